Background: an optimization exercise with open tools, aiming at small area. Do not read the settings as production practice. At most, simulation tests tie the RTL to the original design; equivalence was not proved. Order is by start time. A run may have started before the one above it ended, and the first run may already hold edits. Not every run is shown, and edits may drop behaviour that the tests do not exercise. No functional check of the RTL was part of runs 2 to 5, 7 and 11.

**flow/design.v**
```verilog
package llse_pkg;
  localparam logic signed [23:0] LAT_SPAN = 24'sd5184000;
  localparam logic signed [23:0] LAT_MIN  = -24'sd5184000;
  localparam logic signed [26:0] TURN     = 27'sd20736000;
  localparam logic signed [26:0] NEG_TURN = -27'sd20736000;
  localparam logic signed [26:0] TURN2    = 27'sd41472000;
  localparam logic [24:0]        DEG_16THS = 25'd57600;
  localparam logic [15:0]        MIN_16THS = 16'd960;
  localparam logic [15:0]        LON_DEG_MULT = 16'd181;
  localparam logic [33:0] DEG_RECIP = 34'd74566;
  localparam logic [20:0] MIN_RECIP = 21'd1093;
  typedef struct packed {
    logic s6;
    logic s5;
    logic s4;
    logic s3;
    logic s2;
    logic s1;
  } llse_en_t;
  typedef struct packed {
    logic [8:0] deg;
    logic [5:0] mnt;
    logic [5:0] sec;
    logic [3:0] six;
  } llse_parts_t;
  typedef struct packed {
    logic [1:0] q;
    logic [3:0] r;
  } llse_d15_t;
  function automatic llse_d15_t div15(input logic [5:0] s);
    logic [1:0] q;
    logic [5:0] r;
    if (s >= 6'd45) begin
      q = 2'd3;
      r = s - 6'd45;
    end else if (s >= 6'd30) begin
      q = 2'd2;
      r = s - 6'd30;
    end else if (s >= 6'd15) begin
      q = 2'd1;
      r = s - 6'd15;
    end else begin
      q = 2'd0;
      r = s;
    end
    div15 = {q, r[3:0]};
  endfunction
endpackage
module llse_prep (
  input  logic                  clk,
  input  llse_pkg::llse_en_t    en,
  input  logic signed [23:0]    lat_sixteenths,
  input  logic signed [25:0]    lon_sixteenths,
  output logic                  ok,
  output logic [23:0]           la,
  output logic [24:0]           lo
);
  logic               in_range;
  logic               pole;
  logic signed [24:0] lat_off;
  logic signed [26:0] lon_x;
  logic signed [26:0] lon_w;
  assign in_range = (lat_sixteenths >= llse_pkg::LAT_MIN) &&
                    (lat_sixteenths <= llse_pkg::LAT_SPAN);
  assign pole     = (lat_sixteenths == llse_pkg::LAT_MIN) ||
                    (lat_sixteenths == llse_pkg::LAT_SPAN);
  assign lat_off  = {lat_sixteenths[23], lat_sixteenths} +
                    {llse_pkg::LAT_SPAN[23], llse_pkg::LAT_SPAN};
  assign lon_x = {lon_sixteenths[25], lon_sixteenths};
  always_comb begin
    if (lon_x < llse_pkg::NEG_TURN) begin
      lon_w = lon_x + llse_pkg::TURN2;
    end else if (lon_x < 27'sd0) begin
      lon_w = lon_x + llse_pkg::TURN;
    end else if (lon_x >= llse_pkg::TURN) begin
      lon_w = lon_x - llse_pkg::TURN;
    end else begin
      lon_w = lon_x;
    end
  end
  always_ff @(posedge clk) begin
    if (en.s1) begin
      ok <= in_range;
      la <= lat_off[23:0];
      lo <= pole ? 25'd0 : lon_w[24:0];
    end
  end
endmodule
module llse_split (
  input  logic                  clk,
  input  llse_pkg::llse_en_t    en,
  input  logic [24:0]           a,
  output llse_pkg::llse_parts_t parts
);
  logic [24:0] a2;
  logic [33:0] p1;
  logic [8:0]  deg3;
  logic [8:0]  deg4;
  logic [15:0] r1;
  logic [15:0] r1_4;
  logic [20:0] p2;
  logic [24:0] r1_full;
  logic [15:0] r2;
  logic [5:0]  mnt_q;
  always_ff @(posedge clk) begin
    if (en.s2) begin
      a2 <= a;
      p1 <= 34'(a[24:8]) * llse_pkg::DEG_RECIP;
    end
  end
  assign r1_full = a2 - 25'(p1[32:24]) * llse_pkg::DEG_16THS;
  always_ff @(posedge clk) begin
    if (en.s3) begin
      deg3 <= p1[32:24];
      r1   <= r1_full[15:0];
    end
  end
  always_ff @(posedge clk) begin
    if (en.s4) begin
      deg4 <= deg3;
      r1_4 <= r1;
      p2   <= 21'(r1[15:6]) * llse_pkg::MIN_RECIP;
    end
  end
  assign mnt_q = p2[19:14];
  assign r2    = r1_4 - 16'(mnt_q) * llse_pkg::MIN_16THS;
  always_ff @(posedge clk) begin
    if (en.s5) begin
      parts.deg <= deg4;
      parts.mnt <= mnt_q;
      parts.sec <= r2[9:4];
      parts.six <= r2[3:0];
    end
  end
endmodule
module llse_pack (
  input  logic                  clk,
  input  llse_pkg::llse_en_t    en,
  input  logic                  ok,
  input  llse_pkg::llse_parts_t lat_p,
  input  llse_pkg::llse_parts_t lon_p,
  output logic                  valid_res,
  output logic [47:0]           code
);
  logic [15:0]         dd;
  llse_pkg::llse_d15_t lat_s;
  llse_pkg::llse_d15_t lon_s;
  logic [7:0]          b2;
  logic [7:0]          b3;
  logic [7:0]          b4;
  logic [7:0]          b5;
  assign dd = 16'(lat_p.deg) + 16'(lon_p.deg) * llse_pkg::LON_DEG_MULT;
  assign lat_s = llse_pkg::div15(lat_p.sec);
  assign lon_s = llse_pkg::div15(lon_p.sec);
  assign b2 = {lat_p.mnt[5:2], lon_p.mnt[5:2]};
  assign b3 = {lat_p.mnt[1:0], lon_p.mnt[1:0], lat_s.q, lon_s.q};
  assign b4 = {lat_s.r, lon_s.r};
  assign b5 = {lat_p.six, lon_p.six};
  always_ff @(posedge clk) begin
    if (en.s6) begin
      valid_res <= ok;
      code      <= ok ? {dd, b2, b3, b4, b5} : 48'd0;
    end
  end
endmodule
module latlon_six_byte_encoder (
  input  logic               clk,
  input  logic               rst,
  input  logic               coord_valid,
  output logic               coord_ready,
  input  logic signed [23:0] coord_lat_sixteenths,
  input  logic signed [25:0] coord_lon_sixteenths,
  output logic               result_valid,
  input  logic               result_ready,
  output logic               result_valid_res,
  output logic [47:0]        result_code
);
  logic [6:1]            v;
  logic [7:1]            en_v;
  llse_pkg::llse_en_t    en;
  logic                  ok1;
  logic                  ok2;
  logic                  ok3;
  logic                  ok4;
  logic                  ok5;
  logic [23:0]           la;
  logic [24:0]           lo;
  llse_pkg::llse_parts_t lat_p;
  llse_pkg::llse_parts_t lon_p;
  always_comb begin
    en_v[7] = result_ready;
    for (int k = 6; k >= 1; k--) begin
      en_v[k] = !v[k] || en_v[k + 1];
    end
  end
  assign en           = llse_pkg::llse_en_t'(en_v[6:1]);
  assign coord_ready  = en_v[1];
  assign result_valid = v[6];
  always_ff @(posedge clk) begin
    if (rst) begin
      v <= '0;
    end else begin
      if (en_v[1]) begin
        v[1] <= coord_valid;
      end
      for (int k = 2; k <= 6; k++) begin
        if (en_v[k]) begin
          v[k] <= v[k - 1];
        end
      end
    end
  end
  always_ff @(posedge clk) begin
    if (en.s2) begin
      ok2 <= ok1;
    end
    if (en.s3) begin
      ok3 <= ok2;
    end
    if (en.s4) begin
      ok4 <= ok3;
    end
    if (en.s5) begin
      ok5 <= ok4;
    end
  end
  llse_prep u_prep (
    .clk            (clk),
    .en             (en),
    .lat_sixteenths (coord_lat_sixteenths),
    .lon_sixteenths (coord_lon_sixteenths),
    .ok             (ok1),
    .la             (la),
    .lo             (lo)
  );
  llse_split u_split_lat (
    .clk   (clk),
    .en    (en),
    .a     ({1'b0, la}),
    .parts (lat_p)
  );
  llse_split u_split_lon (
    .clk   (clk),
    .en    (en),
    .a     (lo),
    .parts (lon_p)
  );
  llse_pack u_pack (
    .clk       (clk),
    .en        (en),
    .ok        (ok5),
    .lat_p     (lat_p),
    .lon_p     (lon_p),
    .valid_res (result_valid_res),
    .code      (result_code)
  );
endmodule
```
**flow/run.sh**
```bash
#!/bin/bash
# synth_recipe.tcl (not shown) runs the flow's synth.tcl, then flattens the netlist and writes it again
# the make line also repeats each setting of config.mk as NAME=value (left out here)
make -C /OpenROAD-flow-scripts/flow DESIGN_CONFIG=/design/flow/config.mk WORK_HOME=/design/flow/orfs CLKGATE_MAP_FILE= SYNTH_SCRIPT=/design/flow/synth_recipe.tcl finish
```
**flow/config.mk**
```make
export PLATFORM = sky130hd
export DESIGN_NAME = latlon_six_byte_encoder
export DESIGN_NICKNAME = latlon_six_byte_encoder
export VERILOG_FILES = /design/flow/design.v
export SDC_FILE = /design/flow/constraint.sdc
export NUM_CORES = 4
export LEC_CHECK = 0
export CAP_MARGIN = 20
export CORE_MARGIN = 2
export CORE_UTILIZATION = 40
export SLEW_MARGIN = 20
```
**flow/constraint.sdc**
```tcl
create_clock -name core_clock -period 7.0 [get_ports {clk}]
set_input_delay 1.4000 -clock core_clock [delete_from_list [all_inputs] [get_ports {clk}]]
set_output_delay 1.4000 -clock core_clock [all_outputs]
set_load 0.01 [all_outputs]
```
==> results.txt, run 1 <==
antenna viol nets, final 0; CP required 7.29 ns; initial antenna violation count 0; Ant. Diodes 0; Post-synth EDFFs 303; WP data arrival 5.82 ns; core area 57700 µm²; Setup CP Type flip-flop to flip-flop; Hold Crit Depth 0; Vias 13700; Initial Util 0.405; Synth Warn # 4; Post-synth top cells ha_1 (478), inv_1 (368), edfxtp_1 (303); Syn Nets 2597; GPL Wtd Cong 0.891; Mapped Area 23400 µm²; FF-to-FF setup slack 1.48 ns; Critical Path Fanout Max 6; cell with the most instances after synthesis ha_1; maximum clock frequency 0.181 GHz; Post-CTS Hold Fix Bufs 0; R2R depth 19; post-synthesis async set-or-reset flop share 0; port buffer count 104; CP Capture Type flip-flop; headroom to the max-slew limit 0.309; worst-path cell chain ha_1 > ha_1 > inv_1 > fa_1 > inv_1 > ha_1 > fa_1 > inv_1 > fa_1 > inv_1 > ha_1 > o21ai_0 > o21ai_0 > o21ai_0 > a21boi_0 > o21a_1 > o21ai_0 > or4b_2 > xor2_1; CTS tree built; Avg WL per Cell 14.8 µm; die area 60400 µm²; Primary FF master, synth edfxtp_1; first-pass GRT wire length 71700 µm; Clock Tree Buf Depth 3; outcome no timing/DRC/antenna violations; Hold Startpoint u_split_lon.deg4[6]; H-Tree Depth 2; clk root buf clkbuf_16; Reg clk slew, reported paths 0.06 ns; top cell type's share of synthesized area 0.389; gr ovfl total 0; Top Layer Used met4; PostCTS Resize Cnt 0; worst setup path endpoint u_split_lon.p1[24]; min-delay worst type flip-flop to flip-flop; Seq cells post-synth 309; final WL 41900 µm; Die Y-Extent 246 µm; Layout area overhead 13.6%; Initial DRC Count 503; Num CTS Buffers 37; area leader, netlist edfxtp_1; largest net degree at the start of global routing 53; measured slew at the worst slew-check pin 1.04 ns; period utilisation layout 0.789; CP delay by family, top adder cells; gr usage total 0.147; final setup fails 0; worst setup path start u_prep.lo[9]; Detailed Place HPWL 33500 µm; drt drc 0; Seq/Total Area, Yosys 0.395; final setup TNS 0 ns; synthesized area per cell 12.2 µm²; Ports 105; number of global-route vias before repair 14500; main area contributors after synthesis edfxtp_1 (39%), ha_1 (26%), fa_1 (13%); WP buf/inv 4; Slowest-stage cell, CP or4b_2; CTS Sinks 309; Hold Vio Cnt, Final 0; RSZ-0062 raised after global routing false; Post-Synthesis Cells 1911; # rows 88; max_cap viols 0; r2r endpoint u_split_lon.p1[24]; Distinct cells, synth 67; Max stage delay on crit path 0.62 ns; Worst Setup Start Kind flip-flop; final net count 2725; # Post-CTS Setup Buffers 0; first-pass iteration count of the detailed router 5; skew final 0.0150 ns; reg-to-reg startpoint u_prep.lo[9]; met1 WL 20200 µm; met2 wire length 19100 µm; routed via count divided by cell count 4.82; Slew Limit Fails 0; fin crit period 5.52 ns; Worst path depth 19; met3 wire len 1510 µm; worst-skew pair later-pin latency 0.56 ns; share of layout cells above drive strength 1 0.0382; Die X 246 µm
==> worst register-to-register path, delay by kind of cell (launching register included) <==
kind	cells	cell delay (ns)
buffers and inverters	4	0.20
AND/OR/NAND/NOR	1	0.62
AO/OA/AOI/OAI	6	1.07
flip-flops	1	0.52
XOR/XNOR	1	0.17
adder cells (fa/ha/maj)	7	2.69
==> metal layers <==
| layer | global-route usage | up-vias |
|---|---|---|
| met5 | 0 | - |
| met3 | 0.0205 | 67 |
| met4 | 0.0455 | 0 |
| met2 | 0.246 | 238 |
| met1 | 0.199 | 6519 |
| li1 | - | 6834 |
==> logic make-up (layout without fill, tap and decap cells) <==
logic type,after synthesis,in the layout,share of synthesized area
muxes,3,3,0.00134
buffers and inverters,389,545,0.0633
xor gates and xnor gates,101,101,0.0379
and+or+nand+nor,270,270,0.0582
adders and majority gates,632,632,0.388
DFF,309,309,0.395
AOI/OAI and AO/OA,207,207,0.0568
==> flip-flops by register name, summed over array words and instances (netlist names), 6 cells and up <==
name / cells
u_pack.code: 48
u_prep.la: 24
u_prep.lo: 25
u_split_lat.a2: 16
u_split_lat.deg3: 9
u_split_lat.deg4: 9
u_split_lat.p1: 9
u_split_lat.p2: 8
u_split_lat.parts: 25
u_split_lat.r1: 16
u_split_lat.r1_4: 8
u_split_lon.a2: 16
u_split_lon.deg3: 9
u_split_lon.deg4: 9
u_split_lon.p1: 9
u_split_lon.p2: 8
u_split_lon.parts: 25
u_split_lon.r1: 16
u_split_lon.r1_4: 8
v: 6
==> how the worst min path moves through the flow <==
| stage | to | slack [ns] |
|---|---|---|
| floorplan | ok2 | 0.40 |
| global placement | u_split_lon.r1[1] | 0.40 |
| detailed placement | ok3 | 0.40 |
| CTS | u_split_lon.parts[16] | 0.41 |
| global route | u_split_lon.parts[23] | 0.42 |
| finish | u_split_lon.parts[22] | 0.41 |
==> cells in the final DEF, fill, tap and decap left out, types with 34 or more instances in the layout <==
cell type / n
a21oi_1: 64
clkbuf_16: 38
clkdlybuf4s50_1: 104
edfxtp_1: 303
fa_1: 154
ha_1: 478
inv_1: 366
nand2_1: 34
nor2_1: 84
o21ai_0: 43
xnor2_1: 73
==> cell type report <==
cell class              count  area (µm²)
repair buffers            110        1110
clock buffers              54        1030
clock inverters            13         156
inverters                 368        1380
well taps                 765         957
flip-flops and latches    309        9220
multi-input cells        1213       12700
fillers                  5278       31200
==> stage by stage <==
step                hold slack [ns]  utilization  cells  setup WS (ns)  instance area, µm²
global route                  0.416        0.460   2832           1.10               26500
finish                        0.407        0.460   2832           1.48               26500
CTS                           0.413        0.460   2832           1.44               26500
global placement              0.402        0.439   2764           1.56               25300
floorplan                     0.400            -   1911           1.96               23400
detailed placement            0.405        0.439   2765           1.50               25300
Power of run 1 is left out: the tool's default activity adds up to more than one toggle a clock period on the data nets, which glitch-free logic cannot reach.
==> run 2, diff against run 1 <==
==> flow/design.v (replaced) <==
package llse_pkg;
  localparam logic signed [23:0] LAT_SPAN = 24'sd5184000;
  localparam logic signed [23:0] LAT_MIN  = -24'sd5184000;
  localparam logic signed [25:0] TURN     = 26'sd20736000;
  localparam logic signed [25:0] NEG_TURN = -26'sd20736000;
  function automatic logic [3:0] rot1(input logic [3:0] a);
    rot1 = {a[2:0], a[3]};
  endfunction
  function automatic logic [8:0] csa15(input logic [3:0] a, input logic [3:0] b,
                                       input logic [3:0] c);
    logic [3:0] m;
    m     = (a & b) | (a & c) | (b & c);
    csa15 = {m[3], rot1(m), a ^ b ^ c};
  endfunction
  function automatic logic [3:0] add15(input logic [3:0] a, input logic [3:0] b);
    logic [4:0] t0;
    logic [4:0] t1;
    t0    = {1'b0, a} + {1'b0, b};
    t1    = {1'b0, a} + {1'b0, b} + 5'd1;
    add15 = ((&a) && (&b)) ? 4'd0 : t1[4] ? t1[3:0] : t0[3:0];
  endfunction
  function automatic logic [31:0] csa(input logic [15:0] a, input logic [15:0] b,
                                      input logic [15:0] c);
    csa = {((a & b) | (a & c) | (b & c)) << 1, a ^ b ^ c};
  endfunction
  function automatic logic [7:0] lut_a(input logic [3:0] p, input logic b);
    logic [4:0] i;
    i = {b, p};
    lut_a[0] = (i == 5'd1) | (i == 5'd3) | (i == 5'd5) | (i == 5'd7) |
                (i == 5'd9) | (i == 5'd11) | (i == 5'd13) | (i == 5'd15) |
                (i == 5'd16) | (i == 5'd18) | (i == 5'd20) | (i == 5'd22) |
                (i == 5'd24) | (i == 5'd26) | (i == 5'd28) | (i == 5'd30);
    lut_a[1] = (i == 5'd1) | (i == 5'd2) | (i == 5'd5) | (i == 5'd6) |
                (i == 5'd9) | (i == 5'd10) | (i == 5'd13) | (i == 5'd14) |
                (i == 5'd18) | (i == 5'd19) | (i == 5'd22) | (i == 5'd23) |
                (i == 5'd26) | (i == 5'd27) | (i == 5'd30) | (i == 5'd31);
    lut_a[2] = (i == 5'd1) | (i == 5'd2) | (i == 5'd3) | (i == 5'd4) |
                (i == 5'd9) | (i == 5'd10) | (i == 5'd11) | (i == 5'd12) |
                (i == 5'd18) | (i == 5'd19) | (i == 5'd20) | (i == 5'd21) |
                (i == 5'd26) | (i == 5'd27) | (i == 5'd28) | (i == 5'd29);
    lut_a[3] = (i == 5'd1) | (i == 5'd2) | (i == 5'd3) | (i == 5'd4) |
                (i == 5'd5) | (i == 5'd6) | (i == 5'd7) | (i == 5'd8) |
                (i == 5'd18) | (i == 5'd19) | (i == 5'd20) | (i == 5'd21) |
                (i == 5'd22) | (i == 5'd23) | (i == 5'd24) | (i == 5'd25);
    lut_a[4] = (i == 5'd1) | (i == 5'd2) | (i == 5'd3) | (i == 5'd4) |
                (i == 5'd5) | (i == 5'd6) | (i == 5'd7) | (i == 5'd8) |
                (i == 5'd9) | (i == 5'd10) | (i == 5'd11) | (i == 5'd12) |
                (i == 5'd13) | (i == 5'd14) | (i == 5'd15) | (i == 5'd18) |
                (i == 5'd19) | (i == 5'd20) | (i == 5'd21) | (i == 5'd22) |
                (i == 5'd23) | (i == 5'd24) | (i == 5'd25) | (i == 5'd26) |
                (i == 5'd27) | (i == 5'd28) | (i == 5'd29) | (i == 5'd30) |
                (i == 5'd31);
    lut_a[5] = (i == 5'd2) | (i == 5'd4) | (i == 5'd6) | (i == 5'd8) |
                (i == 5'd10) | (i == 5'd12) | (i == 5'd14) | (i == 5'd16) |
                (i == 5'd19) | (i == 5'd21) | (i == 5'd23) | (i == 5'd25) |
                (i == 5'd27) | (i == 5'd29) | (i == 5'd31);
    lut_a[6] = (i == 5'd1) | (i == 5'd4) | (i == 5'd5) | (i == 5'd8) |
                (i == 5'd9) | (i == 5'd12) | (i == 5'd13) | (i == 5'd18) |
                (i == 5'd21) | (i == 5'd22) | (i == 5'd25) | (i == 5'd26) |
                (i == 5'd29) | (i == 5'd30);
    lut_a[7] = (i == 5'd1) | (i == 5'd2) | (i == 5'd3) | (i == 5'd8) |
                (i == 5'd9) | (i == 5'd10) | (i == 5'd11) | (i == 5'd18) |
                (i == 5'd19) | (i == 5'd20) | (i == 5'd25) | (i == 5'd26) |
                (i == 5'd27) | (i == 5'd28);
  endfunction
  function automatic logic [8:0] lut_b(input logic [3:0] p, input logic b);
    logic [4:0] i;
    i = {b, p};
    lut_b[0] = (i == 5'd1) | (i == 5'd3) | (i == 5'd5) | (i == 5'd7) |
                (i == 5'd9) | (i == 5'd11) | (i == 5'd13) | (i == 5'd15) |
                (i == 5'd16) | (i == 5'd18) | (i == 5'd20) | (i == 5'd22) |
                (i == 5'd24) | (i == 5'd26) | (i == 5'd28) | (i == 5'd30);
    lut_b[1] = (i == 5'd1) | (i == 5'd2) | (i == 5'd5) | (i == 5'd6) |
                (i == 5'd9) | (i == 5'd10) | (i == 5'd13) | (i == 5'd14) |
                (i == 5'd18) | (i == 5'd19) | (i == 5'd22) | (i == 5'd23) |
                (i == 5'd26) | (i == 5'd27) | (i == 5'd30) | (i == 5'd31);
    lut_b[2] = (i == 5'd1) | (i == 5'd2) | (i == 5'd3) | (i == 5'd4) |
                (i == 5'd9) | (i == 5'd10) | (i == 5'd11) | (i == 5'd12) |
                (i == 5'd18) | (i == 5'd19) | (i == 5'd20) | (i == 5'd21) |
                (i == 5'd26) | (i == 5'd27) | (i == 5'd28) | (i == 5'd29);
    lut_b[3] = (i == 5'd1) | (i == 5'd2) | (i == 5'd3) | (i == 5'd4) |
                (i == 5'd5) | (i == 5'd6) | (i == 5'd7) | (i == 5'd8) |
                (i == 5'd18) | (i == 5'd19) | (i == 5'd20) | (i == 5'd21) |
                (i == 5'd22) | (i == 5'd23) | (i == 5'd24) | (i == 5'd25);
    lut_b[4] = (i == 5'd1) | (i == 5'd2) | (i == 5'd3) | (i == 5'd4) |
                (i == 5'd5) | (i == 5'd6) | (i == 5'd7) | (i == 5'd8) |
                (i == 5'd9) | (i == 5'd10) | (i == 5'd11) | (i == 5'd12) |
                (i == 5'd13) | (i == 5'd14) | (i == 5'd15) | (i == 5'd18) |
                (i == 5'd19) | (i == 5'd20) | (i == 5'd21) | (i == 5'd22) |
                (i == 5'd23) | (i == 5'd24) | (i == 5'd25) | (i == 5'd26) |
                (i == 5'd27) | (i == 5'd28) | (i == 5'd29) | (i == 5'd30) |
                (i == 5'd31);
    lut_b[5] = (i == 5'd2) | (i == 5'd4) | (i == 5'd6) | (i == 5'd8) |
                (i == 5'd10) | (i == 5'd12) | (i == 5'd14) | (i == 5'd16) |
                (i == 5'd19) | (i == 5'd21) | (i == 5'd23) | (i == 5'd25) |
                (i == 5'd27) | (i == 5'd29) | (i == 5'd31);
    lut_b[6] = (i == 5'd1) | (i == 5'd4) | (i == 5'd5) | (i == 5'd8) |
                (i == 5'd9) | (i == 5'd12) | (i == 5'd13) | (i == 5'd18) |
                (i == 5'd21) | (i == 5'd22) | (i == 5'd25) | (i == 5'd26) |
                (i == 5'd29) | (i == 5'd30);
    lut_b[7] = (i == 5'd1) | (i == 5'd2) | (i == 5'd3) | (i == 5'd8) |
                (i == 5'd9) | (i == 5'd10) | (i == 5'd11) | (i == 5'd18) |
                (i == 5'd19) | (i == 5'd20) | (i == 5'd25) | (i == 5'd26) |
                (i == 5'd27) | (i == 5'd28);
    lut_b[8] = (i == 5'd2) | (i == 5'd4) | (i == 5'd6) | (i == 5'd9) |
                (i == 5'd11) | (i == 5'd13) | (i == 5'd15) | (i == 5'd16) |
                (i == 5'd19) | (i == 5'd21) | (i == 5'd23) | (i == 5'd26) |
                (i == 5'd28) | (i == 5'd30);
  endfunction
endpackage
module llse_prep #(
  parameter int LON = 0
) (
  input  logic [21:0] y,           
  output logic [3:0]  mq,
  output logic [3:0]  p,
  output logic [3:0]  sr,
  output logic        b            
);
  logic       s;
  logic       b24;
  logic [3:0] y0, z0, z1, z2, z3;
  logic [3:0] ru;                  
  logic [3:0] rf;                  
  logic [8:0] k1, k2, k3;
  logic [8:0] f1, f2, f3, f4;
  logic [8:0] k5;
  logic       c15;
  logic       c30;
  logic [2:0] wc;
  assign s   = y[21];
  assign b24 = y[20];
  assign y0  = y[3:0];
  assign z0  = y[7:4];
  assign z1  = y[11:8];
  assign z2  = y[15:12];
  assign z3  = y[19:16];
  always_comb begin
    if (LON != 0) begin
      ru = {s, s, s & b24, s ^ b24};
      rf = {s & b24, s ^ b24, s, 1'b0};
    end else begin
      ru = {s, s, s, 1'b0};
      rf = {s, 1'b0, s, 1'b0};
    end
  end
  assign k1 = llse_pkg::csa15(z0, z1, z2);
  assign k2 = llse_pkg::csa15(k1[3:0], k1[7:4], z3);
  assign k3 = llse_pkg::csa15(k2[3:0], k2[7:4], ru);
  assign f1 = llse_pkg::csa15(z1, llse_pkg::rot1(z2), z3);
  assign f2 = llse_pkg::csa15(f1[3:0], f1[7:4], llse_pkg::rot1(z3));
  assign f3 = llse_pkg::csa15(f2[3:0], f2[7:4], {rf[3:1], k1[8]});
  assign c30 = (&k3[3:0]) & (&k3[7:4]);
  assign c15 = ({1'b0, k3[3:0]} + {1'b0, k3[7:4]} + 5'd1) >= 5'd16;
  assign wc  = 3'(k2[8]) + 3'(k3[8]) + 3'(c15) + 3'(c30);
  assign f4 = llse_pkg::csa15(f3[3:0], f3[7:4], {1'b0, wc});
  assign mq = llse_pkg::add15(f4[3:0], f4[7:4]);
  assign k5 = llse_pkg::csa15(k3[3:0], k3[7:4], y0);
  assign sr = llse_pkg::add15(k5[3:0], k5[7:4]);
  assign {b, p} = {1'b0, sr} - {1'b0, y0};
endmodule
module llse_split (
  input  logic signed [23:0] lat,
  output logic               ok,
  output logic               pole
);
  assign ok   = (lat >= llse_pkg::LAT_MIN) && (lat <= llse_pkg::LAT_SPAN);
  assign pole = (lat == llse_pkg::LAT_MIN) || (lat == llse_pkg::LAT_SPAN);
endmodule
module llse_pack (
  input  logic        ok,          
  input  logic [7:0]  pz_a,        
  input  logic [8:0]  pz_b,        
  input  logic [12:0] low_a,       
  input  logic [12:0] low_b,       
  input  logic [3:0]  x_a,
  input  logic [3:0]  x_b,
  output logic        valid_res,
  output logic [47:0] code
);
  logic        b_a;
  logic        b_b;
  logic [7:0]  d_a;
  logic [8:0]  d_b;
  logic [31:0] c1, c2, c3, c4;
  logic [15:0] dd;
  assign b_a = low_a[12];
  assign b_b = low_b[12];
  assign d_a = pz_a + {low_a[11:8], low_a[11:8]} + llse_pkg::lut_a(low_a[7:4], b_a);
  assign d_b = pz_b + {low_b[8], low_b[11:8], low_b[11:8]} + llse_pkg::lut_b(low_b[7:4], b_b);
  assign c1 = llse_pkg::csa(16'(d_b), {5'b0, d_b, 2'b0}, {3'b0, d_b, 4'b0});
  assign c2 = llse_pkg::csa({2'b0, d_b, 5'b0}, {d_b, 7'b0}, 16'(d_a));
  assign c3 = llse_pkg::csa(c1[15:0], c1[31:16], c2[15:0]);
  assign c4 = llse_pkg::csa(c3[15:0], c3[31:16], c2[31:16]);
  assign dd = c4[15:0] + c4[31:16];
  assign valid_res = ok;
  assign code      = {dd, low_a[11:8], low_b[11:8], low_a[7:6], low_b[7:6],
                      low_a[5:4], low_b[5:4], low_a[3:0], low_b[3:0], x_a, x_b};
endmodule
module latlon_six_byte_encoder (
  input  logic               clk,
  input  logic               rst,
  input  logic               coord_valid,
  output logic               coord_ready,
  input  logic signed [23:0] coord_lat_sixteenths,
  input  logic signed [25:0] coord_lon_sixteenths,
  output logic               result_valid,
  input  logic               result_ready,
  output logic               result_valid_res,
  output logic [47:0]        result_code
);
  logic        v;
  logic        ok_in;
  logic        pole_in;
  logic [3:0]  mq_a, p_a, sr_a;
  logic [3:0]  mq_b, p_b, sr_b;
  logic        b_a_in, b_b_in;
  logic        lon_zero;
  logic [8:0]  lon_z;
  logic [8:0]  wrap;
  logic [7:0]  pz_a_in;
  logic [8:0]  pz_b_in;
  logic        ok;
  logic [7:0]  pz_a;
  logic [12:0] low_a;
  logic [3:0]  x_a;
  logic [8:0]  pz_b;
  logic [12:0] low_b;
  logic [3:0]  x_b;
  assign coord_ready  = !v || result_ready;
  assign result_valid = v;
  always_ff @(posedge clk) begin
    if (rst) begin
      v <= 1'b0;
    end else if (coord_ready) begin
      v <= coord_valid;
    end
  end
  llse_split u_split (
    .lat  (coord_lat_sixteenths),
    .ok   (ok_in),
    .pole (pole_in)
  );
  llse_prep #(.LON(0)) u_prep_a (
    .y  ({{2{coord_lat_sixteenths[23]}}, coord_lat_sixteenths[23:4]}),
    .mq (mq_a),
    .p  (p_a),
    .sr (sr_a),
    .b  (b_a_in)
  );
  llse_prep #(.LON(1)) u_prep_b (
    .y  (coord_lon_sixteenths[25:4]),
    .mq (mq_b),
    .p  (p_b),
    .sr (sr_b),
    .b  (b_b_in)
  );
  assign pz_a_in = coord_lat_sixteenths[15:8] + {coord_lat_sixteenths[10:8], 5'b0} + 8'd90;
  assign lon_z   = coord_lon_sixteenths[16:8];
  always_comb begin
    if (coord_lon_sixteenths >= llse_pkg::TURN) begin
      wrap = 9'd152;               
    end else if (!coord_lon_sixteenths[25]) begin
      wrap = 9'd0;
    end else if (coord_lon_sixteenths >= llse_pkg::NEG_TURN) begin
      wrap = 9'd360;
    end else begin
      wrap = 9'd208;               
    end
  end
  assign pz_b_in = lon_z + {lon_z[3:0], 5'b0} + {lon_z[0], 8'b0} + wrap;
  assign lon_zero = pole_in || !ok_in;
  always_ff @(posedge clk) begin
    if (coord_ready) begin
      ok    <= ok_in;
      pz_a  <= ok_in ? pz_a_in : 8'd0;
      low_a <= ok_in ? {b_a_in, mq_a, p_a, sr_a} : 13'd0;
      x_a   <= ok_in ? coord_lat_sixteenths[3:0] : 4'd0;
      pz_b  <= lon_zero ? 9'd0 : pz_b_in;
      low_b <= lon_zero ? 13'd0 : {b_b_in, mq_b, p_b, sr_b};
      x_b   <= lon_zero ? 4'd0 : coord_lon_sixteenths[3:0];
    end
  end
  llse_pack u_pack (
    .ok        (ok),
    .pz_a      (pz_a),
    .pz_b      (pz_b),
    .low_a     (low_a),
    .low_b     (low_b),
    .x_a       (x_a),
    .x_b       (x_b),
    .valid_res (result_valid_res),
    .code      (result_code)
  );
endmodule
==> run 2 against run 1 <==
  * First-iteration DRC count is 44% lower
  * Via count is 51% lower
  * Flip-flop and latch count is 256 lower
  * Clock skew is 0.012 ns lower
  * The layout now fails its checks (setup timing)
==> results.txt, run 2 <==
outcome failed layout checks; Layout Check Fails setup timing; Max stage delay on crit path 0.54 ns (-0.08 ns); Hold Vio Cnt, Final 0 (unchanged); Post-synth top cells inv_1 (124), ha_1 (113), fa_1 (111); final setup TNS -2.12 ns (-2.12 ns); Seq/Total Area, Yosys 0.188 (-0.207); post-synthesis async set-or-reset flop share 0 (unchanged); min-delay worst type flip-flop to flip-flop; Post-CTS Hold Fix Bufs 0 (unchanged); Place WS -0.607 ns (-2.11 ns); Setup CP Type flip-flop to output pin; final net count 1389 (-49%); Primary FF master, synth edfxtp_1; WP buf/inv 4 (unchanged); crit-path most repeated cell fa_2; Avg WL per Cell 14.5 µm (-2.1%); commonest cells after routing, fill and taps aside buf_4 (170), inv_1 (114), fa_1 (102); die area 22300 µm² (-63%); worst-skew pair later-pin latency 0.31 ns (-0.25 ns); CP Capture Type output pin; H-Tree Depth 2 (unchanged); Ant. Diodes 0 (unchanged); WP data arrival 6.06 ns (+0.24 ns); final setup fails 7 (+7); fin crit period 7.46 ns (+1.94 ns); Synth Warn # 4 (unchanged); Die X 149 µm (-39%); area leader, netlist fa_1; drt drc 0 (unchanged); Num CTS Buffers 5 (-86%); first-pass iteration count of the detailed router 4 (-1); Post-Layout Cell Count 1387 (-51%); headroom to the max-slew limit 0.524 (+0.215); number of global-route vias before repair 7035 (-51%); RSZ-0062 raised after global routing true; CTS tree built; clk root buf clkbuf_16; Slowest-stage cell, CP fa_2; Post-synth EDFFs 52 (-83%); port buffer count 104 (unchanged); max_cap viols 0 (unchanged); share of layout cells above drive strength 1 0.244 (+0.205); Layout area overhead 37.5%; CTS Sinks 53 (-83%); Initial DRC Count 284 (-44%); Worst Setup Start Kind flip-flop; Ports 105 (unchanged); initial antenna violation count 0 (unchanged); Mapped Area 8430 µm² (-64%); Post-Synthesis Cells 832 (-56%); first-pass GRT wire length 33600 µm (-53%); synthesized area per cell 10.1 µm² (-17%); cell with the most instances after synthesis inv_1; CP required 5.60 ns (-1.69 ns); skew final 0.00341 ns (-0.0116 ns); core area 20800 µm² (-64%); Distinct cells, synth 60 (-10%); period utilisation layout 1.07 (+0.277); main area contributors after synthesis fa_1 (26%), edfxtp_1 (19%), ha_1 (17%); post-route cell area 11600 µm² (-56%); CP delay by family, top adder cells; Initial Util 0.405 (about the same); Reg clk slew, reported paths 0.08 ns (+0.02 ns); gr ovfl total 0 (unchanged); gr usage total 0.188 (+0.0408); maximum clock frequency 0.134 GHz (-26%); commonest non-fill, non-tap cell in the layout buf_4; antenna viol nets, final 0 (unchanged); Placed Instance Area 11200 µm² (-56%); worst-path cell chain buf_4 > a21oi_2 > xnor2_2 > fa_2 > fa_2 > a21o_1 > a21oi_2 > o21ai_1 > a21oi_1 > xor2_1 > buf_4 > fa_2 > fa_2 > fa_2 > inv_2 > ha_4 > a2111oi_4 > o211ai_1 > a41o_1 > a21o_1 > a21oi_2 > xnor2_1 > buf_2; Vias 6732 (-51%); # rows 53 (-40%); Syn Nets 1110 (-57%); GPL Wtd Cong 0.861 (-3.4%); final WL 20100 µm (-52%); Placed Cells 1361 (-51%); Clock Tree Buf Depth 2 (-1); Final WS setup -0.462 ns (-1.94 ns); routed via count divided by cell count 4.85 (+0.64%); Seq cells post-synth 53 (-83%); Slew Limit Fails 0 (unchanged); Die Y-Extent 149 µm (-39%); Critical Path Fanout Max 4 (-2); Detailed Place HPWL 17200 µm (-49%); top cell type's share of synthesized area 0.264 (-0.126); measured slew at the worst slew-check pin 0.714 ns (-0.321 ns); biggest registers after layout low_a x13, low_b x13, pz_b x9; largest net degree at the start of global routing 54 (+1.9%)
## run 2: cell count changes in the layout (fill, tap and decap cells not counted), moves of 17 or more
cell             previous run  this run
clkbuf_16                  38         5
nor2_1                     84        42
buf_4                       5       170
a21oi_1                    64        37
fa_1                      154       102
inv_1                     366       114
xnor2_1                    73        34
edfxtp_1                  303        52
ha_1                      478       101
clkdlybuf4s50_1           104        87
## run 2: layout make-up
cell class | instances | area, µm²
fill | 1880 | 9230
inverter | 125 | 474
clock inverter | 3 | 26.3
multi-input combinational | 646 | 6690
tap | 275 | 344
sequential | 53 | 1580
clock buffer | 5 | 125
timing repair buffer | 280 | 2350
## run 2: worst paths after layout
check                     to  slack (ns)     start  depth (start not counted)
max          result_code[45]       -0.46  low_b[4]                         23
min                        v        1.02         v                          3
max reg2reg        low_b[11]        5.61         v                          2
min reg2reg                v        1.02         v                          3
## run 2: layer usage
layer	GRT usage	wire, µm	up-vias
met1	0.249	9160	3211
met5	0	0	-
met2	0.332	10000	92
met4	0.0343	186	0
li1	-	-	3417
met3	0.0266	689	12
## run 2: cells by family (layout without fill, tap and decap cells)
kind of cell               after synthesis  count (layout)  share of synthesized area
buffers and inverters                  133             413                     0.0603
xor gates and xnor gates                67              67                     0.0729
and+or+nand+nor                        204             204                      0.134
DFF                                     53              53                      0.188
AOI/OAI and AO/OA                      151             151                      0.114
adders and majority gates              224             224                      0.431
## run 2: per-stage QoR
| step | util | hold WS, ns |
|---|---|---|
| 5_1_grt | 0.557 | 1.10 |
| 3_5_place_dp | 0.536 | 1.05 |
| 6_report | 0.557 | 1.02 |
| 3_3_place_gp | 0.536 | 1.06 |
| 2_1_floorplan | - | 1.47 |
| 4_1_cts | 0.546 | 1.07 |
## run 2: worst register-to-register path: stages, from the launching register on
cell and delay (ns):
dfxtp_1 0.32, nand2b_2 0.09, buf_4 0.57
## run 2: repair_timing
| action | 4_1_cts | 5_1_grt |
|---|---|---|
| setup buffers | 8 | 9 |
| cloned | 0 | 1 |
| resized for setup | 43 | 46 |
| endpoints found under the setup margin | 10 | 21 |
| pin swaps | 20 | 44 |
Power of run 2 is left out for the same reason.
==> run 3, diff against run 2 <==
--- a/flow/config.mk
+++ b/flow/config.mk
@@ -7,5 +7,7 @@
 export LEC_CHECK = 0
 export CAP_MARGIN = 20
 export CORE_MARGIN = 2
-export CORE_UTILIZATION = 40
+export CORE_UTILIZATION = 65
+export GPL_TIMING_DRIVEN = 0
+export PLACE_DENSITY = 0.75
 export SLEW_MARGIN = 20
==> run 3 against run 2 <==
  * Largest cell class unchanged
  * Clock-buffer cell count did not move
  * Design area fell by 7.4%
  * Synthesized cell count is the same
  * Via count rose by 9.2%
  * Setup slack got worse by 0.53 ns
  * Sequential share of layout area increased by 1.1 points
  * Global-route usage rose by 13 points
  * The layout still fails its checks (setup timing)
  * Highest routed layer unchanged
==> results.txt, run 3 <==
first-pass iteration count of the detailed router 5 (+1); Synth Warn # 4 (unchanged); share of layout cells above drive strength 1 0.174 (-0.0697); Placed Cells 1108 (-19%); Vias 7351 (+9.2%); CTS tree built; Post-synth EDFFs 52 (unchanged); top cell type's share of synthesized area 0.264 (unchanged); Post-synth top cells inv_1 (124), ha_1 (113), fa_1 (111); routed via count divided by cell count 6.30 (+30%); min-delay worst type flip-flop to flip-flop; largest net degree at the start of global routing 55 (+1.9%); number of global-route vias before repair 7495 (+6.5%); post-synthesis async set-or-reset flop share 0 (unchanged); measured slew at the worst slew-check pin 1.00 ns (+0.289 ns); Reg clk slew, reported paths 0.08 ns (about the same); Worst Setup Start Kind flip-flop; Final WS setup -0.997 ns (-0.534 ns); Distinct cells, synth 60 (unchanged); max_cap viols 0 (unchanged); final WL 25300 µm (+26%); RSZ-0062 raised after global routing true; first-pass GRT wire length 36000 µm (+7.3%); Hold Vio Cnt, Final 0 (unchanged); Post-Synthesis Cells 832 (unchanged); die area 13900 µm² (-38%); Initial Util 0.668 (+0.263); area leader, netlist fa_1; antenna viol nets, final 0 (unchanged); Ports 105 (unchanged); Primary FF master, synth edfxtp_1; Seq/Total Area, Yosys 0.188 (unchanged); drt drc 0 (unchanged); port buffer count 104 (unchanged); Detailed Place HPWL 16500 µm (-3.9%); final net count 1271 (-8.5%); initial antenna violation count 1 (+1); Die Y-Extent 118 µm (-21%); Layout area overhead 27.3%; synthesized area per cell 10.1 µm² (unchanged); headroom to the max-slew limit 0.325 (-0.199); # rows 41 (-23%); core area 12600 µm² (-39%); commonest cells after routing, fill and taps aside inv_1 (118), fa_1 (104), ha_1 (97); worst-skew pair later-pin latency 0.31 ns (about the same); Initial DRC Count 581 (+100%); Avg WL per Cell 21.7 µm (+50%); Syn Nets 1110 (unchanged); biggest registers after layout low_a x13, low_b x13, pz_b x9; commonest non-fill, non-tap cell in the layout inv_1; CTS Sinks 53 (unchanged); final setup fails 8 (+1); skew final 0.00404 ns (+0.000632 ns); Post-CTS Hold Fix Bufs 0 (unchanged); WP data arrival 6.60 ns (+0.54 ns); Critical Path Fanout Max 9 (+5); main area contributors after synthesis fa_1 (26%), edfxtp_1 (19%), ha_1 (17%); gr usage total 0.323 (+0.134); Post-Layout Cell Count 1166 (-16%); Mapped Area 8430 µm² (unchanged); gr ovfl total 0 (unchanged); CP required 5.60 ns (about the same); outcome failed layout checks; Die X 118 µm (-21%); clk root buf clkbuf_16; Slew Limit Fails 0 (unchanged); fin crit period 8.00 ns (+0.534 ns); GPL Wtd Cong 0.913 (+6.1%); CP Capture Type output pin; H-Tree Depth 2 (unchanged); Seq cells post-synth 53 (unchanged); period utilisation layout 1.14 (+0.0763); maximum clock frequency 0.125 GHz (-6.7%); Num CTS Buffers 5 (unchanged); Layout Check Fails setup timing; cell with the most instances after synthesis inv_1; Clock Tree Buf Depth 2 (unchanged); Ant. Diodes 0 (unchanged); Setup CP Type flip-flop to output pin
[run 3: cell counts after synthesis]
Identical to the previous run, type by type.
[run 3: worst paths after layout]
| check | start | endpoint | slack (ns) | cells after the start |
|---|---|---|---|---|
| worst max-delay path | low_b[7] | result_code[45] | -1.0 | 24 |
| worst max register to register | v | x_b[3] | 5.69 | 1 |
| worst min register to register | v | v | 1.10 | 2 |
| worst min-delay path | v | v | 1.10 | 2 |
[run 3: kinds of logic (layout without fill, tap and decap cells)]
group                      count (synthesis)  count (layout)  share of synthesized area
and+or+nand+nor                          204             204                      0.134
DFF                                       53              53                      0.188
adders and majority gates                224             224                      0.431
buffers and inverters                    133             295                     0.0603
AOI/OAI and AO/OA                        151             151                      0.114
xor gates and xnor gates                  67              67                     0.0729
[run 3: area by class of cell]
| type | count | area, µm² |
|---|---|---|
| plain buffers | 7 | 67.6 |
| clock buffers | 5 | 125 |
| clock inverters | 3 | 28.8 |
| fillers | 648 | 1880 |
| inverters | 125 | 474 |
| multi-input cells | 646 | 6850 |
| flip-flops and latches | 53 | 1580 |
| well taps | 172 | 215 |
| repair buffers | 155 | 1390 |
[run 3: timing repair]
item,CTS,global route
endpoints found under the setup margin,18,23
pin swaps,36,36
gates resized for setup,69,75
setup buffers,29,23
[run 3: worst max-delay path, cell delays in order (launching register included)]
cell       delay, ns
edfxtp_1        0.42
clkbuf_8        0.17
buf_4           0.17
o21ai_0         0.31
o21ai_0         0.24
nor2_1          0.20
a21oi_1         0.10
fa_1            0.54
ha_2            0.32
a21o_1          0.22
a21oi_4         0.18
xor2_2          0.24
ha_4            0.25
xnor2_2         0.14
fa_1            0.49
inv_1           0.05
fa_1            0.53
ha_4            0.24
a2111oi_4       0.28
o211ai_1        0.18
a41o_1          0.25
a21o_1          0.20
a21oi_2         0.18
xnor2_1         0.17
buf_2           0.17
[run 3: metal layers]
metal	global-route usage	routed length, µm
met2	0.573	12800
met3	0.0480	1820
met1	0.397	9300
met4	0.124	1330
met5	0	0
[run 3: through the flow]
step                      area, µm²  hold slack (ns)  worst slack [ns]  utilization    TNS, ns
final                         10700             1.10            -0.997        0.851      -5.50
after CTS                     10400             1.12            -0.592        0.822      -2.52
after global placement         9910             1.94            -0.825        0.785      -6.12
after floorplan                8650             1.47         -0.000828            -  -0.000828
after global routing          10700             1.18             -1.19        0.851      -7.07
after detailed placement       9910             1.11            -0.950        0.786      -9.64
Power of run 3 is left out for the same reason.
==> run 4, diff against run 3 <==
--- a/flow/config.mk
+++ b/flow/config.mk
@@ -7,7 +7,6 @@
 export LEC_CHECK = 0
 export CAP_MARGIN = 20
 export CORE_MARGIN = 2
-export CORE_UTILIZATION = 65
+export CORE_UTILIZATION = 40
 export GPL_TIMING_DRIVEN = 0
-export PLACE_DENSITY = 0.75
 export SLEW_MARGIN = 20
==> run 4 against run 3 <==
  * Still fails the layout checks on setup timing
  * Die area grew 60%
  * Via count is 14% lower
  * Flip-flop and latch count unchanged
  * Final cell count is 7.5% higher
  * Critical path depth did not move
  * Design area down 0.55%
  * Largest cell class unchanged
==> results.txt, run 4 <==
Setup CP Type flip-flop to output pin; antenna viol nets, final 0 (unchanged); synthesized area per cell 10.1 µm² (unchanged); met1 WL 8670 µm (-6.7%); period utilisation layout 1.07 (-0.0760); Max stage delay on crit path 0.54 ns (about the same); skew final 0.00437 ns (+0.000327 ns); R2R depth 2 (+1); largest net degree at the start of global routing 42 (-24%); Post-synth top cells inv_1 (124), ha_1 (113), fa_1 (111); Ant. Diodes 0 (unchanged); WP data arrival 6.06 ns (-0.54 ns); crit-path most repeated cell fa_2; Initial Util 0.405 (-0.263); cell with the most instances after synthesis inv_1; final setup fails 7 (-1); first-pass iteration count of the detailed router 4 (-1); commonest non-fill, non-tap cell in the layout inv_1; Top Layer Used met4; measured slew at the worst slew-check pin 0.868 ns (-0.135 ns); Syn Nets 1110 (unchanged); Vias 6338 (-14%); Seq cells post-synth 53 (unchanged); main area contributors after synthesis fa_1 (26%), edfxtp_1 (19%), ha_1 (17%); top cell type's share of synthesized area 0.264 (unchanged); Post-Synthesis Cells 832 (unchanged); Multi-input gate area 6760 µm² (-1.3%); CP required 5.60 ns (about the same); r2r endpoint low_a[10]; Primary FF master, synth edfxtp_1; Slowest-stage cell, CP fa_2; FF-to-FF setup slack 5.83 ns (+0.14 ns); Critical Path Fanout Max 6 (-3); Final WS setup -0.464 ns (+0.532 ns); XOR/XNOR Fraction of Synth Area 0.0729 (unchanged); Final Core Density 0.513 (-0.338); Die Y-Extent 149 µm (+27%); met2 wire length 9390 µm (-27%); core area 20800 µm² (+65%); Detailed Place HPWL 15700 µm (-5.1%); Num CTS Buffers 5 (unchanged); Ports 105 (unchanged); Worst Setup Start Kind flip-flop; headroom to the max-slew limit 0.416 (+0.0910); Clock Tree Buf Depth 2 (unchanged); clk root buf clkbuf_16; worst-path cell chain nor2b_4 > xnor2_2 > fa_1 > inv_1 > ha_2 > fa_2 > a21oi_2 > nor2_1 > nor2_1 > o21bai_1 > a21oi_2 > xnor2_2 > fa_1 > fa_2 > fa_2 > inv_2 > ha_4 > a2111oi_4 > o211ai_1 > a41o_1 > a21o_1 > o22ai_2 > xor2_1 > buf_2; Hold Crit Depth 1 (-1); CP Capture Type output pin; Seq/Total Area, Yosys 0.188 (unchanged); largest family of logic cells by synthesized area adder cells; first-pass GRT wire length 31800 µm (-12%); FILL cells 1922 (+200%); final net count 1255 (-1.3%); Hold Vio Cnt, Final 0 (unchanged); Reg area 1580 µm² (unchanged); Slew Limit Fails 0 (unchanged); die area 22300 µm² (+60%); Layout area overhead 26.6%; outcome failed layout checks; post-synthesis async set-or-reset flop share 0 (unchanged); RSZ-0062 raised after global routing true; share of layout cells above drive strength 1 0.139 (-0.0350); CTS tree built; area leader, netlist fa_1; gr usage total 0.177 (-0.145); biggest registers after layout low_a x13, low_b x13, pz_b x9; min-delay worst type flip-flop to flip-flop; met3 wire len 545 µm (-70%); routed via count divided by cell count 5.06 (-20%); Synth Warn # 4 (unchanged); number of global-route vias before repair 6490 (-13%); post-synthesis adder-cell area fraction 0.431 (unchanged); GPL Wtd Cong 0.857 (-6.1%); drt drc 0 (unchanged); Distinct cells, synth 60 (unchanged); Die X 149 µm (+27%); commonest cells after routing, fill and taps aside inv_1 (119), fa_1 (103), ha_1 (101); port buffer count 104 (unchanged); worst setup path start low_a[12]; reg-to-reg startpoint v; post-synthesis mux area share 0 (unchanged); simple-gate share of the synthesized area 0.134 (unchanged); initial antenna violation count 0 (-1); fin crit period 7.46 ns (-0.532 ns); max_cap viols 0 (unchanged); # rows 53 (+29%); Compound-Gate Fraction of Synth Area 0.114 (unchanged); Avg WL per Cell 15.0 µm (-31%); CTS Sinks 53 (unchanged); H-Tree Depth 2 (unchanged); Hold Startpoint v; Reg clk slew, reported paths 0.07 ns (about the same); Layout Check Fails setup timing; hold endpoint x_a[1]; final WL 18800 µm (-26%); Post-CTS Hold Fix Bufs 0 (unchanged); Initial DRC Count 233 (-60%); Mapped Area 8430 µm² (unchanged); Post-synth EDFFs 52 (unchanged); worst-skew pair later-pin latency 0.29 ns (-0.02 ns); gr ovfl total 0 (unchanged); maximum clock frequency 0.134 GHz (+7.1%)
-- run 4: cell counts after synthesis --
No cell type changed its count.
-- run 4: per-layer routing --
| metal | track usage | vias up |
|---|---|---|
| met5 | 0 | - |
| met4 | 0.0290 | 0 |
| met3 | 0.0278 | 9 |
| met2 | 0.308 | 81 |
| met1 | 0.239 | 3089 |
| li1 | - | 3159 |
-- run 4: timing repair --
item                                    4_1_cts  5_1_grt
setup buffers                                25        9
pin swaps                                    30       37
gates cloned                                  1        0
endpoints found under the hold margin         0        0
gates resized for setup                      44       68
endpoints found under the setup margin       18       22
-- run 4: area by class of cell --
| class | instances | share of cell area |
|---|---|---|
| buffer | 6 | 0.00516 |
| clock buffer | 6 | 0.0121 |
| clock inverter | 2 | 0.00129 |
| inverter | 125 | 0.0444 |
| multi-input combinational | 646 | 0.633 |
| sequential | 53 | 0.148 |
| tap | 275 | 0.0322 |
| timing repair buffer | 140 | 0.123 |
-- run 4: logic make-up after synthesis --
group / after synthesis
adders and majority gates: 224
AOI/OAI and AO/OA: 151
DFF: 53
xor gates and xnor gates: 67
buffers and inverters: 133
and+or+nand+nor: 204
-- run 4: how the worst max path moves through the flow --
| stage | cells after the start | endpoint | slack, ns |
|---|---|---|---|
| global placement | 24 | result_code[47] | -0.96 |
| finish | 24 | result_code[47] | -0.46 |
| global route | 24 | result_code[47] | -0.74 |
| CTS | 25 | result_code[46] | -0.56 |
| floorplan | 23 | result_code[47] | -0.0008 |
| detailed placement | 25 | result_code[46] | -0.95 |
-- run 4: per-stage QoR --
step           area, µm²  setup TNS (ns)  setup WS, ns  cells  hold WS [ns]
2_1_floorplan       8650       -0.000828     -0.000828    832          1.47
3_5_place_dp       10100           -9.47        -0.948   1212         0.702
4_1_cts            10500           -3.49        -0.561   1246         0.718
3_3_place_gp       10000           -9.90        -0.963   1211          1.94
5_1_grt            10700           -4.02        -0.738   1253         0.752
6_report           10700           -2.03        -0.464   1253         0.712
-- run 4: critical path, delay by kind of cell (launching register included) --
kind / cells / cell delay, ns
AND/OR/NAND/NOR: 3 / 0.40
XOR/XNOR: 3 / 0.39
AO/OA/AOI/OAI: 8 / 1.44
flip-flops: 1 / 0.53
adder cells (fa/ha/maj): 7 / 2.77
buffers and inverters: 3 / 0.24
Power of run 4 is left out for the same reason.
==> run 5, diff against run 4 <==
==> flow/flow/run.sh (new file) <==
#!/bin/bash
# Standard layout, but with the smallest buffer on the ports instead of the
# default delay-cell buffer. Each tool's output goes to a log file here.
set -euo pipefail
bash standard.sh "BUFFER_PORTS_ARGS=-buffer_cell sky130_fd_sc_hd__buf_1" finish > standard.log 2>&1
==> flow/standard.sh (new file) <==
#!/bin/bash
# synth_recipe.tcl (not shown) runs the flow's synth.tcl, then flattens the netlist and writes it again
# the make line also repeats each setting of config.mk as NAME=value (left out here)
make -C /OpenROAD-flow-scripts/flow DESIGN_CONFIG=/design/flow/config.mk WORK_HOME=/design/flow/orfs CLKGATE_MAP_FILE= SYNTH_SCRIPT=/design/flow/synth_recipe.tcl "${@:-finish}"
removed: flow/run.sh
==> run 5 against run 4 <==
  * The layout still fails its checks (setup timing)
  * Core utilization shrank 2.8 points
  * Area after synthesis is the same
  * Design area shrank 5.4%
  * Global-route usage shrank 0.80 points
  * Largest cell class unchanged
==> results.txt, run 5 <==
CTS tree built; post-route cell area 10100 µm² (-5.4%); Ports 105 (unchanged); antenna viol nets, final 0 (unchanged); initial antenna violation count 0 (unchanged); Post-Synthesis Cells 832 (unchanged); area leader, netlist fa_1; # rows 53 (unchanged); drt drc 0 (unchanged); outcome failed layout checks; Vias 6241 (-1.5%); Detailed Place HPWL 15200 µm (-3.1%); Avg WL per Cell 14.6 µm (-2.6%); routed via count divided by cell count 4.97 (-1.7%); r2r endpoint pz_b[8]; Place WS -0.490 ns (+0.459 ns); Hold Vio Cnt, Final 0 (unchanged); synthesized area per cell 10.1 µm² (unchanged); period utilisation layout 1.07 (+0.00288); main area contributors after synthesis fa_1 (26%), edfxtp_1 (19%), ha_1 (17%); RSZ-0062 raised after global routing true; Setup CP Type flip-flop to output pin; core area 20800 µm² (unchanged); Post-synth EDFFs 52 (unchanged); hold endpoint v; CTS Sinks 53 (unchanged); Post-synth top cells inv_1 (124), ha_1 (113), fa_1 (111); Syn Nets 1110 (unchanged); Placed Instance Area 9390 µm² (-6.7%); FILL cells 2024 (+5.3%); final setup fails 7 (unchanged); gr usage total 0.169 (-0.00802); Hold Crit Depth 2 (+1); Final Core Density 0.485 (-0.0279); port buffer count 104 (unchanged); measured slew at the worst slew-check pin 0.909 ns (+0.0411 ns); Initial Util 0.405 (unchanged); skew final 0.00836 ns (+0.00399 ns); Hold Startpoint v; Seq/Total Area, Yosys 0.188 (unchanged); CP Capture Type output pin; first-pass iteration count of the detailed router 4 (unchanged); Worst Setup Start Kind flip-flop; Final WS setup -0.484 ns (-0.0201 ns); WP data arrival 6.08 ns (+0.02 ns); commonest non-fill, non-tap cell in the layout inv_1; Distinct cells, synth 60 (unchanged); maximum clock frequency 0.134 GHz (-0.27%); Num CTS Buffers 5 (unchanged); post-synthesis async set-or-reset flop share 0 (unchanged); Post-Layout Cell Count 1255 (+0.16%); cell with the most instances after synthesis inv_1; Critical Path Fanout Max 6 (unchanged); GPL Wtd Cong 0.841 (-1.9%); Placed Cells 1211 (-0.083%); CP required 5.60 ns (about the same); Die X 149 µm (unchanged); H-Tree Depth 2 (unchanged); biggest registers after layout low_a x13, low_b x13, pz_b x9; Ant. Diodes 0 (unchanged); Primary FF master, synth edfxtp_1; reg-to-reg startpoint v; die area 22300 µm² (unchanged); Synth Warn # 4 (unchanged); headroom to the max-slew limit 0.389 (-0.0277); commonest cells after routing, fill and taps aside inv_1 (117), fa_1 (104), ha_1 (102); Reg clk slew, reported paths 0.07 ns (about the same); Seq cells post-synth 53 (unchanged); top cell type's share of synthesized area 0.264 (unchanged); worst-skew pair later-pin latency 0.30 ns (about the same); Layout Check Fails setup timing; R2R depth 1 (-1); number of global-route vias before repair 6253 (-3.7%); share of layout cells above drive strength 1 0.141 (+0.00176); first-pass GRT wire length 30300 µm (-4.7%); gr ovfl total 0 (unchanged); Die Y-Extent 149 µm (unchanged); final net count 1257 (+0.16%); min-delay worst type flip-flop to flip-flop; max_cap viols 0 (unchanged); largest net degree at the start of global routing 55 (+31%); Mapped Area 8430 µm² (unchanged); FF-to-FF setup slack 5.70 ns (-0.13 ns); Initial DRC Count 294 (+26%); Slew Limit Fails 0 (unchanged); Layout area overhead 19.8%; fin crit period 7.48 ns (+0.0201 ns); final WL 18300 µm (-2.4%); Clock Tree Buf Depth 2 (unchanged); clk root buf clkbuf_16
run 5: cell types whose count changed in the layout (fill, tap and decap cells not counted), sizes merged:
cell,change
buf,+90
clkdlybuf4s50,-72
clkbuf,+4
dlymetal6s2s,-17
dlygate4sd2,-3
run 5: repair_timing:
item / 4_1_cts / 5_1_grt
hold endpoints to repair: 0 / 0
pin swaps: 26 / 13
setup endpoints to repair: 10 / 12
setup buffers: 25 / 11
gates resized for setup: 28 / 39
hold buffers: 0 / 0
run 5: per-stage QoR:
stage / setup TNS (ns) / hold WS [ns]
2_1_floorplan: -0.000828 / 1.47
3_3_place_gp: -2.14 / 1.55
3_5_place_dp: -1.89 / 1.11
4_1_cts: -2.31 / 1.12
5_1_grt: -4.15 / 1.18
6_report: -2.15 / 1.06
run 5: logic make-up after synthesis:
family	after synthesis	synth area share
flops	53	0.188
buf+inv	133	0.0603
simple gates	204	0.134
xor+xnor	67	0.0729
compound gates	151	0.114
fa+ha+maj	224	0.431
run 5: worst max path at each step:
| stage | startpoint | to | slack (ns) | cells after the start |
|---|---|---|---|---|
| 2_1_floorplan | low_b[5] | result_code[47] | -0.0008 | 23 |
| 3_3_place_gp | low_b[12] | result_code[47] | -0.53 | 24 |
| 3_5_place_dp | low_b[12] | result_code[45] | -0.49 | 24 |
| 4_1_cts | low_b[4] | result_code[45] | -0.50 | 24 |
| 5_1_grt | low_b[7] | result_code[47] | -0.75 | 24 |
| 6_report | low_b[12] | result_code[46] | -0.48 | 24 |
run 5: cell type report:
class	count	area, µm²	share of cell area
Buffer	8	71.3	0.00706
Clock buffer	6	129	0.0128
Clock inverter	2	13.8	0.00136
Inverter	125	479	0.0475
Multi-Input combinational cell	646	6770	0.670
Sequential cell	53	1580	0.157
Tap cell	275	344	0.0341
Timing Repair Buffer	140	712	0.0705
run 5: per-layer routing:
layer,GRT usage,up-vias,part of all wire
li1,-,3158,-
met1,0.226,2973,0.46
met2,0.295,99,0.50
met3,0.0263,11,0.034
met4,0.0295,0,0.0085
met5,0,-,0
run 5: worst max-delay path, cell delays in order, from the launching register on:
cell,delay (ns)
edfxtp_1,0.41
buf_4,0.18
or3_1,0.38
o21ai_2,0.08
fa_1,0.48
ha_4,0.33
nand3_4,0.08
o2111ai_4,0.22
a21o_1,0.20
a21oi_4,0.08
xor2_2,0.16
buf_4,0.16
buf_6,0.10
a211o_1,0.28
fa_1,0.53
inv_2,0.04
fa_1,0.54
inv_2,0.04
ha_4,0.22
a211o_1,0.30
a211oi_2,0.25
o31ai_2,0.12
or4_1,0.42
nand3_2,0.08
buf_6,0.10
Power of run 5 is left out for the same reason.
==> run 6, diff against run 5 <==
==> flow/design.v (replaced) <==
package llse_pkg;
  localparam logic signed [23:0] LAT_SPAN = 24'sd5184000;
  localparam logic signed [23:0] LAT_MIN  = -24'sd5184000;
  localparam logic signed [25:0] TURN     = 26'sd20736000;
  localparam logic signed [25:0] NEG_TURN = -26'sd20736000;
  function automatic logic [3:0] rot1(input logic [3:0] a);
    rot1 = {a[2:0], a[3]};
  endfunction
  function automatic logic [8:0] csa15(input logic [3:0] a, input logic [3:0] b,
                                       input logic [3:0] c);
    logic [3:0] m;
    m     = (a & b) | (a & c) | (b & c);
    csa15 = {m[3], rot1(m), a ^ b ^ c};
  endfunction
  function automatic logic [3:0] add15(input logic [3:0] a, input logic [3:0] b);
    logic [4:0] t0;
    logic [4:0] t1;
    t0    = {1'b0, a} + {1'b0, b};
    t1    = {1'b0, a} + {1'b0, b} + 5'd1;
    add15 = ((&a) && (&b)) ? 4'd0 : t1[4] ? t1[3:0] : t0[3:0];
  endfunction
  function automatic logic [31:0] csa(input logic [15:0] a, input logic [15:0] b,
                                      input logic [15:0] c);
    csa = {((a & b) | (a & c) | (b & c)) << 1, a ^ b ^ c};
  endfunction
  function automatic logic [15:0] rca(input logic [15:0] a, input logic [15:0] b);
    logic c;
    c = 1'b0;
    for (int i = 0; i < 16; i++) begin
      rca[i] = a[i] ^ b[i] ^ c;
      c      = (a[i] & b[i]) | (a[i] & c) | (b[i] & c);
    end
  endfunction
  function automatic logic [7:0] lut_a(input logic [4:0] t);
    lut_a[0] = (t == 5'd1) | (t == 5'd3) | (t == 5'd5) | (t == 5'd7) |
               (t == 5'd9) | (t == 5'd11) | (t == 5'd13) | (t == 5'd16) |
               (t == 5'd18) | (t == 5'd20) | (t == 5'd22) | (t == 5'd24) |
               (t == 5'd26) | (t == 5'd28);
    lut_a[1] = (t == 5'd1) | (t == 5'd2) | (t == 5'd5) | (t == 5'd6) |
               (t == 5'd9) | (t == 5'd10) | (t == 5'd13) | (t == 5'd14) |
               (t == 5'd16) | (t == 5'd17) | (t == 5'd20) | (t == 5'd21) |
               (t == 5'd24) | (t == 5'd25) | (t == 5'd28) | (t == 5'd29);
    lut_a[2] = (t == 5'd1) | (t == 5'd2) | (t == 5'd3) | (t == 5'd4) |
               (t == 5'd9) | (t == 5'd10) | (t == 5'd11) | (t == 5'd12) |
               (t == 5'd16) | (t == 5'd17) | (t == 5'd18) | (t == 5'd19) |
               (t == 5'd24) | (t == 5'd25) | (t == 5'd26) | (t == 5'd27);
    lut_a[3] = (t == 5'd1) | (t == 5'd2) | (t == 5'd3) | (t == 5'd4) |
               (t == 5'd5) | (t == 5'd6) | (t == 5'd7) | (t == 5'd8) |
               (t == 5'd16) | (t == 5'd17) | (t == 5'd18) | (t == 5'd19) |
               (t == 5'd20) | (t == 5'd21) | (t == 5'd22) | (t == 5'd23);
    lut_a[4] = (t == 5'd1) | (t == 5'd2) | (t == 5'd3) | (t == 5'd4) |
               (t == 5'd5) | (t == 5'd6) | (t == 5'd7) | (t == 5'd8) |
               (t == 5'd9) | (t == 5'd10) | (t == 5'd11) | (t == 5'd12) |
               (t == 5'd13) | (t == 5'd14) | (t == 5'd16) | (t == 5'd17) |
               (t == 5'd18) | (t == 5'd19) | (t == 5'd20) | (t == 5'd21) |
               (t == 5'd22) | (t == 5'd23) | (t == 5'd24) | (t == 5'd25) |
               (t == 5'd26) | (t == 5'd27) | (t == 5'd28) | (t == 5'd29);
    lut_a[5] = (t == 5'd2) | (t == 5'd4) | (t == 5'd6) | (t == 5'd8) |
               (t == 5'd10) | (t == 5'd12) | (t == 5'd14) | (t == 5'd17) |
               (t == 5'd19) | (t == 5'd21) | (t == 5'd23) | (t == 5'd25) |
               (t == 5'd27) | (t == 5'd29);
    lut_a[6] = (t == 5'd1) | (t == 5'd4) | (t == 5'd5) | (t == 5'd8) |
               (t == 5'd9) | (t == 5'd12) | (t == 5'd13) | (t == 5'd16) |
               (t == 5'd19) | (t == 5'd20) | (t == 5'd23) | (t == 5'd24) |
               (t == 5'd27) | (t == 5'd28);
    lut_a[7] = (t == 5'd1) | (t == 5'd2) | (t == 5'd3) | (t == 5'd8) |
               (t == 5'd9) | (t == 5'd10) | (t == 5'd11) | (t == 5'd16) |
               (t == 5'd17) | (t == 5'd18) | (t == 5'd23) | (t == 5'd24) |
               (t == 5'd25) | (t == 5'd26);
  endfunction
  function automatic logic [8:0] lut_b(input logic [4:0] t);
    lut_b[0] = (t == 5'd1) | (t == 5'd3) | (t == 5'd5) | (t == 5'd7) |
               (t == 5'd9) | (t == 5'd11) | (t == 5'd13) | (t == 5'd16) |
               (t == 5'd18) | (t == 5'd20) | (t == 5'd22) | (t == 5'd24) |
               (t == 5'd26) | (t == 5'd28);
    lut_b[1] = (t == 5'd1) | (t == 5'd2) | (t == 5'd5) | (t == 5'd6) |
               (t == 5'd9) | (t == 5'd10) | (t == 5'd13) | (t == 5'd14) |
               (t == 5'd16) | (t == 5'd17) | (t == 5'd20) | (t == 5'd21) |
               (t == 5'd24) | (t == 5'd25) | (t == 5'd28) | (t == 5'd29);
    lut_b[2] = (t == 5'd1) | (t == 5'd2) | (t == 5'd3) | (t == 5'd4) |
               (t == 5'd9) | (t == 5'd10) | (t == 5'd11) | (t == 5'd12) |
               (t == 5'd16) | (t == 5'd17) | (t == 5'd18) | (t == 5'd19) |
               (t == 5'd24) | (t == 5'd25) | (t == 5'd26) | (t == 5'd27);
    lut_b[3] = (t == 5'd1) | (t == 5'd2) | (t == 5'd3) | (t == 5'd4) |
               (t == 5'd5) | (t == 5'd6) | (t == 5'd7) | (t == 5'd8) |
               (t == 5'd16) | (t == 5'd17) | (t == 5'd18) | (t == 5'd19) |
               (t == 5'd20) | (t == 5'd21) | (t == 5'd22) | (t == 5'd23);
    lut_b[4] = (t == 5'd1) | (t == 5'd2) | (t == 5'd3) | (t == 5'd4) |
               (t == 5'd5) | (t == 5'd6) | (t == 5'd7) | (t == 5'd8) |
               (t == 5'd9) | (t == 5'd10) | (t == 5'd11) | (t == 5'd12) |
               (t == 5'd13) | (t == 5'd14) | (t == 5'd16) | (t == 5'd17) |
               (t == 5'd18) | (t == 5'd19) | (t == 5'd20) | (t == 5'd21) |
               (t == 5'd22) | (t == 5'd23) | (t == 5'd24) | (t == 5'd25) |
               (t == 5'd26) | (t == 5'd27) | (t == 5'd28) | (t == 5'd29);
    lut_b[5] = (t == 5'd2) | (t == 5'd4) | (t == 5'd6) | (t == 5'd8) |
               (t == 5'd10) | (t == 5'd12) | (t == 5'd14) | (t == 5'd17) |
               (t == 5'd19) | (t == 5'd21) | (t == 5'd23) | (t == 5'd25) |
               (t == 5'd27) | (t == 5'd29);
    lut_b[6] = (t == 5'd1) | (t == 5'd4) | (t == 5'd5) | (t == 5'd8) |
               (t == 5'd9) | (t == 5'd12) | (t == 5'd13) | (t == 5'd16) |
               (t == 5'd19) | (t == 5'd20) | (t == 5'd23) | (t == 5'd24) |
               (t == 5'd27) | (t == 5'd28);
    lut_b[7] = (t == 5'd1) | (t == 5'd2) | (t == 5'd3) | (t == 5'd8) |
               (t == 5'd9) | (t == 5'd10) | (t == 5'd11) | (t == 5'd16) |
               (t == 5'd17) | (t == 5'd18) | (t == 5'd23) | (t == 5'd24) |
               (t == 5'd25) | (t == 5'd26);
    lut_b[8] = (t == 5'd2) | (t == 5'd4) | (t == 5'd6) | (t == 5'd9) |
               (t == 5'd11) | (t == 5'd13) | (t == 5'd17) | (t == 5'd19) |
               (t == 5'd21) | (t == 5'd24) | (t == 5'd26) | (t == 5'd28);
  endfunction
endpackage
module llse_prep #(
  parameter int LON = 0
) (
  input  logic [21:0] y,           
  output logic [3:0]  mq,
  output logic [3:0]  p,
  output logic [3:0]  sr,
  output logic [4:0]  zt           
);
  logic       s;
  logic       b24;
  logic [3:0] y0, z0, z1, z2, z3;
  logic [3:0] ru;                  
  logic [3:0] rf;                  
  logic [8:0] k1, k2, k3;
  logic [8:0] f1, f2, f3;
  logic [3:0] u;
  logic [4:0] mt;
  logic [8:0] k5;
  logic       c15;
  logic       c30;
  logic [2:0] wc;
  assign s   = y[21];
  assign b24 = y[20];
  assign y0  = y[3:0];
  assign z0  = y[7:4];
  assign z1  = y[11:8];
  assign z2  = y[15:12];
  assign z3  = y[19:16];
  always_comb begin
    if (LON != 0) begin
      ru = {s, s, s & b24, s ^ b24};
      rf = {s & b24, s ^ b24, s, 1'b0};
    end else begin
      ru = {s, s, s, 1'b0};
      rf = {s, 1'b0, s, 1'b0};
    end
  end
  assign k1 = llse_pkg::csa15(z0, z1, z2);
  assign k2 = llse_pkg::csa15(k1[3:0], k1[7:4], z3);
  assign k3 = llse_pkg::csa15(k2[3:0], k2[7:4], ru);
  assign f1 = llse_pkg::csa15(z1, llse_pkg::rot1(z2), z3);
  assign f2 = llse_pkg::csa15(f1[3:0], f1[7:4], llse_pkg::rot1(z3));
  assign f3 = llse_pkg::csa15(f2[3:0], f2[7:4], {rf[3:1], k1[8]});
  assign u  = llse_pkg::add15(f3[3:0], f3[7:4]);
  assign zt  = {1'b0, k3[3:0]} + {1'b0, k3[7:4]};
  assign c30 = (&k3[3:0]) & (&k3[7:4]);
  assign c15 = zt >= 5'd15;
  assign wc  = 3'(k2[8]) + 3'(k3[8]) + 3'(c15) + 3'(c30);
  assign mt = {1'b0, u} + {2'b0, wc};
  assign mq = (mt >= 5'd15) ? 4'(mt - 5'd15) : mt[3:0];
  assign k5 = llse_pkg::csa15(k3[3:0], k3[7:4], y0);
  assign sr = llse_pkg::add15(k5[3:0], k5[7:4]);
  assign p = sr - y0;
endmodule
module llse_split (
  input  logic signed [23:0] lat,
  output logic               ok,
  output logic               pole
);
  assign ok   = (lat >= llse_pkg::LAT_MIN) && (lat <= llse_pkg::LAT_SPAN);
  assign pole = (lat == llse_pkg::LAT_MIN) || (lat == llse_pkg::LAT_SPAN);
endmodule
module llse_pack (
  input  logic        ok,          
  input  logic [7:0]  pz_a,        
  input  logic [8:0]  pz_b,        
  input  logic [11:0] low_a,       
  input  logic [11:0] low_b,       
  input  logic [3:0]  x_a,
  input  logic [3:0]  x_b,
  output logic        valid_res,
  output logic [47:0] code
);
  logic [7:0]  d_a;
  logic [8:0]  d_b;
  logic [31:0] c1, c2, c3, c4;
  logic [15:0] dd;
  assign d_a = pz_a + {low_a[11:8], low_a[11:8]};
  assign d_b = pz_b + {low_b[8], low_b[11:8], low_b[11:8]};
  assign c1 = llse_pkg::csa(16'(d_b), {5'b0, d_b, 2'b0}, {3'b0, d_b, 4'b0});
  assign c2 = llse_pkg::csa({2'b0, d_b, 5'b0}, {d_b, 7'b0}, 16'(d_a));
  assign c3 = llse_pkg::csa(c1[15:0], c1[31:16], c2[15:0]);
  assign c4 = llse_pkg::csa(c3[15:0], c3[31:16], c2[31:16]);
  assign dd = c4[15:0] + c4[31:16];
  assign valid_res = ok;
  assign code      = {dd, low_a[11:8], low_b[11:8], low_a[7:6], low_b[7:6],
                      low_a[5:4], low_b[5:4], low_a[3:0], low_b[3:0], x_a, x_b};
endmodule
module latlon_six_byte_encoder (
  input  logic               clk,
  input  logic               rst,
  input  logic               coord_valid,
  output logic               coord_ready,
  input  logic signed [23:0] coord_lat_sixteenths,
  input  logic signed [25:0] coord_lon_sixteenths,
  output logic               result_valid,
  input  logic               result_ready,
  output logic               result_valid_res,
  output logic [47:0]        result_code
);
  logic        v;
  logic        ok_in;
  logic        pole_in;
  logic [3:0]  mq_a, p_a, sr_a;
  logic [3:0]  mq_b, p_b, sr_b;
  logic [4:0]  zt_a, zt_b;
  logic        lon_zero;
  logic [8:0]  lon_z;
  logic [8:0]  wrap;
  logic [31:0] q1, q2, q3;
  logic [7:0]  zp_a;
  logic [8:0]  zp_b;
  logic [7:0]  pz_a_in;
  logic [8:0]  pz_b_in;
  logic        ok;
  logic [7:0]  pz_a;
  logic [11:0] low_a;
  logic [3:0]  x_a;
  logic [8:0]  pz_b;
  logic [11:0] low_b;
  logic [3:0]  x_b;
  assign coord_ready  = !v || result_ready;
  assign result_valid = v;
  always_ff @(posedge clk) begin
    if (rst) begin
      v <= 1'b0;
    end else if (coord_ready) begin
      v <= coord_valid;
    end
  end
  llse_split u_split (
    .lat  (coord_lat_sixteenths),
    .ok   (ok_in),
    .pole (pole_in)
  );
  llse_prep #(.LON(0)) u_prep_a (
    .y  ({{2{coord_lat_sixteenths[23]}}, coord_lat_sixteenths[23:4]}),
    .mq (mq_a),
    .p  (p_a),
    .sr (sr_a),
    .zt (zt_a)
  );
  llse_prep #(.LON(1)) u_prep_b (
    .y  (coord_lon_sixteenths[25:4]),
    .mq (mq_b),
    .p  (p_b),
    .sr (sr_b),
    .zt (zt_b)
  );
  assign lon_z = coord_lon_sixteenths[16:8];
  always_comb begin
    if (coord_lon_sixteenths >= llse_pkg::TURN) begin
      wrap = 9'd152;               
    end else if (!coord_lon_sixteenths[25]) begin
      wrap = 9'd0;
    end else if (coord_lon_sixteenths >= llse_pkg::NEG_TURN) begin
      wrap = 9'd360;
    end else begin
      wrap = 9'd208;               
    end
  end
  assign q1   = llse_pkg::csa(16'(coord_lat_sixteenths[15:8]),
                              {8'b0, coord_lat_sixteenths[10:8], 5'b0}, 16'd90);
  assign zp_a = 8'(llse_pkg::rca(q1[15:0], q1[31:16]));
  assign q2   = llse_pkg::csa({7'b0, lon_z}, {7'b0, lon_z[3:0], 5'b0}, 16'(wrap));
  assign q3   = llse_pkg::csa(q2[15:0], q2[31:16], {7'b0, lon_z[0], 8'b0});
  assign zp_b = 9'(llse_pkg::rca(q3[15:0], q3[31:16]));
  assign pz_a_in = zp_a + llse_pkg::lut_a(zt_a);
  assign pz_b_in = zp_b + llse_pkg::lut_b(zt_b);
  assign lon_zero = pole_in || !ok_in;
  always_ff @(posedge clk) begin
    if (coord_ready) begin
      ok    <= ok_in;
      pz_a  <= ok_in ? pz_a_in : 8'd0;
      low_a <= ok_in ? {mq_a, p_a, sr_a} : 12'd0;
      x_a   <= ok_in ? coord_lat_sixteenths[3:0] : 4'd0;
      pz_b  <= lon_zero ? 9'd0 : pz_b_in;
      low_b <= lon_zero ? 12'd0 : {mq_b, p_b, sr_b};
      x_b   <= lon_zero ? 4'd0 : coord_lon_sixteenths[3:0];
    end
  end
  llse_pack u_pack (
    .ok        (ok),
    .pz_a      (pz_a),
    .pz_b      (pz_b),
    .low_a     (low_a),
    .low_b     (low_b),
    .x_a       (x_a),
    .x_b       (x_b),
    .valid_res (result_valid_res),
    .code      (result_code)
  );
endmodule
==> run 6 against run 5 <==
  * The run now finishes clean
  * Critical endpoint is now low_a[8]
  * Clock-buffer cell count fell by 1
  * Highest routed layer unchanged
  * Synthesized cell count rose by 7.8%
  * Core utilization fell by 1.6 points
  * Non-clock buffer count fell by 19
==> results.txt, run 6 <==
Initial Util 0.405 (+0.000509); first-pass iteration count of the detailed router 5 (+1); measured slew at the worst slew-check pin 0.732 ns (-0.177 ns); Die X 152 µm (+2.1%); die area 23200 µm² (+4.2%); Post-synth EDFFs 50 (-3.8%); outcome no timing/DRC/antenna violations; Post-synth top cells ha_1 (128), inv_1 (104), fa_1 (100); CTS tree built; Num CTS Buffers 5 (unchanged); FILL cells 2121 (+4.8%); period utilisation layout 0.971 (-0.0986); skew final 0.00390 ns (-0.00445 ns); Mapped Area 8790 µm² (+4.3%); GPL Wtd Cong 0.860 (+2.2%); worst-path cell chain buf_4 > fa_1 > fa_1 > fa_2 > ha_1 > a21o_1 > a21oi_2 > xor2_1 > nor2_1 > and2_4 > a21oi_2 > fa_1 > inv_1 > ha_1 > inv_1 > fa_1 > inv_1 > ha_2 > o21ai_4 > nor2_1 > and3_4 > or4_1 > a21oi_1; max_cap viols 0 (unchanged); final setup fails 0 (-7); Post-Synthesis Cells 897 (+7.8%); post-synthesis adder-cell area fraction 0.410 (-0.0214); Post-Layout Cell Count 1309 (+4.3%); Primary FF master, synth edfxtp_1; largest family of logic cells by synthesized area adder cells; Die Y-Extent 152 µm (+2.1%); Slowest-stage cell, CP fa_2; Setup CP Type input pin to flip-flop; Layout area overhead 15.7%; H-Tree Depth 2 (unchanged); Initial DRC Count 421 (+43%); top cell type's share of synthesized area 0.228 (-0.0359); worst-skew pair later-pin latency 0.30 ns (about the same); Post-CTS Hold Fix Bufs 0 (unchanged); final net count 1310 (+4.2%); drt drc 0 (unchanged); RSZ-0062 raised after global routing true; initial antenna violation count 0 (unchanged); Worst Setup Start Kind input pin; Ant. Diodes 0 (unchanged); # rows 54 (+1.9%); port buffer count 104 (unchanged); Seq/Total Area, Yosys 0.173 (-0.0145); area leader, netlist fa_1; Synth Warn # 4 (unchanged); Syn Nets 1179 (+6.2%); commonest non-fill, non-tap cell in the layout ha_1; headroom to the max-slew limit 0.512 (+0.123); Slew Limit Fails 0 (unchanged); Compound-Gate Fraction of Synth Area 0.136 (+0.0222); commonest cells after routing, fill and taps aside ha_1 (120), inv_1 (103), fa_1 (94); Ports 105 (unchanged); largest net degree at the start of global routing 53 (-3.6%); Min Hold Slack 1.07 ns (+0.00206 ns); Max stage delay on crit path 0.61 ns (+0.07 ns); share of layout cells above drive strength 1 0.116 (-0.0252); crit-path most repeated cell fa_1; gr usage total 0.168 (-0.00101); simple-gate share of the synthesized area 0.132 (-0.00208); post-synthesis mux area share 0.0111 (+0.0111); gr ovfl total 0 (unchanged); Placed Instance Area 9550 µm² (+1.7%); first-pass GRT wire length 32400 µm (+7.0%); Avg WL per Cell 14.8 µm (+1.6%); fin crit period 6.79 ns (-0.690 ns); CP Capture Type flip-flop; main area contributors after synthesis fa_1 (23%), ha_1 (18%), edfxtp_1 (17%); post-synthesis async set-or-reset flop share 0 (unchanged); final WL 19400 µm (+6.0%); Clock Tree Buf Depth 2 (unchanged); Placed Cells 1282 (+5.9%); WP data arrival 6.95 ns (+0.87 ns); Seq cells post-synth 51 (-3.8%); Detailed Place HPWL 16000 µm (+5.5%); Distinct cells, synth 65 (+8.3%); min-delay worst type flip-flop to flip-flop; Vias 6716 (+7.6%); maximum clock frequency 0.147 GHz (+10%); cell with the most instances after synthesis ha_1; clk root buf clkbuf_16; synthesized area per cell 9.80 µm² (-3.3%); Hold Vio Cnt, Final 0 (unchanged); post-route cell area 10200 µm² (+0.74%); biggest registers after layout low_a x12, low_b x12, pz_b x9; Reg clk slew, reported paths 0.07 ns (about the same); antenna viol nets, final 0 (unchanged); CTS Sinks 51 (-3.8%); number of global-route vias before repair 6674 (+6.7%); routed via count divided by cell count 5.13 (+3.2%); Critical Path Fanout Max 8 (+2); CP required 7.15 ns (+1.55 ns); XOR/XNOR Fraction of Synth Area 0.0904 (+0.0175); core area 21700 µm² (+4.2%)
==> run 6: changes by cell type after synthesis, sizes merged, moves of 11 or more <==
cell	before	now
fa	111	100
a21o	21	32
a21oi	49	64
nor2	43	77
ha	113	128
o21ai	40	27
xnor2	39	59
inv	125	105
==> run 6: cells by family (layout without fill, tap and decap cells) <==
logic type,Yosys count,in the layout
AND/OR/NAND/NOR,227,227
multiplexers,9,9
adder cells (fa/ha/maj),228,228
XOR/XNOR,84,84
buffers and inverters,110,242
flip-flops,51,51
AO/OA/AOI/OAI,188,188
==> run 6: worst max-delay path, delay by kind of cell <==
kind / cells / cell delay, ns
adder cells (fa/ha/maj): 8 / 3.18
AND/OR/NAND/NOR: 5 / 0.99
AO/OA/AOI/OAI: 5 / 0.76
buffers and inverters: 4 / 0.35
XOR/XNOR: 1 / 0.24
==> run 6: path summary, 6_finish.rpt <==
check,startpoint,endpoint,slack [ns],depth (start not counted)
max,coord_lat_sixteenths[9],low_a[8],0.21,23
min,v,v,1.07,2
min reg2reg,v,v,1.07,2
max reg2reg,v,low_b[0],5.72,1
==> run 6: metal layers <==
layer	up-vias	track usage	wire (µm)
li1	3409	-	-
met2	132	0.283	9100
met1	3158	0.238	9320
met3	17	0.0154	779
met5	-	0	0
met4	0	0.0383	222
==> run 6: through the flow <==
step | util | setup TNS [ns] | worst slack (ns)
CTS | 0.452 | 0 | 0.000744
floorplan | - | 0 | 0.0360
global route | 0.469 | -0.168 | -0.0670
finish | 0.469 | 0 | 0.206
detailed placement | 0.440 | -3.33 | -0.803
global placement | 0.440 | -2.85 | -0.770
==> run 6: cell type report <==
| cell class | count | area, µm² | share of cell area |
|---|---|---|---|
| plain buffers | 4 | 20.0 | 0.00197 |
| clock buffers | 5 | 125 | 0.0123 |
| clock inverters | 3 | 23.8 | 0.00234 |
| inverters | 105 | 394 | 0.0388 |
| multi-input cells | 736 | 7160 | 0.704 |
| flip-flops and latches | 51 | 1520 | 0.150 |
| well taps | 280 | 350 | 0.0344 |
| repair buffers | 125 | 577 | 0.0567 |
==> run 6: timing repair <==
item / CTS / global route
endpoints found under the setup margin: 8 / 11
pin swaps: 4 / 28
resized for setup: 18 / 65
setup buffers: 6 / 14
Power of run 6 is left out for the same reason.
==> run 7, diff against run 6 <==
--- a/flow/design.v
+++ b/flow/design.v
@@ -124,13 +124,12 @@
   logic [3:0] ru;                  
   logic [3:0] rf;                  
   logic [8:0] k1, k2, k3;
-  logic [8:0] f1, f2, f3;
+  logic [8:0] f1, f2, f3, f4;
   logic [3:0] u;
-  logic [4:0] mt;
+  logic [3:0] v1, v2;
   logic [8:0] k5;
   logic       c15;
   logic       c30;
-  logic [2:0] wc;
   assign s   = y[21];
   assign b24 = y[20];
   assign y0  = y[3:0];
@@ -153,13 +152,14 @@
   assign f1 = llse_pkg::csa15(z1, llse_pkg::rot1(z2), z3);
   assign f2 = llse_pkg::csa15(f1[3:0], f1[7:4], llse_pkg::rot1(z3));
   assign f3 = llse_pkg::csa15(f2[3:0], f2[7:4], {rf[3:1], k1[8]});
-  assign u  = llse_pkg::add15(f3[3:0], f3[7:4]);
+  assign f4 = llse_pkg::csa15(f3[3:0], f3[7:4], {2'b0, k2[8] & k3[8], k2[8] ^ k3[8]});
+  assign u  = llse_pkg::add15(f4[3:0], f4[7:4]);
   assign zt  = {1'b0, k3[3:0]} + {1'b0, k3[7:4]};
   assign c30 = (&k3[3:0]) & (&k3[7:4]);
   assign c15 = zt >= 5'd15;
-  assign wc  = 3'(k2[8]) + 3'(k3[8]) + 3'(c15) + 3'(c30);
-  assign mt = {1'b0, u} + {2'b0, wc};
-  assign mq = (mt >= 5'd15) ? 4'(mt - 5'd15) : mt[3:0];
+  assign v1 = (u == 4'd14) ? 4'd0 : u + 4'd1;
+  assign v2 = (u >= 4'd13) ? u - 4'd13 : u + 4'd2;
+  assign mq = c30 ? v2 : c15 ? v1 : u;
   assign k5 = llse_pkg::csa15(k3[3:0], k3[7:4], y0);
   assign sr = llse_pkg::add15(k5[3:0], k5[7:4]);
   assign p = sr - y0;
==> run 7 against run 6 <==
  * Largest cell class unchanged
  * Area after synthesis grew 2.1%
  * Sequential share of layout area shrank 0.22 points
  * Critical path type unchanged
  * Global-route usage barely moved
  * Fmax down 0.61%
  * Critical endpoint is now low_b[9]
  * Routed wire length grew 0.16%
  * Via count is 1.1% higher
  * Setup slack worse by 0.042 ns
==> results.txt, run 7 <==
GPL Wtd Cong 0.843 (-2.0%); # rows 54 (unchanged); final setup fails 0 (unchanged); Placed Instance Area 9730 µm² (+1.8%); Final Core Density 0.470 (+0.00101); Post-Layout Cell Count 1311 (+0.15%); period utilisation layout 0.977 (+0.00600); Die Y-Extent 154 µm (+1.0%); Hold Crit Depth 2 (unchanged); Multi-input gate area 7310 µm² (+2.1%); core area 22000 µm² (+1.2%); measured slew at the worst slew-check pin 0.899 ns (+0.167 ns); Hold Vio Cnt, Final 0 (unchanged); maximum clock frequency 0.146 GHz (-0.61%); CTS tree built; Place WS -0.839 ns (-0.0354 ns); Placed Cells 1288 (+0.47%); Critical Path Fanout Max 5 (-3); FF-to-FF setup slack 5.74 ns (+0.02 ns); Hold Startpoint v; Num CTS Buffers 5 (unchanged); outcome no timing/DRC/antenna violations; biggest registers after layout low_a x12, low_b x12, pz_b x9; Detailed Place HPWL 16200 µm (+1.1%); WP data arrival 6.86 ns (-0.09 ns); Slowest-stage cell, CP fa_2; worst-path cell chain buf_2 > fa_1 > fa_1 > fa_2 > ha_1 > inv_1 > fa_1 > inv_1 > ha_1 > fa_2 > ha_4 > nand3b_1 > mux2i_4 > xnor2_1 > mux2i_1 > nor2_2 > buf_4 > ha_1 > nor2_1 > a31oi_1 > mux2_2 > a221o_1; headroom to the max-slew limit 0.400 (-0.111); H-Tree Depth 2 (unchanged); number of global-route vias before repair 6780 (+1.6%); Post-synth top cells ha_1 (133), inv_1 (103), fa_1 (101); CP delay by family, top adder cells; FILL cells 2088 (-1.6%); gr ovfl total 0 (unchanged); largest net degree at the start of global routing 53 (unchanged); hold endpoint v; routed via count divided by cell count 5.18 (+0.98%); Clock Tree Buf Depth 2 (unchanged); initial antenna violation count 0 (unchanged); commonest non-fill, non-tap cell in the layout ha_1; gr usage total 0.169 (+0.000383); Primary FF master, synth edfxtp_1; Reg area 1520 µm² (unchanged); Post-Synthesis Cells 904 (+0.78%); Setup CP Type input pin to flip-flop; post-route cell area 10300 µm² (+1.5%); Seq/Total Area, Yosys 0.169 (-0.00357); antenna viol nets, final 0 (unchanged); r2r endpoint pz_b[8]; Avg WL per Cell 14.8 µm (about the same); main area contributors after synthesis fa_1 (23%), ha_1 (19%), edfxtp_1 (17%); worst-skew pair later-pin latency 0.29 ns (about the same); area leader, netlist fa_1; final WL 19400 µm (+0.16%); WP buf/inv 4 (unchanged); port buffer count 104 (unchanged); cell with the most instances after synthesis ha_1; worst setup path start coord_lon_sixteenths[10]; Max stage delay on crit path 0.58 ns (-0.03 ns); Ports 105 (unchanged); first-pass GRT wire length 33000 µm (+1.8%); CP required 7.02 ns (-0.13 ns); Slew Limit Fails 0 (unchanged); Mapped Area 8980 µm² (+2.1%); skew final 0.00420 ns (+0.000295 ns); Initial DRC Count 331 (-21%); first-pass iteration count of the detailed router 4 (-1); CTS Sinks 51 (unchanged); Reg clk slew, reported paths 0.07 ns (about the same); top cell type's share of synthesized area 0.225 (-0.00247); Vias 6792 (+1.1%); min-delay worst type flip-flop to flip-flop; max_cap viols 0 (unchanged); reg-to-reg startpoint v; Ant. Diodes 0 (unchanged); Distinct cells, synth 71 (+9.2%); Initial Util 0.409 (+0.00344); Die X 154 µm (+1.0%); post-synthesis async set-or-reset flop share 0 (unchanged); drt drc 0 (unchanged); share of layout cells above drive strength 1 0.119 (+0.00366); R2R depth 1 (unchanged); Synth Warn # 4 (unchanged); Post-synth EDFFs 50 (unchanged); Syn Nets 1192 (+1.1%); Final WS setup 0.164 ns (-0.0420 ns); Seq cells post-synth 51 (unchanged); clk root buf clkbuf_16; fin crit period 6.84 ns (+0.0420 ns); CP Capture Type flip-flop; die area 23700 µm² (+2.0%); synthesized area per cell 9.93 µm² (+1.3%); Worst Setup Start Kind input pin; Layout area overhead 15.0%; commonest cells after routing, fill and taps aside ha_1 (129), inv_1 (102), fa_1 (96); final net count 1319 (+0.69%)
run 7: worst min-delay path, stage by stage (launching register included):
cell and delay (ns):
dfxtp_1 0.33, nand2b_4 0.50, a21oi_1 0.15
run 7: what timing repair did:
item	in CTS	in global routing
endpoints found under the setup margin	15	13
setup buffers	7	11
cloned	0	0
hold buffers	0	0
gates resized for setup	31	49
pin swaps	6	13
run 7: cell type report:
| class | count | area share |
|---|---|---|
| plain buffers | 5 | 0.00194 |
| clock buffers | 6 | 0.0125 |
| clock inverters | 1 | 0.00291 |
| inverters | 108 | 0.0393 |
| multi-input cells | 738 | 0.708 |
| flip-flops and latches | 51 | 0.147 |
| well taps | 280 | 0.0339 |
| repair buffers | 122 | 0.0536 |
run 7: layer usage:
| layer | track usage | wire length (µm) | up-vias |
|---|---|---|---|
| li1 | - | - | 3432 |
| met1 | 0.239 | 9590 | 3239 |
| met2 | 0.288 | 9190 | 106 |
| met3 | 0.0110 | 465 | 15 |
| met4 | 0.0329 | 208 | 0 |
| met5 | 0 | 0 | - |
run 7: how the worst max path moves through the flow:
stage	to	slack (ns)	cells after the start
2_1_floorplan	low_a[9]	0.17	21
3_3_place_gp	low_a[9]	-0.76	22
3_5_place_dp	low_a[9]	-0.84	22
4_1_cts	low_b[11]	0.01	23
5_1_grt	result_code[46]	-0.05	20
6_report	low_b[9]	0.16	22
run 7: cells by family after synthesis:
kind of cell    after synthesis  synth area share
compound gates              174             0.134
mux                          17            0.0222
flops                        51             0.169
simple gates                227             0.127
xor+xnor                     86            0.0886
buf+inv                     115            0.0482
fa+ha+maj                   234             0.411
run 7: metrics by stage:
stage / hold WS [ns] / TNS, ns
final: 1.03 / 0
after floorplan: 1.47 / 0
after detailed placement: 1.11 / -6.48
after global placement: 1.56 / -5.80
after CTS: 1.11 / 0
after global routing: 1.13 / -0.0747
Power of run 7 is left out for the same reason.
==> run 8, diff against run 7 <==
--- a/flow/design.v
+++ b/flow/design.v
@@ -124,12 +124,13 @@
   logic [3:0] ru;                  
   logic [3:0] rf;                  
   logic [8:0] k1, k2, k3;
-  logic [8:0] f1, f2, f3, f4;
+  logic [8:0] f1, f2, f3;
   logic [3:0] u;
-  logic [3:0] v1, v2;
+  logic [4:0] mt;
   logic [8:0] k5;
   logic       c15;
   logic       c30;
+  logic [2:0] wc;
   assign s   = y[21];
   assign b24 = y[20];
   assign y0  = y[3:0];
@@ -152,14 +153,13 @@
   assign f1 = llse_pkg::csa15(z1, llse_pkg::rot1(z2), z3);
   assign f2 = llse_pkg::csa15(f1[3:0], f1[7:4], llse_pkg::rot1(z3));
   assign f3 = llse_pkg::csa15(f2[3:0], f2[7:4], {rf[3:1], k1[8]});
-  assign f4 = llse_pkg::csa15(f3[3:0], f3[7:4], {2'b0, k2[8] & k3[8], k2[8] ^ k3[8]});
-  assign u  = llse_pkg::add15(f4[3:0], f4[7:4]);
+  assign u  = llse_pkg::add15(f3[3:0], f3[7:4]);
   assign zt  = {1'b0, k3[3:0]} + {1'b0, k3[7:4]};
   assign c30 = (&k3[3:0]) & (&k3[7:4]);
   assign c15 = zt >= 5'd15;
-  assign v1 = (u == 4'd14) ? 4'd0 : u + 4'd1;
-  assign v2 = (u >= 4'd13) ? u - 4'd13 : u + 4'd2;
-  assign mq = c30 ? v2 : c15 ? v1 : u;
+  assign wc  = 3'(k2[8]) + 3'(k3[8]) + 3'(c15) + 3'(c30);
+  assign mt = {1'b0, u} + {2'b0, wc};
+  assign mq = (mt >= 5'd15) ? 4'(mt - 5'd15) : mt[3:0];
   assign k5 = llse_pkg::csa15(k3[3:0], k3[7:4], y0);
   assign sr = llse_pkg::add15(k5[3:0], k5[7:4]);
   assign p = sr - y0;
--- a/flow/config.mk
+++ b/flow/config.mk
@@ -7,6 +7,6 @@
 export LEC_CHECK = 0
 export CAP_MARGIN = 20
 export CORE_MARGIN = 2
-export CORE_UTILIZATION = 40
-export GPL_TIMING_DRIVEN = 0
+export CORE_UTILIZATION = 55
+export GPL_TIMING_DRIVEN = 1
 export SLEW_MARGIN = 20
==> run 8 against run 7 <==
  * Die area shrank 28%
  * Worst hold slack gained 0.090 ns
  * Area after synthesis fell by 2.1%
  * Flip-flop and latch count unchanged
  * Highest routed layer unchanged
  * Still clean on timing, DRC and antenna
  * Clock-buffer cell count decreased by 1
  * Non-clock buffer count grew 46
==> results.txt, run 8 <==
cell with the most instances after synthesis ha_1; post-route cell area 10300 µm² (-0.51%); Placed Instance Area 9930 µm² (+2.1%); skew final 0.0112 ns (+0.00699 ns); commonest cells after routing, fill and taps aside ha_1 (124), inv_1 (104), buf_1 (101); final net count 1354 (+2.7%); Clock Tree Buf Depth 2 (unchanged); synthesized area per cell 9.80 µm² (-1.3%); Place WS -0.149 ns (+0.689 ns); CP required 5.60 ns (-1.42 ns); Worst path depth 21 (-4.5%); measured slew at the worst slew-check pin 0.689 ns (-0.210 ns); biggest registers after layout low_a x12, low_b x12, pz_b x9; headroom to the max-slew limit 0.540 (+0.140); commonest non-fill, non-tap cell in the layout ha_1; top cell type's share of synthesized area 0.228 (+0.00247); core area 15800 µm² (-28%); Setup CP Type flip-flop to output pin; Post-synth EDFFs 50 (unchanged); Die X 130 µm (-15%); WP data arrival 5.40 ns (-1.46 ns); CP Capture Type output pin; Num CTS Buffers 5 (unchanged); gr ovfl total 0 (unchanged); fin crit period 6.80 ns (-0.0412 ns); routed via count divided by cell count 5.54 (+6.9%); H-Tree Depth 2 (unchanged); drt drc 0 (unchanged); Slew Limit Fails 0 (unchanged); Max stage delay on crit path 0.54 ns (-0.04 ns); Synth Warn # 4 (unchanged); initial antenna violation count 0 (unchanged); Hold Crit Depth 2 (unchanged); Min Hold Slack 1.12 ns (+0.0902 ns); Post-synth top cells ha_1 (128), inv_1 (104), fa_1 (100); Final WS setup 0.205 ns (+0.0412 ns); Initial DRC Count 303 (-8.5%); largest net degree at the start of global routing 52 (-1.9%); CTS tree built; first-pass GRT wire length 34700 µm (+5.1%); gr usage total 0.257 (+0.0885); first-pass iteration count of the detailed router 4 (unchanged); Ports 105 (unchanged); Slowest-stage cell, CP fa_1; WP buf/inv 4 (unchanged); Post-CTS Hold Fix Bufs 0 (unchanged); die area 17000 µm² (-28%); min-delay worst type flip-flop to flip-flop; Distinct cells, synth 65 (-8.5%); Initial Util 0.558 (+0.149); maximum clock frequency 0.147 GHz (+0.61%); max_cap viols 0 (unchanged); Primary FF master, synth edfxtp_1; area leader, netlist fa_1; Reg clk slew, reported paths 0.08 ns (about the same); Avg WL per Cell 16.3 µm (+9.7%); Mapped Area 8790 µm² (-2.1%); crit-path most repeated cell fa_1; final setup TNS 0 ns (unchanged); Seq/Total Area, Yosys 0.173 (+0.00357); main area contributors after synthesis fa_1 (23%), ha_1 (18%), edfxtp_1 (17%); Die Y-Extent 130 µm (-15%); period utilisation layout 0.971 (-0.00589); clk root buf clkbuf_16; Vias 7141 (+5.1%); worst-skew pair later-pin latency 0.31 ns (+0.02 ns); Critical Path Fanout Max 4 (-1); GPL Wtd Cong 0.904 (+7.2%); outcome no timing/DRC/antenna violations; worst-path cell chain ha_2 > fa_2 > a21oi_1 > nor2_1 > o31ai_2 > nor2b_4 > xnor2_4 > fa_1 > inv_1 > fa_1 > fa_1 > inv_1 > ha_4 > o21a_1 > o21a_4 > a2111oi_4 > buf_4 > o31ai_4 > a21oi_2 > xnor2_1 > buf_2; final setup fails 0 (unchanged); number of global-route vias before repair 7459 (+10%); Layout area overhead 16.8%; Hold Vio Cnt, Final 0 (unchanged); R2R depth 2 (+1); Syn Nets 1179 (-1.1%); port buffer count 104 (unchanged); # rows 46 (-15%); share of layout cells above drive strength 1 0.113 (-0.00653); Detailed Place HPWL 17900 µm (+11%); Ant. Diodes 0 (unchanged); Worst Setup Start Kind flip-flop; Post-Synthesis Cells 897 (-0.77%); antenna viol nets, final 0 (unchanged); Seq cells post-synth 51 (unchanged); CTS Sinks 51 (unchanged); CP delay by family, top adder cells; post-synthesis async set-or-reset flop share 0 (unchanged); final WL 21000 µm (+7.9%)
-- run 8: cell count changes after synthesis, moves of 5 or more --
cell     change
nand3_1      -5
a21oi_1     +24
or4_1        +5
o41ai_1      -6
xor2_1       -6
ha_1         -5
o21a_1       +5
-- run 8: per-stage QoR --
stage	instances	util
2_1_floorplan	897	-
3_3_place_gp	1278	0.629
3_5_place_dp	1278	0.629
4_1_cts	1286	0.641
5_1_grt	1289	0.651
6_report	1289	0.651
-- run 8: tightest hold or removal path: stages, from the launching register on --
cell and delay (ns):
dfxtp_1 0.36, nand2b_2 0.13, buf_4 0.36
-- run 8: path summary, 6_finish.rpt --
check             slack, ns  startpoint         endpoint
setup / recovery       0.20    low_b[8]  result_code[45]
hold / removal         1.12           v         low_a[7]
setup reg to reg       5.53           v           x_b[2]
hold reg to reg        1.12           v         low_a[7]
-- run 8: layout make-up --
class | count | area, µm²
clock buffers | 5 | 125
clock inverters | 3 | 27.5
fillers | 1291 | 5500
inverters | 105 | 394
multi-input cells | 736 | 7020
flip-flops and latches | 51 | 1520
well taps | 216 | 270
repair buffers | 173 | 912
-- run 8: what timing repair did --
action                     CTS  global route
gates resized for setup      7            24
pin swaps                    0             9
gates cloned                 0             0
setup buffers                0             3
setup endpoints to repair    2             9
-- run 8: per-layer routing --
metal | vias up | part of all wire | GRT usage
li1 | 3502 | - | -
met1 | 3429 | 0.44 | 0.334
met2 | 177 | 0.49 | 0.452
met3 | 33 | 0.049 | 0.0423
met4 | 0 | 0.020 | 0.0645
met5 | - | 0 | 0
-- run 8: logic make-up (layout without fill, tap and decap cells) --
kind of cell,count (synthesis),count (layout),share of synthesized area
muxes,9,9,0.0111
xor gates and xnor gates,84,84,0.0904
DFF,51,51,0.173
AOI/OAI and AO/OA,188,188,0.136
adders and majority gates,228,228,0.410
and+or+nand+nor,227,227,0.132
buffers and inverters,110,286,0.0475
Power of run 8 is left out for the same reason.
==> run 9, diff against run 8 <==
--- a/flow/config.mk
+++ b/flow/config.mk
@@ -8,5 +8,6 @@
 export CAP_MARGIN = 20
 export CORE_MARGIN = 2
 export CORE_UTILIZATION = 55
-export GPL_TIMING_DRIVEN = 1
+export GPL_TIMING_DRIVEN = 0
+export PLACE_DENSITY = 0.75
 export SLEW_MARGIN = 20
==> run 9 against run 8 <==
  * Critical path depth is 1 lower
  * Critical path type unchanged
  * Worst hold slack worse by 0.085 ns
  * Global-route usage is 3.0 points lower
  * Core utilization is 1.5 points lower
  * Design area is 2.3% lower
  * Routed wire length is 10% lower
  * First-iteration DRC count is 52% higher
  * Sequential share of layout area is 0.35 points higher
  * Fmax hardly changed
  * Die area stayed put
==> results.txt, run 9 <==
maximum clock frequency 0.147 GHz (about the same); min-delay worst type flip-flop to flip-flop; Setup CP Type flip-flop to output pin; XOR/XNOR Fraction of Synth Area 0.0904 (unchanged); met3 wire len 716 µm (-30%); first-pass GRT wire length 31100 µm (-10%); Die Y-Extent 130 µm (unchanged); core area 15800 µm² (unchanged); CP Capture Type output pin; Die X 130 µm (unchanged); Final Core Density 0.636 (-0.0150); Slowest-stage cell, CP fa_1; Initial DRC Count 460 (+52%); WP data arrival 5.39 ns (about the same); Min Hold Slack 1.04 ns (-0.0845 ns); Post-synth top cells ha_1 (128), inv_1 (104), fa_1 (100); Synth Warn # 4 (unchanged); synthesized area per cell 9.80 µm² (unchanged); die area 17000 µm² (unchanged); skew final 0.00574 ns (-0.00545 ns); main area contributors after synthesis fa_1 (23%), ha_1 (18%), edfxtp_1 (17%); met2 wire length 9120 µm (-12%); post-route cell area 10000 µm² (-2.3%); # rows 46 (unchanged); worst-skew pair later-pin latency 0.30 ns (about the same); measured slew at the worst slew-check pin 0.717 ns (+0.0280 ns); met1 WL 8850 µm (-3.8%); Syn Nets 1179 (unchanged); routed via count divided by cell count 5.55 (+0.15%); largest family of logic cells by synthesized area adder cells; Post-CTS Hold Fix Bufs 0 (unchanged); worst setup path start pz_b[0]; Seq/Total Area, Yosys 0.173 (unchanged); Primary FF master, synth edfxtp_1; Slew Limit Fails 0 (unchanged); initial antenna violation count 0 (unchanged); final WL 18900 µm (-10%); Post-synth EDFFs 50 (unchanged); Vias 6880 (-3.7%); clk root buf clkbuf_16; Compound-Gate Fraction of Synth Area 0.136 (unchanged); max_cap viols 0 (unchanged); Layout area overhead 14.1%; Top Layer Used met4; commonest non-fill, non-tap cell in the layout ha_1; port buffer count 104 (unchanged); cell with the most instances after synthesis ha_1; Distinct cells, synth 65 (unchanged); Post-Synthesis Cells 897 (unchanged); simple-gate share of the synthesized area 0.132 (unchanged); reg-to-reg startpoint v; final net count 1305 (-3.6%); Hold Vio Cnt, Final 0 (unchanged); worst-path cell chain ha_2 > fa_2 > a21oi_1 > nor2_1 > o31ai_2 > nor2b_4 > xnor2_4 > fa_1 > inv_1 > fa_1 > fa_1 > inv_1 > ha_4 > o21a_1 > o21a_1 > a2111oi_4 > o31ai_2 > o22ai_1 > xnor2_1 > clkbuf_2; Mapped Area 8790 µm² (unchanged); FF-to-FF setup slack 5.73 ns (+0.20 ns); period utilisation layout 0.970 (about the same); CP required 5.60 ns (about the same); gr usage total 0.228 (-0.0296); area leader, netlist fa_1; biggest registers after layout low_a x12, low_b x12, pz_b x9; post-synthesis async set-or-reset flop share 0 (unchanged); WP buf/inv 3 (-1); Avg WL per Cell 15.2 µm (-6.5%); Ports 105 (unchanged); outcome no timing/DRC/antenna violations; largest net degree at the start of global routing 53 (+1.9%); gr ovfl total 0 (unchanged); fin crit period 6.79 ns (-0.00518 ns); Ant. Diodes 0 (unchanged); Critical Path Fanout Max 4 (unchanged); final setup fails 0 (unchanged); post-synthesis adder-cell area fraction 0.410 (unchanged); Worst Setup Start Kind flip-flop; share of layout cells above drive strength 1 0.106 (-0.00632); Max stage delay on crit path 0.54 ns (about the same); antenna viol nets, final 0 (unchanged); Seq cells post-synth 51 (unchanged); Worst path depth 20 (-4.8%); crit-path most repeated cell fa_1; Num CTS Buffers 5 (unchanged); number of global-route vias before repair 6707 (-10%); GPL Wtd Cong 0.915 (+1.2%); Detailed Place HPWL 15300 µm (-14%); first-pass iteration count of the detailed router 5 (+1); worst setup path endpoint result_code[47]; drt drc 0 (unchanged); headroom to the max-slew limit 0.522 (-0.0187); r2r endpoint low_b[1]; Placed Instance Area 9470 µm² (-4.6%); Reg clk slew, reported paths 0.07 ns (about the same); commonest cells after routing, fill and taps aside ha_1 (122), inv_1 (103), fa_1 (94); post-synthesis mux area share 0.0111 (unchanged); R2R depth 1 (-1); Clock Tree Buf Depth 2 (unchanged); CP delay by family, top adder cells; Initial Util 0.558 (unchanged); top cell type's share of synthesized area 0.228 (unchanged); H-Tree Depth 2 (unchanged); CTS Sinks 51 (unchanged); CTS tree built
## run 9: worst min path at each step
stage          start  endpoint  slack, ns  cells after the start
4_1_cts            v         v       1.07                      2
3_5_place_dp       v         v       1.06                      2
3_3_place_gp     rst         v       1.56                      2
2_1_floorplan    rst         v       1.47                      1
6_report           v         v       1.04                      2
5_1_grt            v         v       1.17                      2
## run 9: logic make-up (layout without fill, tap and decap cells)
| family | after synthesis | count (layout) |
|---|---|---|
| multiplexers | 9 | 9 |
| XOR/XNOR | 84 | 84 |
| adder cells (fa/ha/maj) | 228 | 228 |
| AND/OR/NAND/NOR | 227 | 227 |
| AO/OA/AOI/OAI | 188 | 188 |
| flip-flops | 51 | 51 |
| buffers and inverters | 110 | 237 |
## run 9: tightest hold or removal path: cells and delay by family (launching register included)
kind	cells	cell delay, ns
compound gates	1	0.14
flops	1	0.34
simple gates	1	0.52
## run 9: layout make-up
type | count | area (µm²)
clock buffer | 5 | 125
clock inverter | 3 | 43.8
multi-input combinational | 736 | 7120
buffer | 4 | 20.0
fill | 1330 | 5740
sequential | 51 | 1520
inverter | 105 | 394
tap | 216 | 270
timing repair buffer | 120 | 538
## run 9: repair_timing
action	CTS	global route
setup buffers	5	10
endpoints found under the setup margin	9	10
gates resized for setup	17	57
pin swaps	3	12
## run 9: through the flow
| stage | cells | setup WS [ns] | setup TNS (ns) |
|---|---|---|---|
| after floorplan | 897 | 0.0360 | 0 |
| final | 1240 | 0.210 | 0 |
| after global routing | 1240 | -0.0604 | -0.193 |
| after detailed placement | 1218 | -0.775 | -3.10 |
| after global placement | 1217 | -0.715 | -2.44 |
| after CTS | 1231 | 0.0150 | 0 |
## run 9: layer usage
layer | vias up | global-route usage
met4 | 0 | 0.0482
met3 | 14 | 0.0159
met1 | 3292 | 0.318
met5 | - | 0
met2 | 168 | 0.395
li1 | 3406 | -
Power of run 9 is left out for the same reason.
==> run 10, diff against run 9 <==
--- a/flow/config.mk
+++ b/flow/config.mk
@@ -9,5 +9,4 @@
 export CORE_MARGIN = 2
 export CORE_UTILIZATION = 55
 export GPL_TIMING_DRIVEN = 0
-export PLACE_DENSITY = 0.75
 export SLEW_MARGIN = 20
==> run 10 against run 9 <==
  * Non-clock buffer count up 2
  * Flip-flop and latch count is the same
  * Still clean on timing, DRC and antenna
  * Critical endpoint is now low_a[8]
  * Global-route usage increased by 0.24 points
==> results.txt, run 10 <==
final setup fails 0 (unchanged); final net count 1307 (+0.15%); Die X 130 µm (unchanged); Critical Path Fanout Max 8 (+4); XOR/XNOR Fraction of Synth Area 0.0904 (unchanged); FILL cells 1381 (+3.8%); max_cap viols 0 (unchanged); clk root buf clkbuf_16; Avg WL per Cell 14.9 µm (-2.1%); largest family of logic cells by synthesized area adder cells; main area contributors after synthesis fa_1 (23%), ha_1 (18%), edfxtp_1 (17%); CP Capture Type flip-flop; WP data arrival 6.98 ns (+1.59 ns); Max stage delay on crit path 0.55 ns (about the same); Seq/Total Area, Yosys 0.173 (unchanged); post-synthesis mux area share 0.0111 (unchanged); maximum clock frequency 0.147 GHz (-0.24%); CTS tree built; core area 15800 µm² (unchanged); headroom to the max-slew limit 0.445 (-0.0772); Primary FF master, synth edfxtp_1; commonest non-fill, non-tap cell in the layout ha_1; Reg clk slew, reported paths 0.08 ns (about the same); area leader, netlist fa_1; Hold Crit Depth 2 (unchanged); min-delay worst type flip-flop to flip-flop; first-pass GRT wire length 31100 µm (about the same); final WL 18500 µm (-2.0%); port buffer count 104 (unchanged); initial antenna violation count 0 (unchanged); Min Hold Slack 1.09 ns (+0.0547 ns); synthesized area per cell 9.80 µm² (unchanged); Compound-Gate Fraction of Synth Area 0.136 (unchanged); CTS Sinks 51 (unchanged); Hold Vio Cnt, Final 0 (unchanged); top cell type's share of synthesized area 0.228 (unchanged); first-pass iteration count of the detailed router 5 (unchanged); Post-synth EDFFs 50 (unchanged); number of global-route vias before repair 6523 (-2.7%); cell with the most instances after synthesis ha_1; Initial DRC Count 346 (-25%); commonest cells after routing, fill and taps aside ha_1 (122), inv_1 (104), fa_1 (97); H-Tree Depth 2 (unchanged); Post-synth top cells ha_1 (128), inv_1 (104), fa_1 (100); die area 17000 µm² (unchanged); Die Y-Extent 130 µm (unchanged); Layout area overhead 14.2% (about the same); GPL Wtd Cong 0.894 (-2.2%); post-synthesis adder-cell area fraction 0.410 (unchanged); largest net degree at the start of global routing 53 (unchanged); antenna viol nets, final 0 (unchanged); Detailed Place HPWL 15400 µm (+0.34%); # rows 46 (unchanged); routed via count divided by cell count 5.35 (-3.6%); simple-gate share of the synthesized area 0.132 (unchanged); worst-path cell chain buf_2 > fa_1 > fa_1 > fa_2 > buf_4 > fa_1 > xnor2_2 > nor2_1 > and2_1 > a21oi_2 > fa_1 > inv_1 > ha_1 > inv_1 > fa_1 > inv_1 > ha_2 > o21ai_2 > nor2_1 > and3_4 > or4_1 > a21oi_1; gr ovfl total 0 (unchanged); Ant. Diodes 0 (unchanged); share of layout cells above drive strength 1 0.0994 (-0.00703); Distinct cells, synth 65 (unchanged); Synth Warn # 4 (unchanged); drt drc 0 (unchanged); R2R depth 1 (unchanged); Syn Nets 1179 (unchanged); Worst Setup Start Kind input pin; Slowest-stage cell, CP fa_1; skew final 0.0146 ns (+0.00883 ns); Slew Limit Fails 0 (unchanged); fin crit period 6.81 ns (+0.0165 ns); Post-Synthesis Cells 897 (unchanged); Mapped Area 8790 µm² (unchanged); worst-skew pair later-pin latency 0.31 ns (about the same); Clock Tree Buf Depth 2 (unchanged); measured slew at the worst slew-check pin 0.826 ns (+0.109 ns); Initial Util 0.558 (unchanged); Vias 6645 (-3.4%); outcome no timing/DRC/antenna violations; CP required 7.17 ns (+1.57 ns); Ports 105 (unchanged); gr usage total 0.230 (+0.00245); biggest registers after layout low_a x12, low_b x12, pz_b x9; Multi-input gate area 7120 µm² (about the same); Seq cells post-synth 51 (unchanged); post-synthesis async set-or-reset flop share 0 (unchanged); Setup CP Type input pin to flip-flop; crit-path most repeated cell fa_1; period utilisation layout 0.972 (+0.00236); Reg area 1520 µm² (unchanged); Num CTS Buffers 5 (unchanged)
## run 10: cell counts after synthesis
No cell type changed its count.
## run 10: cells by family (layout without fill, tap and decap cells)
group,count (synthesis),in the layout
flops,51,51
xor+xnor,84,84
compound gates,188,188
mux,9,9
fa+ha+maj,228,228
buf+inv,110,239
simple gates,227,227
## run 10: path summary, 6_finish.rpt
check	startpoint	end	slack [ns]
worst max-delay path	coord_lat_sixteenths[9]	low_a[8]	0.19
worst min-delay path	v	v	1.09
worst max register to register	v	low_b[3]	5.69
worst min register to register	v	v	1.09
## run 10: repair_timing
item	4_1_cts	5_1_grt
setup endpoints to repair	7	11
pin swaps	2	20
resized for setup	17	49
endpoints found under the hold margin	0	0
setup buffers	6	12
gates cloned	0	0
hold buffers	0	0
## run 10: layer usage
| metal | vias to the layer above | GRT usage | part of all wire |
|---|---|---|---|
| met5 | - | 0 | 0 |
| met4 | 0 | 0.0382 | 0.0070 |
| met3 | 7 | 0.0252 | 0.031 |
| met2 | 120 | 0.368 | 0.46 |
| met1 | 3114 | 0.347 | 0.51 |
| li1 | 3404 | - | - |
## run 10: stage by stage
stage	worst slack (ns)	TNS [ns]	util	instance area, µm²	instances
finish	0.194	0	0.637	10000	1242
global route	-0.00884	-0.0119	0.637	10000	1242
CTS	0.0249	0	0.618	9750	1231
detailed placement	-0.839	-3.24	0.600	9470	1217
global placement	-0.796	-2.78	0.599	9450	1217
floorplan	0.0360	0	-	8790	897
## run 10: cell type report
cell class,count,share of cell area
inverters,105,0.0393
flip-flops and latches,51,0.152
clock inverters,3,0.00424
multi-input cells,736,0.709
well taps,216,0.0269
clock buffers,5,0.0125
plain buffers,4,0.00199
repair buffers,122,0.0546
## run 10: worst max-delay path, delay by kind of cell
family,cells,cell delay (ns)
adders and majority gates,8,3.41
buffers and inverters,5,0.52
and+or+nand+nor,5,1.09
xor gates and xnor gates,1,0.17
AOI/OAI and AO/OA,3,0.40
Power of run 10 is left out for the same reason.
==> run 11, diff against run 10 <==
--- a/flow/design.v
+++ b/flow/design.v
@@ -12,12 +12,46 @@
     m     = (a & b) | (a & c) | (b & c);
     csa15 = {m[3], rot1(m), a ^ b ^ c};
   endfunction
+  function automatic logic [4:0] cla4(input logic [3:0] g, input logic [3:0] p,
+                                      input logic cin);
+    cla4[0] = cin;
+    cla4[1] = g[0] | (p[0] & cin);
+    cla4[2] = g[1] | (p[1] & g[0]) | (p[1] & p[0] & cin);
+    cla4[3] = g[2] | (p[2] & g[1]) | (p[2] & p[1] & g[0]) | (p[2] & p[1] & p[0] & cin);
+    cla4[4] = g[3] | (p[3] & g[2]) | (p[3] & p[2] & g[1]) | (p[3] & p[2] & p[1] & g[0]) |
+              (p[3] & p[2] & p[1] & p[0] & cin);
+  endfunction
   function automatic logic [3:0] add15(input logic [3:0] a, input logic [3:0] b);
-    logic [4:0] t0;
-    logic [4:0] t1;
-    t0    = {1'b0, a} + {1'b0, b};
-    t1    = {1'b0, a} + {1'b0, b} + 5'd1;
-    add15 = ((&a) && (&b)) ? 4'd0 : t1[4] ? t1[3:0] : t0[3:0];
+    logic [3:0] g;
+    logic [3:0] p;
+    logic [4:0] c;
+    g     = a & b;
+    p     = a ^ b;
+    c     = cla4(g, p, 1'b0);
+    c     = cla4(g, p, c[4] | (&p));
+    add15 = ((&a) && (&b)) ? 4'd0 : p ^ c[3:0];
+  endfunction
+  function automatic logic [4:0] add4(input logic [3:0] a, input logic [3:0] b);
+    logic [4:0] c;
+    c    = cla4(a & b, a ^ b, 1'b0);
+    add4 = {c[4], (a ^ b) ^ c[3:0]};
+  endfunction
+  function automatic logic [3:0] sub4(input logic [3:0] a, input logic [3:0] b);
+    logic [4:0] c;
+    c    = cla4(a & ~b, a ^ ~b, 1'b1);
+    sub4 = (a ^ ~b) ^ c[3:0];
+  endfunction
+  function automatic logic [3:0] inc15(input logic [3:0] u);
+    inc15[0] = (u == 4'd0) | (u == 4'd2) | (u == 4'd4) | (u == 4'd6) | (u == 4'd8) | (u == 4'd10) | (u == 4'd12) | (u == 4'd15);
+    inc15[1] = (u == 4'd1) | (u == 4'd2) | (u == 4'd5) | (u == 4'd6) | (u == 4'd9) | (u == 4'd10) | (u == 4'd13);
+    inc15[2] = (u == 4'd3) | (u == 4'd4) | (u == 4'd5) | (u == 4'd6) | (u == 4'd11) | (u == 4'd12) | (u == 4'd13);
+    inc15[3] = (u == 4'd7) | (u == 4'd8) | (u == 4'd9) | (u == 4'd10) | (u == 4'd11) | (u == 4'd12) | (u == 4'd13);
+  endfunction
+  function automatic logic [3:0] inc15x2(input logic [3:0] u);
+    inc15x2[0] = (u == 4'd1) | (u == 4'd3) | (u == 4'd5) | (u == 4'd7) | (u == 4'd9) | (u == 4'd11) | (u == 4'd14);
+    inc15x2[1] = (u == 4'd0) | (u == 4'd1) | (u == 4'd4) | (u == 4'd5) | (u == 4'd8) | (u == 4'd9) | (u == 4'd12) | (u == 4'd15);
+    inc15x2[2] = (u == 4'd2) | (u == 4'd3) | (u == 4'd4) | (u == 4'd5) | (u == 4'd10) | (u == 4'd11) | (u == 4'd12);
+    inc15x2[3] = (u == 4'd6) | (u == 4'd7) | (u == 4'd8) | (u == 4'd9) | (u == 4'd10) | (u == 4'd11) | (u == 4'd12);
   endfunction
   function automatic logic [31:0] csa(input logic [15:0] a, input logic [15:0] b,
                                       input logic [15:0] c);
@@ -124,13 +158,12 @@
   logic [3:0] ru;                  
   logic [3:0] rf;                  
   logic [8:0] k1, k2, k3;
-  logic [8:0] f1, f2, f3;
+  logic [8:0] f1, f2, f3, f4;
+  logic [3:0] v1, v2;
   logic [3:0] u;
-  logic [4:0] mt;
   logic [8:0] k5;
   logic       c15;
   logic       c30;
-  logic [2:0] wc;
   assign s   = y[21];
   assign b24 = y[20];
   assign y0  = y[3:0];
@@ -153,16 +186,17 @@
   assign f1 = llse_pkg::csa15(z1, llse_pkg::rot1(z2), z3);
   assign f2 = llse_pkg::csa15(f1[3:0], f1[7:4], llse_pkg::rot1(z3));
   assign f3 = llse_pkg::csa15(f2[3:0], f2[7:4], {rf[3:1], k1[8]});
-  assign u  = llse_pkg::add15(f3[3:0], f3[7:4]);
-  assign zt  = {1'b0, k3[3:0]} + {1'b0, k3[7:4]};
+  assign f4 = llse_pkg::csa15(f3[3:0], f3[7:4], {2'b0, k2[8] & k3[8], k2[8] ^ k3[8]});
+  assign u  = llse_pkg::add15(f4[3:0], f4[7:4]);
+  assign zt  = llse_pkg::add4(k3[3:0], k3[7:4]);
   assign c30 = (&k3[3:0]) & (&k3[7:4]);
   assign c15 = zt >= 5'd15;
-  assign wc  = 3'(k2[8]) + 3'(k3[8]) + 3'(c15) + 3'(c30);
-  assign mt = {1'b0, u} + {2'b0, wc};
-  assign mq = (mt >= 5'd15) ? 4'(mt - 5'd15) : mt[3:0];
+  assign v1 = llse_pkg::inc15(u);
+  assign v2 = llse_pkg::inc15x2(u);
+  assign mq = c30 ? v2 : c15 ? v1 : u;
   assign k5 = llse_pkg::csa15(k3[3:0], k3[7:4], y0);
   assign sr = llse_pkg::add15(k5[3:0], k5[7:4]);
-  assign p = sr - y0;
+  assign p = llse_pkg::sub4(sr, y0);
 endmodule
 module llse_split (
   input  logic signed [23:0] lat,
==> run 11 against run 10 <==
  * Still clean on timing, DRC and antenna
  * Critical path type unchanged
  * Final cell count up 0.16%
  * Register-to-register slack improved by 0.08 ns
  * Core utilization shrank 1.9 points
  * Worst hold slack lost 0.076 ns
  * Highest routed layer unchanged
  * Global-route usage shrank 0.28 points
  * Fmax grew 1.5%
  * Via count grew 2.0%
  * Largest cell class unchanged
  * Flip-flop and latch count did not move
  * Clock skew is 0.0076 ns lower
==> results.txt, run 11 <==
outcome no timing/DRC/antenna violations; Mapped Area 8730 µm² (-0.74%); Num CTS Buffers 5 (unchanged); Post-synth EDFFs 50 (unchanged); Hold Vio Cnt, Final 0 (unchanged); gr usage total 0.227 (-0.00277); Slew Limit Fails 0 (unchanged); first-pass GRT wire length 30800 µm (-0.75%); port buffer count 104 (unchanged); first-pass iteration count of the detailed router 4 (-1); initial antenna violation count 0 (unchanged); largest net degree at the start of global routing 53 (unchanged); Hold Crit Depth 2 (unchanged); Clock Tree Buf Depth 2 (unchanged); hold endpoint v; H-Tree Depth 2 (unchanged); share of layout cells above drive strength 1 0.0554 (-0.0440); final net count 1300 (-0.54%); commonest cells after routing, fill and taps aside inv_1 (126), ha_1 (119), fa_1 (99); Die Y-Extent 130 µm (-0.36%); R2R depth 1 (unchanged); headroom to the max-slew limit 0.451 (+0.00588); Seq/Total Area, Yosys 0.174 (+0.00129); die area 16900 µm² (-0.72%); Critical Path Fanout Max 8 (unchanged); core area 15700 µm² (-0.36%); Final Core Density 0.617 (-0.0191); final WL 18600 µm (+0.68%); max_cap viols 0 (unchanged); Distinct cells, synth 70 (+7.7%); reg-to-reg startpoint v; Synth Warn # 4 (unchanged); Primary FF master, synth edfxtp_1; FF-to-FF setup slack 5.77 ns (+0.08 ns); Post-CTS Hold Fix Bufs 0 (unchanged); Detailed Place HPWL 15800 µm (+2.3%); worst-skew pair later-pin latency 0.28 ns (-0.03 ns); Ant. Diodes 0 (unchanged); Setup CP Type input pin to flip-flop; min-delay worst type flip-flop to flip-flop; final setup fails 0 (unchanged); biggest registers after layout low_a x12, low_b x12, pz_b x9; antenna viol nets, final 0 (unchanged); Reg clk slew, reported paths 0.07 ns (about the same); synthesized area per cell 9.56 µm² (-2.5%); Hold Startpoint v; Seq cells post-synth 51 (unchanged); maximum clock frequency 0.149 GHz (+1.5%); Avg WL per Cell 15.0 µm (+0.52%); area leader, netlist fa_1; routed via count divided by cell count 5.45 (+1.8%); CP Capture Type flip-flop; Syn Nets 1186 (+0.59%); skew final 0.00695 ns (-0.00762 ns); Initial DRC Count 275 (-21%); CTS Sinks 51 (unchanged); cell with the most instances after synthesis inv_1; Die X 130 µm (-0.36%); Initial Util 0.555 (-0.00210); commonest non-fill, non-tap cell in the layout inv_1; WP data arrival 6.75 ns (-0.23 ns); Vias 6777 (+2.0%); clk root buf clkbuf_16; CTS tree built; Post-Synthesis Cells 913 (+1.8%); top cell type's share of synthesized area 0.227 (-0.000596); Placed Cells 1233 (+1.3%); gr ovfl total 0 (unchanged); Post-synth top cells inv_1 (126), ha_1 (120), fa_1 (99); r2r endpoint pz_b[0]; GPL Wtd Cong 0.854 (-4.5%); period utilisation layout 0.958 (-0.0141); Ports 105 (unchanged); CP required 7.04 ns (-0.13 ns); main area contributors after synthesis fa_1 (23%), edfxtp_1 (17%), ha_1 (17%); number of global-route vias before repair 6417 (-1.6%); Layout area overhead 11.2%; Worst Setup Start Kind input pin; fin crit period 6.71 ns (-0.0985 ns); drt drc 0 (unchanged); measured slew at the worst slew-check pin 0.817 ns (-0.00948 ns); post-synthesis async set-or-reset flop share 0 (unchanged); Post-Layout Cell Count 1244 (+0.16%); # rows 46 (unchanged)
[run 11: area by class of cell]
| cell class | count | area, µm² |
|---|---|---|
| Multi-Input combinational cell | 725 | 6780 |
| Fill cell | 1445 | 6010 |
| Tap cell | 216 | 270 |
| Buffer | 10 | 47.5 |
| Inverter | 126 | 473 |
| Clock buffer | 6 | 139 |
| Timing Repair Buffer | 108 | 429 |
| Sequential cell | 51 | 1520 |
| Clock inverter | 2 | 38.8 |
[run 11: timing repair]
item	4_1_cts	5_1_grt
setup endpoints to repair	2	7
hold endpoints to repair	0	0
resized for setup	2	22
setup buffers	1	3
pin swaps	0	4
[run 11: logic make-up after synthesis]
kind of cell    Yosys count  share of synthesized area
compound gates          198                      0.151
xor+xnor                 74                     0.0743
fa+ha+maj               219                      0.399
buf+inv                 137                     0.0601
flops                    51                      0.174
mux                       2                    0.00229
simple gates            232                      0.139
[run 11: worst max-delay path: stages]
cell and delay (ns):
clkbuf_2 0.20, fa_1 0.54, fa_1 0.52, fa_1 0.57, inv_1 0.11, fa_1 0.57, inv_1 0.05, ha_1 0.34
o21ai_0 0.10, a21oi_1 0.08, o21ai_0 0.25, nor2b_1 0.21, fa_1 0.41, or2_2 0.33, inv_1 0.06, ha_1 0.23
o21ai_0 0.17, nand2b_1 0.10, a21oi_1 0.18, xnor2_1 0.15, xnor2_1 0.13, nor2_1 0.05
[run 11: stage by stage]
step           cell area [µm²]  worst slack [ns]  setup TNS [ns]  hold slack, ns
2_1_floorplan             8730             0.496               0            1.47
3_3_place_gp              9390            -0.210          -0.429            1.56
3_5_place_dp              9400            -0.205          -0.479            1.07
4_1_cts                   9600           0.00174               0            1.07
5_1_grt                   9700          -0.00695        -0.00695            1.13
6_report                  9700             0.292               0            1.02
[run 11: worst max path at each step]
stage / end / from / cells after the start / slack (ns)
final: low_a[7] / coord_lat_sixteenths[9] / 22 / 0.29
after detailed placement: low_a[7] / coord_lat_sixteenths[9] / 22 / -0.20
after floorplan: low_a[7] / coord_lat_sixteenths[9] / 21 / 0.50
after global routing: pz_b[8] / coord_lon_sixteenths[9] / 22 / -0.007
after global placement: low_a[7] / coord_lat_sixteenths[9] / 22 / -0.21
after CTS: result_code[47] / low_b[8] / 19 / 0.002
[run 11: layer usage]
layer	share of wire	up-vias	GRT usage	routed length, µm
li1	-	3420	-	-
met1	0.50	3196	0.337	9400
met2	0.45	136	0.368	8390
met3	0.028	25	0.0152	521
met4	0.017	0	0.0538	316
met5	0	-	0	0
Power of run 11 is left out for the same reason.
==> run 12, diff against run 11 <==
--- a/flow/design.v
+++ b/flow/design.v
@@ -41,18 +41,6 @@
     c    = cla4(a & ~b, a ^ ~b, 1'b1);
     sub4 = (a ^ ~b) ^ c[3:0];
   endfunction
-  function automatic logic [3:0] inc15(input logic [3:0] u);
-    inc15[0] = (u == 4'd0) | (u == 4'd2) | (u == 4'd4) | (u == 4'd6) | (u == 4'd8) | (u == 4'd10) | (u == 4'd12) | (u == 4'd15);
-    inc15[1] = (u == 4'd1) | (u == 4'd2) | (u == 4'd5) | (u == 4'd6) | (u == 4'd9) | (u == 4'd10) | (u == 4'd13);
-    inc15[2] = (u == 4'd3) | (u == 4'd4) | (u == 4'd5) | (u == 4'd6) | (u == 4'd11) | (u == 4'd12) | (u == 4'd13);
-    inc15[3] = (u == 4'd7) | (u == 4'd8) | (u == 4'd9) | (u == 4'd10) | (u == 4'd11) | (u == 4'd12) | (u == 4'd13);
-  endfunction
-  function automatic logic [3:0] inc15x2(input logic [3:0] u);
-    inc15x2[0] = (u == 4'd1) | (u == 4'd3) | (u == 4'd5) | (u == 4'd7) | (u == 4'd9) | (u == 4'd11) | (u == 4'd14);
-    inc15x2[1] = (u == 4'd0) | (u == 4'd1) | (u == 4'd4) | (u == 4'd5) | (u == 4'd8) | (u == 4'd9) | (u == 4'd12) | (u == 4'd15);
-    inc15x2[2] = (u == 4'd2) | (u == 4'd3) | (u == 4'd4) | (u == 4'd5) | (u == 4'd10) | (u == 4'd11) | (u == 4'd12);
-    inc15x2[3] = (u == 4'd6) | (u == 4'd7) | (u == 4'd8) | (u == 4'd9) | (u == 4'd10) | (u == 4'd11) | (u == 4'd12);
-  endfunction
   function automatic logic [31:0] csa(input logic [15:0] a, input logic [15:0] b,
                                       input logic [15:0] c);
     csa = {((a & b) | (a & c) | (b & c)) << 1, a ^ b ^ c};
@@ -158,12 +146,12 @@
   logic [3:0] ru;                  
   logic [3:0] rf;                  
   logic [8:0] k1, k2, k3;
-  logic [8:0] f1, f2, f3, f4;
-  logic [3:0] v1, v2;
+  logic [8:0] f1, f2, f3;
   logic [3:0] u;
   logic [8:0] k5;
   logic       c15;
   logic       c30;
+  logic [2:0] wc;
   assign s   = y[21];
   assign b24 = y[20];
   assign y0  = y[3:0];
@@ -186,14 +174,12 @@
   assign f1 = llse_pkg::csa15(z1, llse_pkg::rot1(z2), z3);
   assign f2 = llse_pkg::csa15(f1[3:0], f1[7:4], llse_pkg::rot1(z3));
   assign f3 = llse_pkg::csa15(f2[3:0], f2[7:4], {rf[3:1], k1[8]});
-  assign f4 = llse_pkg::csa15(f3[3:0], f3[7:4], {2'b0, k2[8] & k3[8], k2[8] ^ k3[8]});
-  assign u  = llse_pkg::add15(f4[3:0], f4[7:4]);
+  assign u  = llse_pkg::add15(f3[3:0], f3[7:4]);
   assign zt  = llse_pkg::add4(k3[3:0], k3[7:4]);
   assign c30 = (&k3[3:0]) & (&k3[7:4]);
   assign c15 = zt >= 5'd15;
-  assign v1 = llse_pkg::inc15(u);
-  assign v2 = llse_pkg::inc15x2(u);
-  assign mq = c30 ? v2 : c15 ? v1 : u;
+  assign wc  = 3'(k2[8]) + 3'(k3[8]) + 3'(c15) + 3'(c30);
+  assign mq = llse_pkg::add15(u, {1'b0, wc});
   assign k5 = llse_pkg::csa15(k3[3:0], k3[7:4], y0);
   assign sr = llse_pkg::add15(k5[3:0], k5[7:4]);
   assign p = llse_pkg::sub4(sr, y0);
==> run 12 against run 11 <==
  * Critical endpoint is now result_code[45]
  * Still clean on timing, DRC and antenna
  * Die area shrank 4.5%
  * Non-clock buffer count grew 7
  * Clock-buffer cell count shrank 1
  * Largest cell class unchanged
==> results.txt, run 12 <==
Slowest-stage cell, CP fa_1; gr usage total 0.240 (+0.0123); Synth Warn # 4 (unchanged); Placed Cells 1137 (-7.8%); Clock Tree Buf Depth 2 (unchanged); Slew Limit Fails 0 (unchanged); Syn Nets 1125 (-5.1%); Post-synth top cells ha_1 (123), inv_1 (102), fa_1 (99); Setup CP Type flip-flop to output pin; die area 16100 µm² (-4.5%); Post-CTS Hold Fix Bufs 0 (unchanged); first-pass iteration count of the detailed router 5 (+1); cell with the most instances after synthesis ha_1; worst-path cell chain ha_4 > fa_2 > a21o_1 > a211oi_2 > nor2_2 > nor2_2 > xnor2_2 > fa_1 > inv_1 > fa_1 > fa_1 > inv_1 > ha_4 > o21a_1 > o21a_1 > and3_1 > a211o_1 > a21oi_2 > o21ba_2 > xnor2_1 > buf_2; Ports 105 (unchanged); fin crit period 6.77 ns (+0.0629 ns); R2R depth 1 (unchanged); Mapped Area 8320 µm² (-4.7%); Die X 127 µm (-2.3%); gr ovfl total 0 (unchanged); min-delay worst type flip-flop to flip-flop; Die Y-Extent 127 µm (-2.3%); headroom to the max-slew limit 0.388 (-0.0626); commonest non-fill, non-tap cell in the layout ha_1; area leader, netlist fa_1; number of global-route vias before repair 6713 (+4.6%); Initial DRC Count 315 (+15%); skew final 0.0101 ns (+0.00317 ns); Detailed Place HPWL 15800 µm (+0.55%); post-synthesis async set-or-reset flop share 0 (unchanged); top cell type's share of synthesized area 0.238 (+0.0112); CP Capture Type output pin; measured slew at the worst slew-check pin 0.912 ns (+0.0953 ns); worst-skew pair later-pin latency 0.30 ns (+0.02 ns); maximum clock frequency 0.148 GHz (-0.93%); Ant. Diodes 0 (unchanged); port buffer count 104 (unchanged); CP delay by family, top adder cells; Hold Crit Depth 2 (unchanged); routed via count divided by cell count 5.65 (+3.7%); H-Tree Depth 2 (unchanged); Vias 6535 (-3.6%); Hold Vio Cnt, Final 0 (unchanged); Layout area overhead 13.2%; crit-path most repeated cell fa_1; WP data arrival 5.37 ns (-1.38 ns); antenna viol nets, final 0 (unchanged); Final WS setup 0.229 ns (-0.0629 ns); FILL cells 1235 (-15%); Post-Layout Cell Count 1157 (-7.0%); max_cap viols 0 (unchanged); commonest cells after routing, fill and taps aside ha_1 (115), inv_1 (102), fa_1 (93); Num CTS Buffers 5 (unchanged); largest net degree at the start of global routing 53 (unchanged); Critical Path Fanout Max 4 (-4); Post-Synthesis Cells 849 (-7.0%); outcome no timing/DRC/antenna violations; Final Core Density 0.643 (+0.0257); core area 14600 µm² (-6.8%); Max stage delay on crit path 0.56 ns (about the same); final net count 1248 (-4.0%); main area contributors after synthesis fa_1 (24%), ha_1 (19%), edfxtp_1 (18%); clk root buf clkbuf_16; initial antenna violation count 0 (unchanged); Primary FF master, synth edfxtp_1; FF-to-FF setup slack 5.74 ns (-0.03 ns); Place WS -1.01 ns (-0.802 ns); Seq/Total Area, Yosys 0.183 (+0.00858); biggest registers after layout low_a x12, low_b x12, pz_b x9; # rows 44 (-4.3%); period utilisation layout 0.967 (+0.00899); Worst path depth 21 (-4.5%); CTS Sinks 51 (unchanged); CTS tree built; Post-synth EDFFs 50 (unchanged); share of layout cells above drive strength 1 0.0894 (+0.0340); Avg WL per Cell 16.2 µm (+8.0%); Distinct cells, synth 54 (-23%); CP required 5.60 ns (-1.44 ns); Initial Util 0.568 (+0.0126); synthesized area per cell 9.80 µm² (+2.5%); WP buf/inv 3 (-1); GPL Wtd Cong 0.920 (+7.7%); first-pass GRT wire length 31700 µm (+2.7%); final WL 18700 µm (+0.41%); final setup fails 0 (unchanged); Seq cells post-synth 51 (unchanged); Reg clk slew, reported paths 0.08 ns (about the same); drt drc 0 (unchanged); Worst Setup Start Kind flip-flop
[run 12: metal layers]
metal	share of wire	track usage	vias to the layer above
met3	0.037	0.0255	22
met2	0.50	0.425	141
met5	0	0	-
met1	0.45	0.323	3167
li1	-	-	3205
met4	0.011	0.0459	0
[run 12: kinds of logic (layout without fill, tap and decap cells)]
family | after synthesis | in the layout | synth area share
and+or+nand+nor | 224 | 224 | 0.135
xor gates and xnor gates | 72 | 72 | 0.0775
buffers and inverters | 111 | 235 | 0.0501
AOI/OAI and AO/OA | 169 | 169 | 0.132
adders and majority gates | 222 | 222 | 0.423
DFF | 51 | 51 | 0.183
[run 12: stage by stage]
stage	setup TNS, ns	cell area, µm²	hold slack, ns
floorplan	0	8320	1.47
global placement	-3.78	8940	1.55
CTS	0	9240	1.07
finish	0	9420	1.04
global route	-0.0300	9420	1.14
detailed placement	-4.87	8950	1.06
[run 12: layout make-up]
type,count,area [µm²],area share
Multi-Input combinational cell,687,6580,0.699
Sequential cell,51,1520,0.162
Timing Repair Buffer,117,522,0.0554
Inverter,102,383,0.0407
Tap cell,184,230,0.0244
Clock buffer,5,125,0.0133
Buffer,8,30.0,0.00319
Clock inverter,3,22.5,0.00239
[run 12: worst paths after layout]
kind	start	to
hold reg to reg	v	v
setup / recovery	low_b[8]	result_code[45]
hold / removal	v	v
setup reg to reg	v	pz_a[7]
[run 12: what timing repair did]
item                                    4_1_cts  5_1_grt
resized for setup                            29       31
setup buffers                                 5        8
gates cloned                                  0        0
pin swaps                                     8       20
endpoints found under the setup margin       11        8
Power of run 12 is left out for the same reason.
==> run 13, diff against run 12 <==
--- a/flow/config.mk
+++ b/flow/config.mk
@@ -8,5 +8,6 @@
 export CAP_MARGIN = 20
 export CORE_MARGIN = 2
 export CORE_UTILIZATION = 55
+export CTS_BUF_LIST = sky130_fd_sc_hd__clkbuf_8
 export GPL_TIMING_DRIVEN = 0
 export SLEW_MARGIN = 20
==> run 13 against run 12 <==
  * Still clean on timing, DRC and antenna
  * Setup slack lost 0.011 ns
  * Final cell count is 0.35% higher
  * Clock-buffer cell count unchanged
  * Sequential share of layout area is essentially flat
  * Core utilization fell by 0.17 points
  * Worst hold slack about the same
  * Non-clock buffer count up 4
  * Global-route usage down 0.16 points
==> results.txt, run 13 <==
outcome no timing/DRC/antenna violations; period utilisation layout 0.969 (+0.00158); Layout area overhead 12.9%; Synth Warn # 4 (unchanged); Post-synth top cells ha_1 (123), inv_1 (102), fa_1 (99); CP required 7.07 ns (+1.47 ns); Post-synth EDFFs 50 (unchanged); Clock Tree Buf Depth 2 (unchanged); Setup CP Type input pin to flip-flop; routed via count divided by cell count 5.67 (+0.33%); synthesized area per cell 9.80 µm² (unchanged); antenna viol nets, final 0 (unchanged); first-pass GRT wire length 31600 µm (-0.26%); # rows 44 (unchanged); min-delay worst type flip-flop to flip-flop; Avg WL per Cell 16.1 µm (-0.53%); r2r endpoint pz_a[7]; GPL Wtd Cong 0.920 (unchanged); initial antenna violation count 0 (unchanged); core area 14600 µm² (unchanged); commonest non-fill, non-tap cell in the layout ha_1; number of global-route vias before repair 6715 (+0.030%); Ant. Diodes 0 (unchanged); die area 16100 µm² (unchanged); Post-CTS Hold Fix Bufs 0 (unchanged); final setup fails 0 (unchanged); Post-Synthesis Cells 849 (unchanged); Min Hold Slack 1.04 ns (-0.000230 ns); Slew Limit Fails 0 (unchanged); Vias 6579 (+0.67%); Initial Util 0.568 (unchanged); maximum clock frequency 0.147 GHz (-0.16%); Multi-input gate area 6590 µm² (about the same); final WL 18700 µm (-0.19%); Initial DRC Count 320 (+1.6%); post-synthesis async set-or-reset flop share 0 (unchanged); reg-to-reg startpoint v; main area contributors after synthesis fa_1 (24%), ha_1 (19%), edfxtp_1 (18%); max_cap viols 0 (unchanged); fin crit period 6.78 ns (+0.0111 ns); share of layout cells above drive strength 1 0.0931 (+0.00373); CTS Sinks 51 (unchanged); commonest cells after routing, fill and taps aside ha_1 (116), inv_1 (101), fa_1 (93); R2R depth 1 (unchanged); measured slew at the worst slew-check pin 0.893 ns (-0.0191 ns); WP data arrival 6.85 ns (+1.48 ns); Reg clk slew, reported paths 0.11 ns (+0.03 ns); Mapped Area 8320 µm² (unchanged); biggest registers after layout low_a x12, low_b x12, pz_b x9; Ports 105 (unchanged); clk root buf clkbuf_8; top cell type's share of synthesized area 0.238 (unchanged); drt drc 0 (unchanged); CP Capture Type flip-flop; skew final 0.0136 ns (+0.00346 ns); cell with the most instances after synthesis ha_1; Distinct cells, synth 54 (unchanged); Seq/Total Area, Yosys 0.183 (unchanged); final net count 1252 (+0.32%); Primary FF master, synth edfxtp_1; largest net degree at the start of global routing 53 (unchanged); Die Y-Extent 127 µm (unchanged); port buffer count 104 (unchanged); Num CTS Buffers 5 (unchanged); Hold Vio Cnt, Final 0 (unchanged); CTS tree built; Critical Path Fanout Max 5 (+1); H-Tree Depth 2 (unchanged); headroom to the max-slew limit 0.401 (+0.0128); FF-to-FF setup slack 5.74 ns (about the same); Detailed Place HPWL 15800 µm (unchanged); Die X 127 µm (unchanged); Worst Setup Start Kind input pin; worst-skew pair later-pin latency 0.32 ns (+0.02 ns); area leader, netlist fa_1; worst setup path endpoint low_b[9]; worst setup path start coord_lon_sixteenths[17]; first-pass iteration count of the detailed router 5 (unchanged); gr usage total 0.238 (-0.00163); final setup TNS 0 ns (unchanged); Seq cells post-synth 51 (unchanged); Reg area 1520 µm² (unchanged); FILL cells 1232 (-0.24%); gr ovfl total 0 (unchanged); Syn Nets 1125 (unchanged)
==> run 13: per-stage QoR <==
stage	util	setup WS [ns]	std cells	cell area, µm²
2_1_floorplan	-	0.0875	849	8320
3_3_place_gp	0.610	-0.872	1137	8940
3_5_place_dp	0.611	-1.01	1137	8950
4_1_cts	0.626	-0.0613	1150	9170
5_1_grt	0.641	-0.0238	1161	9390
6_report	0.641	0.218	1161	9390
==> run 13: kinds of logic (layout without fill, tap and decap cells) <==
logic type                 Yosys count  in the layout  share of synthesized area
adders and majority gates          222            222                      0.423
DFF                                 51             51                      0.183
buffers and inverters              111            239                     0.0501
xor gates and xnor gates            72             72                     0.0775
AOI/OAI and AO/OA                  169            169                      0.132
and+or+nand+nor                    224            224                      0.135
==> run 13: routing by layer <==
layer	wire, µm	vias to the layer above	global-route usage	share of wire
li1	-	3218	-	-
met3	739	25	0.0235	0.040
met5	0	-	0	0
met4	205	0	0.0440	0.011
met2	9410	161	0.423	0.50
met1	8310	3175	0.323	0.45
==> run 13: area by class of cell <==
cell class,instances,area share
Sequential cell,51,0.162
Tap cell,184,0.0245
Buffer,9,0.00360
Clock buffer,5,0.00733
Inverter,102,0.0408
Clock inverter,3,0.00240
Multi-Input combinational cell,687,0.701
Timing Repair Buffer,120,0.0579
==> run 13: worst min path at each step <==
stage | from | end | slack (ns) | cells after the start
after floorplan | rst | v | 1.47 | 1
after global placement | rst | v | 1.55 | 2
after detailed placement | v | v | 1.06 | 2
after CTS | v | v | 1.07 | 2
after global routing | v | v | 1.14 | 2
final | v | v | 1.04 | 2
==> run 13: critical path, cell delays in order <==
cell and delay [ns]:
buf_1 0.28, fa_1 0.51, fa_1 0.46, fa_1 0.57, ha_1 0.46, a21oi_2 0.24, nand2_1 0.13, nand2_1 0.18
nand2_1 0.10, a21oi_2 0.24, fa_1 0.21, inv_1 0.04, ha_1 0.30, ha_4 0.31, a21o_1 0.12, a21o_1 0.12
a31oi_1 0.04, a2111o_1 0.41, fa_2 0.38, xor2_2 0.26, nor2_1 0.06
==> run 13: repair_timing <==
item,in CTS,in global routing
setup buffers,5,11
resized for setup,21,41
pin swaps,8,20
setup endpoints to repair,11,12
Power of run 13 is left out for the same reason.
==> run 14, diff against run 13 <==
--- a/flow/config.mk
+++ b/flow/config.mk
@@ -7,7 +7,6 @@
 export LEC_CHECK = 0
 export CAP_MARGIN = 20
 export CORE_MARGIN = 2
-export CORE_UTILIZATION = 55
-export CTS_BUF_LIST = sky130_fd_sc_hd__clkbuf_8
+export CORE_UTILIZATION = 70
 export GPL_TIMING_DRIVEN = 0
 export SLEW_MARGIN = 20
==> run 14 against run 13 <==
  * Die area is 21% lower
  * Final cell count is 4.0% lower
  * Core utilization is 17 points higher
  * First-iteration DRC count is 36% higher
  * Synthesized cell count stayed put
  * Fmax is 0.39% lower
  * Setup slack worse by 0.026 ns
  * Design area is 0.51% lower
  * Critical path depth is 1 higher
  * Sequential share of layout area is 0.082 points higher
  * Flip-flop and latch count stayed put
  * Highest routed layer unchanged
==> results.txt, run 14 <==
final setup fails 0 (unchanged); CP Capture Type flip-flop; max_cap viols 0 (unchanged); biggest registers after layout low_a x12, low_b x12, pz_b x9; RSZ-0062 raised after global routing true; fin crit period 6.81 ns (+0.0262 ns); CTS Sinks 51 (unchanged); Hold Crit Depth 2 (unchanged); first-pass iteration count of the detailed router 19 (+14); die area 12800 µm² (-21%); GPL Wtd Cong 0.893 (-2.9%); Post-synth top cells ha_1 (123), inv_1 (102), fa_1 (99); synthesized area per cell 9.80 µm² (unchanged); hold endpoint v; maximum clock frequency 0.147 GHz (-0.39%); Slew Limit Fails 0 (unchanged); commonest non-fill, non-tap cell in the layout ha_1; Multi-input gate area 6560 µm² (-0.47%); Setup CP Type input pin to flip-flop; Detailed Place HPWL 15400 µm (-2.5%); antenna viol nets, final 0 (unchanged); Reg area 1520 µm² (unchanged); share of layout cells above drive strength 1 0.0824 (-0.0108); r2r endpoint pz_a[4]; period utilisation layout 0.973 (+0.00375); Die Y-Extent 113 µm (-11%); CP required 7.02 ns (-0.05 ns); Vias 6729 (+2.3%); Layout area overhead 12.3%; main area contributors after synthesis fa_1 (24%), ha_1 (19%), edfxtp_1 (18%); measured slew at the worst slew-check pin 0.822 ns (-0.0705 ns); Distinct cells, synth 54 (unchanged); Primary FF master, synth edfxtp_1; met2 wire length 9660 µm (+2.7%); final WL 18700 µm (about the same); top cell type's share of synthesized area 0.238 (unchanged); FILL cells 737 (-40%); Reg clk slew, reported paths 0.07 ns (-0.04 ns); met3 wire len 830 µm (+12%); Num CTS Buffers 5 (unchanged); commonest cells after routing, fill and taps aside ha_1 (117), inv_1 (102), fa_1 (93); Die X 113 µm (-11%); largest net degree at the start of global routing 53 (unchanged); Synth Warn # 4 (unchanged); Hold Startpoint v; skew final 0.00922 ns (-0.00436 ns); Seq/Total Area, Yosys 0.183 (unchanged); Syn Nets 1125 (unchanged); gr usage total 0.311 (+0.0733); Hold Vio Cnt, Final 0 (unchanged); WP data arrival 6.82 ns (-0.03 ns); area leader, netlist fa_1; clk root buf clkbuf_16; Worst Setup Start Kind input pin; cell with the most instances after synthesis ha_1; first-pass GRT wire length 32400 µm (+2.5%); Critical Path Fanout Max 6 (+1); Seq cells post-synth 51 (unchanged); initial antenna violation count 0 (unchanged); # rows 39 (-11%); number of global-route vias before repair 7193 (+7.1%); Mapped Area 8320 µm² (unchanged); post-synthesis async set-or-reset flop share 0 (unchanged); Ports 105 (unchanged); R2R depth 1 (unchanged); outcome no timing/DRC/antenna violations; Post-Synthesis Cells 849 (unchanged); final setup TNS 0 ns (unchanged); H-Tree Depth 2 (unchanged); Placed Instance Area 8890 µm² (-0.57%); Ant. Diodes 0 (unchanged); headroom to the max-slew limit 0.448 (+0.0473); worst-skew pair later-pin latency 0.30 ns (-0.02 ns); core area 11500 µm² (-21%); min-delay worst type flip-flop to flip-flop; drt drc 0 (unchanged); reg-to-reg startpoint v; Initial Util 0.722 (+0.154); Post-synth EDFFs 50 (unchanged); routed via count divided by cell count 6.04 (+6.6%); gr ovfl total 0 (unchanged); FF-to-FF setup slack 5.73 ns (about the same); final net count 1246 (-0.48%); CTS tree built; met1 WL 7870 µm (-5.3%); Avg WL per Cell 16.8 µm (+4.3%); Initial DRC Count 436 (+36%); port buffer count 104 (unchanged); Clock Tree Buf Depth 2 (unchanged); Top Layer Used met4; post-route cell area 9350 µm² (-0.51%)
[run 14: metrics by stage]
| step | instances | utilization | hold WS, ns | setup WS, ns |
|---|---|---|---|---|
| floorplan | 849 | - | 1.47 | 0.0875 |
| global placement | 1096 | 0.772 | 1.56 | -0.856 |
| detailed placement | 1096 | 0.772 | 1.09 | -1.03 |
| CTS | 1108 | 0.797 | 1.09 | 0.0000724 |
| global route | 1114 | 0.811 | 1.16 | -0.0322 |
| finish | 1114 | 0.811 | 1.05 | 0.192 |
[run 14: final cells by class]
cell class / instances / area share
flip-flops and latches: 51 / 0.163
inverters: 102 / 0.0410
well taps: 143 / 0.0191
multi-input cells: 687 / 0.702
clock inverters: 3 / 0.00495
clock buffers: 5 / 0.0134
repair buffers: 115 / 0.0538
plain buffers: 8 / 0.00321
[run 14: logic make-up (layout without fill, tap and decap cells)]
family	count (synthesis)	after routing	share of synthesized area
simple gates	224	224	0.135
compound gates	169	169	0.132
flops	51	51	0.183
fa+ha+maj	222	222	0.423
xor+xnor	72	72	0.0775
buf+inv	111	233	0.0501
[run 14: what timing repair did]
item,in CTS,in global routing
pin swaps,5,18
setup buffers,4,7
resized for setup,23,32
endpoints found under the setup margin,12,10
hold buffers,0,0
[run 14: worst max-delay path by stage]
stage | from | end | slack [ns] | cells after the start
2_1_floorplan | coord_lon_sixteenths[8] | low_b[9] | 0.09 | 22
3_3_place_gp | coord_lon_sixteenths[12] | low_b[9] | -0.86 | 23
3_5_place_dp | coord_lon_sixteenths[12] | low_b[9] | -1.03 | 23
4_1_cts | coord_lon_sixteenths[8] | low_b[9] | 0.00007 | 22
5_1_grt | coord_lat_sixteenths[9] | low_a[9] | -0.03 | 22
6_report | coord_lat_sixteenths[8] | low_a[9] | 0.19 | 22
[run 14: metal layers]
| layer | GRT usage | vias to the layer above |
|---|---|---|
| li1 | - | 3213 |
| met1 | 0.387 | 3274 |
| met2 | 0.564 | 203 |
| met3 | 0.0530 | 39 |
| met4 | 0.0829 | 0 |
| met5 | 0 | - |
[run 14: critical path, stage by stage]
cell	delay, ns
buf_1	0.18
fa_1	0.49
fa_1	0.52
fa_1	0.61
inv_1	0.11
fa_2	0.44
xor2_2	0.24
nor2_2	0.13
nand2_1	0.08
a21oi_1	0.18
nor2_1	0.07
fa_1	0.36
inv_1	0.08
ha_1	0.26
ha_4	0.31
a21o_1	0.13
a21o_1	0.13
a31oi_1	0.04
a2111o_1	0.44
fa_1	0.41
xor2_1	0.16
nor2_1	0.06
Power of run 14 is left out for the same reason.

## static timing again, ports no longer ideal
Ports are ideal in the flow. The routed layouts listed here were re-timed in OpenROAD.
Step 1: set_driving_cell puts a clkbuf_16 on clk and a buf_2 on each other input, an assumption about the parent block.
Step 2 times the ports against the registers' clock, not the clock port: input delays grow and output delays shrink by t, the midpoint of the rising clock arrivals with the driver on.
Slacks: ideal ports / drivers / drivers and shift; pairs: ideal ports / drivers.
run | t, ns | setup slack, ns | slew at the worst register clock pin (ns)
run 1 | 0.603 | 1.475 / 1.475 / 1.475 | 0.06 / 0.06
run 2 | 0.347 | -0.462 / -0.505 / -0.158 | 0.08 / 0.08
run 3 | 0.349 | -0.997 / -1.035 / -0.685 | 0.08 / 0.08
run 4 | 0.327 | -0.464 / -0.502 / -0.176 | 0.07 / 0.07
run 5 | 0.335 | -0.484 / -0.524 / -0.190 | 0.07 / 0.07
run 6 | 0.330 | 0.206 / 0.198 / -0.114 | 0.07 / 0.07
run 7 | 0.324 | 0.164 / 0.176 / -0.142 | 0.07 / 0.07
run 8 | 0.347 | 0.205 / 0.162 / -0.097 | 0.08 / 0.08
run 9 | 0.337 | 0.210 / 0.173 / -0.111 | 0.08 / 0.08
run 10 | 0.343 | 0.194 / 0.213 / -0.127 | 0.08 / 0.08
run 11 | 0.317 | 0.292 / 0.258 / -0.009 | 0.07 / 0.07
run 12 | 0.331 | 0.229 / 0.190 / -0.084 | 0.08 / 0.08
run 13 | 0.340 | 0.218 / 0.188 / -0.114 | 0.11 / 0.11
run 14 | 0.340 | 0.192 / 0.208 / -0.132 | 0.07 / 0.07
With both steps, setup timing fails in 9 of these runs, where it was met with ideal ports. The setup slack of run 13, which loses most, moves by -0.030 ns with the drivers and by -0.332 ns with both steps.
